Background: an optimization exercise with open tools, aiming at small area. Do not read the settings as production practice.
At most, simulation tests tie the RTL to the original design; equivalence was not proved.
Runs are listed by start time; runs that overlapped did not see each other's results, and the first one shown may already differ from the original design.
The series may have gaps, and a smaller design here may also do less where the tests do not look.
No functional check of the RTL was part of run 10.
No activity file was given, so power comes from the tool's default toggle rates.

==> flow/design.v <==
package cpu_reg_pkg;
    localparam int unsigned OFF_CTRL     = 0;
    localparam int unsigned OFF_FRAMELEN = 1;
    localparam int unsigned OFF_BLANKLEN = 2;
    localparam int unsigned OFF_TOTALNUM = 3;
    localparam int unsigned OFF_CUTNUM   = 4;
    localparam int unsigned OFF_COMMIT   = 5;
    localparam int unsigned CTRL_EN      = 0;
    localparam int unsigned CTRL_START   = 1;
    localparam int unsigned CTRL_STOP    = 2;
    localparam int unsigned CTRL_CLRFIFO = 3;
    localparam int unsigned STATUS_ADDR  = 0;
    localparam int unsigned PULSE_CNT_W  = 8;
endpackage
import cpu_reg_pkg::*;
module cmd_pulse_gen
#(
    parameter int unsigned PULSE_LEN = 4
) (
    input  logic clk,
    input  logic pRST,
    input  logic fire,
    output logic pulse
);
    logic [PULSE_CNT_W-1:0] count;
    always_ff @(posedge clk or posedge pRST) begin
        if (pRST) begin
            count <= '0;
            pulse <= 1'b0;
        end else if (fire) begin
            count <= PULSE_CNT_W'(PULSE_LEN);
            pulse <= 1'b1;
        end else if (count != '0) begin
            count <= count - PULSE_CNT_W'(1);
            pulse <= (count != PULSE_CNT_W'(1));
        end
    end
endmodule
import cpu_reg_pkg::*;
module cpu_reg_bank
#(
    parameter int unsigned NUM_CH    = 4,
    parameter int unsigned DATA_W    = 32,
    parameter int unsigned ADDR_W    = 9,
    parameter int unsigned CH_BASE   = 20,
    parameter int unsigned CH_STRIDE = 16,
    parameter int unsigned PULSE_LEN = 4
) (
    input  logic                   clk,
    input  logic                   pRST,
    input  logic                   cpu_wr_n,
    input  logic                   cpu_rd_n,
    input  logic [ADDR_W-1:0]      cpu_addr,
    input  logic [DATA_W/8-1:0]    cpu_be,
    input  logic [DATA_W-1:0]      cpu_wdata,
    output logic [DATA_W-1:0]      cpu_rdata,
    output logic                   cpu_rvalid,
    output logic [NUM_CH-1:0]      ch_enable,
    output logic [NUM_CH-1:0]      ch_start,
    output logic [NUM_CH-1:0]      ch_stop,
    output logic [NUM_CH-1:0]      ch_clrfifo,
    output logic [16*NUM_CH-1:0]   ch_framelen,
    output logic [16*NUM_CH-1:0]   ch_blanklen,
    output logic [32*NUM_CH-1:0]   ch_totalnum,
    output logic [32*NUM_CH-1:0]   ch_cutnum,
    output logic [NUM_CH-1:0]      ch_commit,
    output logic                   error
);
    localparam int unsigned CH_W  = (NUM_CH > 1) ? $clog2(NUM_CH) : 1;
    localparam int unsigned OFF_W = $clog2(CH_STRIDE);
    localparam int unsigned DEC_W = 1 + CH_W + OFF_W;
    function automatic logic [31:0] be_merge32(input logic [31:0] old_v,
                                               input logic [31:0] new_v,
                                               input logic [3:0]  be);
        logic [31:0] r;
        r = old_v;
        for (int b = 0; b < 4; b++) begin
            if (be[b]) r[8*b +: 8] = new_v[8*b +: 8];
        end
        be_merge32 = r;
    endfunction
    function automatic logic [DEC_W-1:0] decode(input logic [ADDR_W-1:0] a);
        int unsigned rel;
        logic        hit;
        rel = 32'(a) - 32'(CH_BASE);
        hit = (32'(a) >= 32'(CH_BASE)) &&
              (rel < 32'(NUM_CH * CH_STRIDE)) &&
              ((rel % CH_STRIDE) <= OFF_COMMIT);
        decode = {hit, CH_W'(rel / CH_STRIDE), OFF_W'(rel % CH_STRIDE)};
    endfunction
    logic                wr_n_q, rd_n_q;
    logic                wr_fire, rd_fire;
    logic                rd_pend;
    logic [ADDR_W-1:0]   rd_addr_q;
    logic [ADDR_W-1:0]   rd_addr_c;
    logic [ADDR_W-1:0]   bad_addr;
    logic                w_hit, r_hit;
    logic [CH_W-1:0]     w_ch, r_ch;
    logic [OFF_W-1:0]    w_off, r_off;
    logic                w_status, w_bad;
    logic [31:0]         wdata32;
    logic [3:0]          be4;
    logic [NUM_CH-1:0]   fire_start, fire_stop, fire_clr, commit_c;
    logic [DATA_W-1:0]   rd_data_c;
    logic [15:0]         sh_frame [NUM_CH];
    logic [15:0]         sh_blank [NUM_CH];
    logic [31:0]         sh_total [NUM_CH];
    logic [31:0]         sh_cut   [NUM_CH];
    assign wr_fire  = wr_n_q & ~cpu_wr_n;
    assign rd_fire  = rd_n_q & ~cpu_rd_n;
    assign wdata32  = 32'(cpu_wdata);
    assign be4      = 4'(cpu_be);
    assign {w_hit, w_ch, w_off} = decode(cpu_addr);
    assign w_status = (cpu_addr == ADDR_W'(STATUS_ADDR));
    assign w_bad    = wr_fire & ~w_hit & ~w_status;
    assign rd_addr_c = rd_pend ? rd_addr_q : cpu_addr;
    assign {r_hit, r_ch, r_off} = decode(rd_addr_c);
    always_comb begin
        fire_start = '0;
        fire_stop  = '0;
        fire_clr   = '0;
        commit_c   = '0;
        if (wr_fire && w_hit) begin
            case (w_off)
                OFF_W'(OFF_CTRL): begin
                    fire_start[w_ch] = wdata32[CTRL_START] & ~wdata32[CTRL_STOP];
                    fire_stop[w_ch]  = wdata32[CTRL_STOP];
                    fire_clr[w_ch]   = wdata32[CTRL_CLRFIFO];
                end
                OFF_W'(OFF_COMMIT): commit_c[w_ch] = wdata32[0];
                default: ;
            endcase
        end
    end
    always_comb begin
        rd_data_c = '0;
        if (rd_addr_c == ADDR_W'(STATUS_ADDR)) begin
            rd_data_c = DATA_W'({bad_addr, error});
        end else if (r_hit) begin
            case (r_off)
                OFF_W'(OFF_CTRL):     rd_data_c = DATA_W'({ch_clrfifo[r_ch], ch_stop[r_ch],
                                                           ch_start[r_ch], ch_enable[r_ch]});
                OFF_W'(OFF_FRAMELEN): rd_data_c = DATA_W'(sh_frame[r_ch]);
                OFF_W'(OFF_BLANKLEN): rd_data_c = DATA_W'(sh_blank[r_ch]);
                OFF_W'(OFF_TOTALNUM): rd_data_c = DATA_W'(sh_total[r_ch]);
                OFF_W'(OFF_CUTNUM):   rd_data_c = DATA_W'(sh_cut[r_ch]);
                default:              rd_data_c = '0;
            endcase
        end
    end
    always_ff @(posedge clk or posedge pRST) begin
        if (pRST) begin
            wr_n_q         <= 1'b0;
            rd_n_q         <= 1'b0;
            rd_pend        <= 1'b0;
            rd_addr_q      <= '0;
            cpu_rdata  <= '0;
            cpu_rvalid <= 1'b0;
            error          <= 1'b0;
            bad_addr       <= '0;
            ch_enable      <= '0;
            ch_commit      <= '0;
            ch_framelen    <= '0;
            ch_blanklen    <= '0;
            ch_totalnum    <= '0;
            ch_cutnum      <= '0;
            for (int ch = 0; ch < NUM_CH; ch++) begin
                sh_frame[ch] <= '0;
                sh_blank[ch] <= '0;
                sh_total[ch] <= '0;
                sh_cut[ch]   <= '0;
            end
        end else begin
            wr_n_q    <= cpu_wr_n;
            rd_n_q    <= cpu_rd_n;
            ch_commit <= commit_c;
            rd_pend        <= rd_fire & wr_fire;
            cpu_rvalid <= (rd_fire & ~wr_fire) | rd_pend;
            cpu_rdata  <= ((rd_fire & ~wr_fire) | rd_pend) ? rd_data_c : '0;
            if (rd_fire) rd_addr_q <= cpu_addr;
            if (w_bad) begin
                error    <= 1'b1;
                bad_addr <= cpu_addr;
            end else if (wr_fire && w_status && wdata32[0]) begin
                error    <= 1'b0;
            end
            for (int ch = 0; ch < NUM_CH; ch++) begin
                if (wr_fire && w_hit && (w_ch == CH_W'(ch))) begin
                    case (w_off)
                        OFF_W'(OFF_CTRL):     ch_enable[ch] <= wdata32[CTRL_EN];
                        OFF_W'(OFF_FRAMELEN): sh_frame[ch]  <= 16'(be_merge32(32'(sh_frame[ch]), wdata32, be4));
                        OFF_W'(OFF_BLANKLEN): sh_blank[ch]  <= 16'(be_merge32(32'(sh_blank[ch]), wdata32, be4));
                        OFF_W'(OFF_TOTALNUM): sh_total[ch]  <= be_merge32(sh_total[ch], wdata32, be4);
                        OFF_W'(OFF_CUTNUM):   sh_cut[ch]    <= be_merge32(sh_cut[ch], wdata32, be4);
                        default: ;
                    endcase
                end
                if (commit_c[ch]) begin
                    ch_framelen[16*ch +: 16] <= sh_frame[ch];
                    ch_blanklen[16*ch +: 16] <= sh_blank[ch];
                    ch_totalnum[32*ch +: 32] <= sh_total[ch];
                    ch_cutnum[32*ch +: 32]   <= sh_cut[ch];
                end
            end
        end
    end
    for (genvar g = 0; g < NUM_CH; g++) begin : g_ch
        cmd_pulse_gen #(.PULSE_LEN(PULSE_LEN)) u_start (
            .clk(clk), .pRST(pRST), .fire(fire_start[g]), .pulse(ch_start[g]));
        cmd_pulse_gen #(.PULSE_LEN(PULSE_LEN)) u_stop (
            .clk(clk), .pRST(pRST), .fire(fire_stop[g]),  .pulse(ch_stop[g]));
        cmd_pulse_gen #(.PULSE_LEN(PULSE_LEN)) u_clr (
            .clk(clk), .pRST(pRST), .fire(fire_clr[g]),   .pulse(ch_clrfifo[g]));
    end
endmodule
==> flow/run.sh <==
#!/bin/bash
# synth_recipe.tcl (not shown) runs the flow's synth.tcl, then flattens the netlist and writes it again
# the make line also repeats each setting of config.mk as NAME=value (left out here)
make -C /OpenROAD-flow-scripts/flow DESIGN_CONFIG=/design/flow/config.mk WORK_HOME=/design/flow/orfs CLKGATE_MAP_FILE= SYNTH_SCRIPT=/design/flow/synth_recipe.tcl finish
==> flow/config.mk <==
export PLATFORM = sky130hd
export DESIGN_NAME = cpu_reg_bank
export DESIGN_NICKNAME = cpu_reg_bank
export VERILOG_FILES = /design/flow/design.v
export SDC_FILE = /design/flow/constraint.sdc
export NUM_CORES = 4
export LEC_CHECK = 0
export CAP_MARGIN = 20
export CORE_MARGIN = 2
export CORE_UTILIZATION = 40
export SLEW_MARGIN = 20
==> flow/constraint.sdc <==
create_clock -name core_clock -period 5.0 [get_ports {clk}]
set_input_delay 1.0000 -clock core_clock [delete_from_list [all_inputs] [get_ports {clk}]]
set_output_delay 1.0000 -clock core_clock [all_outputs]
set_load 0.01 [all_outputs]
==> results.toml, run 1 <==
[clocking]
cts.sinks = 939
clock-root-buffer = "clkbuf_16"
cts_buffers = 103
cts_hold_buf = 0
tritoncts = "built"
postCtsSetupRepairBufs = 0
worstSkewPairLatency_ns = 0.70
clock_path_buffers = 3
htree_num_levels = 3
cts_resized = 0
clkTransAtPathRegs_ns = 0.06

[finish]
regArea_mm2 = 0.02350
fillCellCount = 9052
nets = 3875
drive_above_1_share = 0.2719
synthToLayoutAreaGrowth_pct = 25.59
multi_input_area_mm2 = 0.01715

[power]
swShare = 0.2530
power_frac_seq = 0.457
p_int_mw = 13.40
cellLeakagePower_nw = 23.75
power_frac_comb = 0.088
ir_worst_vdd_mv = 0.2577
clock_power_share = 0.454
power.density_mw_per_mm2 = 343.8
power_switching_mw = 4.538

[sta]
tightest_slew_ns = 1.125
relSlewSlack = 0.2463
hold_violations = 0
timing.fmax_ghz = 0.2235
clock_skew_ns = 0.02655
hold-worst-slack_ns = 0.4820
rsz0062_at_grt = "false"
setup_slack_ns = 0.5260
setup-tns-final_ns = 0
fin_crit_ns = 4.474
setup_viol = 0
drv_slew = 0
period_share = 0.8948

[grt]
grtUsageTotal = 0.2611
grt_pass1_vias = 29650
overflow = 0
grt_max_degree = 134
antenna_found_initial = 11
grt_pass1_wl_um = 206800

[synthesis]
yosysWarnings = 6
avgSynthCellArea_um2 = 12.67
syn_nets = 3364
synth_area_mm2 = 0.04154
synth_flop_cell = "dfrtp_1"
yosys-top-cells-area = "dfrtp_1 57%, mux2_2 19%, mux2_1 2.5%, o21ai_0 1.8%, nor2_1 1.6%"
async_flop_share = 1.000
synthDistinctLibCells = 85
synth-edff-count = 0
synth.most_common_cell = "dfrtp_1"
synth_top_cell_by_area = "dfrtp_1"
netlist_instances = 3279
synth_top_area_frac = 0.5657
ys_seq_elements = 939
ys_seq_area_frac = 0.5657
synth_commonest_cells = "939 x dfrtp_1, 691 x mux2_2, 179 x nor2_1, 167 x nand2_1, 148 x o21ai_0"

[critical_path]
crit_path_start_kind = "input pin"
cp.required_ns = 5.55
path_class = "input pin to flip-flop"
max_stage_delay_ns = 0.92
path_max_fanout = 65
cp_common_cell = "buf_4"
worstPathArrival_ns = 5.02
critPathSlowestCell = "xnor2_2"
crit_path_end_kind = "flip-flop"
crit_chain = "clkdlybuf4s50_1 -> a21boi_0 -> buf_4 -> ha_4 -> buf_12 -> xnor2_2 -> a21oi_1 -> buf_4 -> a22oi_1 -> o211ai_1 -> a211oi_1 -> o21ai_0"

[route]
postRouteAntennaNets = 0
routed-via-count = 29610
drc = 0
dr.first_iter.drc_count = 2680
routed_via_density = 5.630
wl_um = 140300
drt-pass1-iter-count = 6
wl_per_cell_um = 26.68

[place]
port_buffers = 486
dp_slack_ns = -0.06960
dp_hpwl_um = 98550
gp_congestion = 0.9361

[floorplanning]
core_mm2 = 0.1032
ios = 487
dieArea_mm2 = 0.1064
initial_core_util = 0.4025
die_w_um = 326.3
die_h_um = 326.3
placementRows = 118

[outcome]
status = "no timing/DRC/antenna violations"

[job]
drv_cap = 0

[min_path]
hp-class = "flip-flop to flip-flop"
[per-stage QoR]
step	util	total power, mW	cells	area, um^2
2_1_floorplan	-	9.278	3279	41540
3_5_place_dp	0.4700	9.911	5065	48500
6_report	0.5055	17.94	5259	52170
5_1_grt	0.5054	18.61	5256	52160
3_3_place_gp	0.4699	9.880	5065	48500
4_1_cts	0.5054	18.07	5256	52160
[layout make-up]
class                           count  share of cell area
Sequential cell                   939              0.4504
Multi-Input combinational cell   2099              0.3288
Timing Repair Buffer              590              0.1133
Clock buffer                      149             0.05917
Tap cell                         1380             0.03310
Clock inverter                     42             0.01096
Inverter                           57            0.004173
Antenna cell                        3           0.0001439
[path summary, 6_finish.rpt]
kind / start / endpoint / slack (ns) / cells after the start
max reg2reg: rd_pend / cpu_rdata[4] / 0.73 / 12
max in group asynchronous: pRST / g_ch[3].u_start.count[3] / 2.86 / 3
max: cpu_addr[3] / cpu_rdata[4] / 0.53 / 12
min reg2reg: ch_framelen[55] / ch_framelen[55] / 0.48 / 1
min in group asynchronous: pRST / ch_cutnum[103] / 0.88 / 2
min: ch_framelen[55] / ch_framelen[55] / 0.48 / 1
[registers in the layout (all words and copies together) (netlist names), 9 cells and up]
register and cells:
ch_blanklen 64, bad_addr 9, sh_frame 64, g_ch.u_start.count 32
ch_totalnum 128, g_ch.u_clr.count 32, sh_cut 128, cpu_rdata 32
rd_addr_q 9, g_ch.u_stop.count 32, ch_cutnum 128, sh_total 128
ch_framelen 64, sh_blank 64
[routing by layer]
metal / global-route usage / up-vias / wire, um / part of all wire
met4: 0.08325 / 10 / 4348 / 0.031
li1: - / 12980 / - / -
met2: 0.4097 / 1031 / 64600 / 0.46
met5: 0 / - / 65 / 0.00046
met1: 0.3650 / 15360 / 62090 / 0.44
met3: 0.05113 / 228 / 9241 / 0.066
[worst max-delay path, delay by kind of cell]
family | cells | cell delay, ns
AOI/OAI and AO/OA | 6 | 1.59
xor gates and xnor gates | 1 | 0.92
adders and majority gates | 1 | 0.17
buffers and inverters | 4 | 1.31
[power by group through the flow]
| stage | logic, mW | clock network (mW) | registers (mW) |
|---|---|---|---|
| 2_1_floorplan | 1.01 | 0 | 8.26 |
| 3_3_place_gp | 1.56 | 0 | 8.32 |
| 3_5_place_dp | 1.59 | 0 | 8.33 |
| 4_1_cts | 1.59 | 8.28 | 8.19 |
| 5_1_grt | 1.74 | 8.62 | 8.24 |
| 6_report | 1.59 | 8.15 | 8.20 |
[cells by family after synthesis]
| family | share of synthesized area |
|---|---|
| muxes | 0.2262 |
| adders and majority gates | 0.01084 |
| DFF | 0.5657 |
| xor gates and xnor gates | 0.01139 |
| AOI/OAI and AO/OA | 0.08413 |
| buffers and inverters | 0.02599 |
| and+or+nand+nor | 0.07579 |
[layout by cell type, fill, tap and decap left out, drive strengths merged, types with 8 or more instances in the layout]
master | netlist | layout
a211o | 12 | 12
a211oi | 24 | 24
a21boi | 8 | 8
a21oi | 132 | 132
a221oi | 22 | 22
a22oi | 13 | 13
a31oi | 17 | 17
buf | 78 | 104
bufinv | 0 | 13
clkbuf | 106 | 149
clkdlybuf4s50 | 0 | 486
clkinv | 1 | 25
dfrtp | 939 | 939
ha | 36 | 36
inv | 56 | 56
mux2 | 783 | 783
mux2i | 21 | 21
mux4 | 16 | 16
nand2 | 167 | 167
nand2b | 12 | 12
nand3 | 52 | 52
nand4 | 10 | 10
nor2 | 212 | 212
nor2b | 25 | 25
nor3 | 64 | 64
nor4 | 30 | 30
o2111ai | 8 | 8
o211ai | 27 | 27
o21ai | 151 | 151
o221ai | 25 | 25
o22ai | 42 | 42
or3 | 20 | 20
or4 | 9 | 9
xnor2 | 41 | 41
xor2 | 13 | 13
==> run 2, diff against run 1 <==
==> flow/design.v (replaced) <==
package cpu_reg_pkg;
    localparam int unsigned OFF_CTRL     = 0;
    localparam int unsigned OFF_FRAMELEN = 1;
    localparam int unsigned OFF_BLANKLEN = 2;
    localparam int unsigned OFF_TOTALNUM = 3;
    localparam int unsigned OFF_CUTNUM   = 4;
    localparam int unsigned OFF_COMMIT   = 5;
    localparam int unsigned CTRL_EN      = 0;
    localparam int unsigned CTRL_START   = 1;
    localparam int unsigned CTRL_STOP    = 2;
    localparam int unsigned CTRL_CLRFIFO = 3;
    localparam int unsigned STATUS_ADDR  = 0;
    localparam logic [2:0]  RS_STATUS    = 3'd6;
    localparam logic [2:0]  RS_ZERO      = 3'd7;
endpackage
import cpu_reg_pkg::*;
module cmd_pulse_gen (
    input  logic clk,
    input  logic pRST,
    input  logic fire,
    output logic pulse,
    output logic pulse_prev
);
    logic [1:0] cnt;
    always_ff @(posedge clk or posedge pRST) begin
        if (pRST) pulse <= 1'b0;
        else      pulse <= fire | (pulse & ~(cnt == 2'd3));
    end
    always_ff @(posedge clk) begin
        if (fire)       cnt <= 2'd0;
        else if (pulse) cnt <= cnt + 2'd1;
        else            cnt <= 2'd3;
    end
    assign pulse_prev = pulse | (cnt == 2'd0);
endmodule
import cpu_reg_pkg::*;
module cpu_reg_bank
#(
    parameter int unsigned NUM_CH    = 4,
    parameter int unsigned DATA_W    = 32,
    parameter int unsigned ADDR_W    = 9,
    parameter int unsigned CH_BASE   = 20,
    parameter int unsigned CH_STRIDE = 16,
    parameter int unsigned PULSE_LEN = 4
) (
    input  logic                   clk,
    input  logic                   pRST,
    input  logic                   cpu_wr_n,
    input  logic                   cpu_rd_n,
    input  logic [ADDR_W-1:0]      cpu_addr,
    input  logic [DATA_W/8-1:0]    cpu_be,
    input  logic [DATA_W-1:0]      cpu_wdata,
    output logic [DATA_W-1:0]      cpu_rdata,
    output logic                   cpu_rvalid,
    output logic [NUM_CH-1:0]      ch_enable,
    output logic [NUM_CH-1:0]      ch_start,
    output logic [NUM_CH-1:0]      ch_stop,
    output logic [NUM_CH-1:0]      ch_clrfifo,
    output logic [16*NUM_CH-1:0]   ch_framelen,
    output logic [16*NUM_CH-1:0]   ch_blanklen,
    output logic [32*NUM_CH-1:0]   ch_totalnum,
    output logic [32*NUM_CH-1:0]   ch_cutnum,
    output logic [NUM_CH-1:0]      ch_commit,
    output logic                   error
);
    logic          wr_n_q, rd_n_q;
    logic          wr_fire, rd_fire;
    logic          rd_pend;
    logic [8:0]    bad_addr;
    logic [8:0]    rel;
    logic          a_hit, a_status;
    logic [1:0]    a_ch;
    logic [3:0]    a_off;
    assign rel      = cpu_addr - 9'd20;
    assign a_ch     = rel[5:4];
    assign a_off    = rel[3:0];
    assign a_hit    = (cpu_addr >= 9'd20) && (rel < 9'd64) && (a_off <= 4'd5);
    assign a_status = (cpu_addr == 9'd0);
    assign wr_fire  = wr_n_q & ~cpu_wr_n;
    assign rd_fire  = rd_n_q & ~cpu_rd_n;
    logic          w_bad, w_clr_err;
    logic [3:0]    w_ch1h;
    logic [3:0]    we_ctrl, we_frame, we_blank, we_total, we_cut, we_commit;
    logic [3:0]    fire_start, fire_stop, fire_clr, commit_c;
    assign w_bad     = wr_fire & ~a_hit & ~a_status;
    assign w_clr_err = wr_fire & a_status & cpu_wdata[0];
    always_comb begin
        for (int c = 0; c < 4; c++) begin
            w_ch1h[c]    = wr_fire & a_hit & (a_ch == 2'(c));
            we_ctrl[c]   = w_ch1h[c] & (a_off[2:0] == 3'd0);
            we_frame[c]  = w_ch1h[c] & (a_off[2:0] == 3'd1);
            we_blank[c]  = w_ch1h[c] & (a_off[2:0] == 3'd2);
            we_total[c]  = w_ch1h[c] & (a_off[2:0] == 3'd3);
            we_cut[c]    = w_ch1h[c] & (a_off[2:0] == 3'd4);
            we_commit[c] = w_ch1h[c] & (a_off[2:0] == 3'd5);
            fire_start[c] = we_ctrl[c] & cpu_wdata[CTRL_START] & ~cpu_wdata[CTRL_STOP];
            fire_stop[c]  = we_ctrl[c] & cpu_wdata[CTRL_STOP];
            fire_clr[c]   = we_ctrl[c] & cpu_wdata[CTRL_CLRFIFO];
            commit_c[c]   = we_commit[c] & cpu_wdata[0];
        end
    end
    logic [15:0] sh_frame [4];
    logic [15:0] sh_blank [4];
    logic [31:0] sh_total [4];
    logic [31:0] sh_cut   [4];
    always_ff @(posedge clk or posedge pRST) begin
        if (pRST) begin
            for (int c = 0; c < 4; c++) begin
                sh_frame[c] <= '0;
                sh_blank[c] <= '0;
                sh_total[c] <= '0;
                sh_cut[c]   <= '0;
            end
        end else begin
            for (int c = 0; c < 4; c++) begin
                for (int b = 0; b < 2; b++) begin
                    if (we_frame[c] & cpu_be[b]) sh_frame[c][8*b +: 8] <= cpu_wdata[8*b +: 8];
                    if (we_blank[c] & cpu_be[b]) sh_blank[c][8*b +: 8] <= cpu_wdata[8*b +: 8];
                end
                for (int b = 0; b < 4; b++) begin
                    if (we_total[c] & cpu_be[b]) sh_total[c][8*b +: 8] <= cpu_wdata[8*b +: 8];
                    if (we_cut[c] & cpu_be[b])   sh_cut[c][8*b +: 8]   <= cpu_wdata[8*b +: 8];
                end
            end
        end
    end
    always_ff @(posedge clk or posedge pRST) begin
        if (pRST) begin
            wr_n_q      <= 1'b0;
            rd_n_q      <= 1'b0;
            rd_pend     <= 1'b0;
            cpu_rvalid  <= 1'b0;
            error       <= 1'b0;
            bad_addr    <= '0;
            ch_enable   <= '0;
            ch_commit   <= '0;
            ch_framelen <= '0;
            ch_blanklen <= '0;
            ch_totalnum <= '0;
            ch_cutnum   <= '0;
        end else begin
            wr_n_q     <= cpu_wr_n;
            rd_n_q     <= cpu_rd_n;
            ch_commit  <= commit_c;
            rd_pend    <= rd_fire & wr_fire;
            cpu_rvalid <= (rd_fire & ~wr_fire) | rd_pend;
            if (w_bad) begin
                error    <= 1'b1;
                bad_addr <= cpu_addr;
            end else if (w_clr_err) begin
                error    <= 1'b0;
            end
            for (int c = 0; c < 4; c++) begin
                if (we_ctrl[c]) ch_enable[c] <= cpu_wdata[CTRL_EN];
                if (commit_c[c]) begin
                    ch_framelen[16*c +: 16] <= sh_frame[c];
                    ch_blanklen[16*c +: 16] <= sh_blank[c];
                    ch_totalnum[32*c +: 32] <= sh_total[c];
                    ch_cutnum[32*c +: 32]   <= sh_cut[c];
                end
            end
        end
    end
    logic [3:0] start_prev, stop_prev, clr_prev;
    for (genvar g = 0; g < 4; g++) begin : g_ch
        cmd_pulse_gen u_start (.clk(clk), .pRST(pRST), .fire(fire_start[g]),
                               .pulse(ch_start[g]),   .pulse_prev(start_prev[g]));
        cmd_pulse_gen u_stop  (.clk(clk), .pRST(pRST), .fire(fire_stop[g]),
                               .pulse(ch_stop[g]),    .pulse_prev(stop_prev[g]));
        cmd_pulse_gen u_clr   (.clk(clk), .pRST(pRST), .fire(fire_clr[g]),
                               .pulse(ch_clrfifo[g]), .pulse_prev(clr_prev[g]));
    end
    logic [2:0] rs_code;    
    logic [1:0] rs_ch;
    logic [2:0] a_code;
    assign a_code = a_status ? RS_STATUS :
                    (a_hit && a_off[2:0] != 3'd5) ? a_off[2:0] : RS_ZERO;
    always_ff @(posedge clk) begin
        if (rd_fire) begin
            rs_code <= a_code;
            rs_ch   <= a_ch;
        end
    end
    always_comb begin
        logic [3:0] chs;
        cpu_rdata = '0;
        for (int c = 0; c < 4; c++) begin
            chs[c] = cpu_rvalid & (rs_ch == 2'(c));
            if (chs[c] && rs_code == 3'd0)
                cpu_rdata[3:0] = cpu_rdata[3:0] |
                                 {clr_prev[c], stop_prev[c], start_prev[c], ch_enable[c]};
            if (chs[c] && rs_code == 3'd1) cpu_rdata[15:0] = cpu_rdata[15:0] | sh_frame[c];
            if (chs[c] && rs_code == 3'd2) cpu_rdata[15:0] = cpu_rdata[15:0] | sh_blank[c];
            if (chs[c] && rs_code == 3'd3) cpu_rdata = cpu_rdata | sh_total[c];
            if (chs[c] && rs_code == 3'd4) cpu_rdata = cpu_rdata | sh_cut[c];
        end
        if (cpu_rvalid && rs_code == RS_STATUS) cpu_rdata[9:0] = cpu_rdata[9:0] | {bad_addr, error};
    end
endmodule
==> run 2 against run 1 <==
  * Register-to-register slack better by 1.5 ns
  * Cell count fell by 22%
  * Non-clock buffer count down 22
  * Global-route usage is 0.12 points lower
  * Clock skew is 0.0046 ns lower
  * Critical endpoint is now cpu_rdata[7]
  * Largest power group unchanged
  * Power shrank 23%
  * Die area is 17% lower
==> results.toml, run 2 <==
[critical_path]
cp.required_ns = 4.00
crit_path_end_kind = "primary output"
worstPathArrival_ns = 3.81
r2r_cells = 5
path_class = "flip-flop to primary output"
path_max_fanout = 13
critPathLaunch = "rs_ch[1]"
crit_path_start_kind = "flip-flop"
worstReg2RegEnd = "sh_frame[0][7]"
reg2reg_from = "wr_n_q"
ff2ff_setup_slack_ns = 2.20

[floorplanning]
core_mm2 = 0.08501
die_w_um = 296.7
ios = 487
dieArea_mm2 = 0.08801
die_h_um = 296.7
placementRows = 107
initial_core_util = 0.4030

[clocking]
cts_buffers = 88
worstSkewPairLatency_ns = 0.63
cts.sinks = 831
clkTransAtPathRegs_ns = 0.06
htree_num_levels = 3
postCtsSetupRepairBufs = 0
cts_hold_buf = 0
tritoncts = "built"
clock-root-buffer = "clkbuf_16"
clock_path_buffers = 3
cts_resized = 0

[outcome]
status = "no timing/DRC/antenna violations"

[synthesis]
synth-edff-count = 5
synth_area_mm2 = 0.03426
synth_top_area_frac = 0.5858
synth_flop_cell = "dfrtp_1"
synth.most_common_cell = "dfrtp_1"
ys_seq_area_frac = 0.6042
synth_commonest_cells = "802 x dfrtp_1, 740 x mux2_2, 153 x a22oi_1, 66 x clkbuf_1, 63 x nand2_1"
avgSynthCellArea_um2 = 14.44
synthDistinctLibCells = 74
yosys-top-cells-area = "dfrtp_1 59%, mux2_2 24%, a22oi_1 3.4%, dfxtp_1 1.4%, mux2_1 1.1%"
async_flop_share = 0.9651
netlist_instances = 2372
synth_top_cell_by_area = "dfrtp_1"
syn_nets = 2448
ys_seq_elements = 831
yosysWarnings = 6

[min_path]
hold_end = "cpu_rvalid"
hp-class = "flip-flop to flip-flop"
worstHoldStart = "rd_pend"
min_path_cells = 1

[route]
wl_met2_um = 57430
postRouteAntennaNets = 0
routed-via-count = 22740
wl_um = 115300
wl_per_cell_um = 28.04
dr.max_layer_used = "met5"
drc = 0
routed_via_density = 5.529
wl_met1_um = 47720
routed-wl-met3_um = 6856
drt-pass1-iter-count = 5
dr.first_iter.drc_count = 1504

[place]
dpl_cell_area_mm2 = 0.04078
gp_congestion = 0.8802
port_buffers = 486
dp_hpwl_um = 80250

[finish]
final_area_mm2 = 0.04369
final_cell_mix = "802 x dfrtp_1, 740 x mux2_2, 486 x clkdlybuf4s50_1, 153 x a22oi_1, 91 x clkbuf_16"
layout_commonest_cell = "dfrtp_1"
nets = 2968
fillCellCount = 7254
synthToLayoutAreaGrowth_pct = 27.51
drive_above_1_share = 0.3422

[power]
power.density_mw_per_mm2 = 315.2
power_switching_mw = 3.084
cellLeakagePower_nw = 21.04
swShare = 0.2239
ir_worst_vdd_mv = 0.2395
p_int_mw = 10.69
power_mw = 13.77
power_frac_comb = 0.031
clock_power_share = 0.474
power_frac_seq = 0.496

[grt]
overflow = 0
grt_pass1_wl_um = 165900
antenna_found_initial = 14
grtUsageTotal = 0.2599
grt_max_degree = 137
grt_pass1_vias = 23730

[sta]
clock_skew_ns = 0.02198
relSlewSlack = 0.2888
drv_slew = 0
tightest_slew_ns = 1.064
setup-tns-final_ns = 0
rsz0062_at_grt = "false"
hold_violations = 0
timing.fmax_ghz = 0.2080
period_share = 0.9618
setup_viol = 0
fin_crit_ns = 4.809

[job]
drv_cap = 0
run 2: cell count changes after synthesis, sizes merged, moves of 40 or more:
cell / change
nand2: -104
nor2: -154
nor3: -46
dfrtp: -137
o21ai: -143
a22oi: +140
clkbuf: -40
a21oi: -102
run 2: worst max-delay path, stage by stage (launching register included):
cell	delay (ns)
edfxtp_1	0.72
nand2b_1	0.52
nor2_1	0.25
buf_4	0.30
a22o_1	0.21
a221oi_1	0.40
nand4_1	0.24
clkdlybuf4s50_1	0.54
run 2: power groups by stage:
stage               Combinational [mW]  Sequential, mW  Clock (mW)
CTS                              0.428            6.82        6.63
global route                     0.465            6.83        6.94
finish                           0.422            6.83        6.52
global placement                 0.418            6.95           0
detailed placement               0.428            6.95           0
floorplan                        0.228            6.93           0
run 2: worst max path at each step:
stage	to	slack (ns)	depth (start not counted)
floorplan	bad_addr[0]	-7.01	1
global placement	ch_cutnum[116]	0.51	9
detailed placement	ch_cutnum[118]	0.42	9
CTS	cpu_rdata[3]	0.23	7
global route	cpu_rdata[7]	0.1	7
finish	cpu_rdata[7]	0.19	7
run 2: final cells by class:
class,count,area [um^2],area share
antenna,5,12.51,0.0002864
clock buffer,124,2561,0.05863
clock inverter,37,334.1,0.007647
inverter,56,214.0,0.004897
multi-input combinational,1347,12790,0.2928
sequential,831,20700,0.4738
tap,1144,1431,0.03276
timing repair buffer,568,5643,0.1292
run 2: metrics by stage:
stage            util  hold slack (ns)  instances  setup WS [ns]
2_1_floorplan       -           0.4044       2372         -7.009
3_3_place_gp   0.4797           0.4187       3946         0.5074
3_5_place_dp   0.4797           0.4290       3946         0.4228
4_1_cts        0.5137           0.4630       4107         0.2283
5_1_grt        0.5138           0.4882       4110        0.09511
6_report       0.5139           0.4526       4112         0.1912
run 2: logic make-up (layout without fill, tap and decap cells):
| kind of cell | Yosys count | count (layout) | synth area share |
|---|---|---|---|
| DFF | 831 | 831 | 0.6042 |
| muxes | 783 | 783 | 0.2574 |
| and+or+nand+nor | 273 | 273 | 0.04521 |
| AOI/OAI and AO/OA | 261 | 261 | 0.05660 |
| buffers and inverters | 194 | 785 | 0.02545 |
| adders and majority gates | 27 | 27 | 0.009860 |
| xor gates and xnor gates | 3 | 3 | 0.001315 |
| other | 0 | 5 | 0 |
run 2: per-layer routing:
metal / track usage / vias up
li1: - / 9703
met4: 0.08278 / 18
met5: 0 / -
met1: 0.3429 / 12140
met3: 0.04722 / 169
met2: 0.4349 / 704
==> run 3, diff against run 2 <==
==> flow/design.v (replaced) <==
package cpu_reg_pkg;
    localparam int unsigned OFF_CTRL     = 0;
    localparam int unsigned OFF_FRAMELEN = 1;
    localparam int unsigned OFF_BLANKLEN = 2;
    localparam int unsigned OFF_TOTALNUM = 3;
    localparam int unsigned OFF_CUTNUM   = 4;
    localparam int unsigned OFF_COMMIT   = 5;
    localparam int unsigned CTRL_EN      = 0;
    localparam int unsigned CTRL_START   = 1;
    localparam int unsigned CTRL_STOP    = 2;
    localparam int unsigned CTRL_CLRFIFO = 3;
    localparam int unsigned STATUS_ADDR  = 0;
    localparam logic [2:0]  RS_STATUS    = 3'd6;
    localparam logic [2:0]  RS_ZERO      = 3'd7;
endpackage
module cmd_pulse_gen (
    input  logic       fire,
    input  logic       pulse,
    input  logic [1:0] cnt,
    output logic       pulse_d,
    output logic [1:0] cnt_d,
    output logic       pulse_prev
);
    assign pulse_d    = fire | (pulse & ~(cnt[1] & ~cnt[0]));
    assign cnt_d[1]   = ~fire & (~pulse | cnt[0]);
    assign cnt_d[0]   = ~fire & ~(pulse & cnt[1]);
    assign pulse_prev = pulse | ~(cnt[1] | cnt[0]);
endmodule
module reg_load_bit (
    input  logic take,
    input  logic keep,
    input  logic d,
    input  logic q,
    output logic y
);
    assign y = (take & d) | (keep & q);
endmodule
module reg_load #(
    parameter int unsigned W = 8
) (
    input  logic         take,
    input  logic         keep,
    input  logic [W-1:0] d,
    input  logic [W-1:0] q,
    output logic [W-1:0] y
);
    for (genvar i = 0; i < W; i++) begin : g_bit
        reg_load_bit u_bit (.take(take), .keep(keep), .d(d[i]), .q(q[i]), .y(y[i]));
    end
endmodule
import cpu_reg_pkg::*;
module cpu_reg_bank
#(
    parameter int unsigned NUM_CH    = 4,
    parameter int unsigned DATA_W    = 32,
    parameter int unsigned ADDR_W    = 9,
    parameter int unsigned CH_BASE   = 20,
    parameter int unsigned CH_STRIDE = 16,
    parameter int unsigned PULSE_LEN = 4
) (
    input  logic                   clk,
    input  logic                   pRST,
    input  logic                   cpu_wr_n,
    input  logic                   cpu_rd_n,
    input  logic [ADDR_W-1:0]      cpu_addr,
    input  logic [DATA_W/8-1:0]    cpu_be,
    input  logic [DATA_W-1:0]      cpu_wdata,
    output logic [DATA_W-1:0]      cpu_rdata,
    output logic                   cpu_rvalid,
    output logic [NUM_CH-1:0]      ch_enable,
    output logic [NUM_CH-1:0]      ch_start,
    output logic [NUM_CH-1:0]      ch_stop,
    output logic [NUM_CH-1:0]      ch_clrfifo,
    output logic [16*NUM_CH-1:0]   ch_framelen,
    output logic [16*NUM_CH-1:0]   ch_blanklen,
    output logic [32*NUM_CH-1:0]   ch_totalnum,
    output logic [32*NUM_CH-1:0]   ch_cutnum,
    output logic [NUM_CH-1:0]      ch_commit,
    output logic                   error
);
    logic wr_n_q, rd_n_q;
    logic wr_fire, rd_fire;
    assign wr_fire = wr_n_q & ~cpu_wr_n;
    assign rd_fire = rd_n_q & ~cpu_rd_n;
    logic       a_inwin, a_hit, a_status;
    logic [1:0] a_ch;
    logic [5:0] a_off1h;     
    always_comb begin
        a_inwin = 1'b1;
        case (cpu_addr[8:4])
            5'd1:    a_ch = 2'd0;
            5'd2:    a_ch = 2'd1;
            5'd3:    a_ch = 2'd2;
            5'd4:    a_ch = 2'd3;
            default: begin a_ch = 2'd0; a_inwin = 1'b0; end
        endcase
        for (int k = 0; k < 6; k++) a_off1h[k] = (cpu_addr[3:0] == 4'(4 + k));
    end
    assign a_hit    = a_inwin & (|a_off1h);
    assign a_status = (cpu_addr == 9'd0);
    logic       w_bad, w_clr_err;
    logic [3:0] w_ch;
    logic [3:0] we_ctrl, we_frame, we_blank, we_total, we_cut;
    logic [3:0] fire_start, fire_stop, fire_clr, commit_c;
    assign w_bad     = wr_fire & ~a_hit & ~a_status;
    assign w_clr_err = wr_fire & a_status & cpu_wdata[0];
    always_comb begin
        for (int c = 0; c < 4; c++) begin
            w_ch[c]       = wr_fire & a_inwin & (a_ch == 2'(c));
            we_ctrl[c]    = w_ch[c] & a_off1h[0];
            we_frame[c]   = w_ch[c] & a_off1h[1];
            we_blank[c]   = w_ch[c] & a_off1h[2];
            we_total[c]   = w_ch[c] & a_off1h[3];
            we_cut[c]     = w_ch[c] & a_off1h[4];
            commit_c[c]   = w_ch[c] & a_off1h[5] & cpu_wdata[0];
            fire_start[c] = we_ctrl[c] & cpu_wdata[CTRL_START] & ~cpu_wdata[CTRL_STOP];
            fire_stop[c]  = we_ctrl[c] & cpu_wdata[CTRL_STOP];
            fire_clr[c]   = we_ctrl[c] & cpu_wdata[CTRL_CLRFIFO];
        end
    end
    logic        rst_done;
    logic [3:0][15:0] sh_frame;
    logic [3:0][15:0] sh_blank;
    logic [3:0][31:0] sh_total;
    logic [3:0][31:0] sh_cut  ;
    logic [3:0][15:0] sh_frame_d;
    logic [3:0][15:0] sh_blank_d;
    logic [3:0][31:0] sh_total_d;
    logic [3:0][31:0] sh_cut_d  ;
    logic [3:0][1:0] tk_frame, tk_blank;
    logic [3:0][3:0] tk_total, tk_cut;
    always_comb begin
        for (int c = 0; c < 4; c++) begin
            for (int b = 0; b < 2; b++) begin
                tk_frame[c][b] = we_frame[c] & cpu_be[b];
                tk_blank[c][b] = we_blank[c] & cpu_be[b];
            end
            for (int b = 0; b < 4; b++) begin
                tk_total[c][b] = we_total[c] & cpu_be[b];
                tk_cut[c][b]   = we_cut[c] & cpu_be[b];
            end
        end
    end
    for (genvar c = 0; c < 4; c++) begin : g_sh
        for (genvar b = 0; b < 2; b++) begin : g_b16
            reg_load #(.W(8)) u_frame (.take(tk_frame[c][b]), .keep(~tk_frame[c][b] & rst_done),
                .d(cpu_wdata[8*b +: 8]), .q(sh_frame[c][8*b +: 8]), .y(sh_frame_d[c][8*b +: 8]));
            reg_load #(.W(8)) u_blank (.take(tk_blank[c][b]), .keep(~tk_blank[c][b] & rst_done),
                .d(cpu_wdata[8*b +: 8]), .q(sh_blank[c][8*b +: 8]), .y(sh_blank_d[c][8*b +: 8]));
        end
        for (genvar b = 0; b < 4; b++) begin : g_b32
            reg_load #(.W(8)) u_total (.take(tk_total[c][b]), .keep(~tk_total[c][b] & rst_done),
                .d(cpu_wdata[8*b +: 8]), .q(sh_total[c][8*b +: 8]), .y(sh_total_d[c][8*b +: 8]));
            reg_load #(.W(8)) u_cut (.take(tk_cut[c][b]), .keep(~tk_cut[c][b] & rst_done),
                .d(cpu_wdata[8*b +: 8]), .q(sh_cut[c][8*b +: 8]), .y(sh_cut_d[c][8*b +: 8]));
        end
    end
    always_ff @(posedge clk or posedge pRST) begin
        if (pRST) rst_done <= 1'b0;
        else      rst_done <= 1'b1;
    end
    always_ff @(posedge clk) begin
        sh_frame <= sh_frame_d;
        sh_blank <= sh_blank_d;
        sh_total <= sh_total_d;
        sh_cut   <= sh_cut_d;
    end
    logic [16*NUM_CH-1:0] act_frame_d, act_blank_d;
    logic [32*NUM_CH-1:0] act_total_d, act_cut_d;
    for (genvar c = 0; c < 4; c++) begin : g_act
        reg_load #(.W(16)) u_frame (.take(commit_c[c]), .keep(~commit_c[c]),
            .d(sh_frame[c]), .q(ch_framelen[16*c +: 16]), .y(act_frame_d[16*c +: 16]));
        reg_load #(.W(16)) u_blank (.take(commit_c[c]), .keep(~commit_c[c]),
            .d(sh_blank[c]), .q(ch_blanklen[16*c +: 16]), .y(act_blank_d[16*c +: 16]));
        reg_load #(.W(32)) u_total (.take(commit_c[c]), .keep(~commit_c[c]),
            .d(sh_total[c]), .q(ch_totalnum[32*c +: 32]), .y(act_total_d[32*c +: 32]));
        reg_load #(.W(32)) u_cut (.take(commit_c[c]), .keep(~commit_c[c]),
            .d(sh_cut[c]), .q(ch_cutnum[32*c +: 32]), .y(act_cut_d[32*c +: 32]));
    end
    always_ff @(posedge clk or posedge pRST) begin
        if (pRST) begin
            ch_framelen <= '0;
            ch_blanklen <= '0;
            ch_totalnum <= '0;
            ch_cutnum   <= '0;
        end else begin
            ch_framelen <= act_frame_d;
            ch_blanklen <= act_blank_d;
            ch_totalnum <= act_total_d;
            ch_cutnum   <= act_cut_d;
        end
    end
    logic       rd_pend;
    logic [8:0] bad_addr;
    logic [3:0] enable_d;
    for (genvar c = 0; c < 4; c++) begin : g_en
        reg_load #(.W(1)) u_en (.take(we_ctrl[c]), .keep(~we_ctrl[c]),
            .d(cpu_wdata[CTRL_EN]), .q(ch_enable[c]), .y(enable_d[c]));
    end
    always_ff @(posedge clk or posedge pRST) begin
        if (pRST) begin
            wr_n_q     <= 1'b0;
            rd_n_q     <= 1'b0;
            rd_pend    <= 1'b0;
            cpu_rvalid <= 1'b0;
            error      <= 1'b0;
            ch_enable  <= '0;
            ch_commit  <= '0;
        end else begin
            wr_n_q     <= cpu_wr_n;
            rd_n_q     <= cpu_rd_n;
            ch_commit  <= commit_c;
            rd_pend    <= rd_fire & wr_fire;
            cpu_rvalid <= (rd_fire & ~wr_fire) | rd_pend;
            if (w_bad)          error <= 1'b1;
            else if (w_clr_err) error <= 1'b0;
            ch_enable  <= enable_d;
        end
    end
    logic [8:0] bad_addr_d;
    reg_load #(.W(9)) u_bad (.take(w_bad), .keep(~w_bad & rst_done),
        .d(cpu_addr), .q(bad_addr), .y(bad_addr_d));
    always_ff @(posedge clk) bad_addr <= bad_addr_d;
    logic [3:0] p_start, p_stop, p_clr;
    logic [3:0][1:0] n_start, n_stop, n_clr;
    logic [3:0] p_start_d, p_stop_d, p_clr_d;
    logic [3:0][1:0] n_start_d, n_stop_d, n_clr_d;
    logic [3:0] start_prev, stop_prev, clr_prev;
    for (genvar g = 0; g < 4; g++) begin : g_pulse
        cmd_pulse_gen u_start (.fire(fire_start[g]), .pulse(p_start[g]), .cnt(n_start[g]),
            .pulse_d(p_start_d[g]), .cnt_d(n_start_d[g]), .pulse_prev(start_prev[g]));
        cmd_pulse_gen u_stop (.fire(fire_stop[g]), .pulse(p_stop[g]), .cnt(n_stop[g]),
            .pulse_d(p_stop_d[g]), .cnt_d(n_stop_d[g]), .pulse_prev(stop_prev[g]));
        cmd_pulse_gen u_clr (.fire(fire_clr[g]), .pulse(p_clr[g]), .cnt(n_clr[g]),
            .pulse_d(p_clr_d[g]), .cnt_d(n_clr_d[g]), .pulse_prev(clr_prev[g]));
    end
    always_ff @(posedge clk or posedge pRST) begin
        if (pRST) begin
            p_start <= '0;
            p_stop  <= '0;
            p_clr   <= '0;
        end else begin
            p_start <= p_start_d;
            p_stop  <= p_stop_d;
            p_clr   <= p_clr_d;
        end
    end
    always_ff @(posedge clk) begin
        n_start <= n_start_d;
        n_stop  <= n_stop_d;
        n_clr   <= n_clr_d;
    end
    assign ch_start   = p_start;
    assign ch_stop    = p_stop;
    assign ch_clrfifo = p_clr;
    logic [2:0] rs_code;     
    logic [1:0] rs_ch;
    logic [2:0] a_code;
    always_comb begin
        a_code = RS_ZERO;
        if (a_status) a_code = RS_STATUS;
        else if (a_inwin) begin
            for (int k = 0; k < 5; k++)
                if (a_off1h[k]) a_code = 3'(k);
        end
    end
    logic [4:0] rs_d;
    reg_load #(.W(5)) u_rs (.take(rd_fire), .keep(~rd_fire),
        .d({a_code, a_ch}), .q({rs_code, rs_ch}), .y(rs_d));
    always_ff @(posedge clk) {rs_code, rs_ch} <= rs_d;
    always_comb begin
        logic [3:0] chs;
        cpu_rdata = '0;
        for (int c = 0; c < 4; c++) begin
            chs[c] = cpu_rvalid & (rs_ch == 2'(c));
            if (chs[c] && rs_code == 3'd0)
                cpu_rdata[3:0] = cpu_rdata[3:0] |
                                 {clr_prev[c], stop_prev[c], start_prev[c], ch_enable[c]};
            if (chs[c] && rs_code == 3'd1) cpu_rdata[15:0] = cpu_rdata[15:0] | sh_frame[c];
            if (chs[c] && rs_code == 3'd2) cpu_rdata[15:0] = cpu_rdata[15:0] | sh_blank[c];
            if (chs[c] && rs_code == 3'd3) cpu_rdata = cpu_rdata | sh_total[c];
            if (chs[c] && rs_code == 3'd4) cpu_rdata = cpu_rdata | sh_cut[c];
        end
        if (cpu_rvalid && rs_code == RS_STATUS) cpu_rdata[9:0] = cpu_rdata[9:0] | {bad_addr, error};
    end
endmodule
==> flow/flow/run.sh (new file) <==
#!/bin/bash
# The standard layout, with two changes made through ORFS's own knobs:
#  - the port buffers that global placement inserts are buf_1 cells
#    (every input and output port still gets its own buffer);
#  - clock tree synthesis uses small clock buffers and no dummy loads.
set -euo pipefail
export BUFFER_PORTS_ARGS="-buffer_cell sky130_fd_sc_hd__buf_1"
export CTS_ARGS="-sink_clustering_enable -repair_clock_nets -dont_use_dummy_load -buf_list {sky130_fd_sc_hd__clkbuf_4 sky130_fd_sc_hd__clkbuf_8}"
bash standard.sh > standard.log 2>&1
==> flow/standard.sh (new file) <==
#!/bin/bash
# synth_recipe.tcl (not shown) runs the flow's synth.tcl, then flattens the netlist and writes it again
# the make line also repeats each setting of config.mk as NAME=value (left out here)
make -C /OpenROAD-flow-scripts/flow DESIGN_CONFIG=/design/flow/config.mk WORK_HOME=/design/flow/orfs CLKGATE_MAP_FILE= SYNTH_SCRIPT=/design/flow/synth_recipe.tcl "${@:-finish}"
--- a/flow/config.mk
+++ b/flow/config.mk
@@ -7,5 +7,7 @@
 export LEC_CHECK = 0
 export CAP_MARGIN = 20
 export CORE_MARGIN = 2
-export CORE_UTILIZATION = 40
+export CORE_UTILIZATION = 65
 export SLEW_MARGIN = 20
+export SYNTH_HIERARCHICAL = 1
+export SYNTH_MINIMUM_KEEP_SIZE = 0
removed: flow/run.sh
==> run 3 against run 2 <==
  * Clock power fell by 28%
  * Worst setup slack improved by 0.046 ns
  * Maximum frequency rose by 0.97%
  * Hold slack got worse by 0.20 ns
  * Via count rose by 11%
  * Wire length fell by 7.9%
==> results.toml, run 3 <==
[critical_path]
critPathSlowestCell = "nor2_2"
worstPathArrival_ns = 3.76
crit_path_end_kind = "primary output"
crit_path_start_kind = "flip-flop"
path_class = "flip-flop to primary output"
max_stage_delay_ns = 0.90
worst-path-buf-inv = 2
path_max_fanout = 16
cp.required_ns = 4.00
critical-path-top-delay-family = "simple AND/OR/NAND/NOR gates"
crit_chain = "nand2_1 -> nor2_2 -> buf_4 -> a22oi_1 -> and3_1 -> nand4_1 -> buf_1"

[route]
postRouteAntennaNets = 0
drc = 0
wl_per_cell_um = 30.50
dr.first_iter.drc_count = 3666
drt-pass1-iter-count = 6
wl_um = 106200
routed-via-count = 25320
routed_via_density = 7.271

[synthesis]
synth_top_cell_by_area = "dfrtp_1"
synth_flop_cell = "dfxtp_1"
ys_seq_area_frac = 0.6261
syn_nets = 2317
synth_area_mm2 = 0.02988
netlist_instances = 2268
async_flop_share = 0.4928
synth_commonest_cells = "794 x a22o_1, 422 x dfxtp_1, 410 x dfrtp_1, 129 x a22oi_1, 59 x nor2_1"
synth_top_area_frac = 0.3434
ys_seq_elements = 832
yosysWarnings = 7
avgSynthCellArea_um2 = 13.17
synth.most_common_cell = "a22o_1"
yosys-top-cells-area = "dfrtp_1 34%, dfxtp_1 28%, a22o_1 23%, a22oi_1 3.2%, a21oi_1 0.95%"
synth-edff-count = 0
synthDistinctLibCells = 64

[clocking]
clock_path_buffers = 3
postCtsSetupRepairBufs = 0
worstSkewPairLatency_ns = 0.78
cts_hold_buf = 0
cts_buffers = 132
tritoncts = "built"
clkTransAtPathRegs_ns = 0.06
clock-root-buffer = "clkbuf_8"
cts_resized = 0
cts.sinks = 832
htree_num_levels = 4

[sta]
period_share = 0.9525
hold_violations = 0
fin_crit_ns = 4.762
tightest_slew_ns = 1.163
rsz0062_at_grt = "false"
timing.fmax_ghz = 0.2100
relSlewSlack = 0.2247
drv_slew = 0
hold-worst-slack_ns = 0.2555
clock_skew_ns = 0.04671
setup_viol = 0

[floorplanning]
initial_core_util = 0.6584
die_w_um = 218.4
dieArea_mm2 = 0.04770
core_mm2 = 0.04538
die_h_um = 218.4
placementRows = 78
ios = 487

[finish]
nets = 2933
synthToLayoutAreaGrowth_pct = 15.39
final_cell_mix = "794 x a22o_1, 486 x buf_1, 421 x dfxtp_1, 410 x dfrtp_1, 132 x clkbuf_8"
layout_commonest_cell = "a22o_1"
fillCellCount = 3044
n_antenna_cell = 0
drive_above_1_share = 0.08119
final_area_mm2 = 0.03448

[grt]
antenna_found_initial = 1
grt_pass1_wl_um = 155900
overflow = 0
grtUsageTotal = 0.4415
grt_pass1_vias = 23980
grt_max_degree = 127

[min_path]
hp-class = "input pin to asynchronous set/reset pin"

[power]
ir_worst_vdd_mv = 0.2331
cellLeakagePower_nw = 14.89
power.density_mw_per_mm2 = 342.0

[place]
dp_hpwl_um = 73480
port_buffers = 486
gp_congestion = 1.034
dpl_cell_area_mm2 = 0.03266

[job]
drv_cap = 0

[outcome]
status = "no timing/DRC/antenna violations"
==> run 3: cell types whose count changed after synthesis, sizes merged, moves of 30 or more <==
| cell | previous run | this run |
|---|---|---|
| clkbuf | 66 | 18 |
| a22o | 16 | 794 |
| nand2 | 63 | 26 |
| dfxtp | 24 | 422 |
| buf | 72 | 38 |
| and2 | 2 | 32 |
| dfrtp | 802 | 410 |
| mux2 | 774 | 10 |
==> run 3: path summary, 6_finish.rpt <==
| path | from | to | slack [ns] | cells after the start |
|---|---|---|---|---|
| max in group asynchronous | pRST | ch_totalnum[111] | 3.59 | 3 |
| setup reg to reg | wr_n_q | ch_blanklen[3] | 2.07 | 8 |
| min in group core_clock | cpu_rd_n | rd_n_q | 0.35 | 1 |
| hold reg to reg | rd_pend | cpu_rvalid | 0.46 | 1 |
| setup / recovery | rs_ch[1] | cpu_rdata[4] | 0.24 | 7 |
| hold / removal | pRST | ch_cutnum[21] | 0.26 | 2 |
==> run 3: per-module statistics from Yosys (local to each module, per instance), excerpt <==
module | flip-flops and latches | area, um^2
cpu_reg_bank | 832 | 22570
cmd_pulse_gen | 0 | 35.03
reg_load_bit | 0 | 8.758
==> run 3: cell families (layout without fill, tap and decap cells) <==
family	after synthesis	after routing	synth area share
buffers and inverters	83	697	0.01482
other	1	1	0.0001255
and+or+nand+nor	261	261	0.05126
muxes	31	31	0.01135
xor gates and xnor gates	1	1	0.0002932
AOI/OAI and AO/OA	1059	1059	0.2960
DFF	832	832	0.6261
==> run 3: where the power goes <==
part / switching, mW / total [mW] / internal, mW
logic: 0.296 / 0.371 / 0.0758
registers: 0.0349 / 6.74 / 6.70
clock network: 2.36 / 4.68 / 2.33
==> run 3: through the flow <==
| step | setup TNS (ns) | setup slack, ns | utilization | total power [mW] | std cells |
|---|---|---|---|---|---|
| 4_1_cts | 0 | 0.3088 | 0.7596 | 11.80 | 3482 |
| 6_report | 0 | 0.2376 | 0.7597 | 11.79 | 3482 |
| 3_3_place_gp | 0 | 1.247 | 0.7196 | 7.213 | 3350 |
| 3_5_place_dp | 0 | 1.141 | 0.7196 | 7.222 | 3350 |
| 5_1_grt | 0 | 0.1504 | 0.7597 | 12.11 | 3482 |
| 2_1_floorplan | -625.51 | -1.526 | - | 7.049 | 2268 |
==> run 3: final cells by class <==
cell class / instances / area [um^2] / share of cell area
clock buffer: 132 / 1817 / 0.05270
inverter: 27 / 115.1 / 0.003339
multi-input combinational: 1353 / 10770 / 0.3123
sequential: 832 / 18710 / 0.5427
tap: 600 / 750.7 / 0.02178
timing repair buffer: 538 / 2318 / 0.06725
==> run 3: layer usage <==
layer / global-route usage / wire (um) / share of wire / vias up
met5: 0 / 7 / 0.000066 / -
li1: - / - / - / 10330
met3: 0.1229 / 12940 / 0.12 / 371
met4: 0.2150 / 5506 / 0.052 / 2
met1: 0.6038 / 40390 / 0.38 / 12580
met2: 0.6523 / 47370 / 0.45 / 2032
==> run 4, diff against run 3 <==
==> flow/run.sh (new file) <==
#!/bin/bash
# synth_recipe.tcl (not shown) runs the flow's synth.tcl, then flattens the netlist and writes it again
# the make line also repeats each setting of config.mk as NAME=value (left out here)
make -C /OpenROAD-flow-scripts/flow DESIGN_CONFIG=/design/flow/config.mk WORK_HOME=/design/flow/orfs CLKGATE_MAP_FILE= SYNTH_SCRIPT=/design/flow/synth_recipe.tcl finish
--- a/flow/config.mk
+++ b/flow/config.mk
@@ -8,6 +8,7 @@
 export CAP_MARGIN = 20
 export CORE_MARGIN = 2
 export CORE_UTILIZATION = 65
+export CTS_BUF_LIST = sky130_fd_sc_hd__clkbuf_4 sky130_fd_sc_hd__clkbuf_8
 export SLEW_MARGIN = 20
 export SYNTH_HIERARCHICAL = 1
 export SYNTH_MINIMUM_KEEP_SIZE = 0
removed: flow/flow/run.sh
removed: flow/standard.sh
==> run 4 against run 3 <==
  * First-iteration DRC count grew 26%
  * Highest routed layer unchanged
  * Wire length grew 12%
  * Hold slack gained 0.18 ns
  * Synthesized cell count is the same
  * Flip-flop and latch count is the same
  * Sequential power is essentially flat
  * Still clean
  * Die area is the same
==> results.toml, run 4 <==
[outcome]
status = "no timing/DRC/antenna violations"

[sta]
hold-worst-slack_ns = 0.4392
fin_crit_ns = 4.936
period_share = 0.9872
setup_viol = 0
relSlewSlack = 0.2071
timing.fmax_ghz = 0.2026
drv_slew = 0
setup-tns-final_ns = 0
hold_violations = 0
tightest_slew_ns = 1.186
rsz0062_at_grt = "false"
clock_skew_ns = 0.02772

[finish]
drive_above_1_share = 0.1165
synthToLayoutAreaGrowth_pct = 28.97
layout_commonest_cell = "a22o_1"
multi_input_area_mm2 = 0.01077
nets = 2936
final_cell_mix = "794 x a22o_1, 486 x clkdlybuf4s50_1, 420 x dfxtp_1, 410 x dfrtp_1, 158 x clkbuf_8"
fillCellCount = 2173
regArea_mm2 = 0.01871

[floorplanning]
ios = 487
die_h_um = 218.4
placementRows = 78
core_mm2 = 0.04538
die_w_um = 218.4
dieArea_mm2 = 0.04770
initial_core_util = 0.6584

[synthesis]
yosys.area_share.adder = 0
synth_compound_area_frac = 0.2960
ys_seq_elements = 832
synthDistinctLibCells = 64
yosysWarnings = 7
synth_area_mm2 = 0.02988
async_flop_share = 0.4928
synth_top_cell_by_area = "dfrtp_1"
yosys-top-cells-area = "dfrtp_1 34%, dfxtp_1 28%, a22o_1 23%, a22oi_1 3.2%, a21oi_1 0.95%"
avgSynthCellArea_um2 = 13.17
synthSimpleGateAreaFrac = 0.05126
ys_seq_area_frac = 0.6261
synth-edff-count = 0
synth.most_common_cell = "a22o_1"
netlist_instances = 2268
synthMuxAreaShare = 0.01135
synth_top_area_frac = 0.3434
synth-xor-area-share = 0.0002931
synth_flop_cell = "dfxtp_1"
synth_commonest_cells = "794 x a22o_1, 422 x dfxtp_1, 410 x dfrtp_1, 129 x a22oi_1, 59 x nor2_1"
syn_nets = 2317
synth_comb_area_leader = "compound AO/OA/AOI/OAI gates"

[route]
wl_met2_um = 52260
dr.first_iter.drc_count = 4621
routed_via_density = 7.533
routed-via-count = 27090
wl_um = 118900
drc = 0
dr.max_layer_used = "met5"
routed-wl-met3_um = 19050
wl_per_cell_um = 33.05
wl_met1_um = 39680
drt-pass1-iter-count = 9
postRouteAntennaNets = 0

[critical_path]
crit_chain = "nand2b_1 -> nor2_2 -> buf_4 -> a22oi_1 -> o2111ai_1 -> a311o_1 -> clkdlybuf4s50_1"
critPathSlowestCell = "dfxtp_2"
crit_path_end_kind = "primary output"
path_class = "flip-flop to primary output"
path_max_fanout = 22
worstPathArrival_ns = 3.94
max_stage_delay_ns = 0.71
ff2ff_setup_slack_ns = 2.17
cp.required_ns = 4.00
crit_path_start_kind = "flip-flop"

[clocking]
clock-root-buffer = "clkbuf_8"
htree_num_levels = 3
cts_hold_buf = 0
tritoncts = "built"
cts_buffers = 121
clock_path_buffers = 3
clkTransAtPathRegs_ns = 0.07
worstSkewPairLatency_ns = 0.76
cts.sinks = 832

[grt]
grtUsageTotal = 0.4924
grt_pass1_wl_um = 174400
grt_max_degree = 115
grt_pass1_vias = 26640
overflow = 0
antenna_found_initial = 2

[place]
gp_congestion = 1.064
dp_hpwl_um = 77590
port_buffers = 486

[power]
power.density_mw_per_mm2 = 341.1
ir_worst_vdd_mv = 0.3049
cellLeakagePower_nw = 16.58

[min_path]
hp-class = "flip-flop to flip-flop"

[job]
drv_cap = 0
run 4: layer usage:
metal  global-route usage  vias up
met2               0.7370     2816
met5                    0        -
met1               0.6248    13140
li1                     -    10450
met3               0.1820      682
met4               0.2633        2
run 4: stage by stage:
| step | power (mW) | instances | area (um^2) | setup WS [ns] | utilization |
|---|---|---|---|---|---|
| finish | 13.15 | 3596 | 38540 | 0.06410 | 0.8492 |
| global route | 13.43 | 3595 | 38530 | 0.04731 | 0.8491 |
| CTS | 13.08 | 3595 | 38530 | 0.03825 | 0.8489 |
| detailed placement | 7.254 | 3364 | 35790 | 0.8496 | 0.7887 |
| global placement | 7.243 | 3364 | 35790 | 0.8258 | 0.7886 |
| floorplan | 7.049 | 2268 | 29900 | -1.526 | - |
run 4: cells by family after synthesis:
family,count (synthesis)
AO/OA/AOI/OAI,1059
XOR/XNOR,1
buffers and inverters,83
flip-flops,832
multiplexers,31
other,1
AND/OR/NAND/NOR,261
run 4: Yosys stat by module (local to each module, per instance), a selection:
| module | cells inside | times used | flip-flops and latches | cell area (um^2) |
|---|---|---|---|---|
| cpu_reg_bank | 1410 | 1 | 832 | 22570 |
| cmd_pulse_gen | 6 | 12 | 0 | 35.03 |
| reg_load_bit | 1 | 786 | 0 | 8.758 |
run 4: final timing paths:
kind                             from         endpoint  cells after the start
max                        rs_code[1]     cpu_rdata[1]                      7
max reg2reg                    wr_n_q  ch_totalnum[84]                      7
min reg2reg                   rd_pend       cpu_rvalid                      1
max in group asynchronous        pRST  ch_totalnum[31]                      4
min in group asynchronous        pRST    ch_cutnum[53]                      2
min                           rd_pend       cpu_rvalid                      1
run 4: what timing repair did:
item	CTS	global route
gates resized for setup	0	2
setup endpoints to repair	0	9
setup buffers	0	0
run 4: final cells by class:
cell class	instances	area share
timing repair buffer	552	0.1415
multi-input combinational	1353	0.2795
inverter	27	0.002987
tap	600	0.01948
clock buffer	206	0.06578
clock inverter	25	0.005163
antenna	1	0.00006494
sequential	832	0.4855
run 4: worst max-delay path, delay by kind of cell (launching register included):
| kind | cells | cell delay, ns |
|---|---|---|
| AO/OA/AOI/OAI | 3 | 0.62 |
| buffers and inverters | 2 | 1.07 |
| flip-flops | 1 | 0.71 |
| AND/OR/NAND/NOR | 2 | 0.78 |
run 4: power by group:
part,switching [mW],internal (mW)
combinational,0.317,0.107
clock,2.70,3.30
sequential,0.0278,6.69
==> run 5, diff against run 4 <==
==> flow/flow/run.sh (new file) <==
#!/bin/bash
# The standard layout, with two changes made through ORFS's own knobs:
#  - the port buffers that global placement inserts are buf_1 cells
#    (every input and output port still gets its own buffer);
#  - clock tree synthesis uses small clock buffers and no dummy loads.
set -euo pipefail
export BUFFER_PORTS_ARGS="-buffer_cell sky130_fd_sc_hd__buf_1"
export CTS_ARGS="-sink_clustering_enable -repair_clock_nets -dont_use_dummy_load -sink_clustering_size 20 -sink_clustering_max_diameter 60 -buf_list {sky130_fd_sc_hd__clkbuf_16}"
bash standard.sh > standard.log 2>&1
==> flow/standard.sh (new file) <==
#!/bin/bash
# synth_recipe.tcl (not shown) runs the flow's synth.tcl, then flattens the netlist and writes it again
# the make line also repeats each setting of config.mk as NAME=value (left out here)
make -C /OpenROAD-flow-scripts/flow DESIGN_CONFIG=/design/flow/config.mk WORK_HOME=/design/flow/orfs CLKGATE_MAP_FILE= SYNTH_SCRIPT=/design/flow/synth_recipe.tcl "${@:-finish}"
--- a/flow/config.mk
+++ b/flow/config.mk
@@ -8,7 +8,6 @@
 export CAP_MARGIN = 20
 export CORE_MARGIN = 2
 export CORE_UTILIZATION = 65
-export CTS_BUF_LIST = sky130_fd_sc_hd__clkbuf_4 sky130_fd_sc_hd__clkbuf_8
 export SLEW_MARGIN = 20
 export SYNTH_HIERARCHICAL = 1
 export SYNTH_MINIMUM_KEEP_SIZE = 0
removed: flow/run.sh
==> run 5 against run 4 <==
  * Core utilization fell by 10 points
  * Critical endpoint is now cpu_rdata[4]
  * Hold slack lost 0.024 ns
  * Worst setup slack improved by 0.27 ns
  * Via count fell by 8.5%
==> results.toml, run 5 <==
[outcome]
status = "no timing/DRC/antenna violations"

[power]
clock_power_share = 0.352
power_frac_comb = 0.034
p_int_mw = 8.499
cellLeakagePower_nw = 14.55
power.density_mw_per_mm2 = 322.9
ir_worst_vdd_mv = 0.3208
power_frac_seq = 0.614
power_switching_mw = 2.443
swShare = 0.2233

[critical_path]
path_max_fanout = 16
reg2reg_from = "wr_n_q"
cp.required_ns = 4.00
crit_path_start_kind = "flip-flop"
worstPathArrival_ns = 3.66
ff2ff_setup_slack_ns = 2.09
path_class = "flip-flop to primary output"
critPathLaunch = "rs_ch[1]"
crit_path_end_kind = "primary output"

[synthesis]
synthDistinctLibCells = 64
synth_commonest_cells = "794 x a22o_1, 422 x dfxtp_1, 410 x dfrtp_1, 129 x a22oi_1, 59 x nor2_1"
avgSynthCellArea_um2 = 13.17
ys_seq_area_frac = 0.6261
synth_top_area_frac = 0.3434
synth_area_mm2 = 0.02988
yosysWarnings = 7
yosys-top-cells-area = "dfrtp_1 34%, dfxtp_1 28%, a22o_1 23%, a22oi_1 3.2%, a21oi_1 0.95%"
synth_top_cell_by_area = "dfrtp_1"
synth_flop_cell = "dfxtp_1"
netlist_instances = 2268
async_flop_share = 0.4928
syn_nets = 2317
synth-edff-count = 0
ys_seq_elements = 832
synth.most_common_cell = "a22o_1"

[place]
gp_congestion = 1.034
port_buffers = 486
dp_hpwl_um = 73480
dpl_cell_area_mm2 = 0.03266
dp_cells = 3350

[clocking]
postCtsSetupRepairBufs = 0
htree_num_levels = 2
clock-root-buffer = "clkbuf_16"
cts_resized = 0
tritoncts = "built"
cts_hold_buf = 0
clkTransAtPathRegs_ns = 0.08
cts.sinks = 832
worstSkewPairLatency_ns = 0.63
cts_buffers = 49
clock_path_buffers = 3

[route]
dr.first_iter.drc_count = 3455
drc = 0
dr.max_layer_used = "met5"
wl_met1_um = 39810
wl_um = 105000
drt-pass1-iter-count = 8
routed_via_density = 7.295
routed-wl-met3_um = 13020
wl_met2_um = 46610
routed-via-count = 24800
postRouteAntennaNets = 0
wl_per_cell_um = 30.89

[finish]
nets = 2850
n_antenna_cell = 0
final_area_mm2 = 0.03389
fin_cells = 3399
synthToLayoutAreaGrowth_pct = 13.41
final_cell_mix = "794 x a22o_1, 486 x buf_1, 421 x dfxtp_1, 410 x dfrtp_1, 129 x a22oi_1"
layout_commonest_cell = "a22o_1"
fillCellCount = 3128
drive_above_1_share = 0.05395

[grt]
grt_pass1_wl_um = 153500
grt_pass1_vias = 23270
antenna_found_initial = 1
overflow = 0
grt_max_degree = 127
grtUsageTotal = 0.4313

[floorplanning]
dieArea_mm2 = 0.04770
initial_core_util = 0.6584
die_h_um = 218.4
die_w_um = 218.4
ios = 487
placementRows = 78
core_mm2 = 0.04538

[min_path]
hp-class = "input pin to asynchronous set/reset pin"

[sta]
fin_crit_ns = 4.663
relSlewSlack = 0.2162
setup-tns-final_ns = 0
tightest_slew_ns = 1.176
period_share = 0.9326
rsz0062_at_grt = "false"
setup_viol = 0
drv_slew = 0
clock_skew_ns = 0.03764
timing.fmax_ghz = 0.2145
hold_violations = 0

[job]
drv_cap = 0
-- run 5: cell counts after synthesis --
No cell type changed its count.
-- run 5: per-stage QoR --
| step | total power, mW | setup WS [ns] | util | hold slack, ns |
|---|---|---|---|---|
| 6_report | 10.94 | 0.3371 | 0.7467 | 0.4151 |
| 5_1_grt | 11.20 | 0.3642 | 0.7467 | 0.4349 |
| 4_1_cts | 10.93 | 0.5001 | 0.7466 | 0.4187 |
| 3_5_place_dp | 7.222 | 1.141 | 0.7196 | 0.4361 |
| 3_3_place_gp | 7.213 | 1.247 | 0.7196 | 0.4427 |
| 2_1_floorplan | 7.049 | -1.526 | - | 0.4044 |
-- run 5: per-layer routing --
layer,up-vias,GRT usage
met5,-,0
met4,2,0.2025
met3,338,0.1073
met2,1982,0.6395
met1,12280,0.5996
li1,10200,-
-- run 5: power by group through the flow --
stage	Clock [mW]	Combinational (mW)	Sequential (mW)
finish	3.85	0.371	6.72
global route	4.09	0.390	6.72
CTS	3.85	0.359	6.72
detailed placement	0	0.359	6.86
global placement	0	0.352	6.86
floorplan	0	0.205	6.84
-- run 5: cell type report --
class                           count  area, um^2  area share
Clock buffer                       49        1226     0.03619
Inverter                           27       115.1    0.003397
Tap cell                          600       750.7     0.02215
Sequential cell                   832       18710      0.5521
Timing Repair Buffer              538        2318     0.06842
Multi-Input combinational cell   1353       10770      0.3177
-- run 5: cells by family after synthesis --
| family | synth area share |
|---|---|
| AO/OA/AOI/OAI | 0.2960 |
| XOR/XNOR | 0.0002932 |
| buffers and inverters | 0.01482 |
| flip-flops | 0.6261 |
| multiplexers | 0.01135 |
| other | 0.0001255 |
| AND/OR/NAND/NOR | 0.05126 |
-- run 5: modules after synthesis (local to each module, per instance), a selection --
| module | cell area (um^2) | flip-flops and latches | cells |
|---|---|---|---|
| cmd_pulse_gen | 35.03 | 0 | 6 |
| cpu_reg_bank | 22570 | 832 | 1410 |
| reg_load_bit | 8.758 | 0 | 1 |
-- run 5: critical path, cell delays in order (launching register included) --
cell	delay [ns]
dfxtp_1	0.76
nand2_1	0.25
nor2_2	0.92
buf_4	0.42
a22oi_1	0.13
and3_1	0.25
nand4_1	0.15
buf_1	0.17
-- run 5: final timing paths --
check | end | depth (start not counted)
min reg2reg | n_clr[5] | 2
min in group core_clock | n_clr[5] | 2
min | ch_cutnum[22] | 2
max reg2reg | ch_blanklen[3] | 8
max | cpu_rdata[4] | 7
max in group asynchronous | ch_framelen[47] | 3
==> run 6, diff against run 5 <==
==> flow/flow/run.sh (replaced) <==
#!/bin/bash
# The standard layout, with two changes made through ORFS's own knobs:
#  - the port buffers that global placement inserts are buf_1 cells
#    (every input and output port still gets its own buffer);
#  - clock tree synthesis uses small clock buffers and no dummy loads.
set -euo pipefail
export BUFFER_PORTS_ARGS="-buffer_cell sky130_fd_sc_hd__buf_1"
export CTS_ARGS="-sink_clustering_enable -repair_clock_nets -dont_use_dummy_load -sink_clustering_size 9 -sink_clustering_max_diameter 35 -buf_list {sky130_fd_sc_hd__clkbuf_4}"
bash standard.sh > standard.log 2>&1
==> run 6 against run 5 <==
  * Largest power group unchanged
  * Register-to-register slack lost 0.03 ns
  * Wire length grew 0.24%
  * Highest routed layer is now met4
  * Critical endpoint is now cpu_rdata[27]
  * Flip-flop and latch count is the same
  * Die area is the same
  * Core utilization shrank 0.50 points
  * Clock skew grew 0.026 ns
  * First-iteration DRC count grew 2.7%
==> results.toml, run 6 <==
[clocking]
postCtsSetupRepairBufs = 0
clkTransAtPathRegs_ns = 0.09
clock_path_buffers = 3
cts_buffers = 130
worstSkewPairLatency_ns = 1.02
cts.sinks = 832
tritoncts = "built"
clock-root-buffer = "clkbuf_4"
htree_num_levels = 4

[route]
postRouteAntennaNets = 0
drc = 0
drt-pass1-iter-count = 9
dr.max_layer_used = "met4"
routed-via-count = 25340
wl_met1_um = 40260
wl_um = 105300
routed_via_density = 7.271
dr.first_iter.drc_count = 3548
routed-wl-met3_um = 13120
wl_per_cell_um = 30.20
wl_met2_um = 46310

[synthesis]
synth_top_cell_by_area = "dfrtp_1"
synth_flop_cell = "dfxtp_1"
synth_top_area_frac = 0.3434
synth.most_common_cell = "a22o_1"
async_flop_share = 0.4928
syn_nets = 2317
synth_commonest_cells = "794 x a22o_1, 422 x dfxtp_1, 410 x dfrtp_1, 129 x a22oi_1, 59 x nor2_1"
avgSynthCellArea_um2 = 13.17
synth_area_mm2 = 0.02988
yosys-top-cells-area = "dfrtp_1 34%, dfxtp_1 28%, a22o_1 23%, a22oi_1 3.2%, a21oi_1 0.95%"
synthDistinctLibCells = 64
yosysWarnings = 7
ys_seq_area_frac = 0.6261
ys_seq_elements = 832
synth-edff-count = 0
netlist_instances = 2268

[critical_path]
crit_path_end_kind = "primary output"
max_stage_delay_ns = 0.87
crit_chain = "nand4b_4 -> nor2_2 -> buf_4 -> a22o_1 -> a221oi_1 -> nand3_1 -> buf_1"
path_max_fanout = 16
worst-path-buf-inv = 2
cp.required_ns = 4.00
worstPathArrival_ns = 3.77
crit_path_start_kind = "flip-flop"
path_class = "flip-flop to primary output"
critical-path-top-delay-family = "simple AND/OR/NAND/NOR gates"
critPathSlowestCell = "nor2_2"

[floorplanning]
dieArea_mm2 = 0.04770
die_w_um = 218.4
die_h_um = 218.4
ios = 487
placementRows = 78
initial_core_util = 0.6584
core_mm2 = 0.04538

[finish]
final_area_mm2 = 0.03366
fillCellCount = 3196
layout_commonest_cell = "a22o_1"
drive_above_1_share = 0.08053
synthToLayoutAreaGrowth_pct = 12.66
final_cell_mix = "794 x a22o_1, 486 x buf_1, 421 x dfxtp_1, 410 x dfrtp_1, 130 x clkbuf_4"
nets = 2932

[sta]
fin_crit_ns = 4.775
clock_skew_ns = 0.06323
tightest_slew_ns = 1.160
setup_slack_ns = 0.2252
timing.fmax_ghz = 0.2094
relSlewSlack = 0.2268
setup_viol = 0
period_share = 0.9550
drv_slew = 0
hold_violations = 0
rsz0062_at_grt = "false"
setup-tns-final_ns = 0
hold-worst-slack_ns = 0.1499

[grt]
grtUsageTotal = 0.4368
grt_pass1_wl_um = 154300
overflow = 0
antenna_found_initial = 2
grt_max_degree = 127
grt_pass1_vias = 23750

[job]
drv_cap = 0

[power]
power_mw = 10.46
cellLeakagePower_nw = 14.55
power.density_mw_per_mm2 = 310.6
ir_worst_vdd_mv = 0.2420

[place]
dp_slack_ns = 1.141
dpl_cell_area_mm2 = 0.03266
port_buffers = 486
dp_hpwl_um = 73480
gp_congestion = 1.034

[min_path]
hp-class = "input pin to flip-flop"

[outcome]
status = "no timing/DRC/antenna violations"
run 6: cell types whose count changed in the layout (fill, tap and decap cells not counted):
cell	change
nor2_2	-1
nor2_4	+1
dlygate4sd3_1	+1
diode_2	+4
clkbuf_4	+130
clkbuf_16	-49
run 6: kinds of logic (layout without fill, tap and decap cells):
logic type      Yosys count  in the layout  synth area share
flops                   832            832            0.6261
compound gates         1059           1059            0.2960
xor+xnor                  1              1         0.0002932
mux                      31             31           0.01135
other cells               1              5         0.0001255
simple gates            261            261           0.05126
buf+inv                  83            696           0.01482
run 6: final cells by class:
type / count / area (um^2) / share of cell area
diodes: 4 / 10.01 / 0.0002974
clock buffers: 130 / 975.9 / 0.02899
inverters: 27 / 115.1 / 0.003420
multi-input cells: 1353 / 10770 / 0.3200
flip-flops and latches: 832 / 18710 / 0.5558
well taps: 600 / 750.7 / 0.02230
repair buffers: 539 / 2328 / 0.06918
run 6: metrics by stage:
stage          utilization  instances
2_1_floorplan            -       2268
3_3_place_gp        0.7196       3350
3_5_place_dp        0.7196       3350
4_1_cts             0.7413       3481
5_1_grt             0.7417       3484
6_report            0.7417       3485
run 6: Yosys stat by module, one instance, submodules excluded, a selection:
module	cell area, um^2	cells inside	flip-flops and latches
cpu_reg_bank	22570	1410	832
reg_load_bit	8.758	1	0
cmd_pulse_gen	35.03	6	0
run 6: worst paths after layout:
path	startpoint	end	slack, ns	cells past startpoint
max	rs_ch[1]	cpu_rdata[27]	0.23	7
min	cpu_rd_n	rd_n_q	0.15	1
max reg2reg	wr_n_q	ch_blanklen[11]	2.06	8
min reg2reg	n_start[1]	n_start[0]	0.45	1
max in group asynchronous	pRST	ch_totalnum[109]	3.24	4
min in group asynchronous	pRST	ch_totalnum[49]	0.58	3
run 6: where the power goes:
part / total, mW / leakage, nW / internal, mW / switching, mW
combinational: 0.372 / 4.83 / 0.0763 / 0.296
clock: 3.36 / 0.598 / 1.20 / 2.16
sequential: 6.72 / 9.12 / 6.69 / 0.0350
total: 10.5 / 14.5 / 7.96 / 2.50
run 6: worst reg2reg max path: stages (launching register included):
cell and delay (ns):
dfrtp_1 0.40, nand2b_1 0.22, nor3_4 0.09, and3b_1 0.44, nand3_4 0.20, buf_4 0.48, clkinvlp_4 0.26, buf_12 0.22
a22o_1 0.48
run 6: per-layer routing:
metal  vias to the layer above  GRT usage
met5                         -          0
met2                      2081     0.6383
met3                       358     0.1148
li1                      10380          -
met1                     12520     0.6056
met4                         0     0.2193
run 6: repair_timing:
action / CTS / global route
hold buffers: 1 / 0
endpoints found under the setup margin: 0 / 1
hold endpoints to repair: 2 / 0
resized for setup: 0 / 1
==> run 7, diff against run 6 <==
==> flow/flow/run.sh (replaced) <==
#!/bin/bash
# The standard layout, with two changes made through ORFS's own knobs:
#  - the port buffers that global placement inserts are buf_1 cells
#    (every input and output port still gets its own buffer);
#  - clock tree synthesis uses small clock buffers and no dummy loads.
set -euo pipefail
export BUFFER_PORTS_ARGS="-buffer_cell sky130_fd_sc_hd__buf_1"
export CTS_ARGS="-sink_clustering_enable -repair_clock_nets -dont_use_dummy_load -sink_clustering_size 18 -sink_clustering_max_diameter 50 -buf_list {sky130_fd_sc_hd__clkbuf_8}"
bash standard.sh > standard.log 2>&1
==> run 7 against run 6 <==
  * Wire length down 0.69%
  * Power decreased by 2.4%
  * Clock-buffer cell count is 71 lower
  * Area after synthesis unchanged
  * Worst setup slack better by 0.026 ns
  * Die area did not move
  * Hold slack improved by 0.13 ns
  * Flip-flop and latch count did not move
  * Clock skew decreased by 0.0087 ns
==> results.toml, run 7 <==
[power]
ir_worst_vdd_mv = 0.2661
power.density_mw_per_mm2 = 304.7
cellLeakagePower_nw = 14.37
power_mw = 10.20

[place]
dp_hpwl_um = 73480
port_buffers = 486
gp_congestion = 1.034

[floorplanning]
placementRows = 78
dieArea_mm2 = 0.04770
die_h_um = 218.4
die_w_um = 218.4
ios = 487
initial_core_util = 0.6584
core_mm2 = 0.04538

[route]
dr.first_iter.drc_count = 3587
drt-pass1-iter-count = 6
wl_um = 104500
routed_via_density = 7.245
postRouteAntennaNets = 0
drc = 0
wl_per_cell_um = 30.65
routed-via-count = 24710

[sta]
fin_crit_ns = 4.749
timing.fmax_ghz = 0.2106
rsz0062_at_grt = "false"
clock_skew_ns = 0.05456
hold-worst-slack_ns = 0.2771
relSlewSlack = 0.2227
period_share = 0.9498
hold_violations = 0
drv_slew = 0
tightest_slew_ns = 1.166
setup_viol = 0

[critical_path]
ff2ff_setup_slack_ns = 2.11
reg2reg_from = "wr_n_q"
crit_path_end_kind = "primary output"
crit_path_start_kind = "flip-flop"
cp.required_ns = 4.00
r2r_cells = 8
worstReg2RegEnd = "ch_framelen[1]"
path_class = "flip-flop to primary output"
worstPathArrival_ns = 3.75
path_max_fanout = 16

[synthesis]
synth_top_area_frac = 0.3434
ys_seq_area_frac = 0.6261
synth_area_mm2 = 0.02988
synth_top_cell_by_area = "dfrtp_1"
avgSynthCellArea_um2 = 13.17
yosysWarnings = 7
synth_commonest_cells = "794 x a22o_1, 422 x dfxtp_1, 410 x dfrtp_1, 129 x a22oi_1, 59 x nor2_1"
synth.most_common_cell = "a22o_1"
ys_seq_elements = 832
synth_flop_cell = "dfxtp_1"
netlist_instances = 2268
async_flop_share = 0.4928
synth-edff-count = 0
syn_nets = 2317
synthDistinctLibCells = 64
yosys-top-cells-area = "dfrtp_1 34%, dfxtp_1 28%, a22o_1 23%, a22oi_1 3.2%, a21oi_1 0.95%"

[clocking]
tritoncts = "built"
clock-root-buffer = "clkbuf_8"
cts_hold_buf = 0
cts_resized = 0
htree_num_levels = 2
cts.sinks = 832
postCtsSetupRepairBufs = 0
clock_path_buffers = 3
cts_buffers = 59
clkTransAtPathRegs_ns = 0.11
worstSkewPairLatency_ns = 0.74

[finish]
fillCellCount = 3181
final_cell_mix = "794 x a22o_1, 486 x buf_1, 421 x dfxtp_1, 410 x dfrtp_1, 129 x a22oi_1"
synthToLayoutAreaGrowth_pct = 12.04
regArea_mm2 = 0.01871
nets = 2860
multi_input_area_mm2 = 0.01077
fin_util = 0.7377
drive_above_1_share = 0.05732
layout_commonest_cell = "a22o_1"

[grt]
antenna_found_initial = 0
grt_max_degree = 127
grtUsageTotal = 0.4300
grt_pass1_vias = 23200
grt_pass1_wl_um = 153200
overflow = 0

[min_path]
hp-class = "input pin to asynchronous set/reset pin"

[outcome]
status = "no timing/DRC/antenna violations"

[job]
drv_cap = 0
-- run 7: kinds of logic after synthesis --
logic type                count (synthesis)  share of synthesized area
AOI/OAI and AO/OA                      1059                     0.2960
muxes                                    31                    0.01135
xor gates and xnor gates                  1                  0.0002932
and+or+nand+nor                         261                    0.05126
DFF                                     832                     0.6261
buffers and inverters                    83                    0.01482
other                                     1                  0.0001255
-- run 7: cell type report --
cell class,instances,share of cell area
Antenna cell,2,0.0001495
Clock buffer,59,0.02426
Inverter,27,0.003439
Multi-Input combinational cell,1353,0.3216
Sequential cell,832,0.5589
Tap cell,600,0.02243
Timing Repair Buffer,538,0.06926
-- run 7: worst max-delay path, cell delays in order, from the launching register on --
cell	delay [ns]
dfxtp_1	0.76
nand2_1	0.25
nor2_2	0.92
buf_4	0.41
a22oi_1	0.13
and3_1	0.25
nand4_1	0.16
buf_1	0.17
-- run 7: through the flow --
stage          cells  setup slack [ns]  setup TNS, ns  area [um^2]
3_5_place_dp    3350             1.141              0        32660
5_1_grt         3409            0.2509              0        33470
6_report        3411            0.2509              0        33480
4_1_cts         3409            0.4073              0        33470
2_1_floorplan   2268            -1.526        -625.51        29900
3_3_place_gp    3350             1.247              0        32660
-- run 7: routing by layer --
metal | share of wire | track usage | vias up
li1 | - | - | 10180
met1 | 0.39 | 0.6034 | 12330
met2 | 0.45 | 0.6392 | 1883
met3 | 0.12 | 0.1048 | 322
met4 | 0.051 | 0.1887 | 0
met5 | 0 | 0 | -
-- run 7: how the worst max path moves through the flow --
stage               startpoint             end  slack (ns)  depth (start not counted)
floorplan                 pRST  ch_blanklen[0]       -1.53                          1
global placement      rs_ch[1]    cpu_rdata[4]        1.25                          7
detailed placement    rs_ch[1]    cpu_rdata[4]        1.14                          7
CTS                   rs_ch[1]    cpu_rdata[4]        0.41                          7
global route          rs_ch[1]    cpu_rdata[4]        0.25                          7
finish                rs_ch[1]    cpu_rdata[4]        0.25                          7
-- run 7: power breakdown --
| part | switching [mW] | internal [mW] | leakage (nW) |
|---|---|---|---|
| sequential | 0.0346 | 6.69 | 9.12 |
| combinational | 0.296 | 0.0758 | 4.82 |
| clock | 2.06 | 1.05 | 0.424 |
| total | 2.39 | 7.82 | 14.4 |
-- run 7: modules after synthesis (local to each module, per instance), excerpt --
module | flip-flops and latches | times used | cells inside | cell area, um^2
cmd_pulse_gen | 0 | 12 | 6 | 35.03
cpu_reg_bank | 832 | 1 | 1410 | 22570
reg_load_bit | 0 | 786 | 1 | 8.758
==> run 8, diff against run 7 <==
==> flow/flow/run.sh (replaced) <==
#!/bin/bash
# The standard layout, with two changes made through ORFS's own knobs:
#  - the port buffers that global placement inserts are buf_1 cells
#    (every input and output port still gets its own buffer);
#  - clock tree synthesis uses small clock buffers and no dummy loads.
set -euo pipefail
export BUFFER_PORTS_ARGS="-buffer_cell sky130_fd_sc_hd__buf_1"
export CTS_ARGS="-sink_clustering_enable -repair_clock_nets -dont_use_dummy_load -sink_clustering_size 14 -sink_clustering_max_diameter 50 -buf_list {sky130_fd_sc_hd__clkbuf_8}"
bash standard.sh > standard.log 2>&1
==> run 8 against run 7 <==
  * Cell count up 0.29%
  * Combinational power about the same
  * Largest power group unchanged
  * Still clean on timing, DRC and antenna
  * Final area up 0.48%
==> results.toml, run 8 <==
[outcome]
status = "no timing/DRC/antenna violations"

[grt]
gr-usage-met3 = 0.1098
overflow = 0
grt.busiest_layer = "met2"
grt_pass1_vias = 23350
use_met2 = 0.6415
grt_max_degree = 127
antenna_found_initial = 1
grt_util_met1 = 0.6033
grtUsageTotal = 0.4326
grt_pass1_wl_um = 153700

[critical_path]
crit_path_end_kind = "primary output"
r2r_cells = 8
path_class = "flip-flop to primary output"
worstReg2RegEnd = "ch_blanklen[0]"
reg2reg_from = "wr_n_q"
crit_end = "cpu_rdata[4]"
crit_path_start_kind = "flip-flop"
worstPathArrival_ns = 3.72
path_max_fanout = 16
cp.required_ns = 4.00
critPathLaunch = "rs_ch[1]"
ff2ff_setup_slack_ns = 2.12

[synthesis]
synth.most_common_cell = "a22o_1"
async_flop_share = 0.4928
synthDistinctLibCells = 64
synth_commonest_cells = "794 x a22o_1, 422 x dfxtp_1, 410 x dfrtp_1, 129 x a22oi_1, 59 x nor2_1"
syn_nets = 2317
netlist_instances = 2268
synth_top_cell_by_area = "dfrtp_1"
ys_seq_area_frac = 0.6261
yosys-top-cells-area = "dfrtp_1 34%, dfxtp_1 28%, a22o_1 23%, a22oi_1 3.2%, a21oi_1 0.95%"
synth-edff-count = 0
yosysWarnings = 7
synth_top_area_frac = 0.3434
ys_seq_elements = 832
synth_flop_cell = "dfxtp_1"
avgSynthCellArea_um2 = 13.17
synth_area_mm2 = 0.02988

[route]
drt-pass1-iter-count = 6
postRouteAntennaNets = 0
drc = 0
routed-via-count = 24820
dr.first_iter.drc_count = 3228
routed_via_density = 7.255
wl_um = 104900
wl_per_cell_um = 30.66

[place]
gp_congestion = 1.034
dp_cells = 3350
port_buffers = 486
dp_hpwl_um = 73480
dpl_cell_area_mm2 = 0.03266

[finish]
n_antenna_cell = 0
fin_cells = 3421
layout_commonest_cell = "a22o_1"
final_cell_mix = "794 x a22o_1, 486 x buf_1, 421 x dfxtp_1, 410 x dfrtp_1, 129 x a22oi_1"
final_area_mm2 = 0.03364
fillCellCount = 3170
drive_above_1_share = 0.06133
synthToLayoutAreaGrowth_pct = 12.58
nets = 2872

[clocking]
clock-root-buffer = "clkbuf_8"
postCtsSetupRepairBufs = 0
clkTransAtPathRegs_ns = 0.09
cts_resized = 0
clock_path_buffers = 3
htree_num_levels = 3
cts_buffers = 71
cts.sinks = 832
worstSkewPairLatency_ns = 0.68
tritoncts = "built"
cts_hold_buf = 0

[power]
ir_worst_vdd_mv = 0.2396
cellLeakagePower_nw = 14.45
power_mw = 10.46
power.density_mw_per_mm2 = 311.0

[sta]
tightest_slew_ns = 1.150
setup_viol = 0
relSlewSlack = 0.2333
clock_skew_ns = 0.03677
hold_violations = 0
setup-tns-final_ns = 0
drv_slew = 0
rsz0062_at_grt = "false"
period_share = 0.9443
fin_crit_ns = 4.721
hold-worst-slack_ns = 0.3514
timing.fmax_ghz = 0.2118

[floorplanning]
core_mm2 = 0.04538
placementRows = 78
ios = 487
die_w_um = 218.4
initial_core_util = 0.6584
die_h_um = 218.4
dieArea_mm2 = 0.04770

[min_path]
hp-class = "input pin to asynchronous set/reset pin"

[job]
drv_cap = 0
[run 8: cell count changes in the layout (fill, tap and decap cells not counted)]
cell / change
clkbuf_8: +12
diode_2: -2
[run 8: cell type report]
| class | instances | area, um^2 | share of cell area |
|---|---|---|---|
| sequential | 832 | 18710 | 0.5562 |
| inverter | 27 | 115.1 | 0.003422 |
| tap | 600 | 750.7 | 0.02232 |
| clock buffer | 71 | 977.2 | 0.02905 |
| timing repair buffer | 538 | 2318 | 0.06893 |
| multi-input combinational | 1353 | 10770 | 0.3201 |
[run 8: logic make-up (layout without fill, tap and decap cells)]
kind of cell / after synthesis / after routing / synth area share
AO/OA/AOI/OAI: 1059 / 1059 / 0.2960
flip-flops: 832 / 832 / 0.6261
AND/OR/NAND/NOR: 261 / 261 / 0.05126
buffers and inverters: 83 / 636 / 0.01482
multiplexers: 31 / 31 / 0.01135
other: 1 / 1 / 0.0001255
XOR/XNOR: 1 / 1 / 0.0002932
[run 8: per-layer routing]
metal,vias to the layer above,wire [um]
li1,10220,-
met5,-,11
met1,12340,39970
met2,1927,46740
met4,2,5190
met3,331,12980
[run 8: how the worst min path moves through the flow]
stage	from	endpoint	slack [ns]	cells past startpoint
3_5_place_dp	rd_pend	cpu_rvalid	0.44	1
2_1_floorplan	rd_pend	cpu_rvalid	0.40	1
3_3_place_gp	n_stop[1]	n_stop[0]	0.44	1
5_1_grt	pRST	ch_totalnum[49]	0.36	2
6_report	pRST	ch_cutnum[54]	0.35	2
4_1_cts	pRST	ch_totalnum[49]	0.33	2
[run 8: per-module statistics from Yosys (local to each module, per instance), excerpt]
module         cells  cell area [um^2]
cpu_reg_bank    1410             22570
cmd_pulse_gen      6             35.03
reg_load_bit       1             8.758
[run 8: critical path: stages, from the launching register on]
cell and delay [ns]:
dfxtp_1 0.76, nand2_1 0.24, nor2_2 0.90, buf_4 0.42, a22oi_1 0.13, and3_1 0.27
nand4_1 0.16, buf_1 0.17
[run 8: metrics by stage]
stage | util | setup slack (ns)
global route | 0.7412 | 0.2196
finish | 0.7412 | 0.2787
detailed placement | 0.7196 | 1.141
floorplan | - | -1.526
CTS | 0.7411 | 0.4132
global placement | 0.7196 | 1.247
[run 8: where the power goes]
part           switching [mW]  total [mW]  leakage, nW  internal [mW]
registers              0.0347        6.72         9.12           6.69
clock network            2.10        3.37        0.510           1.28
logic                   0.295       0.371         4.82         0.0758
==> run 9, diff against run 8 <==
--- a/flow/config.mk
+++ b/flow/config.mk
@@ -5,9 +5,9 @@
 export SDC_FILE = /design/flow/constraint.sdc
 export NUM_CORES = 4
 export LEC_CHECK = 0
-export CAP_MARGIN = 20
+export CAP_MARGIN = 0
 export CORE_MARGIN = 2
 export CORE_UTILIZATION = 65
-export SLEW_MARGIN = 20
+export SLEW_MARGIN = 0
 export SYNTH_HIERARCHICAL = 1
 export SYNTH_MINIMUM_KEEP_SIZE = 0
==> run 9 against run 8 <==
  * Non-clock buffer count is the same
  * Power is essentially flat
  * Final area is essentially flat
  * Cell count is the same
  * Core utilization is essentially flat
  * Sequential power is essentially flat
  * Highest routed layer unchanged
==> results.toml, run 9 <==
[synthesis]
synth_area_mm2 = 0.02988
synth-edff-count = 0
syn_nets = 2317
netlist_instances = 2268
ys_seq_area_frac = 0.6261
avgSynthCellArea_um2 = 13.17
synth_top_cell_by_area = "dfrtp_1"
ys_seq_elements = 832
async_flop_share = 0.4928
synth_commonest_cells = "794 x a22o_1, 422 x dfxtp_1, 410 x dfrtp_1, 129 x a22oi_1, 59 x nor2_1"
synthDistinctLibCells = 64
synth.most_common_cell = "a22o_1"
synth_flop_cell = "dfxtp_1"
yosys-top-cells-area = "dfrtp_1 34%, dfxtp_1 28%, a22o_1 23%, a22oi_1 3.2%, a21oi_1 0.95%"
synth_top_area_frac = 0.3434
yosysWarnings = 7

[finish]
nets = 2872
layout_commonest_cell = "a22o_1"
n_antenna_cell = 0
multi_input_area_mm2 = 0.01077
synthToLayoutAreaGrowth_pct = 12.56
fin_util = 0.7411
final_cell_mix = "794 x a22o_1, 486 x buf_1, 421 x dfxtp_1, 410 x dfrtp_1, 129 x a22oi_1"
regArea_mm2 = 0.01871
fin_cells = 3421
fillCellCount = 3168
drive_above_1_share = 0.06133

[floorplanning]
initial_core_util = 0.6584
die_w_um = 218.4
core_mm2 = 0.04538
placementRows = 78
ios = 487
dieArea_mm2 = 0.04770
die_h_um = 218.4

[critical_path]
crit_path_start_kind = "flip-flop"
worst-path-buf-inv = 2
path_max_fanout = 16
worstPathArrival_ns = 3.78
crit_chain = "nand2_1 -> nor2_2 -> buf_4 -> a22oi_1 -> and3_1 -> nand4_1 -> buf_1"
cp.required_ns = 4.00
crit_path_end_kind = "primary output"
max_stage_delay_ns = 0.94
critPathSlowestCell = "nor2_2"
path_class = "flip-flop to primary output"
critical-path-top-delay-family = "simple AND/OR/NAND/NOR gates"

[clocking]
worstSkewPairLatency_ns = 0.68
clock-root-buffer = "clkbuf_8"
postCtsSetupRepairBufs = 0
clock_path_buffers = 3
cts_hold_buf = 0
cts_resized = 0
cts_buffers = 71
htree_num_levels = 3
cts.sinks = 832
tritoncts = "built"
clkTransAtPathRegs_ns = 0.09

[sta]
tightest_slew_ns = 1.207
rsz0062_at_grt = "false"
timing.fmax_ghz = 0.2094
hold-worst-slack_ns = 0.3478
clock_skew_ns = 0.03481
hold_violations = 0
fin_crit_ns = 4.777
setup_viol = 0
drv_slew = 0
relSlewSlack = 0.1956
period_share = 0.9553

[power]
power_mw = 10.47
ir_worst_vdd_mv = 0.2392
power_frac_comb = 0.035
power_frac_seq = 0.642
swShare = 0.2321
cellLeakagePower_nw = 14.45
power.density_mw_per_mm2 = 311.2
clock_power_share = 0.323
power_switching_mw = 2.429
p_int_mw = 8.037

[route]
drc = 0
wl_um = 104900
dr.first_iter.drc_count = 3553
routed_via_density = 7.274
postRouteAntennaNets = 0
drt-pass1-iter-count = 7
routed-via-count = 24880
wl_per_cell_um = 30.66

[place]
dp_hpwl_um = 73480
dp_cells = 3350
gp_congestion = 1.034
port_buffers = 486

[grt]
grt_pass1_vias = 23350
antenna_found_initial = 1
grt_pass1_wl_um = 153700
grt_max_degree = 127
grtUsageTotal = 0.4326
overflow = 0

[outcome]
status = "no timing/DRC/antenna violations"

[job]
drv_cap = 0

[min_path]
hp-class = "input pin to asynchronous set/reset pin"
## run 9: cell counts after synthesis
Identical to the previous run, type by type.
## run 9: kinds of logic (layout without fill, tap and decap cells)
kind of cell    after synthesis  count (layout)  share of synthesized area
compound gates             1059            1059                     0.2960
buf+inv                      83             636                    0.01482
mux                          31              31                    0.01135
other cells                   1               1                  0.0001255
xor+xnor                      1               1                  0.0002932
flops                       832             832                     0.6261
simple gates                261             261                    0.05126
## run 9: worst paths after layout
path	cells past startpoint	start	to	slack, ns
setup / recovery	7	rs_ch[1]	cpu_rdata[4]	0.22
hold reg to reg	2	n_stop[2]	n_stop[3]	0.46
min in group core_clock	1	cpu_rd_n	rd_n_q	0.44
max in group asynchronous	3	pRST	ch_cutnum[35]	3.52
hold / removal	2	pRST	ch_cutnum[54]	0.35
setup reg to reg	8	wr_n_q	ch_cutnum[3]	2.10
## run 9: routing by layer
layer  up-vias  routed length (um)  global-route usage  part of all wire
met5         -                  11                   0           0.00010
li1      10220                   -                   -                 -
met3       328               13230              0.1098              0.13
met4         2                5219              0.1955             0.050
met2      1954               46610              0.6415              0.44
met1     12380               39820              0.6033              0.38
## run 9: worst register-to-register path, stage by stage (launching register included)
cell and delay [ns]:
dfrtp_1 0.39, nand2b_1 0.23, nor3_4 0.10, and3b_1 0.43, nand3_4 0.20, buf_4 0.49, clkinvlp_4 0.27, buf_12 0.23
a22o_1 0.46
## run 9: power by group through the flow
stage	Combinational (mW)	Sequential, mW	Clock, mW
3_3_place_gp	0.352	6.86	0
4_1_cts	0.359	6.72	3.37
5_1_grt	0.389	6.72	3.62
3_5_place_dp	0.359	6.86	0
6_report	0.370	6.72	3.38
2_1_floorplan	0.205	6.84	0
## run 9: area by class of cell
type,instances,area share
multi-input combinational,1353,0.3201
tap,600,0.02232
clock buffer,71,0.02906
sequential,832,0.5563
timing repair buffer,538,0.06882
inverter,27,0.003423
## run 9: metrics by stage
| stage | setup TNS [ns] | instance area [um^2] | setup slack, ns |
|---|---|---|---|
| 4_1_cts | 0 | 33630 | 0.4132 |
| 3_5_place_dp | 0 | 32660 | 1.141 |
| 5_1_grt | 0 | 33630 | 0.2196 |
| 6_report | 0 | 33630 | 0.2233 |
| 2_1_floorplan | -625.51 | 29900 | -1.526 |
| 3_3_place_gp | 0 | 32660 | 1.247 |
## run 9: per-module statistics from Yosys (local to each module, per instance), a selection
module	flops+latches	copies in the design	area [um^2]
cpu_reg_bank	832	1	22570
cmd_pulse_gen	0	12	35.03
reg_load_bit	0	786	8.758
==> run 10, diff against run 9 <==
--- a/flow/design.v
+++ b/flow/design.v
@@ -48,6 +48,15 @@
         reg_load_bit u_bit (.take(take), .keep(keep), .d(d[i]), .q(q[i]), .y(y[i]));
     end
 endmodule
+module rd_or #(
+    parameter int unsigned N = 16
+) (
+    input  logic [N-1:0] s,
+    input  logic [N-1:0] d,
+    output logic         y
+);
+    assign y = |(s & d);
+endmodule
 import cpu_reg_pkg::*;
 module cpu_reg_bank
 #(
@@ -268,19 +277,50 @@
     reg_load #(.W(5)) u_rs (.take(rd_fire), .keep(~rd_fire),
         .d({a_code, a_ch}), .q({rs_code, rs_ch}), .y(rs_d));
     always_ff @(posedge clk) {rs_code, rs_ch} <= rs_d;
+    logic [20:0] rsel;
     always_comb begin
-        logic [3:0] chs;
-        cpu_rdata = '0;
         for (int c = 0; c < 4; c++) begin
-            chs[c] = cpu_rvalid & (rs_ch == 2'(c));
-            if (chs[c] && rs_code == 3'd0)
-                cpu_rdata[3:0] = cpu_rdata[3:0] |
-                                 {clr_prev[c], stop_prev[c], start_prev[c], ch_enable[c]};
-            if (chs[c] && rs_code == 3'd1) cpu_rdata[15:0] = cpu_rdata[15:0] | sh_frame[c];
-            if (chs[c] && rs_code == 3'd2) cpu_rdata[15:0] = cpu_rdata[15:0] | sh_blank[c];
-            if (chs[c] && rs_code == 3'd3) cpu_rdata = cpu_rdata | sh_total[c];
-            if (chs[c] && rs_code == 3'd4) cpu_rdata = cpu_rdata | sh_cut[c];
+            for (int k = 0; k < 4; k++)
+                rsel[4*c+k] = cpu_rvalid & (rs_ch == 2'(c)) & (rs_code == 3'(k + 1));
+            rsel[16+c] = cpu_rvalid & (rs_ch == 2'(c)) & (rs_code == 3'd0);
+        end
+        rsel[20] = cpu_rvalid & (rs_code == RS_STATUS);
+    end
+    logic [15:0] src16 [32];
+    always_comb begin
+        for (int i = 0; i < 32; i++) begin
+            for (int c = 0; c < 4; c++) begin
+                src16[i][4*c+0] = (i < 16) ? sh_frame[c][i % 16] : 1'b0;
+                src16[i][4*c+1] = (i < 16) ? sh_blank[c][i % 16] : 1'b0;
+                src16[i][4*c+2] = sh_total[c][i];
+                src16[i][4*c+3] = sh_cut[c][i];
+            end
+        end
+    end
+    logic [3:0] ctrl_rd [4];    
+    logic [9:0] status_rd;
+    always_comb begin
+        for (int c = 0; c < 4; c++) begin
+            ctrl_rd[0][c] = ch_enable[c];
+            ctrl_rd[1][c] = start_prev[c];
+            ctrl_rd[2][c] = stop_prev[c];
+            ctrl_rd[3][c] = clr_prev[c];
+        end
+        status_rd = {bad_addr, error};
+    end
+    for (genvar i = 0; i < 32; i++) begin : g_rd
+        if (i < 4) begin : g_ctrl
+            rd_or #(.N(21)) u_or (.s(rsel), .d({status_rd[i], ctrl_rd[i], src16[i]}), .y(cpu_rdata[i]));
+        end else if (i < 10) begin : g_status
+            rd_or #(.N(17)) u_or (.s({rsel[20], rsel[15:0]}), .d({status_rd[i], src16[i]}), .y(cpu_rdata[i]));
+        end else if (i < 16) begin : g_lo
+            rd_or #(.N(16)) u_or (.s(rsel[15:0]), .d(src16[i]), .y(cpu_rdata[i]));
+        end else begin : g_hi
+            rd_or #(.N(8)) u_or (
+                .s({rsel[15], rsel[14], rsel[11], rsel[10], rsel[7], rsel[6], rsel[3], rsel[2]}),
+                .d({src16[i][15], src16[i][14], src16[i][11], src16[i][10],
+                    src16[i][7], src16[i][6], src16[i][3], src16[i][2]}),
+                .y(cpu_rdata[i]));
         end
-        if (cpu_rvalid && rs_code == RS_STATUS) cpu_rdata[9:0] = cpu_rdata[9:0] | {bad_addr, error};
     end
 endmodule
--- a/flow/config.mk
+++ b/flow/config.mk
@@ -5,9 +5,9 @@
 export SDC_FILE = /design/flow/constraint.sdc
 export NUM_CORES = 4
 export LEC_CHECK = 0
-export CAP_MARGIN = 0
+export CAP_MARGIN = 20
 export CORE_MARGIN = 2
 export CORE_UTILIZATION = 65
-export SLEW_MARGIN = 0
+export SLEW_MARGIN = 20
 export SYNTH_HIERARCHICAL = 1
 export SYNTH_MINIMUM_KEEP_SIZE = 0
==> run 10 against run 9 <==
  * Die area is 0.89% lower
  * Power is 0.53% lower
  * Non-clock buffer count is 5 lower
  * Combinational power is 7.3% lower
  * Wire length is 4.3% lower
  * Clock-buffer cell count is 1 lower
  * Core utilization is 0.27 points higher
  * Hold slack better by 0.068 ns
  * Synthesized cell count is 3.8% lower
  * Final area hardly changed
  * Maximum frequency is 5.1% higher
  * Critical endpoint is now cpu_rdata[8]
==> results.toml, run 10 <==
[outcome]
status = "no timing/DRC/antenna violations"

[place]
dp_cells = 3295
dp_hpwl_um = 68980
port_buffers = 486
gp_congestion = 0.9726

[sta]
hold-worst-slack_ns = 0.4159
setup_viol = 0
timing.fmax_ghz = 0.2200
setup-tns-final_ns = 0
period_share = 0.9090
fin_crit_ns = 4.545
clock_skew_ns = 0.04884
rsz0062_at_grt = "false"
drv_slew = 0
tightest_slew_ns = 1.304
relSlewSlack = 0.1306
hold_violations = 0

[power]
power.density_mw_per_mm2 = 309.7
p_int_mw = 8.002
clock_power_share = 0.323
power_frac_comb = 0.033
power_switching_mw = 2.408
power_frac_seq = 0.644
cellLeakagePower_nw = 14.31
ir_worst_vdd_mv = 0.2623
swShare = 0.2313

[route]
wl_per_cell_um = 29.82
routed-via-count = 24220
dr.first_iter.drc_count = 2744
drc = 0
postRouteAntennaNets = 0
routed_via_density = 7.192
wl_um = 100400
drt-pass1-iter-count = 5

[synthesis]
yosysWarnings = 11
synth.most_common_cell = "a22o_1"
synthDistinctLibCells = 45
syn_nets = 2231
ys_seq_elements = 832
synth_commonest_cells = "816 x a22o_1, 422 x dfxtp_1, 410 x dfrtp_1, 124 x a22oi_1, 48 x nor2_1"
ys_seq_area_frac = 0.6318
avgSynthCellArea_um2 = 13.57
synth_top_area_frac = 0.3465
synth_area_mm2 = 0.02961
synth_flop_cell = "dfxtp_1"
synth_top_cell_by_area = "dfrtp_1"
yosys-top-cells-area = "dfrtp_1 35%, dfxtp_1 29%, a22o_1 24%, a22oi_1 3.1%, a221oi_2 1.5%"
synth-edff-count = 0
async_flop_share = 0.4928
netlist_instances = 2182

[critical_path]
path_class = "flip-flop to primary output"
r2r_cells = 5
path_max_fanout = 9
cp.required_ns = 4.00
worstPathArrival_ns = 3.54
ff2ff_setup_slack_ns = 2.29
crit_chain = "or3b_2 -> nor2_1 -> buf_4 -> a22oi_1 -> and3_1 -> nand3_1 -> buf_1"
critPathSlowestCell = "nor2_1"
crit_path_end_kind = "primary output"
crit_path_start_kind = "flip-flop"
max_stage_delay_ns = 0.92

[floorplanning]
die_w_um = 217.4
initial_core_util = 0.6553
core_mm2 = 0.04519
dieArea_mm2 = 0.04728
die_h_um = 217.4
placementRows = 78
ios = 487

[grt]
grt_pass1_vias = 22900
grtUsageTotal = 0.4174
grt_util_met1 = 0.5858
grt_pass1_wl_um = 147800
overflow = 0
grt_max_degree = 136
grt.busiest_layer = "met2"
antenna_found_initial = 2
use_met2 = 0.6214
gr-usage-met3 = 0.08926

[job]
drv_cap = 0

[clocking]
clkTransAtPathRegs_ns = 0.09
cts_resized = 0
clock-root-buffer = "clkbuf_8"
postCtsSetupRepairBufs = 0
cts_buffers = 70
clock_path_buffers = 3
htree_num_levels = 3
worstSkewPairLatency_ns = 0.68
cts_hold_buf = 0
tritoncts = "built"
cts.sinks = 832

[finish]
fin_util = 0.7438
n_antenna_cell = 0
layout_commonest_cell = "a22o_1"
fin_cells = 3367
final_cell_mix = "816 x a22o_1, 486 x buf_1, 422 x dfxtp_1, 410 x dfrtp_1, 124 x a22oi_1"
synthToLayoutAreaGrowth_pct = 13.51
nets = 2818
drive_above_1_share = 0.06686
fillCellCount = 3152

[min_path]
hp-class = "input pin to asynchronous set/reset pin"
-- run 10: per-layer routing --
metal,wire length [um],up-vias
met3,11720,280
met1,38820,12090
li1,-,10090
met5,25,-
met2,44790,1750
met4,5036,4
-- run 10: worst paths after layout --
check,start,end
worst max register to register,wr_n_q,sh_total[8]
max in group asynchronous,pRST,ch_cutnum[0]
min in group core_clock,rd_pend,cpu_rvalid
worst max-delay path,cpu_rvalid,cpu_rdata[8]
worst min-delay path,pRST,ch_commit[1]
worst min register to register,rd_pend,cpu_rvalid
-- run 10: worst max-delay path: cells and delay by family, from the launching register on --
family / cells / cell delay [ns]
AO/OA/AOI/OAI: 1 / 0.11
buffers and inverters: 2 / 0.54
AND/OR/NAND/NOR: 4 / 1.82
flip-flops: 1 / 0.42
-- run 10: metrics by stage --
stage	setup WS (ns)	power [mW]	instance area, um^2
after floorplan	-1.526	7.000	29620
after global placement	1.114	7.171	32590
after detailed placement	0.9763	7.180	32610
after CTS	0.6091	10.41	33570
after global routing	0.4617	10.69	33610
final	0.4552	10.41	33610
-- run 10: cell families after synthesis --
kind of cell,count (synthesis),share of synthesized area
AOI/OAI and AO/OA,1093,0.3180
xor gates and xnor gates,1,0.0002958
buffers and inverters,40,0.005958
DFF,832,0.6318
other,1,0.0001266
and+or+nand+nor,215,0.04378
-- run 10: cell type report --
cell class | count | area (um^2) | share of cell area
inverter | 22 | 86.33 | 0.002569
multi-input combinational | 1310 | 10820 | 0.3218
timing repair buffer | 533 | 2285 | 0.06798
sequential | 832 | 18710 | 0.5566
tap | 600 | 750.7 | 0.02234
clock buffer | 70 | 963.4 | 0.02867
-- run 10: per-module statistics from Yosys, one instance, submodules excluded, a selection --
module | copies in the design | area [um^2] | cells inside
reg_load_bit | 786 | 8.758 | 1
cmd_pulse_gen | 12 | 35.03 | 6
cpu_reg_bank | 1 | 20190 | 1068
-- run 10: power by group through the flow --
| stage | combinational (mW) | sequential [mW] | clock [mW] |
|---|---|---|---|
| after CTS | 0.333 | 6.70 | 3.37 |
| after detailed placement | 0.333 | 6.85 | 0 |
| after global routing | 0.363 | 6.71 | 3.62 |
| final | 0.343 | 6.70 | 3.36 |
| after floorplan | 0.155 | 6.84 | 0 |
| after global placement | 0.325 | 6.85 | 0 |
==> run 11, diff against run 10 <==
--- a/flow/design.v
+++ b/flow/design.v
@@ -48,6 +48,13 @@
         reg_load_bit u_bit (.take(take), .keep(keep), .d(d[i]), .q(q[i]), .y(y[i]));
     end
 endmodule
+module rd_aoi3 (
+    input  logic [2:0] s,
+    input  logic [2:0] d,
+    output logic       y_n
+);
+    assign y_n = ~|(s & d);
+endmodule
 module rd_or #(
     parameter int unsigned N = 16
 ) (
@@ -55,7 +62,16 @@
     input  logic [N-1:0] d,
     output logic         y
 );
-    assign y = |(s & d);
+    localparam int unsigned T3 = N / 3;
+    localparam int unsigned T  = T3 + N % 3;
+    logic [T-1:0] t_n;
+    for (genvar t = 0; t < T3; t++) begin : g_t3
+        rd_aoi3 u_t (.s(s[3*t +: 3]), .d(d[3*t +: 3]), .y_n(t_n[t]));
+    end
+    for (genvar t = T3; t < T; t++) begin : g_t1
+        assign t_n[t] = ~(s[3*T3 + t - T3] & d[3*T3 + t - T3]);
+    end
+    assign y = ~&t_n;
 endmodule
 import cpu_reg_pkg::*;
 module cpu_reg_bank
--- a/flow/config.mk
+++ b/flow/config.mk
@@ -7,7 +7,7 @@
 export LEC_CHECK = 0
 export CAP_MARGIN = 20
 export CORE_MARGIN = 2
-export CORE_UTILIZATION = 65
+export CORE_UTILIZATION = 75
 export SLEW_MARGIN = 20
 export SYNTH_HIERARCHICAL = 1
 export SYNTH_MINIMUM_KEEP_SIZE = 0
==> run 11 against run 10 <==
  * Still clean on timing, DRC and antenna
  * Worst setup slack got worse by 0.086 ns
  * Sequential power hardly changed
  * Die area fell by 15%
  * Wire length is 2.6% lower
  * Combinational power fell by 2%
  * First-iteration DRC count up 47%
  * Power is 0.46% lower
  * Flip-flop and latch count unchanged
  * Synthesized cell count shrank 2.3%
  * Core utilization rose by 11 points
  * Critical path type unchanged
==> results.toml, run 11 <==
[critical_path]
worstPathArrival_ns = 3.63
worstReg2RegEnd = "sh_cut[79]"
path_max_fanout = 17
crit_end = "cpu_rdata[14]"
crit_path_start_kind = "flip-flop"
critPathLaunch = "rs_code[2]"
reg2reg_from = "wr_n_q"
crit_path_end_kind = "primary output"
r2r_cells = 5
ff2ff_setup_slack_ns = 1.97
path_class = "flip-flop to primary output"
cp.required_ns = 4.00

[power]
swShare = 0.2273
ir_worst_vdd_mv = 0.2501
p_int_mw = 8.006
power_mw = 10.36
power_frac_seq = 0.647
clock_power_share = 0.321
cellLeakagePower_nw = 14.13
power_frac_comb = 0.032
power.density_mw_per_mm2 = 314.3
power_switching_mw = 2.356

[clocking]
cts_hold_buf = 0
clock_path_buffers = 3
worstSkewPairLatency_ns = 0.65
cts_buffers = 70
tritoncts = "built"
clock-root-buffer = "clkbuf_8"
cts_resized = 0
clkTransAtPathRegs_ns = 0.09
htree_num_levels = 3
cts.sinks = 832
postCtsSetupRepairBufs = 0

[sta]
drv_slew = 0
tightest_slew_ns = 1.290
setup_slack_ns = 0.3688
relSlewSlack = 0.1321
period_share = 0.9262
setup_viol = 0
rsz0062_at_grt = "false"
timing.fmax_ghz = 0.2159
clock_skew_ns = 0.04919
fin_crit_ns = 4.631
hold-worst-slack_ns = 0.4539
hold_violations = 0

[grt]
gr-usage-met3 = 0.1349
use_met2 = 0.7138
grt_max_degree = 98
grt_pass1_vias = 23590
antenna_found_initial = 1
grt_util_met1 = 0.6315
grtUsageTotal = 0.4757
overflow = 0
grt.busiest_layer = "met2"
grt_pass1_wl_um = 146900

[finish]
fillCellCount = 2024
nets = 2768
multi_input_area_mm2 = 0.01030
fin_util = 0.8571
layout_commonest_cell = "a22o_1"
final_cell_mix = "792 x a22o_1, 485 x buf_1, 422 x dfxtp_1, 410 x dfrtp_1, 120 x a222oi_1"
drive_above_1_share = 0.05153
fin_cells = 3238
synthToLayoutAreaGrowth_pct = 13.44
regArea_mm2 = 0.01871

[job]
drv_cap = 0

[place]
gp_congestion = 0.9691
port_buffers = 486
dp_slack_ns = 1.205
dp_cells = 3161
dp_hpwl_um = 65430

[synthesis]
synthDistinctLibCells = 40
synth_flop_cell = "dfxtp_1"
synth-edff-count = 0
yosys-top-cells-area = "dfrtp_1 35%, dfxtp_1 29%, a22o_1 24%, a222oi_1 4.1%, and2_1 0.86%"
synth_commonest_cells = "792 x a22o_1, 422 x dfxtp_1, 410 x dfrtp_1, 120 x a222oi_1, 64 x nor2_1"
avgSynthCellArea_um2 = 13.64
netlist_instances = 2131
synth.most_common_cell = "a22o_1"
ys_seq_area_frac = 0.6437
yosysWarnings = 11
synth_top_cell_by_area = "dfrtp_1"
async_flop_share = 0.4928
ys_seq_elements = 832
synth_top_area_frac = 0.3530
synth_area_mm2 = 0.02907
syn_nets = 2180

[floorplanning]
core_mm2 = 0.03847
die_w_um = 200.9
placementRows = 72
initial_core_util = 0.7556
dieArea_mm2 = 0.04034
die_h_um = 200.9
ios = 487

[route]
routed_via_density = 7.661
drt-pass1-iter-count = 12
wl_per_cell_um = 30.20
dr.first_iter.drc_count = 4033
routed-via-count = 24810
drc = 0
wl_um = 97790
postRouteAntennaNets = 0

[min_path]
worstHoldStart = "rd_pend"
hp-class = "flip-flop to flip-flop"

[outcome]
status = "no timing/DRC/antenna violations"
[run 11: cell count changes after synthesis, sizes merged, moves of 9 or more]
cell	previous run	this run
buf	9	0
nand4	26	13
nor2b	3	19
a221oi	37	1
nor4	12	0
o21a	17	1
nor2	48	64
a22oi	124	16
a22o	816	792
a222oi	10	120
nand2	12	21
[run 11: cell families (layout without fill, tap and decap cells)]
| kind of cell | after synthesis | in the layout | synth area share |
|---|---|---|---|
| DFF | 832 | 832 | 0.6437 |
| other | 1 | 4 | 0.0001290 |
| xor gates and xnor gates | 1 | 1 | 0.0003014 |
| AOI/OAI and AO/OA | 1018 | 1018 | 0.3054 |
| buffers and inverters | 32 | 618 | 0.004133 |
| and+or+nand+nor | 247 | 247 | 0.04641 |
[run 11: layer usage]
| metal | part of all wire | vias to the layer above | routed length [um] |
|---|---|---|---|
| met5 | 0.00055 | - | 54 |
| met4 | 0.068 | 2 | 6659 |
| met3 | 0.15 | 472 | 14380 |
| met2 | 0.44 | 2334 | 43430 |
| met1 | 0.34 | 12050 | 33260 |
| li1 | - | 9950 | - |
[run 11: worst max-delay path: stages, from the launching register on]
cell	delay (ns)
dfxtp_1	0.43
or3b_2	0.57
nor2_2	0.86
buf_4	0.42
a222oi_1	0.20
and3_1	0.25
nand4_1	0.10
buf_1	0.17
[run 11: final cells by class]
| cell class | count | share of cell area |
|---|---|---|
| flip-flops and latches | 832 | 0.5674 |
| multi-input cells | 1267 | 0.3126 |
| repair buffers | 529 | 0.06865 |
| clock buffers | 70 | 0.02922 |
| well taps | 518 | 0.01966 |
| inverters | 19 | 0.002277 |
| diodes | 3 | 0.0002277 |
[run 11: metrics by stage]
stage	TNS [ns]	cell area [um^2]
floorplan	-625.51	29080
detailed placement	0	31950
global route	0	32970
CTS	0	32910
global placement	0	31920
finish	0	32970
[run 11: how the worst min path moves through the flow]
stage,to,slack (ns),cells after the start
floorplan,cpu_rvalid,0.40,1
global placement,cpu_rvalid,0.41,1
detailed placement,cpu_rvalid,0.42,1
CTS,cpu_rvalid,0.45,1
global route,rd_n_q,0.45,1
finish,cpu_rvalid,0.45,1
[run 11: modules after synthesis (local to each module, per instance), excerpt]
module / flip-flops and latches / cells inside
cpu_reg_bank: 832 / 1071
rd_aoi3: 0 / 1
reg_load_bit: 0 / 1
cmd_pulse_gen: 0 / 6
[run 11: power groups by stage]
stage                     Clock, mW  Combinational (mW)  Sequential (mW)
after detailed placement          0               0.318             6.85
final                          3.33               0.335             6.70
after CTS                      3.29               0.320             6.70
after global placement            0               0.308             6.84
after floorplan                   0               0.150             6.84
after global routing           3.57               0.351             6.70
==> run 12, diff against run 11 <==
==> flow/flow/run.sh (replaced) <==
#!/bin/bash
# The standard layout, with two changes made through ORFS's own knobs:
#  - the port buffers that global placement inserts are buf_1 cells
#    (every input and output port still gets its own buffer);
#  - clock tree synthesis uses small clock buffers and no dummy loads.
set -euo pipefail
export BUFFER_PORTS_ARGS="-buffer_cell sky130_fd_sc_hd__buf_1"
export CTS_ARGS="-sink_clustering_enable -repair_clock_nets -dont_use_dummy_load -sink_clustering_size 16 -sink_clustering_max_diameter 45 -buf_list {sky130_fd_sc_hd__clkbuf_8}"
bash standard.sh > standard.log 2>&1
--- a/flow/config.mk
+++ b/flow/config.mk
@@ -7,7 +7,7 @@
 export LEC_CHECK = 0
 export CAP_MARGIN = 20
 export CORE_MARGIN = 2
-export CORE_UTILIZATION = 75
+export CORE_UTILIZATION = 65
 export SLEW_MARGIN = 20
 export SYNTH_HIERARCHICAL = 1
 export SYNTH_MINIMUM_KEEP_SIZE = 0
==> run 12 against run 11 <==
  * Still clean
  * Clock power grew 2%
  * Clock-buffer cell count grew 3
  * Largest cell class unchanged
  * Hold slack lost 0.029 ns
  * Maximum frequency grew 2.7%
  * Die area grew 15%
  * Combinational power shrank 3%
  * Critical path type unchanged
  * Power grew 0.45%
  * Area after synthesis is the same
  * Wire length shrank 1.9%
  * Highest routed layer unchanged
==> results.toml, run 12 <==
[sta]
timing.fmax_ghz = 0.2217
rsz0062_at_grt = "false"
drv_slew = 0
setup_viol = 0
relSlewSlack = 0.1589
setup_slack_ns = 0.4897
tightest_slew_ns = 1.250
hold_violations = 0
clock_skew_ns = 0.05325
fin_crit_ns = 4.510
period_share = 0.9021

[grt]
grt_max_degree = 127
antenna_found_initial = 9
grt_pass1_vias = 22630
grt_pass1_wl_um = 143400
overflow = 0
grtUsageTotal = 0.4047

[route]
wl_per_cell_um = 28.92
routed-wl-met3_um = 11260
wl_um = 95940
wl_met2_um = 43290
routed_via_density = 7.202
dr.max_layer_used = "met5"
drt-pass1-iter-count = 10
routed-via-count = 23890
postRouteAntennaNets = 0
wl_met1_um = 36930
drc = 0
dr.first_iter.drc_count = 3671

[place]
gp_congestion = 0.9563
port_buffers = 486
dp_cells = 3238
dp_slack_ns = 1.302
dp_hpwl_um = 66680

[critical_path]
crit_path_start_kind = "flip-flop"
path_max_fanout = 17
max_stage_delay_ns = 0.90
cp.required_ns = 4.00
worstPathArrival_ns = 3.51
worst-path-buf-inv = 2
crit_chain = "or3b_2 -> nor2_2 -> buf_4 -> a222oi_1 -> nand3_1 -> buf_1"
crit_path_end_kind = "primary output"
critPathSlowestCell = "nor2_2"
path_class = "flip-flop to primary output"
critical-path-top-delay-family = "simple AND/OR/NAND/NOR gates"

[floorplanning]
die_w_um = 215.5
die_h_um = 215.5
dieArea_mm2 = 0.04642
ios = 487
initial_core_util = 0.6573
placementRows = 77
core_mm2 = 0.04422

[synthesis]
synth_top_cell_by_area = "dfrtp_1"
synth_area_mm2 = 0.02907
syn_nets = 2180
synth_flop_cell = "dfxtp_1"
synthDistinctLibCells = 40
avgSynthCellArea_um2 = 13.64
netlist_instances = 2131
yosysWarnings = 11
synth-edff-count = 0
ys_seq_elements = 832
synth_commonest_cells = "792 x a22o_1, 422 x dfxtp_1, 410 x dfrtp_1, 120 x a222oi_1, 64 x nor2_1"
synth_top_area_frac = 0.3530
synth.most_common_cell = "a22o_1"
ys_seq_area_frac = 0.6437
yosys-top-cells-area = "dfrtp_1 35%, dfxtp_1 29%, a22o_1 24%, a222oi_1 4.1%, and2_1 0.86%"
async_flop_share = 0.4928

[finish]
drive_above_1_share = 0.05221
nets = 2771
regArea_mm2 = 0.01871
synthToLayoutAreaGrowth_pct = 13.73
final_cell_mix = "792 x a22o_1, 485 x buf_1, 422 x dfxtp_1, 410 x dfrtp_1, 120 x a222oi_1"
multi_input_area_mm2 = 0.01031
fillCellCount = 2987
layout_commonest_cell = "a22o_1"
fin_cells = 3317

[clocking]
worstSkewPairLatency_ns = 0.65
postCtsSetupRepairBufs = 0
cts_hold_buf = 0
htree_num_levels = 3
clkTransAtPathRegs_ns = 0.10
clock-root-buffer = "clkbuf_8"
cts_buffers = 73
cts.sinks = 832
tritoncts = "built"
clock_path_buffers = 3
cts_resized = 0

[power]
cellLeakagePower_nw = 14.12
ir_worst_vdd_mv = 0.2401
power.density_mw_per_mm2 = 314.8

[outcome]
status = "no timing/DRC/antenna violations"

[job]
drv_cap = 0

[min_path]
hp-class = "input pin to asynchronous set/reset pin"
## run 12: changes by cell type in the layout (fill, tap and decap cells not counted), moves of 2 or more
cell / delta
clkbuf_8: +3
diode_2: +2
buf_4: +5
nor2_2: -2
buf_2: -2
buf_12: -3
## run 12: per-layer routing
metal | vias to the layer above | track usage
met3 | 286 | 0.08767
met4 | 6 | 0.1763
met1 | 11910 | 0.5659
met5 | - | 0
li1 | 9973 | -
met2 | 1715 | 0.6157
## run 12: cell type report
cell class              instances  area share
diodes                          5   0.0003785
clock buffers                  73     0.03039
inverters                      19    0.002271
multi-input cells            1267      0.3118
flip-flops and latches        832      0.5659
well taps                     592     0.02241
repair buffers                529     0.06681
## run 12: per-module statistics from Yosys, one instance, submodules excluded, excerpt
| module | copies in the design | flip-flops and latches |
|---|---|---|
| reg_load_bit | 786 | 0 |
| cpu_reg_bank | 1 | 832 |
| rd_aoi3 | 120 | 0 |
| cmd_pulse_gen | 12 | 0 |
## run 12: stage by stage
stage / instance area, um^2 / util / hold slack, ns / setup TNS [ns] / power, mW
detailed placement: 32030 / 0.7244 / 0.4354 / 0 / 7.160
finish: 33060 / 0.7475 / 0.4249 / 0 / 10.41
CTS: 33040 / 0.7471 / 0.4275 / 0 / 10.42
floorplan: 29080 / - / 0.4044 / -625.51 / 6.995
global route: 33050 / 0.7473 / 0.4393 / 0 / 10.69
global placement: 32030 / 0.7243 / 0.4097 / 0 / 7.150
## run 12: logic make-up (layout without fill, tap and decap cells)
logic type | count (synthesis) | count (layout) | synth area share
flops | 832 | 832 | 0.6437
simple gates | 247 | 247 | 0.04641
other cells | 1 | 6 | 0.0001290
compound gates | 1018 | 1018 | 0.3054
xor+xnor | 1 | 1 | 0.0003014
buf+inv | 32 | 621 | 0.004133
## run 12: final timing paths
| kind | cells after the start | start | slack [ns] | to |
|---|---|---|---|---|
| worst max-delay path | 6 | cpu_rvalid | 0.49 | cpu_rdata[26] |
| worst min register to register | 1 | rd_pend | 0.44 | cpu_rvalid |
| max in group asynchronous | 3 | pRST | 3.45 | ch_blanklen[30] |
| worst min-delay path | 2 | pRST | 0.42 | ch_totalnum[33] |
| min in group core_clock | 1 | rd_pend | 0.44 | cpu_rvalid |
| worst max register to register | 5 | wr_n_q | 1.92 | sh_cut[16] |
## run 12: power breakdown
group	switching (mW)	internal, mW
logic	0.267	0.0568
registers	0.0168	6.69
clock network	2.07	1.31
==> run 13, diff against run 12 <==
==> flow/flow/run.sh (replaced) <==
#!/bin/bash
# The standard layout, with two changes made through ORFS's own knobs:
#  - the port buffers that global placement inserts are buf_1 cells
#    (every input and output port still gets its own buffer);
#  - clock tree synthesis uses small clock buffers and no dummy loads.
set -euo pipefail
export BUFFER_PORTS_ARGS="-buffer_cell sky130_fd_sc_hd__buf_1"
export CTS_ARGS="-sink_clustering_enable -repair_clock_nets -dont_use_dummy_load -sink_clustering_size 14 -sink_clustering_max_diameter 50 -buf_list {sky130_fd_sc_hd__clkbuf_8}"
bash standard.sh > standard.log 2>&1
==> run 13 against run 12 <==
  * Still clean
  * Clock power shrank 2%
  * Global-route usage hardly changed
  * Maximum frequency is 0.28% higher
  * Register-to-register slack better by 0.14 ns
  * Die area is the same
  * Non-clock buffer count unchanged
  * Largest cell class unchanged
  * Largest power group unchanged
  * Highest routed layer unchanged
==> results.toml, run 13 <==
[clocking]
clkTransAtPathRegs_ns = 0.09
cts_buffers = 70
tritoncts = "built"
htree_num_levels = 3
cts_resized = 0
clock-root-buffer = "clkbuf_8"
clock_path_buffers = 3
worstSkewPairLatency_ns = 0.66
cts_hold_buf = 0
postCtsSetupRepairBufs = 0
cts.sinks = 832

[power]
clock_power_share = 0.321
power_switching_mw = 2.342
cellLeakagePower_nw = 14.10
power_frac_comb = 0.031
p_int_mw = 8.001
power_frac_seq = 0.648
swShare = 0.2264
power.density_mw_per_mm2 = 313.3
ir_worst_vdd_mv = 0.2927

[critical_path]
worstPathArrival_ns = 3.50
crit_path_start_kind = "flip-flop"
crit_chain = "or3b_2 -> nor2_2 -> buf_4 -> a222oi_1 -> nand3_1 -> buf_1"
critical-path-top-delay-family = "simple AND/OR/NAND/NOR gates"
cp.required_ns = 4.00
path_max_fanout = 17
path_class = "flip-flop to primary output"
critPathSlowestCell = "nor2_2"
reg2reg_from = "wr_n_q"
crit_path_end_kind = "primary output"
max_stage_delay_ns = 0.89
worst-path-buf-inv = 2
critPathLaunch = "cpu_rvalid"

[route]
routed-via-count = 23890
dr.first_iter.drc_count = 3396
routed_via_density = 7.210
wl_um = 95710
drt-pass1-iter-count = 9
postRouteAntennaNets = 0
drc = 0
wl_per_cell_um = 28.88

[sta]
tightest_slew_ns = 1.239
setup-tns-final_ns = 0
drv_slew = 0
hold_violations = 0
rsz0062_at_grt = "false"
setup_viol = 0
fin_crit_ns = 4.498
relSlewSlack = 0.1737
period_share = 0.8996
clock_skew_ns = 0.03325
timing.fmax_ghz = 0.2223

[synthesis]
yosys-top-cells-area = "dfrtp_1 35%, dfxtp_1 29%, a22o_1 24%, a222oi_1 4.1%, and2_1 0.86%"
avgSynthCellArea_um2 = 13.64
synth_top_cell_by_area = "dfrtp_1"
syn_nets = 2180
ys_seq_elements = 832
synth_flop_cell = "dfxtp_1"
synth_area_mm2 = 0.02907
synth_commonest_cells = "792 x a22o_1, 422 x dfxtp_1, 410 x dfrtp_1, 120 x a222oi_1, 64 x nor2_1"
synth_top_area_frac = 0.3530
synth.most_common_cell = "a22o_1"
ys_seq_area_frac = 0.6437
synthDistinctLibCells = 40
yosysWarnings = 11
netlist_instances = 2131
async_flop_share = 0.4928
synth-edff-count = 0

[floorplanning]
die_h_um = 215.5
ios = 487
die_w_um = 215.5
initial_core_util = 0.6573
placementRows = 77
dieArea_mm2 = 0.04642
core_mm2 = 0.04422

[grt]
antenna_found_initial = 9
gr-usage-met3 = 0.09683
grt.busiest_layer = "met2"
grt_pass1_vias = 22580
overflow = 0
grt_pass1_wl_um = 143400
grtUsageTotal = 0.4045
grt_max_degree = 127
grt_util_met1 = 0.5603
use_met2 = 0.6159

[finish]
nets = 2768
fin_cells = 3314
final_cell_mix = "792 x a22o_1, 484 x buf_1, 422 x dfxtp_1, 410 x dfrtp_1, 120 x a222oi_1"
drive_above_1_share = 0.05153
layout_commonest_cell = "a22o_1"
fin_util = 0.7466
synthToLayoutAreaGrowth_pct = 13.59

[min_path]
hp-class = "input pin to asynchronous set/reset pin"

[outcome]
status = "no timing/DRC/antenna violations"

[job]
drv_cap = 0

[place]
dp_hpwl_um = 66680
gp_congestion = 0.9563
port_buffers = 486
dp_cells = 3238
## run 13: cell types whose count changed in the layout (fill, tap and decap cells not counted), sizes merged
cell,before,now
clkbuf,75,73
buf,527,526
## run 13: per-stage QoR
step | instance area, um^2 | power, mW | hold WS, ns | setup slack, ns
global placement | 32030 | 7.150 | 0.4097 | 1.393
detailed placement | 32030 | 7.160 | 0.4354 | 1.302
floorplan | 29080 | 6.995 | 0.4044 | -1.526
CTS | 33000 | 10.35 | 0.4368 | 0.6060
global route | 33010 | 10.64 | 0.4459 | 0.5070
finish | 33020 | 10.34 | 0.4326 | 0.5022
## run 13: cell families (layout without fill, tap and decap cells)
family | after synthesis | count (layout) | synth area share
xor gates and xnor gates | 1 | 1 | 0.0003014
DFF | 832 | 832 | 0.6437
other | 1 | 6 | 0.0001290
and+or+nand+nor | 247 | 247 | 0.04641
buffers and inverters | 32 | 618 | 0.004133
AOI/OAI and AO/OA | 1018 | 1018 | 0.3054
## run 13: path summary, 6_finish.rpt
| kind | slack (ns) | to | depth (start not counted) |
|---|---|---|---|
| max | 0.50 | cpu_rdata[26] | 6 |
| min | 0.43 | ch_cutnum[127] | 2 |
| max reg2reg | 2.06 | sh_total[67] | 5 |
| min reg2reg | 0.45 | cpu_rvalid | 1 |
| max in group asynchronous | 3.45 | ch_totalnum[14] | 3 |
| min in group core_clock | 0.45 | cpu_rvalid | 1 |
## run 13: final cells by class
cell class | count | area, um^2
sequential | 832 | 18710
clock buffer | 70 | 963.4
tap | 592 | 740.7
antenna | 5 | 12.51
fill | 3015 | 11200
inverter | 19 | 75.07
multi-input combinational | 1267 | 10310
timing repair buffer | 529 | 2210
## run 13: power by group through the flow
stage / combinational [mW] / sequential (mW) / clock (mW)
6_report: 0.323 / 6.70 / 3.32
5_1_grt: 0.346 / 6.71 / 3.59
4_1_cts: 0.314 / 6.70 / 3.34
3_5_place_dp: 0.314 / 6.85 / 0
3_3_place_gp: 0.305 / 6.84 / 0
2_1_floorplan: 0.150 / 6.84 / 0
## run 13: per-layer routing
metal | vias up | wire length, um
met5 | - | 29
met3 | 283 | 11240
met4 | 6 | 4308
met2 | 1799 | 43440
li1 | 9947 | -
met1 | 11860 | 36690
## run 13: modules after synthesis, one instance, submodules excluded, excerpt
module / flops+latches / cell area [um^2]
reg_load_bit: 0 / 8.758
rd_aoi3: 0 / 10.01
cpu_reg_bank: 832 / 20060
cmd_pulse_gen: 0 / 35.03
==> run 14, diff against run 13 <==
==> flow/run.sh (new file) <==
#!/bin/bash
# synth_recipe.tcl (not shown) runs the flow's synth.tcl, then flattens the netlist and writes it again
# the make line also repeats each setting of config.mk as NAME=value (left out here)
make -C /OpenROAD-flow-scripts/flow DESIGN_CONFIG=/design/flow/config.mk WORK_HOME=/design/flow/orfs CLKGATE_MAP_FILE= SYNTH_SCRIPT=/design/flow/synth_recipe.tcl finish
--- a/flow/config.mk
+++ b/flow/config.mk
@@ -8,6 +8,9 @@
 export CAP_MARGIN = 20
 export CORE_MARGIN = 2
 export CORE_UTILIZATION = 65
+export CTS_BUF_LIST = sky130_fd_sc_hd__clkbuf_8
+export CTS_CLUSTER_DIAMETER = 50
+export CTS_CLUSTER_SIZE = 14
 export SLEW_MARGIN = 20
 export SYNTH_HIERARCHICAL = 1
 export SYNTH_MINIMUM_KEEP_SIZE = 0
removed: flow/flow/run.sh
removed: flow/standard.sh
==> run 14 against run 13 <==
  * Global-route usage grew 1.0 points
  * Area after synthesis stayed put
  * Non-clock buffer count is 1 higher
  * Core utilization increased by 7.7 points
  * Critical endpoint unchanged
  * Register-to-register slack worse by 0.06 ns
  * Synthesized cell count stayed put
  * Critical path depth unchanged
  * First-iteration DRC count increased by 11%
  * Hold slack lost 0.0019 ns
==> results.toml, run 14 <==
[clocking]
cts_buffers = 70
tritoncts = "built"
clock_path_buffers = 3
cts.sinks = 832
postCtsSetupRepairBufs = 0
clkTransAtPathRegs_ns = 0.09
cts_resized = 0
htree_num_levels = 3
worstSkewPairLatency_ns = 0.66
cts_hold_buf = 0
clock-root-buffer = "clkbuf_8"

[synthesis]
synth_top_cell_by_area = "dfrtp_1"
ys_seq_area_frac = 0.6437
synthDistinctLibCells = 40
syn_nets = 2180
synth_area_mm2 = 0.02907
yosys-top-cells-area = "dfrtp_1 35%, dfxtp_1 29%, a22o_1 24%, a222oi_1 4.1%, and2_1 0.86%"
async_flop_share = 0.4928
synth_commonest_cells = "792 x a22o_1, 422 x dfxtp_1, 410 x dfrtp_1, 120 x a222oi_1, 64 x nor2_1"
synth_flop_cell = "dfxtp_1"
netlist_instances = 2131
synth_top_area_frac = 0.3530
avgSynthCellArea_um2 = 13.64
yosysWarnings = 11
synth-edff-count = 0
synth.most_common_cell = "a22o_1"
ys_seq_elements = 832

[sta]
period_share = 0.9549
rsz0062_at_grt = "false"
fin_crit_ns = 4.775
setup_viol = 0
relSlewSlack = 0.2115
timing.fmax_ghz = 0.2094
tightest_slew_ns = 1.172
drv_slew = 0
hold_violations = 0
clock_skew_ns = 0.03388

[grt]
grt_max_degree = 118
grt_pass1_vias = 23450
antenna_found_initial = 5
overflow = 0
grtUsageTotal = 0.4146
grt_pass1_wl_um = 147000

[finish]
fin_cells = 3365
synthToLayoutAreaGrowth_pct = 25.26
final_cell_mix = "792 x a22o_1, 486 x clkdlybuf4s50_1, 422 x dfxtp_1, 410 x dfrtp_1, 120 x a222oi_1"
drive_above_1_share = 0.05195
layout_commonest_cell = "a22o_1"
nets = 2769
fillCellCount = 2544

[critical_path]
crit_cells = 6
worstReg2RegEnd = "sh_total[6]"
max_stage_delay_ns = 0.75
crit_path_end_kind = "primary output"
cp.required_ns = 4.00
critical-path-top-delay-family = "simple AND/OR/NAND/NOR gates"
worstPathArrival_ns = 3.77
path_class = "flip-flop to primary output"
ff2ff_setup_slack_ns = 2.00
crit_path_start_kind = "flip-flop"
critPathSlowestCell = "nor2_2"
reg2reg_from = "wr_n_q"
critPathLaunch = "cpu_rvalid"
crit_chain = "or3b_2 -> nor2_2 -> buf_4 -> a222oi_1 -> nand3_1 -> clkdlybuf4s50_1"
path_max_fanout = 17
r2r_cells = 5
crit_end = "cpu_rdata[26]"
worst-path-buf-inv = 2

[power]
ir_worst_vdd_mv = 0.2782
clock_power_share = 0.341
power_mw = 10.71
swShare = 0.2330
power_frac_comb = 0.033
cellLeakagePower_nw = 15.54
power_switching_mw = 2.496
power_frac_seq = 0.626
power.density_mw_per_mm2 = 294.1
p_int_mw = 8.213

[floorplanning]
initial_core_util = 0.6573
dieArea_mm2 = 0.04642
core_mm2 = 0.04422
die_h_um = 215.5
ios = 487
die_w_um = 215.5
placementRows = 77

[job]
drv_cap = 0

[min_path]
hp-class = "flip-flop to flip-flop"
min_path_cells = 1

[place]
port_buffers = 486
gp_congestion = 0.9540
dp_hpwl_um = 67710
dp_cells = 3239

[route]
dr.first_iter.drc_count = 3780
wl_per_cell_um = 29.34
postRouteAntennaNets = 0
routed_via_density = 7.240
routed-via-count = 24360
drt-pass1-iter-count = 9
drc = 0
wl_um = 98730

[outcome]
status = "no timing/DRC/antenna violations"
## run 14: cell counts after synthesis
Identical to the previous run, type by type.
## run 14: power by group through the flow
stage | sequential, mW | combinational, mW | clock [mW]
final | 6.70 | 0.358 | 3.65
after floorplan | 6.84 | 0.150 | 0
after global placement | 6.85 | 0.335 | 0
after global routing | 6.71 | 0.376 | 3.91
after detailed placement | 6.85 | 0.346 | 0
after CTS | 6.70 | 0.347 | 3.64
## run 14: area by class of cell
type	instances	area, um^2	share of cell area
flip-flops and latches	832	18710	0.5138
multi-input cells	1267	10310	0.2831
repair buffers	530	5335	0.1465
clock buffers	71	977.2	0.02684
well taps	592	740.7	0.02034
clock inverters	53	262.8	0.007217
inverters	19	75.07	0.002062
diodes	1	2.502	0.00006873
## run 14: modules after synthesis, one instance, submodules excluded, excerpt
module	flip-flops and latches	cells
rd_aoi3	0	1
reg_load_bit	0	1
cmd_pulse_gen	0	6
cpu_reg_bank	832	1071
## run 14: metrics by stage
stage | instance area, um^2 | setup WS, ns | TNS [ns] | utilization | hold WS (ns)
final | 36410 | 0.2255 | 0 | 0.8233 | 0.4307
after global routing | 36410 | 0.2023 | 0 | 0.8233 | 0.4418
after CTS | 36370 | 0.1542 | 0 | 0.8225 | 0.4348
after detailed placement | 35130 | 0.8690 | 0 | 0.7945 | 0.4378
after global placement | 35090 | 0.9442 | 0 | 0.7934 | 0.4183
after floorplan | 29080 | -1.526 | -625.51 | - | 0.4044
## run 14: how the worst min path moves through the flow
stage | to | start
3_5_place_dp | cpu_rvalid | rd_pend
3_3_place_gp | cpu_rvalid | rd_pend
2_1_floorplan | cpu_rvalid | rd_pend
5_1_grt | cpu_rvalid | rd_pend
6_report | cpu_rvalid | rd_pend
4_1_cts | cpu_rvalid | rd_pend
## run 14: kinds of logic after synthesis
family | after synthesis | share of synthesized area
compound gates | 1018 | 0.3054
xor+xnor | 1 | 0.0003014
buf+inv | 32 | 0.004133
flops | 832 | 0.6437
other cells | 1 | 0.0001290
simple gates | 247 | 0.04641
## run 14: layer usage
metal | routed length [um] | GRT usage | up-vias
met2 | 44700 | 0.6296 | 1920
met5 | 43 | 0 | -
met1 | 36190 | 0.5546 | 12110
met4 | 5276 | 0.2021 | 6
met3 | 12520 | 0.1160 | 326
li1 | - | - | 10000
==> run 15, diff against run 14 <==
--- a/flow/design.v
+++ b/flow/design.v
@@ -35,6 +35,23 @@
 );
     assign y = (take & d) | (keep & q);
 endmodule
+module byte_ctl (
+    input  logic sel_n,
+    input  logic be_n,
+    input  logic clr,
+    output logic take,
+    output logic keep
+);
+    nor_pair u_take (.a(sel_n), .b(be_n), .y(take));
+    nor_pair u_keep (.a(take),  .b(clr),  .y(keep));
+endmodule
+module nor_pair (
+    input  logic a,
+    input  logic b,
+    output logic y
+);
+    assign y = ~(a | b);
+endmodule
 module reg_load #(
     parameter int unsigned W = 8
 ) (
@@ -152,31 +169,31 @@
     logic [3:0][15:0] sh_blank_d;
     logic [3:0][31:0] sh_total_d;
     logic [3:0][31:0] sh_cut_d  ;
-    logic [3:0][1:0] tk_frame, tk_blank;
-    logic [3:0][3:0] tk_total, tk_cut;
-    always_comb begin
-        for (int c = 0; c < 4; c++) begin
-            for (int b = 0; b < 2; b++) begin
-                tk_frame[c][b] = we_frame[c] & cpu_be[b];
-                tk_blank[c][b] = we_blank[c] & cpu_be[b];
-            end
-            for (int b = 0; b < 4; b++) begin
-                tk_total[c][b] = we_total[c] & cpu_be[b];
-                tk_cut[c][b]   = we_cut[c] & cpu_be[b];
-            end
-        end
-    end
+    logic [3:0][1:0] tk_frame, tk_blank, kp_frame, kp_blank;
+    logic [3:0][3:0] tk_total, tk_cut, kp_total, kp_cut;
+    logic [3:0]      be_n;
+    logic            clr_n;
+    assign be_n  = ~cpu_be;
+    assign clr_n = ~rst_done;
     for (genvar c = 0; c < 4; c++) begin : g_sh
         for (genvar b = 0; b < 2; b++) begin : g_b16
-            reg_load #(.W(8)) u_frame (.take(tk_frame[c][b]), .keep(~tk_frame[c][b] & rst_done),
+            byte_ctl u_cf (.sel_n(~we_frame[c]), .be_n(be_n[b]), .clr(clr_n),
+                           .take(tk_frame[c][b]), .keep(kp_frame[c][b]));
+            byte_ctl u_cb (.sel_n(~we_blank[c]), .be_n(be_n[b]), .clr(clr_n),
+                           .take(tk_blank[c][b]), .keep(kp_blank[c][b]));
+            reg_load #(.W(8)) u_frame (.take(tk_frame[c][b]), .keep(kp_frame[c][b]),
                 .d(cpu_wdata[8*b +: 8]), .q(sh_frame[c][8*b +: 8]), .y(sh_frame_d[c][8*b +: 8]));
-            reg_load #(.W(8)) u_blank (.take(tk_blank[c][b]), .keep(~tk_blank[c][b] & rst_done),
+            reg_load #(.W(8)) u_blank (.take(tk_blank[c][b]), .keep(kp_blank[c][b]),
                 .d(cpu_wdata[8*b +: 8]), .q(sh_blank[c][8*b +: 8]), .y(sh_blank_d[c][8*b +: 8]));
         end
         for (genvar b = 0; b < 4; b++) begin : g_b32
-            reg_load #(.W(8)) u_total (.take(tk_total[c][b]), .keep(~tk_total[c][b] & rst_done),
+            byte_ctl u_ct (.sel_n(~we_total[c]), .be_n(be_n[b]), .clr(clr_n),
+                           .take(tk_total[c][b]), .keep(kp_total[c][b]));
+            byte_ctl u_cc (.sel_n(~we_cut[c]), .be_n(be_n[b]), .clr(clr_n),
+                           .take(tk_cut[c][b]), .keep(kp_cut[c][b]));
+            reg_load #(.W(8)) u_total (.take(tk_total[c][b]), .keep(kp_total[c][b]),
                 .d(cpu_wdata[8*b +: 8]), .q(sh_total[c][8*b +: 8]), .y(sh_total_d[c][8*b +: 8]));
-            reg_load #(.W(8)) u_cut (.take(tk_cut[c][b]), .keep(~tk_cut[c][b] & rst_done),
+            reg_load #(.W(8)) u_cut (.take(tk_cut[c][b]), .keep(kp_cut[c][b]),
                 .d(cpu_wdata[8*b +: 8]), .q(sh_cut[c][8*b +: 8]), .y(sh_cut_d[c][8*b +: 8]));
         end
     end
==> flow/flow/run.sh (new file) <==
#!/bin/bash
# The standard layout, with two changes made through ORFS's own knobs:
#  - the port buffers that global placement inserts are buf_1 cells
#    (every input and output port still gets its own buffer);
#  - clock tree synthesis uses small clock buffers and no dummy loads.
set -euo pipefail
export BUFFER_PORTS_ARGS="-buffer_cell sky130_fd_sc_hd__buf_1"
export CTS_ARGS="-sink_clustering_enable -repair_clock_nets -dont_use_dummy_load -sink_clustering_size 14 -sink_clustering_max_diameter 50 -buf_list {sky130_fd_sc_hd__clkbuf_8}"
bash standard.sh > standard.log 2>&1
==> flow/standard.sh (new file) <==
#!/bin/bash
# synth_recipe.tcl (not shown) runs the flow's synth.tcl, then flattens the netlist and writes it again
# the make line also repeats each setting of config.mk as NAME=value (left out here)
make -C /OpenROAD-flow-scripts/flow DESIGN_CONFIG=/design/flow/config.mk WORK_HOME=/design/flow/orfs CLKGATE_MAP_FILE= SYNTH_SCRIPT=/design/flow/synth_recipe.tcl "${@:-finish}"
--- a/flow/config.mk
+++ b/flow/config.mk
@@ -8,9 +8,6 @@
 export CAP_MARGIN = 20
 export CORE_MARGIN = 2
 export CORE_UTILIZATION = 65
-export CTS_BUF_LIST = sky130_fd_sc_hd__clkbuf_8
-export CTS_CLUSTER_DIAMETER = 50
-export CTS_CLUSTER_SIZE = 14
 export SLEW_MARGIN = 20
 export SYNTH_HIERARCHICAL = 1
 export SYNTH_MINIMUM_KEEP_SIZE = 0
removed: flow/run.sh
==> run 15 against run 14 <==
  * Global-route usage down 1.4 points
  * Cell count is 1.8% lower
  * Hold slack got worse by 0.14 ns
  * Synthesized cell count down 0.47%
  * Core utilization down 7.8 points
  * Worst setup slack better by 0.12 ns
  * Die area fell by 0.66%
  * Wire length is 3.7% lower
  * Via count fell by 2.4%
  * Final area down 9.8%
  * Critical path type unchanged
==> results.toml, run 15 <==
[outcome]
status = "no timing/DRC/antenna violations"

[sta]
setup_viol = 0
rsz0062_at_grt = "false"
tightest_slew_ns = 1.266
timing.fmax_ghz = 0.2146
hold-worst-slack_ns = 0.2941
hold_violations = 0
setup_slack_ns = 0.3409
relSlewSlack = 0.1549
drv_slew = 0
fin_crit_ns = 4.659
clock_skew_ns = 0.06684
period_share = 0.9318

[grt]
grt_max_degree = 147
antenna_found_initial = 3
grt_pass1_vias = 22500
overflow = 0
grtUsageTotal = 0.4001
grt_pass1_wl_um = 141000

[critical_path]
critical-path-top-delay-family = "simple AND/OR/NAND/NOR gates"
reg2reg_from = "wr_n_q"
path_max_fanout = 18
path_class = "flip-flop to primary output"
critPathSlowestCell = "nor2_2"
worstReg2RegEnd = "sh_cut[63]"
max_stage_delay_ns = 1.00
cp.required_ns = 4.00
crit_path_end_kind = "primary output"
ff2ff_setup_slack_ns = 1.76
worstPathArrival_ns = 3.66
worst-path-buf-inv = 2
crit_chain = "or3b_2 -> nor2_2 -> buf_4 -> a222oi_1 -> nand3_1 -> or3_1 -> buf_1"
r2r_cells = 6
crit_path_start_kind = "flip-flop"

[synthesis]
ys_seq_elements = 832
synth_top_area_frac = 0.3554
async_flop_share = 0.4928
syn_nets = 2170
synth-edff-count = 0
netlist_instances = 2121
synth_flop_cell = "dfxtp_1"
yosysWarnings = 11
synth_area_mm2 = 0.02887
avgSynthCellArea_um2 = 13.61
synth_top_cell_by_area = "dfrtp_1"
synth.most_common_cell = "a22o_1"
synth_commonest_cells = "792 x a22o_1, 422 x dfxtp_1, 410 x dfrtp_1, 120 x a222oi_1, 120 x nor2_1"
synthDistinctLibCells = 45
yosys-top-cells-area = "dfrtp_1 36%, dfxtp_1 29%, a22o_1 24%, a222oi_1 4.2%, nor2_1 1.6%"
ys_seq_area_frac = 0.6480

[floorplanning]
ios = 487
die_h_um = 214.7
placementRows = 77
initial_core_util = 0.6557
dieArea_mm2 = 0.04612
core_mm2 = 0.04403
die_w_um = 214.7

[route]
drt-pass1-iter-count = 11
drc = 0
routed-via-count = 23790
postRouteAntennaNets = 0
wl_per_cell_um = 28.79
dr.first_iter.drc_count = 3757
wl_um = 95110
routed_via_density = 7.202

[finish]
nets = 2761
fin_util = 0.7455
synthToLayoutAreaGrowth_pct = 13.70
final_area_mm2 = 0.03282
final_cell_mix = "792 x a22o_1, 485 x buf_1, 422 x dfxtp_1, 410 x dfrtp_1, 120 x a222oi_1"
layout_commonest_cell = "a22o_1"
drive_above_1_share = 0.05166

[clocking]
cts.sinks = 832
cts_hold_buf = 0
worstSkewPairLatency_ns = 0.68
clock_path_buffers = 3
cts_buffers = 70
cts_resized = 0
htree_num_levels = 3
tritoncts = "built"
clock-root-buffer = "clkbuf_8"
clkTransAtPathRegs_ns = 0.09
postCtsSetupRepairBufs = 0

[power]
ir_worst_vdd_mv = 0.2445
power.density_mw_per_mm2 = 315.0
cellLeakagePower_nw = 14.14

[job]
drv_cap = 0

[place]
gp_congestion = 0.9370
dpl_cell_area_mm2 = 0.03179
dp_slack_ns = 0.8208
dp_hpwl_um = 64780
port_buffers = 486

[min_path]
hp-class = "input pin to asynchronous set/reset pin"
-- run 15: cell types whose count changed after synthesis, moves of 7 or more --
| cell | delta |
|---|---|
| a21boi_0 | -32 |
| and2_1 | -32 |
| and3_1 | +7 |
| clkbuf_1 | -12 |
| nand2_1 | +16 |
| nor2_1 | +56 |
| nor2b_1 | -18 |
-- run 15: through the flow --
step,power [mW],setup TNS [ns],cells
2_1_floorplan,6.989,-625.51,2121
3_3_place_gp,7.150,0,3230
3_5_place_dp,7.157,0,3230
4_1_cts,10.36,0,3300
5_1_grt,10.64,0,3302
6_report,10.34,0,3303
-- run 15: logic make-up (layout without fill, tap and decap cells) --
kind of cell / Yosys count / in the layout / synth area share
AO/OA/AOI/OAI: 986 / 986 / 0.2992
XOR/XNOR: 1 / 1 / 0.0003034
buffers and inverters: 27 / 616 / 0.003944
flip-flops: 832 / 832 / 0.6480
other: 1 / 2 / 0.0001299
AND/OR/NAND/NOR: 274 / 274 / 0.04841
-- run 15: worst max path at each step --
stage           startpoint              to  slack [ns]  cells past startpoint
2_1_floorplan         pRST  ch_blanklen[0]       -1.53                      1
3_3_place_gp   cpu_addr[6]     sh_cut[123]        0.90                      8
3_5_place_dp   cpu_addr[3]      sh_cut[30]        0.82                      6
4_1_cts         rs_code[2]   cpu_rdata[13]        0.48                      7
5_1_grt         rs_code[2]   cpu_rdata[13]        0.31                      7
6_report        rs_code[2]    cpu_rdata[9]        0.34                      7
-- run 15: power by group --
group	internal, mW	switching, mW	leakage [nW]
sequential	6.68	0.0159	9.12
clock	1.26	2.06	0.503
combinational	0.0514	0.270	4.52
-- run 15: metal layers --
| layer | GRT usage | vias to the layer above | part of all wire |
|---|---|---|---|
| li1 | - | 9904 | - |
| met4 | 0.1803 | 4 | 0.048 |
| met3 | 0.09922 | 290 | 0.12 |
| met1 | 0.5625 | 11860 | 0.39 |
| met5 | 0 | - | 0.00025 |
| met2 | 0.5935 | 1731 | 0.45 |
-- run 15: modules after synthesis, one instance, submodules excluded, a selection --
module / copies in the design / flops+latches / cells inside
cpu_reg_bank: 1 / 832 / 965
rd_aoi3: 120 / 0 / 1
cmd_pulse_gen: 12 / 0 / 6
nor_pair: 96 / 0 / 1
reg_load_bit: 786 / 0 / 1
-- run 15: layout make-up --
type | count | area [um^2]
diodes | 1 | 2.502
clock buffers | 70 | 963.4
fillers | 3101 | 11200
inverters | 21 | 82.58
multi-input cells | 1262 | 10150
flip-flops and latches | 832 | 18710
well taps | 592 | 740.7
repair buffers | 525 | 2181

[separate check: timing with driven ports]
The results above use ideal ports. As a check the final layouts listed here were re-extracted and re-timed, cells and wires unchanged.
Step 1 (the two cells are an assumption about what drives the block):
set clk [get_ports {clk}]
set_driving_cell -lib_cell sky130_fd_sc_hd__clkbuf_16 $clk
set_driving_cell -lib_cell sky130_fd_sc_hd__buf_2 [delete_from_list [all_inputs] $clk]
Step 2 also shifts input and output timing later by t, the mid clock arrival at the registers, as if the neighbouring blocks saw the same clock.
Slacks: no drivers / after step 1 / after step 2; pairs: no drivers / after step 1.
run | t, ns | slack for setup (ns) | cell pins on the clock port's net
run 1 | 0.758 | 0.526 / 0.463 / -0.296 | 1
run 2 | 0.679 | 0.191 / 0.131 / 0.323 | 1
run 3 | 0.820 | 0.238 / 0.178 / 0.997 | 1
run 4 | 0.801 | 0.064 / 0.006 / 0.733 | 1
run 5 | 0.677 | 0.337 / 0.271 / 0.949 | 1
run 6 | 1.038 | 0.225 / 0.166 / 1.127 | 1
run 7 | 0.764 | 0.251 / 0.192 / 0.956 | 1
run 8 | 0.722 | 0.279 / 0.220 / 0.941 | 1
run 9 | 0.722 | 0.223 / 0.165 / 0.887 | 1
run 10 | 0.720 | 0.455 / 0.397 / 0.912 | 1
run 11 | 0.684 | 0.369 / 0.315 / 1.000 | 1
run 12 | 0.690 | 0.490 / 0.433 / 1.075 | 1
run 13 | 0.699 | 0.502 / 0.445 / 1.131 | 1
run 14 | 0.708 | 0.225 / 0.165 / 0.711 | 1
run 15 | 0.703 | 0.341 / 0.281 / 0.528 | 1
With both steps, setup timing fails in run 1, where it was met with ideal ports. The setup slack of run 1, which loses most, moves by -0.063 ns with the drivers and by -0.822 ns with both steps.
